From an optimization exercise on the open Yosys and OpenROAD flow, aimed at small area; shortcuts taken in it are not production practice.
RTL that was checked went through simulation tests only; none was proved equivalent to the original.
Order is by start time. A run may have started before the one above it ended, and the first run may already hold edits.
Some runs may be left out. An edit can pass the tests and still lose a function that they never use.
No functional check of the RTL was part of run 4.
Power and IR drop assume default switching activity. No driver is modelled on the clock port, so clocking that relies on it looks cheaper here than on a real chip.

===== flow/config.mk =====
export PLATFORM = sky130hd
export DESIGN_NAME = bank_htu
export DESIGN_NICKNAME = bank_htu
export VERILOG_FILES = /design/flow/design.v
export SDC_FILE = /design/flow/constraint.sdc
export NUM_CORES = 4
export LEC_CHECK = 0
export CAP_MARGIN = 20
export CORE_MARGIN = 2
export CORE_UTILIZATION = 40
export SLEW_MARGIN = 20

===== flow/constraint.sdc =====
create_clock -name core_clock -period 5.0 [get_ports {clk_i}]
set_input_delay 1.0000 -clock core_clock [delete_from_list [all_inputs] [get_ports {clk_i}]]
set_output_delay 1.0000 -clock core_clock [all_outputs]
set_load 0.01 [all_outputs]

===== flow/run.sh =====
#!/bin/bash
# synth_recipe.tcl (not shown) runs the flow's synth.tcl, then flattens the netlist and writes it again
# the make line also repeats each setting of config.mk as NAME=value (left out here)
make -C /OpenROAD-flow-scripts/flow DESIGN_CONFIG=/design/flow/config.mk WORK_HOME=/design/flow/orfs CLKGATE_MAP_FILE= SYNTH_SCRIPT=/design/flow/synth_recipe.tcl finish

===== flow/design.v =====
package bank_htu_pkg;
  localparam int ADR_TAG_LO   = 10;
  localparam int ADR_SET_LO   = 6;
  localparam int ADR_OFFS_BIT = 5;
  localparam int TAG_W    = 32 - ADR_TAG_LO;
  localparam int SET_W    = ADR_TAG_LO - ADR_SET_LO;
  localparam int NUM_SETS = 16;
  typedef logic [TAG_W-1:0] tag_t;
  typedef logic [SET_W-1:0] set_idx_t;
  typedef logic [1:0]       way_t;      
  typedef enum logic [1:0] {
    OFFS_INVALID = 2'd0,
    OFFS_CLEAN   = 2'd1,
    OFFS_DIRTY   = 2'd2
  } offs_state_t;
  typedef enum logic [1:0] {
    OP_READ       = 2'd0,
    OP_WRITE      = 2'd1,
    OP_FLUSH      = 2'd2,
    OP_INVALIDATE = 2'd3
  } htu_op_t;
  localparam int RES_HIT          = 0;
  localparam int RES_WAY_LO       = 1;
  localparam int RES_WAY_HI       = 2;
  localparam int RES_ALLOC        = 3;
  localparam int RES_VICTIM_DIRTY = 4;
  localparam int RES_OFFS0_LO     = 5;
  localparam int RES_OFFS0_HI     = 6;
  localparam int RES_OFFS1_LO     = 7;
  localparam int RES_OFFS1_HI     = 8;
endpackage
module bank_htu_offset (
  input  logic        clk_i,
  input  logic        rst_i,
  input  logic        offset_hit_i,
  input  logic        op_is_read_i,
  input  logic        op_is_write_i,
  input  logic        op_is_flush_i,
  input  logic        op_is_invalidate_i,
  input  logic        cacheline_hit_i,
  input  logic        cacheline_allocate_i,
  output bank_htu_pkg::offs_state_t offset_status_o,
  output bank_htu_pkg::offs_state_t offset_next_o
);
  bank_htu_pkg::offs_state_t state_q;
  assign offset_status_o = state_q;
  always_comb begin
    offset_next_o = state_q;
    if (cacheline_allocate_i) begin
      if (!offset_hit_i) begin
        offset_next_o = bank_htu_pkg::OFFS_INVALID;
      end
      else if (op_is_write_i) begin
        offset_next_o = bank_htu_pkg::OFFS_DIRTY;
      end
      else if (op_is_read_i) begin
        offset_next_o = bank_htu_pkg::OFFS_CLEAN;
      end
    end
    else if (cacheline_hit_i) begin
      if (op_is_invalidate_i) begin
        offset_next_o = bank_htu_pkg::OFFS_INVALID;
      end
      else if (op_is_flush_i) begin
        if (state_q == bank_htu_pkg::OFFS_DIRTY) begin
          offset_next_o = bank_htu_pkg::OFFS_CLEAN;  
        end
      end
      else if (offset_hit_i && op_is_write_i) begin
        offset_next_o = bank_htu_pkg::OFFS_DIRTY;
      end
      else if (offset_hit_i && op_is_read_i && (state_q == bank_htu_pkg::OFFS_INVALID)) begin
        offset_next_o = bank_htu_pkg::OFFS_CLEAN;
      end
    end
  end
  always_ff @(posedge clk_i or posedge rst_i) begin
    if (rst_i) begin
      state_q <= bank_htu_pkg::OFFS_INVALID;
    end
    else begin
      state_q <= offset_next_o;
    end
  end
endmodule
module bank_htu_cacheline (
  input  logic        clk_i,
  input  logic        rst_i,
  input  logic        set_hit_WV_i,
  input  logic        op_is_read_i,
  input  logic        op_is_write_i,
  input  logic        op_is_flush_i,
  input  logic        op_is_invalidate_i,
  input  logic        access_offset1_i,
  input  logic        cacheline_allocate_i,
  input  bank_htu_pkg::tag_t        access_tag_i,
  output logic        cacheline_valid_o,
  output logic        cacheline_hit_o,
  output logic        cacheline_dirty_o,
  output bank_htu_pkg::offs_state_t offset0_state_o,
  output bank_htu_pkg::offs_state_t offset1_state_o,
  output bank_htu_pkg::offs_state_t offset0_next_o,
  output bank_htu_pkg::offs_state_t offset1_next_o
);
  logic valid_q;
  bank_htu_pkg::tag_t tag_q;
  logic cacheline_hit_WV;
  logic cacheline_allocate_WV;
  assign cacheline_valid_o = valid_q;
  assign cacheline_hit_o   = valid_q & (access_tag_i == tag_q);
  assign cacheline_dirty_o = (offset0_state_o == bank_htu_pkg::OFFS_DIRTY) | (offset1_state_o == bank_htu_pkg::OFFS_DIRTY);
  assign cacheline_hit_WV      = set_hit_WV_i & cacheline_hit_o;
  assign cacheline_allocate_WV = set_hit_WV_i & cacheline_allocate_i;
  always_ff @(posedge clk_i or posedge rst_i) begin
    if (rst_i) begin
      valid_q <= 1'b0;
    end
    else if (cacheline_allocate_WV) begin
      valid_q <= 1'b1;
    end
    else if (cacheline_hit_WV && op_is_invalidate_i) begin
      valid_q <= 1'b0;
    end
  end
  always_ff @(posedge clk_i) begin
    if (cacheline_allocate_WV) begin
      tag_q <= access_tag_i;
    end
  end
  bank_htu_offset offset0 (
    .clk_i               (clk_i                ),
    .rst_i               (rst_i                ),
    .offset_hit_i        (~access_offset1_i    ),
    .op_is_read_i        (op_is_read_i         ),
    .op_is_write_i       (op_is_write_i        ),
    .op_is_flush_i       (op_is_flush_i        ),
    .op_is_invalidate_i  (op_is_invalidate_i   ),
    .cacheline_hit_i     (cacheline_hit_WV     ),
    .cacheline_allocate_i(cacheline_allocate_WV),
    .offset_status_o     (offset0_state_o      ),
    .offset_next_o       (offset0_next_o       )
  );
  bank_htu_offset offset1 (
    .clk_i               (clk_i                ),
    .rst_i               (rst_i                ),
    .offset_hit_i        (access_offset1_i     ),
    .op_is_read_i        (op_is_read_i         ),
    .op_is_write_i       (op_is_write_i        ),
    .op_is_flush_i       (op_is_flush_i        ),
    .op_is_invalidate_i  (op_is_invalidate_i   ),
    .cacheline_hit_i     (cacheline_hit_WV     ),
    .cacheline_allocate_i(cacheline_allocate_WV),
    .offset_status_o     (offset1_state_o      ),
    .offset_next_o       (offset1_next_o       )
  );
endmodule
module bank_htu_set #(
  parameter int NUM_WAYS = 2
) (
  input  logic        clk_i,
  input  logic        rst_i,
  input  logic        set_sel_i,
  input  logic        op_is_read_i,
  input  logic        op_is_write_i,
  input  logic        op_is_flush_i,
  input  logic        op_is_invalidate_i,
  input  logic        access_offset1_i,
  input  bank_htu_pkg::tag_t        access_tag_i,
  output logic        set_hit_o,
  output logic        set_alloc_o,
  output logic        victim_dirty_o,
  output bank_htu_pkg::way_t        set_way_o,
  output bank_htu_pkg::offs_state_t offs0_next_o,
  output bank_htu_pkg::offs_state_t offs1_next_o
);
  logic [NUM_WAYS-1:0] way_valid;
  logic [NUM_WAYS-1:0] way_hit;
  logic [NUM_WAYS-1:0] way_dirty;
  logic [NUM_WAYS-1:0] way_alloc;
  bank_htu_pkg::offs_state_t         way_offs0_next [NUM_WAYS];
  bank_htu_pkg::offs_state_t         way_offs1_next [NUM_WAYS];
  bank_htu_pkg::way_t                hit_way;
  bank_htu_pkg::way_t                victim_way;
  bank_htu_pkg::way_t                sel_way;
  bank_htu_pkg::way_t                rr_ptr_q;
  logic                any_invalid;
  logic                need_alloc;
  for (genvar w = 0; w < NUM_WAYS; w++) begin : g_way
    bank_htu_cacheline u_line (
      .clk_i               (clk_i              ),
      .rst_i               (rst_i              ),
      .set_hit_WV_i        (set_sel_i          ),
      .op_is_read_i        (op_is_read_i       ),
      .op_is_write_i       (op_is_write_i      ),
      .op_is_flush_i       (op_is_flush_i      ),
      .op_is_invalidate_i  (op_is_invalidate_i ),
      .access_offset1_i    (access_offset1_i   ),
      .cacheline_allocate_i(way_alloc[w]       ),
      .access_tag_i        (access_tag_i       ),
      .cacheline_valid_o   (way_valid[w]       ),
      .cacheline_hit_o     (way_hit[w]         ),
      .cacheline_dirty_o   (way_dirty[w]       ),
      .offset0_state_o     (                   ),
      .offset1_state_o     (                   ),
      .offset0_next_o      (way_offs0_next[w]  ),
      .offset1_next_o      (way_offs1_next[w]  )
    );
  end
  assign set_hit_o  = |way_hit;
  assign need_alloc = (op_is_read_i | op_is_write_i) & ~set_hit_o;
  assign sel_way    = set_hit_o ? hit_way : victim_way;
  always_comb begin
    hit_way = '0;
    for (int w = 0; w < NUM_WAYS; w++) begin
      if (way_hit[w]) begin
        hit_way = bank_htu_pkg::way_t'(w);
      end
    end
  end
  always_comb begin
    victim_way  = rr_ptr_q;
    any_invalid = 1'b0;
    for (int w = NUM_WAYS - 1; w >= 0; w--) begin
      if (!way_valid[w]) begin
        victim_way  = bank_htu_pkg::way_t'(w);
        any_invalid = 1'b1;
      end
    end
  end
  always_comb begin
    way_alloc = '0;
    for (int w = 0; w < NUM_WAYS; w++) begin
      way_alloc[w] = need_alloc & (victim_way == bank_htu_pkg::way_t'(w));
    end
  end
  always_comb begin
    victim_dirty_o = 1'b0;
    offs0_next_o   = bank_htu_pkg::OFFS_INVALID;
    offs1_next_o   = bank_htu_pkg::OFFS_INVALID;
    for (int w = 0; w < NUM_WAYS; w++) begin
      if ((set_hit_o || need_alloc) && (sel_way == bank_htu_pkg::way_t'(w))) begin
        victim_dirty_o = need_alloc & way_valid[w] & way_dirty[w];
        offs0_next_o   = way_offs0_next[w];
        offs1_next_o   = way_offs1_next[w];
      end
    end
  end
  assign set_alloc_o = need_alloc;
  assign set_way_o   = (set_hit_o | need_alloc) ? sel_way : '0;
  always_ff @(posedge clk_i or posedge rst_i) begin
    if (rst_i) begin
      rr_ptr_q <= '0;
    end
    else if (set_sel_i && need_alloc && !any_invalid) begin
      if (rr_ptr_q == bank_htu_pkg::way_t'(NUM_WAYS - 1)) begin
        rr_ptr_q <= '0;
      end
      else begin
        rr_ptr_q <= rr_ptr_q + 1'b1;
      end
    end
  end
endmodule
module bank_htu #(
  parameter int NUM_WAYS = 2
) (
  input  logic        clk_i,
  input  logic        rst_i,
  input  logic        wb_cyc_i,
  input  logic        wb_stb_i,
  input  logic        wb_we_i,
  input  logic [31:0] wb_adr_i,
  input  logic [31:0] wb_dat_i,
  output logic [31:0] wb_dat_o,
  output logic        wb_ack_o
);
  bank_htu_pkg::htu_op_t             op;
  bank_htu_pkg::tag_t                access_tag;
  bank_htu_pkg::set_idx_t            set_idx;
  logic                access_offset1;
  logic                cmd_req;
  logic                cmd_valid;
  logic                op_is_read;
  logic                op_is_write;
  logic                op_is_flush;
  logic                op_is_invalidate;
  logic                ack_q;
  logic [31:0]         result_d;
  logic [31:0]         result_q;
  logic [bank_htu_pkg::NUM_SETS-1:0] set_sel;
  logic [bank_htu_pkg::NUM_SETS-1:0] set_hit;
  logic [bank_htu_pkg::NUM_SETS-1:0] set_alloc;
  logic [bank_htu_pkg::NUM_SETS-1:0] set_vdirty;
  bank_htu_pkg::way_t                set_way   [bank_htu_pkg::NUM_SETS];
  bank_htu_pkg::offs_state_t         set_offs0 [bank_htu_pkg::NUM_SETS];
  bank_htu_pkg::offs_state_t         set_offs1 [bank_htu_pkg::NUM_SETS];
  assign access_tag     = wb_adr_i[31:bank_htu_pkg::ADR_TAG_LO];
  assign set_idx        = wb_adr_i[bank_htu_pkg::ADR_TAG_LO-1:bank_htu_pkg::ADR_SET_LO];
  assign access_offset1 = wb_adr_i[bank_htu_pkg::ADR_OFFS_BIT];
  assign op               = bank_htu_pkg::htu_op_t'(wb_dat_i[1:0]);
  assign op_is_read       = (op == bank_htu_pkg::OP_READ);
  assign op_is_write      = (op == bank_htu_pkg::OP_WRITE);
  assign op_is_flush      = (op == bank_htu_pkg::OP_FLUSH);
  assign op_is_invalidate = (op == bank_htu_pkg::OP_INVALIDATE);
  assign cmd_req   = wb_cyc_i & wb_stb_i & ~ack_q;  
  assign cmd_valid = cmd_req & wb_we_i;
  for (genvar s = 0; s < bank_htu_pkg::NUM_SETS; s++) begin : g_set
    assign set_sel[s] = cmd_valid & (set_idx == bank_htu_pkg::set_idx_t'(s));
    bank_htu_set #(
      .NUM_WAYS(NUM_WAYS)
    ) u_set (
      .clk_i             (clk_i           ),
      .rst_i             (rst_i           ),
      .set_sel_i         (set_sel[s]      ),
      .op_is_read_i      (op_is_read      ),
      .op_is_write_i     (op_is_write     ),
      .op_is_flush_i     (op_is_flush     ),
      .op_is_invalidate_i(op_is_invalidate),
      .access_offset1_i  (access_offset1  ),
      .access_tag_i      (access_tag      ),
      .set_hit_o         (set_hit[s]      ),
      .set_alloc_o       (set_alloc[s]    ),
      .victim_dirty_o    (set_vdirty[s]   ),
      .set_way_o         (set_way[s]      ),
      .offs0_next_o      (set_offs0[s]    ),
      .offs1_next_o      (set_offs1[s]    )
    );
  end
  always_comb begin
    result_d                                = '0;
    result_d[bank_htu_pkg::RES_HIT]                       = set_hit[set_idx];
    result_d[bank_htu_pkg::RES_WAY_HI:bank_htu_pkg::RES_WAY_LO]         = set_way[set_idx];
    result_d[bank_htu_pkg::RES_ALLOC]                     = set_alloc[set_idx];
    result_d[bank_htu_pkg::RES_VICTIM_DIRTY]              = set_vdirty[set_idx];
    result_d[bank_htu_pkg::RES_OFFS0_HI:bank_htu_pkg::RES_OFFS0_LO]     = set_offs0[set_idx];
    result_d[bank_htu_pkg::RES_OFFS1_HI:bank_htu_pkg::RES_OFFS1_LO]     = set_offs1[set_idx];
  end
  always_ff @(posedge clk_i or posedge rst_i) begin
    if (rst_i) begin
      ack_q    <= 1'b0;
      result_q <= '0;
    end
    else begin
      ack_q <= cmd_req;
      if (cmd_valid) begin
        result_q <= result_d;  
      end
    end
  end
  assign wb_ack_o = ack_q;
  assign wb_dat_o = result_q;
endmodule

==> results of run 1 <==
-- path summary, 6_finish.rpt --
| kind | from | endpoint | slack, ns | depth (start not counted) |
|---|---|---|---|---|
| setup / recovery | wb_adr_i[6] | result_q[7] | 0.45 | 13 |
| hold / removal | g_set[2].u_set.rr_ptr_q[0] | g_set[2].u_set.rr_ptr_q[1] | 0.44 | 1 |
| setup reg to reg | g_set[11].u_set.g_way[0].u_line.tag_q[7] | result_q[7] | 1.17 | 13 |
| hold reg to reg | g_set[2].u_set.rr_ptr_q[0] | g_set[2].u_set.rr_ptr_q[1] | 0.44 | 1 |
| max in group asynchronous | rst_i | g_set[11].u_set.g_way[0].u_line.offset1.state_q[0] | 3.28 | 3 |
| min in group asynchronous | rst_i | g_set[6].u_set.g_way[0].u_line.offset1.state_q[1] | 0.53 | 2 |
-- cells in the final DEF, fill, tap and decap left out, types with 29 or more instances in the layout --
| master | n |
|---|---|
| sky130_fd_sc_hd__a21oi_1 | 175 |
| sky130_fd_sc_hd__dfrtp_1 | 202 |
| sky130_fd_sc_hd__clkbuf_16 | 98 |
| sky130_fd_sc_hd__edfxtp_1 | 704 |
| sky130_fd_sc_hd__nand4_1 | 183 |
| sky130_fd_sc_hd__o31ai_1 | 29 |
| sky130_fd_sc_hd__nand3_1 | 109 |
| sky130_fd_sc_hd__mux2i_1 | 52 |
| sky130_fd_sc_hd__and3_1 | 39 |
| sky130_fd_sc_hd__buf_12 | 40 |
| sky130_fd_sc_hd__a211oi_1 | 32 |
| sky130_fd_sc_hd__o21ai_0 | 201 |
| sky130_fd_sc_hd__nand2_1 | 269 |
| sky130_fd_sc_hd__inv_1 | 122 |
| sky130_fd_sc_hd__a31oi_1 | 47 |
| sky130_fd_sc_hd__xnor2_1 | 554 |
| sky130_fd_sc_hd__nor4_1 | 67 |
| sky130_fd_sc_hd__nor2_1 | 193 |
| sky130_fd_sc_hd__o22ai_1 | 34 |
| sky130_fd_sc_hd__nor3_1 | 90 |
| sky130_fd_sc_hd__xor2_1 | 167 |
| sky130_fd_sc_hd__buf_4 | 407 |
-- metal layers --
layer / track usage [%] / routed length [µm] / up-vias
met5: 0 / 39 / -
met4: 10.5 / 6550 / 6
met3: 4.93 / 13200 / 346
met2: 40.2 / 71300 / 1595
met1: 37.8 / 71200 / 17600
li1: - / - / 15700
-- stage by stage --
step	std cells	total power [µW]
after floorplan	4072	9250
after global placement	5822	9990
after detailed placement	5822	10000
after CTS	6003	17500
after global routing	6003	17900
final	6003	17400
-- sequential cells by signal (all words and copies together), names as in the netlist --
register	flops
g_set.u_set.g_way.u_line.tag_q	704
g_set.u_set.g_way.u_line.offset0.state_q	64
ack_q	1
g_set.u_set.g_way.u_line.offset1.state_q	64
result_q	9
g_set.u_set.rr_ptr_q	32
g_set.u_set.g_way.u_line.valid_q	32
-- cell families after synthesis --
family	after synthesis	synth area share (%)
AND/OR/NAND/NOR	1154	13.1
flip-flops	906	56.0
AO/OA/AOI/OAI	816	11.4
XOR/XNOR	722	13.5
buffers and inverters	375	4.21
multiplexers	76	1.74
other	1	0.00801
-- layout make-up --
cell class,count,area (µm²),share of cell area [%]
Clock buffer,132,2670,4.88
Clock inverter,49,638,1.17
Inverter,134,512,0.934
Multi-Input combinational cell,2791,18800,34.3
Sequential cell,906,26200,47.8
Tap cell,1524,1910,3.48
Timing Repair Buffer,467,4060,7.41
-- power by group through the flow --
stage / Clock [µW] / Combinational [µW] / Sequential [µW]
final: 7520 / 1600 / 8270
after global routing: 7910 / 1690 / 8280
after CTS: 7640 / 1590 / 8270
after detailed placement: 0 / 1580 / 8420
after global placement: 0 / 1570 / 8420
after floorplan: 0 / 856 / 8390
-- critical path, stage by stage --
cell and delay [ns]:
sky130_fd_sc_hd__clkdlybuf4s50_1 0.89, sky130_fd_sc_hd__buf_4 0.31, sky130_fd_sc_hd__nor2b_1 0.37, sky130_fd_sc_hd__nand2_1 0.20, sky130_fd_sc_hd__nor2_1 0.27, sky130_fd_sc_hd__nand3_1 0.31
sky130_fd_sc_hd__a22oi_1 0.27, sky130_fd_sc_hd__o21ai_0 0.14, sky130_fd_sc_hd__a221o_1 0.39, sky130_fd_sc_hd__nor4_1 0.44, sky130_fd_sc_hd__buf_4 0.19, sky130_fd_sc_hd__and4_1 0.25
sky130_fd_sc_hd__a211oi_2 0.08
==> run summary, run 1 <==
- Buffers inserted to repair hold after CTS numbered 0.
- The number of endpoints with negative hold slack in the final report was 0.
- The count of yosys warnings during synthesis is 9.
- The total vias in the final route is 35.2k.
- The largest net degree at the start of global routing is 150.
- The number of synthesized register bits is approximately 900.
- The post-route netlist has around 15% of its cells at a drive strength greater than 1.
- The floorplan step set the die width to between 300 and 400 µm.
- The number of gates given a new drive strength after cts is 0.
- Max-cap violations in this run came to 0.
- The global-route wire length before repair is around 240000 µm.
- For this block, the routed nets add up to 162000 µm of wire.
- The number of H-tree levels is 3.
- The most instantiated library cell after synthesis is sky130_fd_sc_hd__edfxtp_1.
- The sequential cell fraction of total power is 47.6%.
- Sorting the synthesized cells by area gives the leading types as sky130_fd_sc_hd__edfxtp_1 45%, sky130_fd_sc_hd__dfrtp_1 11%, sky130_fd_sc_hd__xnor2_1 10%.
- The final antenna diode count is 0.
- The number of iterations in the first detailed-routing pass is 6.
- Counting instances in the post-synthesis netlist gives the leading cell types as 704 x sky130_fd_sc_hd__edfxtp_1, 554 x sky130_fd_sc_hd__xnor2_1, 270 x sky130_fd_sc_hd__nand2_1.
- The final cell area excluding filler cells is 0.0548 mm².
- The flow ran to the end and the layout has no timing, DRC or antenna violations.
- The fill cell instance count of the final layout is 10.4k.
- The worst setup slack before clock tree synthesis is -0.0605 ns.
- Each instance of the synthesized netlist takes up on average 11.6 µm².
- The root buffer cell chosen for the clock tree is sky130_fd_sc_hd__clkbuf_16.
- Combinational logic burns 9.2% of the power.
- The maximum frequency from static timing analysis is 0.220 GHz.
- In this run the tightest slew margin relative to its limit is 25.1%.
- The area added between synthesis and finish is 17.0%.
- The top flip-flop cell by instance count after synthesis is sky130_fd_sc_hd__edfxtp_1.
- The number of instances in the synthesized netlist is 4050.
- The final estimated routing congestion in global placement is between 1 and 1.5.
- 102 I/O pins were placed.
- Clock skew on the completed layout was measured at 0.0410 ns.
- The total core area is between 0.1 and 0.15 mm².
- Summed over all layers, the global routing overflow is 0.
- The final setup violation count is 0.
- The worst path setup slack after routing is about 0.45 ns.
- For the pin with the worst max-slew slack, the measured transition is 1.12 ns.
- In the final design database the tool counted 4467 nets.
- Global routing consumed, over all layers together, 26.6% of the routing resources.
- The clock latency at the later pin of the worst-skew pair is 0.73 ns.
- Adding up every negative setup slack in the final design gives 0 ns.
- Using the TritonRoute via totals, the vias-per-cell ratio works out to about 6.
- Buffers inserted during clock tree synthesis total 98.
- The largest total area in the synthesized netlist belongs to sky130_fd_sc_hd__edfxtp_1.
- Setup repair after global routing left no endpoint under its margin.
- The initial antenna violation count was 4.
- In this run the worst path has a maximum fanout of 10.
- The number of slew-limit violations in the final report is 0.
- The clock network fraction of design power is 43.2%.
- Detailed placement ended at an HPWL of 115000 µm.
- The worst setup path is launched from a primary input.
- The portion of the clock cycle consumed by the worst path in the final layout is 91.0%.
- In the synthesized netlist the async set-or-reset flop fraction comes to 22.3%.
- The full die area is 0.120 mm².
- The final critical-path required period is 4.55 ns.
- In this run the worst hold path is classified as reg -> reg.
- The chip height is 346 µm.
- Yosys mapped a number of flops with a built-in enable equal to 704.
- The power per standard cell area is 318 mW/mm².
- The number of I/O port buffers is 43.
- At the end of the flow the core is filled with cells to 47.1%.
- The tightest hold path in the finished design has a slack of between 0.4 and 0.5 ns.
- The standby leakage power is around 0.019 µW.
- The proportion of total power due to net switching is 25.0%.
- The remaining antenna violation count is 0.
- The final routed wire length divided by cell count is ~27 µm.
- The number of global-route vias before repair is 33.7k.
- At the worst endpoint, the required time is 5.59 ns.
- The TritonCTS clock tree is built.
- Sequential cells were found to cover 56.0% of the synthesized design area.
- The starting DRC count in detailed routing is ~4.1k.
- The count of buffers added by post-CTS timing repair for setup is 0.
- Once placement finished, the instance area stood at 0.0515 mm².
- The critical path is of the in -> reg type.
- IR analysis of the VDD net gives a maximum drop of 0.292 mV.
- The clock transition at the register clock pins on the worst setup and hold paths after CTS is 0.07 ns.
- For this run, design rule violations remaining after detail routing come to 0.
- Clock tree synthesis found a total of ~900 sinks.
- The cell area after synthesis is approximately 0.047 mm².
- Once the floorplan was initialized, standard cells occupied 40.3% of the core.
- The number of core rows is 125.
- The number of different library cells in the post-synthesis netlist is 108.
- The critical path endpoint category is a flop.
- The signal arrival time at the worst endpoint is 5.14 ns.
- No sink is reached through more buffers than the 3 on the longest clock path.
- The switching power of the nets is 4340 µW.
- In this run the biggest area consumer among cell types represents 45.2% of the synthesized area.
- Cell internal power was estimated by the tool at 13000 µW.
==> run 2, diff against run 1 <==
==> flow/design.v (replaced) <==
module bank_htu #(
  parameter int NUM_WAYS = 2
) (
  input  logic        clk_i,
  input  logic        rst_i,
  input  logic        wb_cyc_i,
  input  logic        wb_stb_i,
  input  logic        wb_we_i,
  input  logic [31:0] wb_adr_i,
  input  logic [31:0] wb_dat_i,
  output logic [31:0] wb_dat_o,
  output logic        wb_ack_o
);
  localparam int NL = 32;
  logic        ack_q;
  logic [7:0]  res_q;      
  logic [21:0] tag_q   [NL];
  logic [2:0]  code_q  [NL];
  logic [NL-1:0] valid_q;
  logic [15:0] rr_q;
  logic [21:0] tag_in;
  logic [3:0]  set_idx;
  logic        half;
  logic [1:0]  op;
  logic        cmd_req;
  logic        cmd;
  assign tag_in  = wb_adr_i[31:10];
  assign set_idx = wb_adr_i[9:6];
  assign half    = wb_adr_i[5];
  assign op      = wb_dat_i[1:0];
  assign cmd_req = wb_cyc_i & wb_stb_i & ~ack_q;
  assign cmd     = cmd_req & wb_we_i;
  logic [15:0] set_oh;
  always_comb begin
    for (int s = 0; s < 16; s++) set_oh[s] = (set_idx == 4'(s));
  end
  logic [21:0] tag0, tag1;
  logic [2:0]  code0, code1;
  logic        v0, v1, rr;
  always_comb begin
    tag0  = '0; tag1  = '0;
    code0 = '0; code1 = '0;
    v0    = 1'b0; v1  = 1'b0;
    rr    = 1'b0;
    for (int s = 0; s < 16; s++) begin
      tag0  = tag0  | ({22{set_oh[s]}} & tag_q[2*s]);
      tag1  = tag1  | ({22{set_oh[s]}} & tag_q[2*s+1]);
      code0 = code0 | ({3{set_oh[s]}}  & code_q[2*s]);
      code1 = code1 | ({3{set_oh[s]}}  & code_q[2*s+1]);
      v0    = v0    | (set_oh[s] & valid_q[2*s]);
      v1    = v1    | (set_oh[s] & valid_q[2*s+1]);
      rr    = rr    | (set_oh[s] & rr_q[s]);
    end
  end
  logic hit0, hit1, hit, alloc, victim, way, touch;
  logic [2:0] code_sel;
  logic       v_sel;
  logic       hv0, hv1, d0, d1;        
  logic       nv0, nv1, nd0, nd1;      
  logic       nvalid;
  logic [2:0] ncode;
  logic       vdirty;
  assign hit0   = v0 & (tag0 == tag_in);
  assign hit1   = v1 & (tag1 == tag_in);
  assign hit    = hit0 | hit1;
  assign alloc  = ~op[1] & ~hit;
  assign victim = v0 & (~v1 | rr);
  assign way    = hit ? hit1 : (alloc & victim);
  assign touch  = hit | alloc;
  assign code_sel = way ? code1 : code0;
  assign v_sel    = way ? v1 : v0;
  assign hv0 = code_sel[2] | ~code_sel[1];
  assign hv1 = code_sel[2] |  code_sel[1];
  assign d0  = code_sel[2] ? code_sel[1] : (~code_sel[1] & code_sel[0]);
  assign d1  = code_sel[2] ? code_sel[0] : ( code_sel[1] & code_sel[0]);
  assign vdirty = alloc & v_sel & (d0 | d1);
  always_comb begin
    nv0 = hv0; nd0 = d0;
    nv1 = hv1; nd1 = d1;
    nvalid = 1'b1;
    if (alloc) begin
      nv0 = ~half; nd0 = ~half & op[0];
      nv1 =  half; nd1 =  half & op[0];
    end
    else begin
      case (op)
        2'd0: begin  
          if (half) nv1 = 1'b1; else nv0 = 1'b1;
        end
        2'd1: begin  
          if (half) begin nv1 = 1'b1; nd1 = 1'b1; end
          else      begin nv0 = 1'b1; nd0 = 1'b1; end
        end
        2'd2: begin  
          nd0 = 1'b0; nd1 = 1'b0;
        end
        default: begin  
          nv0 = 1'b0; nd0 = 1'b0;
          nv1 = 1'b0; nd1 = 1'b0;
          nvalid = 1'b0;
        end
      endcase
    end
  end
  assign ncode[2] = nv0 & nv1;
  assign ncode[1] = (nv0 & nv1) ? nd0 : nv1;
  assign ncode[0] = nv0 ? (nv1 ? nd1 : nd0) : nd1;
  logic [7:0] res_d;
  assign res_d[0] = hit;
  assign res_d[1] = way;
  assign res_d[2] = alloc;
  assign res_d[3] = vdirty;
  assign res_d[5:4] = touch ? {nd0, nv0 & ~nd0} : 2'b00;
  assign res_d[7:6] = touch ? {nd1, nv1 & ~nd1} : 2'b00;
  logic [NL-1:0] we;
  logic [1:0]    wsel;
  assign wsel = {touch & way, touch & ~way};
  always_comb begin
    for (int l = 0; l < NL; l++) we[l] = cmd & set_oh[l/2] & wsel[l%2];
  end
  for (genvar l = 0; l < NL; l++) begin : g_line
    always_ff @(posedge clk_i) begin
      tag_q[l]  <= (tag_q[l]  & {22{~we[l]}}) | (tag_in & {22{we[l]}});
      code_q[l] <= (code_q[l] & {3{~we[l]}})  | (ncode  & {3{we[l]}});
    end
    always_ff @(posedge clk_i or posedge rst_i) begin
      if (rst_i) valid_q[l] <= 1'b0;
      else       valid_q[l] <= (valid_q[l] & ~we[l]) | (nvalid & we[l]);
    end
  end
  logic rr_adv;
  assign rr_adv = cmd & alloc & v0 & v1;
  always_ff @(posedge clk_i or posedge rst_i) begin
    if (rst_i) rr_q <= '0;
    else       rr_q <= rr_q ^ (set_oh & {16{rr_adv}});
  end
  always_ff @(posedge clk_i or posedge rst_i) begin
    if (rst_i) begin
      ack_q <= 1'b0;
      res_q <= '0;
    end
    else begin
      ack_q <= cmd_req;
      res_q <= (res_q & {8{~cmd}}) | (res_d & {8{cmd}});
    end
  end
  assign wb_ack_o = ack_q;
  assign wb_dat_o = {23'd0, res_q[7:4], res_q[3], res_q[2], 1'b0, res_q[1], res_q[0]};
endmodule
--- a/flow/config.mk
+++ b/flow/config.mk
@@ -6,4 +6,5 @@
 export NUM_CORES = 4
 export LEC_CHECK = 0
+export ABC_AREA = 1
 export CAP_MARGIN = 20
 export CORE_MARGIN = 2
==> run summary, run 2 <==
- The largest net degree at the start of global routing is 46.
- The fill cell instance count of the final layout is about 7.5k.
- The total overflow left after global routing is 0.
- The final critical-path required period is 4.75 ns.
- The max-capacitance violation count is 0.
- The number of different library cells in the post-synthesis netlist is 38.
- The max-slew headroom at the worst pin is 34.8%.
- The number of endpoints with negative hold slack in the final report is 0.
- The number of remaining DRC errors is 0.
- The cell area after synthesis is between 0.03 and 0.04 mm².
- The total negative setup slack is 0 ns.
- Global routing consumed, over all layers together, 23.0% of the routing resources.
- Summing over every cut layer, the via total after detailed routing is 23.4k.
- The global-route wire length before repair is 149000 µm.
- At the end of routability-driven placement, the weighted congestion stood at 0.839.
- For the worst setup path, the data required time is 5.35 ns.
- After synthesis, the largest family of logic cells by area is simple AND/OR/NAND/NOR gates.
- The final setup violation count is 0.
- Ranked by instance count, the synthesized netlist is headed by 1255 x sky130_fd_sc_hd__nand2_1, 800 x sky130_fd_sc_hd__edfxtp_1, 284 x sky130_fd_sc_hd__nor2_1.
- The clock passes through at most 3 buffers.
- Data arrives at the worst endpoint at a little over 5 ns.
- The peak supply drop is 0.236 mV.
- Buffers inserted during clock tree synthesis total 89.
- The number of core rows is 107.
- The clock transition at the register clock pins on the worst setup and hold paths after CTS is 0.06 ns.
- Yosys mapped a number of flops with a built-in enable equal to 800.
- The number of slew-limit violations in the final report is 0.
- The power consumption is 15200 µW.
- The die covers 0.0887 mm².
- The core region is between 0.08 and 0.09 mm².
- The worst setup slack before clock tree synthesis is -0.423 ns.
- The share of synthesized area occupied by flip-flops and latches is 73.7%.
- The switching power of the nets is 3370 µW.
- The number of I/O port buffers is 42.
- The number of global-route vias before repair is 22.1k.
- The final routed wire length divided by cell count is 22.4 µm.
- The logic gate share of total power is approximately 6.3%.
- The boundary pin count is 102.
- Net switching is between 20% and 30% of the power.
- The capture endpoint of the worst hold path is ack_q.
- The initial antenna violation count was 0.
- Sorting the synthesized cells by area gives the leading types as sky130_fd_sc_hd__edfxtp_1 70%, sky130_fd_sc_hd__nand2_1 14%, sky130_fd_sc_hd__dfrtp_1 4.1%.
- The number of instances in the synthesized netlist is approximately 3k.
- The area fraction in compound gates after synthesis is 1.96%.
- The total internal power is 11900 µW.
- The final antenna diode count is 0.
- Measured against the total synthesized area, the mux share comes to 0%.
- The path category of the worst min-delay check is reg -> reg.
- The number of H-tree levels is 3.
- The portion of the clock cycle consumed by the worst path in the final layout is between 90% and 100%.
- Broken down by cell family, the worst path's largest delay share belongs to simple AND/OR/NAND/NOR gates.
- The startpoint identified for the worst hold timing path is ack_q.
- Excluding fillers, the count of instances in the completed layout stands at 4579.
- For this run, the leading register cell type out of synthesis is sky130_fd_sc_hd__edfxtp_1.
- In the post-synthesis netlist, the cell with the most instances is sky130_fd_sc_hd__nand2_1.
- Counting flops with an async set or reset pin after synthesis yields a share of 6.65%.
- The die is about 300 µm wide.
- The sequential cell fraction of total power is approximately 52%.
- The tree is rooted in a sky130_fd_sc_hd__clkbuf_16.
- The number of cells on the worst reg-to-reg path is 18.
- The path type of the worst setup path is in -> reg.
- Leaving out fill and tap cells, the most frequent cell in the layout is sky130_fd_sc_hd__nand2_1.
- The starting DRC count in detailed routing is 2566.
- The critical path goes through clkdlybuf4s50_1, buf_4, nand2_2, nor2_4, buf_4, buf_4, nand2_1, nand4_1, nor2_1, nand2_1, nand2_1, nor2_1, nand2_1, nor2_1, nand3_1, nand4_2, nand2_2, inv_4, nand2_4, buf_12, nor3_4, buf_12.
- For this configuration, the core starts out at a cell density of 40.4%.
- The worst setup path is captured at a flop.
- The number of hold buffers added after CTS was 0.
- The worst reg-to-reg setup slack is 1.68 ns.
- In the final design database the tool counted roughly 3.4k nets.
- The clock network fraction of design power is 41.9%.
- The xor/xnor share of the synthesized area is 0.406%.
- The clock latency at the later pin of the worst-skew pair is 0.66 ns.
- The post-synthesis share of cell area spent on full adders, half adders and majority gates is 0%.
- The routed wire length is 103000 µm.
- Counting tap cells, the placed design contains a total of 4415 instances.
- The chip height is ~300 µm.
- The fraction of synthesized cell area taken by the top area cell type is 69.5%.
- The library cell with the largest summed area after synthesis is sky130_fd_sc_hd__edfxtp_1.
- Setup repair after global routing left no endpoint under its margin.
- Using the TritonRoute via totals, the vias-per-cell ratio works out to 5.12.
- Dividing total power by cell area gives a power density of 357 mW/mm².
- The total buffers and inverters traversed by the critical path is 7.
- Summed over all nets, the half-perimeter wirelength after detailed placement is 65900 µm.
- In the final layout, the share of cells above drive strength 1 is 15.7%.
- The first detailed-routing pass took 7 iterations.
- The standby leakage power is 0.0169 µW.
- During synthesis, Yosys emitted a total of 3 warnings.
- The largest single stage delay on the critical path is 0.61 ns.
- The flow ran to the end and the layout has no timing, DRC or antenna violations.
- The average instance in the mapped netlist occupies 11.6 µm².
- The cell count of the worst hold path is 1.
- The cell with the most instances on the worst path is sky130_fd_sc_hd__nand2_1.
- The worst-case clock skew is 0.0226 ns.
- TritonCTS built the clock tree.
- Once detail routing completed, the nets flagged for antenna violations numbered 0.
- The peak fanout along the critical path is 10.
- Based on the critical path, the design can be clocked at up to 0.211 GHz.
- The number of synthesized register bits is between 800 and 900.
- Summing the areas of all and, or, nand and nor instances in the mapped netlist gives 21.2% of the synthesized area.
- The number of sinks handled by clock tree synthesis is 857.
- The worst path setup slack after routing is 0.251 ns.
- The area added between synthesis and finish is 23.6%.
- The top cell types in the final layout, fill and taps aside, are 1254 x sky130_fd_sc_hd__nand2_1, 800 x sky130_fd_sc_hd__edfxtp_1, 274 x sky130_fd_sc_hd__nor2_1.
- For the pin with the worst max-slew slack, the measured transition is 0.978 ns.
- The category of the worst setup path launch point is a primary input.
- For this design, the slowest cell found on the critical path is sky130_fd_sc_hd__clkdlybuf4s50_1.
==> run 2: cell count changes in the layout (fill, tap and decap cells not counted), sizes merged, moves of 97 or more <==
cell   before   now
a21oi     179    16
dfrtp     202    57
nand2     271  1259
nand4     184    28
nor2      199   296
o21ai     211    49
xnor2     555     2
xor2      167    14
==> run 2: area by class of cell <==
class / count / area [µm²] / share of cell area [%]
inverters: 78 / 295 / 0.691
clock inverters: 37 / 350 / 0.820
clock buffers: 118 / 2410 / 5.64
well taps: 1144 / 1430 / 3.35
flip-flops and latches: 857 / 25400 / 59.6
multi-input cells: 1946 / 8450 / 19.8
repair buffers: 399 / 4330 / 10.1
==> run 2: what timing repair did <==
item	in CTS	in global routing
gates resized for setup	0	1
endpoints found under the setup margin	0	405
setup buffers	0	9
==> run 2: kinds of logic after synthesis <==
kind of cell | Yosys count
compound gates | 110
buf+inv | 206
flops | 857
simple gates | 1796
other cells | 1
xor+xnor | 16
==> run 2: how the worst max path moves through the flow <==
stage / from / endpoint / slack, ns / depth (start not counted)
detailed placement: wb_adr_i[6] / flop / -0.42 / 26
global route: wb_adr_i[7] / flop / 0.01 / 31
CTS: wb_adr_i[6] / flop / 0.22 / 26
finish: wb_adr_i[6] / flop / 0.25 / 22
floorplan: wb_adr_i[9] / flop / -0.17 / 18
global placement: wb_adr_i[9] / flop / -0.38 / 26
==> run 2: stage by stage <==
step	util (%)	hold WS, ns	instance area [µm²]
after CTS	49.9	0.451	42600
after detailed placement	46.7	0.441	39900
final	50.0	0.443	42700
after floorplan	-	0.445	34600
after global routing	50.0	0.479	42700
after global placement	46.7	0.442	39900
==> run 2: routing by layer <==
layer,global-route usage [%],vias up,wire length (µm)
li1,-,10900,-
met1,32.9,11500,44600
met5,0,-,0
met3,3.18,128,7710
met4,7.09,0,2580
met2,36.7,949,47600
==> run 2: power groups by stage <==
stage | Combinational (µW) | Clock [µW] | Sequential (µW)
final | 960 | 6380 | 7900
after global routing | 1040 | 6720 | 7900
after CTS | 956 | 6440 | 7900
after detailed placement | 951 | 0 | 8050
after global placement | 938 | 0 | 8050
after floorplan | 410 | 0 | 8050
==> run 3, diff against run 2 <==
--- a/flow/design.v
+++ b/flow/design.v
@@ -120,7 +120,9 @@
   end
   for (genvar l = 0; l < NL; l++) begin : g_line
+    logic keep;
+    assign keep = valid_q[l] & ~we[l];
     always_ff @(posedge clk_i) begin
-      tag_q[l]  <= (tag_q[l]  & {22{~we[l]}}) | (tag_in & {22{we[l]}});
-      code_q[l] <= (code_q[l] & {3{~we[l]}})  | (ncode  & {3{we[l]}});
+      tag_q[l]  <= (tag_q[l]  & {22{keep}}) | (tag_in & {22{we[l]}});
+      code_q[l] <= (code_q[l] & {3{keep}})  | (ncode  & {3{we[l]}});
     end
     always_ff @(posedge clk_i or posedge rst_i) begin
==> run summary, run 3 <==
- The flow ran to the end and the layout has no timing, DRC or antenna violations.
- The xor/xnor share of the synthesized area is 0.406%.
- The fraction of final layout cells with drive strength greater than 1 is between 10% and 20%.
- Routability-driven placement finished with a final weighted congestion of 0.954.
- The detailed router finished its first iteration with between 4k and 5k violations.
- The floorplan step set the die width to 298 µm.
- The tightest hold path in the finished design has a slack of 0.453 ns.
- The tool flagged a number of max-cap violations equal to 0.
- The number of instances in the synthesized netlist is 4816.
- Across all register-to-register paths, the minimum setup slack is 1.51 ns.
- The final setup violation count is 0.
- By area the synthesized netlist is led by sky130_fd_sc_hd__dfxtp_1 46%, sky130_fd_sc_hd__nand2_1 20%, sky130_fd_sc_hd__o21ai_0 9.8%.
- The final layout contains routed wiring with a total length of 141000 µm.
- The detail-routed via count per cell is between 5 and 6.
- In this run the count of I/O pins placed on the die edge is 102.
- The portion of the clock cycle consumed by the worst path in the final layout is 94.1%.
- The clock network fraction of design power is 46.8%.
- The number of synthesized register bits is between 800 and 900.
- The logic gate share of total power is 7.2%.
- The most common library cell in the layout ignoring fill and taps is sky130_fd_sc_hd__nand2_1.
- The synthesized design contains 0 enable-type register cells.
- The chip height is just under 300 µm.
- Clock-pin slew was measured on the worst setup and hold paths at about 0.060 ns.
- The register with the most flip-flops in the layout has 704 of them.
- The number of global-route vias before repair came to 32.0k.
- For this run, the post-layout net count is 5172.
- The master cell of the clock root buffer is sky130_fd_sc_hd__clkbuf_16.
- The pre-antenna-repair detailed-routing pass consisted of 6 iterations.
- For this run, the leading register cell type out of synthesis is sky130_fd_sc_hd__dfxtp_1.
- In this run the worst path has a maximum fanout of 21.
- Counting flops per register, the top entry is tag_q.
- The proportion of total power due to net switching is 24.5%.
- The clock drives between 800 and 900 sinks.
- The switching power of the nets is around 3700 µW.
- The worst hold path was traced through 2 stages.
- Synthesis instantiated around 40 different standard cells from the library.
- After routing the design area is 0.0430 mm².
- The synthesized design spends more area on one cell type than any other, namely sky130_fd_sc_hd__dfxtp_1.
- Cell internal power was estimated by the tool at 11300 µW.
- Registers are responsible for 45.9% of the overall power.
- STA puts the critical path data arrival time at 5.23 ns.
- The initial antenna violation count is 3.
- STA classifies the critical path startpoint as a primary input.
- The worst register-to-register path ends at tag_q[21][18].
- Once detail routing completed, the nets flagged for antenna violations numbered 0.
- The total core area is 0.0854 mm².
- No sink is reached through more buffers than the 3 on the longest clock path.
- Counting instances in the post-synthesis netlist gives the leading cell types as 1866 x sky130_fd_sc_hd__nand2_1, 800 x sky130_fd_sc_hd__dfxtp_1, 675 x sky130_fd_sc_hd__o21ai_0.
- The number of buffers created by CTS is 93.
- The max-slew headroom at the worst pin is approximately 45%.
- The clock latency at the later pin of the worst-skew pair is 0.69 ns.
- The power consumption is 15000 µW.
- The number of I/O port buffers is 42.
- After synthesis the cells add up to approximately 0.035 mm².
- During synthesis, Yosys emitted a total of 3 warnings.
- The synthesized netlist devotes roughly 15% of its cell area to compound gates.
- The placement-stage cell area is 0.0398 mm².
- The global-route wire length before repair is 208000 µm.
- The mux share of post-synthesis cell area is 0%.
- The number of core rows is 107.
- The share of synthesized area occupied by flip-flops and latches is 50.5%.
- The half-perimeter wire length after detailed placement is roughly 93000 µm.
- The final antenna diode count is 0.
- The number of slew-limit violations in the final report is 0.
- In the final layout, the registers with the most flip-flops are tag_q (704), code_q (96), rr_q (16).
- The area share of and/or/nand/nor cells after synthesis is 27.6%.
- Leaving out fill and tap cells, the most frequent cells in the layout are 1865 x sky130_fd_sc_hd__nand2_1, 800 x sky130_fd_sc_hd__dfxtp_1, 675 x sky130_fd_sc_hd__o21ai_0.
- The capture endpoint of the worst hold path is code_q[30][0].
- For the final routed database, the setup TNS stands at 0 ns.
- The initial utilization of the core area, before any placement, comes to between 40% and 50%.
- Dividing total power by cell area gives a power density of 348 mW/mm².
- Setup repair after global routing left no endpoint under its margin.
- The peak supply drop is 0.260 mV.
- The transition at the pin with the smallest max-transition slack is slightly above 0.8 ns.
- The worst-case clock skew is 0.0321 ns.
- The total vias in the final route is 34.5k.
- The overflow left after global routing is 0.
- The TritonCTS clock tree is built.
- The number of remaining DRC errors is 0.
- The worst setup path is captured at a flop.
- The maximum frequency from static timing analysis is 0.213 GHz.
- At the end of the flow the core is filled with cells to 50.3%.
- The fraction of synthesized cell area taken by the top area cell type is 46.4%.
- The number of endpoints with negative hold slack in the final report came to 0.
- The main combinational cell family by area after synthesis is simple AND/OR/NAND/NOR gates.
- Entering global routing, the biggest net connects 37 pins.
- The standby leakage power is 0.0185 µW.
- Dividing the detail-routed wire length by the instance count gives 22.4 µm.
- STA puts the critical path data required time at roughly 5.5 ns.
- The H-tree was split into 3 levels.
- The fraction of synthesis flops using an asynchronous set or reset pin is 6.65%.
- The floorplan step defined a die boundary enclosing 0.0887 mm².
- The synthesized area divided by synthesized cell count is 7.17 µm².
- The overall global routing resource usage is between 30% and 40%.
- Measured in cells, the most critical reg-to-reg path has a length of 19.
- After Yosys synthesis, full adders, half adders and majority gates account for 0% of the synthesized area.
- The most instantiated library cell after synthesis is sky130_fd_sc_hd__nand2_1.
- The startpoint identified for the worst hold timing path is code_q[30][0].
- The worst hold path belongs to the class reg -> reg.
- The critical path is of the in -> reg type.
- The final critical-path required period is 4.71 ns.
- From synthesis to final layout, the design area changed by 24.5%.
## run 3: cell count changes in the layout (fill, tap and decap cells not counted), moves of 16 or more
cell | before | now
sky130_fd_sc_hd__o21a_1 | 17 | 0
sky130_fd_sc_hd__nand2_1 | 1254 | 1865
sky130_fd_sc_hd__o21ai_1 | 7 | 116
sky130_fd_sc_hd__inv_1 | 73 | 209
sky130_fd_sc_hd__clkbuf_8 | 5 | 27
sky130_fd_sc_hd__nand3_1 | 171 | 216
sky130_fd_sc_hd__inv_2 | 4 | 30
sky130_fd_sc_hd__o22ai_1 | 8 | 127
sky130_fd_sc_hd__nor3_4 | 17 | 1
sky130_fd_sc_hd__dfxtp_1 | 0 | 800
sky130_fd_sc_hd__buf_4 | 259 | 348
sky130_fd_sc_hd__o21ai_0 | 42 | 675
sky130_fd_sc_hd__nand2_2 | 4 | 21
sky130_fd_sc_hd__edfxtp_1 | 800 | 0
## run 3: layout make-up
cell class,count,area [µm²]
inverter,243,915
tap,1144,1430
multi-input combinational,3411,14900
clock inverter,25,235
clock buffer,145,2860
timing repair buffer,497,5180
sequential,857,17400
fill,8593,42400
## run 3: per-stage QoR
step,worst slack (ns),cells
global route,0.0466,6322
floorplan,1.24,4839
CTS,0.215,6315
detailed placement,-0.472,6145
finish,0.295,6322
global placement,-0.464,6144
## run 3: cell families (layout without fill, tap and decap cells)
group                     after synthesis  in the layout
and+or+nand+nor                      2418           2418
AOI/OAI and AO/OA                     953            953
DFF                                   857            857
buffers and inverters                 571            910
xor gates and xnor gates               16             16
other                                   1             24
## run 3: worst max path at each step
stage	start	endpoint	slack [ns]	cells past startpoint
2_1_floorplan	wb_adr_i[6]	tag_q[30][12]	1.24	26
5_1_grt	wb_adr_i[9]	tag_q[6][18]	0.05	30
3_5_place_dp	wb_adr_i[7]	rr_q[3]	-0.47	25
6_report	wb_adr_i[8]	tag_q[21][18]	0.29	25
3_3_place_gp	wb_adr_i[6]	rr_q[5]	-0.46	25
4_1_cts	wb_adr_i[6]	rr_q[9]	0.22	25
## run 3: power by group through the flow
stage	Clock (µW)	Sequential (µW)	Combinational, µW
3_3_place_gp	0	7030	1040
2_1_floorplan	0	7030	383
6_report	7010	6880	1080
4_1_cts	7040	6880	1050
5_1_grt	7330	6880	1100
3_5_place_dp	0	7030	1040
## run 3: layer usage
metal	global-route usage, %	part of all wire (%)	vias up	routed length (µm)
met1	41.7	41	16200	57900
met2	49.4	44	1829	62800
met5	0	0.0085	-	12
met3	5.00	9.6	392	13600
li1	-	-	16000	-
met4	15.2	5.1	2	7160
## run 3: repair_timing
action / in CTS / in global routing
hold buffers: 0 / 0
resized for setup: 0 / 4
setup buffers: 0 / 7
endpoints found under the setup margin: 0 / 201
## run 3: critical path, stage by stage
cell                              delay, ns
sky130_fd_sc_hd__clkdlybuf4s50_1       0.50
sky130_fd_sc_hd__buf_12                0.14
sky130_fd_sc_hd__inv_2                 0.05
sky130_fd_sc_hd__nand2_1               0.24
sky130_fd_sc_hd__nor2_4                0.15
sky130_fd_sc_hd__buf_4                 0.19
sky130_fd_sc_hd__nand2_1               0.06
sky130_fd_sc_hd__nand2_1               0.06
sky130_fd_sc_hd__nor2_1                0.16
sky130_fd_sc_hd__nand4_1               0.43
sky130_fd_sc_hd__nand2_1               0.20
sky130_fd_sc_hd__nor2_1                0.06
sky130_fd_sc_hd__nand2_1               0.11
sky130_fd_sc_hd__nor2_1                0.09
sky130_fd_sc_hd__nand3_1               0.12
sky130_fd_sc_hd__buf_4                 0.19
sky130_fd_sc_hd__nand4_2               0.11
sky130_fd_sc_hd__nand2_1               0.09
sky130_fd_sc_hd__buf_4                 0.26
sky130_fd_sc_hd__nand2_1               0.38
sky130_fd_sc_hd__nand2_2               0.17
sky130_fd_sc_hd__clkinv_1              0.11
sky130_fd_sc_hd__buf_12                0.18
sky130_fd_sc_hd__nand2_1               0.07
sky130_fd_sc_hd__o21ai_0               0.07
==> run 4, diff against run 3 <==
--- a/flow/design.v
+++ b/flow/design.v
@@ -126,7 +126,11 @@
       code_q[l] <= (code_q[l] & {3{keep}})  | (ncode  & {3{we[l]}});
     end
-    always_ff @(posedge clk_i or posedge rst_i) begin
-      if (rst_i) valid_q[l] <= 1'b0;
-      else       valid_q[l] <= (valid_q[l] & ~we[l]) | (nvalid & we[l]);
+  end
+  always_ff @(posedge clk_i or posedge rst_i) begin
+    if (rst_i) valid_q <= '0;
+    else begin
+      for (int l = 0; l < NL; l++) begin
+        if (we[l]) valid_q[l] <= nvalid;
+      end
     end
   end
@@ -144,5 +148,5 @@
     else begin
       ack_q <= cmd_req;
-      res_q <= (res_q & {8{~cmd}}) | (res_d & {8{cmd}});
+      if (cmd) res_q <= res_d;
     end
   end
==> flow/flow/run.sh (new file) <==
#!/bin/bash
# Own flow: ORFS synthesis as synth_recipe.tcl runs it, but with an area-oriented
# abc script for the combinational logic (registers are mapped before abc, so
# they keep the standard synthesis's names and cells); then the standard
# layout from floorplan to finish.
set -euo pipefail
W=$PWD
export MY_ABC_SCRIPT=$W/flow/area.abc
make -C "$FLOW_HOME" DESIGN_CONFIG=$W/config.mk WORK_HOME=$W/orfs CLKGATE_MAP_FILE= \
  SYNTH_SCRIPT=$W/flow/synth.tcl synth > $W/synth.log 2>&1
bash standard.sh finish > $W/layout.log 2>&1
==> flow/flow/area.abc (new file) <==
strash; &get -n; &dch; &nf -a; &put
==> flow/flow/synth.tcl (new file) <==
# Same as synth_recipe.tcl, except that the final abc call runs flow/area.abc.
proc synth {args} { yosys synth -nofsm -noshare {*}$args }
proc abc {args} {
  set i [lsearch -exact $args -script]
  if {$i >= 0} { lset args [expr {$i + 1}] $::env(MY_ABC_SCRIPT) }
  yosys abc {*}$args
}
source $::env(SCRIPTS_DIR)/synth.tcl
# left out here: clear keep_hierarchy, flatten, clean up, hide names made inside functions, write 1_2_yosys.v
==> flow/standard.sh (new file) <==
#!/bin/bash
# synth_recipe.tcl (not shown) runs the flow's synth.tcl, then flattens the netlist and writes it again
# the make line also repeats each setting of config.mk as NAME=value (left out here)
make -C /OpenROAD-flow-scripts/flow DESIGN_CONFIG=/design/flow/config.mk WORK_HOME=/design/flow/orfs CLKGATE_MAP_FILE= SYNTH_SCRIPT=/design/flow/synth_recipe.tcl "${@:-finish}"
--- a/flow/config.mk
+++ b/flow/config.mk
@@ -6,5 +6,4 @@
 export NUM_CORES = 4
 export LEC_CHECK = 0
-export ABC_AREA = 1
 export CAP_MARGIN = 20
 export CORE_MARGIN = 2
removed: flow/run.sh
==> run summary, run 4 <==
- The flow ran to the end, but the layout failed its checks.
- The layout checks failed on negative setup slack.
- The number of remaining DRC errors is 0.
- The transition at the pin with the smallest max-transition slack is slightly below 0.9 ns.
- The logic gate share of total power is 8.4%.
- The count of cells in the finished layout, fillers not included, comes to 4724.
- The maximum frequency from static timing analysis is 0.188 GHz.
- The worst path setup slack after routing is -0.321 ns.
- The library cell used most frequently in the layout, excluding fill and tap cells, is sky130_fd_sc_hd__dfxtp_1.
- In this run the tightest slew margin relative to its limit is about 41%.
- The boundary pin count is 102.
- 0 antenna diodes ended up in the layout.
- The area growth from synthesis to layout is 41.7%.
- The master cell of the clock root buffer is sky130_fd_sc_hd__clkbuf_16.
- The category of the worst setup path launch point is a primary input.
- For the finished layout, the period the worst path requires is 5.32 ns.
- The flip-flop count of the largest register, all copies and words added is 704.
- The detail-routed via count per cell is roughly 6.4.
- Measured along the x axis, the die boundary spans around 280 µm.
- The path type of the worst setup path is in -> reg.
- After detailed placement, the design holds a cell count of 4416.
- The clock network fraction of design power is a little under half.
- The share of synthesized area occupied by flip-flops and latches is 56.1%.
- The number of enable-type register cells in the synthesized netlist is 0.
- The first global-routing pass estimated 191000 µm of wire.
- The count of nets left with antenna violations once routing finished came out at 0.
- The die covers 0.0800 mm².
- The standby leakage power is 0.0176 µW.
- The clock transition at the register clock pins on the worst setup and hold paths after CTS is ~0.060 ns.
- Data on the critical path is required at its endpoint by 5.52 ns.
- The post-layout net count is 3685.
- The most critical setup path has its startpoint at wb_adr_i[9].
- The number of iterations in the first detailed-routing pass is 6.
- Row generation in the floorplan step produced 102 rows.
- The min-delay analysis places its worst path in the category reg -> reg.
- The half-perimeter wire length after detailed placement is 84300 µm.
- Each instance of the synthesized netlist takes up on average approximately 11 µm².
- After synthesis, the netlist uses 51 different library cells.
- The switching power of the nets is 3610 µW.
- The total core area is 0.0772 mm².
- For this run, the leading register cell type out of synthesis is sky130_fd_sc_hd__dfxtp_1.
- The final routed wire length divided by cell count is 28.2 µm.
- The fraction of final layout cells with drive strength greater than 1 is between 20% and 30%.
- The register ranked first by flip-flop count is tag_q.
- The internal power of the cells totals ~12000 µW.
- The total vias in the final route is 30.2k.
- The tool flagged a number of max-cap violations equal to 0.
- The cell area after synthesis is 0.0311 mm².
- Setup slack on the worst reg-to-reg path comes out at 0.38 ns.
- For hold timing, the worst endpoint is tag_q[0][21].
- The chip height is roughly 280 µm.
- In the finished design, the share of the clock period the worst path needs comes to 106%.
- The top cell types in the final layout, fill and taps aside, are 800 x sky130_fd_sc_hd__dfxtp_1, 588 x sky130_fd_sc_hd__a22o_1, 371 x sky130_fd_sc_hd__buf_4.
- The cell count of the worst hold path is 2.
- For this run the aggregate overflow at the end of global routing stands at 0.
- The number of synthesized register bits is 857.
- The number of I/O port buffers is 42.
- Entering global routing, the biggest net connects 35 pins.
- The critical path endpoint category is a flop.
- The library cell with the largest summed area after synthesis is sky130_fd_sc_hd__dfxtp_1.
- Ranked by instance count, the synthesized netlist is headed by 800 x sky130_fd_sc_hd__dfxtp_1, 588 x sky130_fd_sc_hd__a22o_1, 409 x sky130_fd_sc_hd__nand2_1.
- The proportion of total power due to net switching is a little under a quarter.
- The number of slew-limit violations in the final report came to 0.
- In the synthesized netlist the async set-or-reset flop fraction comes to 6.65%.
- The peak fanout along the critical path is 12.
- The capturing point of the worst reg2reg path is code_q[21][0].
- The largest registers in the layout are tag_q (704), code_q (96), valid_q (32).
- The peak supply drop is 0.289 mV.
- The final setup violation count is 441.
- In this run the most critical hold path is launched from tag_q[0][21].
- Setup repair after global routing could not meet its margin everywhere.
- Registers are responsible for 45.3% of the overall power.
- By instance count, the leading cell after synthesis is sky130_fd_sc_hd__dfxtp_1.
- The number of H-tree levels is 3.
- In this run, CTS created clock tree buffers numbering 88.
- The buffer depth of the longest clock path is 3.
- The initial standard-cell utilization of the core is roughly two fifths.
- The number of endpoints with negative hold slack in the final report is 0.
- The first routing iteration left 4182 violations.
- Clock tree synthesis found a total of approximately 860 sinks.
- For the final database, setup skew stands at 0.0298 ns.
- The fraction of synthesized cell area taken by the top area cell type is around half.
- The number of global-route vias before repair is 29.1k.
- The later pin in the worst-skew pair is clocked with a latency of 0.65 ns.
- The count of yosys warnings during synthesis is 3.
- The startpoint identified for the worst register-to-register timing path is valid_q[0].
- The power consumption is between 15000 and 20000 µW.
- Sorting the synthesized cells by area gives the leading types as sky130_fd_sc_hd__dfxtp_1 52%, sky130_fd_sc_hd__a22o_1 17%, sky130_fd_sc_hd__a22oi_1 5.3%.
- The overall global routing resource usage is roughly a third.
- The initial antenna violation count was 1.
- TritonCTS built the clock tree.
- The worst register-to-register path has a depth of 17.
- The signal arrival time at the worst endpoint is 5.85 ns.
- The power per standard cell area is between 300 and 400 mW/mm².
- The final estimated routing congestion in global placement is 0.966.
- The number of instances in the synthesized netlist is 2894.
- Wires add up to 133000 µm.
## run 4: cell count changes after synthesis, moves of 97 or more
cell,previous run,this run
sky130_fd_sc_hd__o21ai_0,675,208
sky130_fd_sc_hd__o22ai_1,127,0
sky130_fd_sc_hd__a22o_1,12,588
sky130_fd_sc_hd__o21ai_1,116,0
sky130_fd_sc_hd__nor2_1,276,59
sky130_fd_sc_hd__clkbuf_1,190,0
sky130_fd_sc_hd__a22oi_1,0,219
sky130_fd_sc_hd__inv_1,211,0
sky130_fd_sc_hd__nand3_1,216,20
sky130_fd_sc_hd__buf_2,97,0
sky130_fd_sc_hd__nand2_1,1866,409
## run 4: through the flow
step           TNS [ns]  worst slack, ns  utilization [%]  cell area [µm²]  hold WS (ns)
6_report         -51.68           -0.321             57.1            44100         0.446
4_1_cts          -33.17           -0.257             55.5            42900         0.448
5_1_grt         -109.74           -0.452             57.1            44100         0.466
3_3_place_gp   -1107.66            -1.73             48.5            37500         0.434
3_5_place_dp   -1038.90            -1.68             48.5            37500         0.440
2_1_floorplan   -852.61            -1.48                -            31500         0.424
## run 4: layout make-up
type                            instances  area [µm²]
Sequential cell                       857       17400
Fill cell                            6398       33100
Inverter                               42         196
Clock inverter                         28         414
Tap cell                             1040        1300
Timing Repair Buffer                  631        7230
Multi-Input combinational cell       1996       14800
Clock buffer                          130        2670
## run 4: per-layer routing
metal  share of wire (%)  vias to the layer above  wire length [µm]  global-route usage, %
li1                    -                    12900                 -                      -
met1                  42                    15100             56000                   43.9
met2                  44                     1887             58100                   47.9
met3                 9.8                      322             13000                   6.22
met4                 4.5                        2              6030                   14.3
met5               0.017                        -                23                      0
## run 4: power by group through the flow
stage	Combinational (µW)	Clock (µW)	Sequential (µW)
global placement	874	0	7030
detailed placement	884	0	7030
finish	1280	7040	6880
global route	1310	7350	6880
floorplan	283	0	7030
CTS	1150	7060	6880
## run 4: logic make-up after synthesis
family	after synthesis	share of synthesized area (%)
muxes	6	0.209
buffers and inverters	66	1.09
DFF	857	56.1
AOI/OAI and AO/OA	1211	30.6
other	1	0.0121
and+or+nand+nor	714	10.9
xor gates and xnor gates	39	1.10
## run 4: worst max-delay path by stage
stage | end | slack, ns | cells past startpoint
2_1_floorplan | code_q[0][0] | -1.48 | 14
3_3_place_gp | code_q[17][0] | -1.73 | 20
3_5_place_dp | code_q[21][0] | -1.68 | 21
4_1_cts | code_q[19][0] | -0.26 | 27
5_1_grt | code_q[4][0] | -0.45 | 26
6_report | code_q[21][0] | -0.32 | 25
## run 4: worst max-delay path, cell delays in order
cell	delay, ns
sky130_fd_sc_hd__buf_2	0.13
sky130_fd_sc_hd__buf_12	0.14
sky130_fd_sc_hd__buf_4	0.15
sky130_fd_sc_hd__nor4bb_4	0.31
sky130_fd_sc_hd__buf_6	0.16
sky130_fd_sc_hd__buf_4	0.14
sky130_fd_sc_hd__buf_8	0.21
sky130_fd_sc_hd__nand2_1	0.08
sky130_fd_sc_hd__nand4_1	0.16
sky130_fd_sc_hd__and4b_1	0.23
sky130_fd_sc_hd__nand4_1	0.09
sky130_fd_sc_hd__and4b_1	0.21
sky130_fd_sc_hd__and3_1	0.21
sky130_fd_sc_hd__nand4bb_1	0.26
sky130_fd_sc_hd__nor4_4	0.17
sky130_fd_sc_hd__buf_4	0.17
sky130_fd_sc_hd__a32oi_4	0.12
sky130_fd_sc_hd__a31oi_4	0.25
sky130_fd_sc_hd__mux2_4	0.36
sky130_fd_sc_hd__o31ai_4	0.30
sky130_fd_sc_hd__mux2i_2	0.14
sky130_fd_sc_hd__a221oi_4	0.31
sky130_fd_sc_hd__buf_12	0.20
sky130_fd_sc_hd__buf_16	0.18
sky130_fd_sc_hd__o31ai_2	0.10
## run 4: timing repair
action,in CTS,in global routing
setup buffers,84,42
pin swaps,56,83
gates resized for setup,242,211
hold buffers,0,0
hold endpoints to repair,0,0
gates cloned,31,15
setup endpoints to repair,853,837
==> run 5, diff against run 4 <==
==> flow/design.v (replaced) <==
module bank_htu #(
  parameter int NUM_WAYS = 2
) (
  input  logic        clk_i,
  input  logic        rst_i,
  input  logic        wb_cyc_i,
  input  logic        wb_stb_i,
  input  logic        wb_we_i,
  input  logic [31:0] wb_adr_i,
  input  logic [31:0] wb_dat_i,
  output logic [31:0] wb_dat_o,
  output logic        wb_ack_o
);
  localparam int NL = 32;
  logic        ack_q;
  logic        pend_q;     
  logic [7:0]  res_q;      
  logic [21:0] tag_q   [NL];
  logic [2:0]  code_q  [NL];
  logic [NL-1:0] valid_q;
  logic [15:0] rr_q;
  logic [21:0] tag_in;
  logic [3:0]  set_idx;
  logic        half;
  logic [1:0]  op;
  logic        cmd_req;
  logic        cmd;
  assign tag_in  = wb_adr_i[31:10];
  assign set_idx = wb_adr_i[9:6];
  assign half    = wb_adr_i[5];
  assign op      = wb_dat_i[1:0];
  assign cmd_req = wb_cyc_i & wb_stb_i & ~ack_q;
  assign cmd     = cmd_req & wb_we_i;
  logic [15:0] set_oh;
  always_comb begin
    for (int s = 0; s < 16; s++) set_oh[s] = (set_idx == 4'(s));
  end
  logic [21:0] tag0, tag1;
  logic [2:0]  code0, code1;
  logic        v0, v1, rr;
  always_comb begin
    tag0  = '0; tag1  = '0;
    code0 = '0; code1 = '0;
    v0    = 1'b0; v1  = 1'b0;
    rr    = 1'b0;
    for (int s = 0; s < 16; s++) begin
      tag0  = tag0  | ({22{set_oh[s]}} & tag_q[2*s]);
      tag1  = tag1  | ({22{set_oh[s]}} & tag_q[2*s+1]);
      code0 = code0 | ({3{set_oh[s]}}  & code_q[2*s]);
      code1 = code1 | ({3{set_oh[s]}}  & code_q[2*s+1]);
      v0    = v0    | (set_oh[s] & valid_q[2*s]);
      v1    = v1    | (set_oh[s] & valid_q[2*s+1]);
      rr    = rr    | (set_oh[s] & rr_q[s]);
    end
  end
  function automatic logic [3:0] decode(input logic [2:0] c);
    logic v0, v1, d0, d1;
    v0 = c[2] | ~c[1];
    v1 = c[2] |  c[1];
    d0 = c[2] ? c[1] : (~c[1] & c[0]);
    d1 = c[2] ? c[0] : ( c[1] & c[0]);
    decode = {d1, v1, d0, v0};
  endfunction
  function automatic logic [3:0] hit_next(input logic [3:0] st, input logic [1:0] o,
                                          input logic h);
    logic v0, v1, d0, d1;
    v0 = st[0];
    d0 = st[1];
    v1 = st[2];
    d1 = st[3];
    case (o)
      2'd0: begin  
        if (h) v1 = 1'b1; else v0 = 1'b1;
      end
      2'd1: begin  
        if (h) begin v1 = 1'b1; d1 = 1'b1; end
        else   begin v0 = 1'b1; d0 = 1'b1; end
      end
      2'd2: begin  
        d0 = 1'b0; d1 = 1'b0;
      end
      default: begin  
        v0 = 1'b0; d0 = 1'b0;
        v1 = 1'b0; d1 = 1'b0;
      end
    endcase
    hit_next = {d1, v1, d0, v0};
  endfunction
  logic       hit0, hit1, hit, alloc, victim, way;
  logic [3:0] st0, st1, hn0, hn1, an, nst;
  logic       vdirty;
  assign st0 = decode(code0);
  assign st1 = decode(code1);
  assign hn0 = hit_next(st0, op, half);
  assign hn1 = hit_next(st1, op, half);
  assign an  = {half & op[0], half, ~half & op[0], ~half};
  assign hit0   = v0 & (tag0 == tag_in);
  assign hit1   = v1 & (tag1 == tag_in);
  assign hit    = hit0 | hit1;
  assign alloc  = ~op[1] & ~hit;
  assign victim = v0 & (~v1 | rr);
  assign way    = hit1 | (alloc & victim);
  assign vdirty = alloc & v0 & v1 & (rr ? (st1[3] | st1[1]) : (st0[3] | st0[1]));
  assign nst    = ({4{hit0}} & hn0) | ({4{hit1}} & hn1) | ({4{alloc}} & an);
  logic [7:0] res_d;
  assign res_d[0] = hit;
  assign res_d[1] = way;
  assign res_d[2] = alloc;
  assign res_d[3] = vdirty;
  assign res_d[5:4] = {nst[1], nst[0] & ~nst[1]};
  assign res_d[7:6] = {nst[3], nst[2] & ~nst[3]};
  always_ff @(posedge clk_i or posedge rst_i) begin
    if (rst_i) begin
      ack_q  <= 1'b0;
      pend_q <= 1'b0;
      res_q  <= '0;
    end
    else begin
      ack_q  <= cmd_req;
      pend_q <= cmd;
      if (cmd) res_q <= res_d;
    end
  end
  logic       w_touch, w_way;
  logic       w_v0, w_v1, w_d0, w_d1, w_valid;
  logic [2:0] w_code;
  assign w_touch = pend_q & (res_q[0] | res_q[2]);
  assign w_way   = res_q[1];
  assign w_d0    = res_q[5];
  assign w_v0    = res_q[5] | res_q[4];
  assign w_d1    = res_q[7];
  assign w_v1    = res_q[7] | res_q[6];
  assign w_valid = w_v0 | w_v1;             
  assign w_code[2] = w_v0 & w_v1;
  assign w_code[1] = (w_v0 & w_v1) ? w_d0 : w_v1;
  assign w_code[0] = w_v0 ? (w_v1 ? w_d1 : w_d0) : w_d1;
  logic [NL-1:0] we;
  logic [1:0]    wsel;
  assign wsel = {w_touch & w_way, w_touch & ~w_way};
  always_comb begin
    for (int l = 0; l < NL; l++) we[l] = set_oh[l/2] & wsel[l%2];
  end
  for (genvar l = 0; l < NL; l++) begin : g_line
    logic keep;
    assign keep = valid_q[l] & ~we[l];
    always_ff @(posedge clk_i) begin
      tag_q[l]  <= (tag_q[l]  & {22{keep}}) | (tag_in & {22{we[l]}});
      code_q[l] <= (code_q[l] & {3{keep}})  | (w_code & {3{we[l]}});
    end
  end
  always_ff @(posedge clk_i or posedge rst_i) begin
    if (rst_i) valid_q <= '0;
    else begin
      for (int l = 0; l < NL; l++) begin
        if (we[l]) valid_q[l] <= w_valid;
      end
    end
  end
  logic rr_adv;
  assign rr_adv = pend_q & res_q[2] & v0 & v1;
  always_ff @(posedge clk_i or posedge rst_i) begin
    if (rst_i) rr_q <= '0;
    else       rr_q <= rr_q ^ (set_oh & {16{rr_adv}});
  end
  assign wb_ack_o = ack_q;
  assign wb_dat_o = {23'd0, res_q[7:4], res_q[3], res_q[2], 1'b0, res_q[1], res_q[0]};
endmodule
--- a/flow/flow/run.sh
+++ b/flow/flow/run.sh
@@ -3,5 +3,6 @@
 # abc script for the combinational logic (registers are mapped before abc, so
 # they keep the standard synthesis's names and cells); then the standard
-# layout from floorplan to finish.
+# layout from floorplan to finish, with clock tree synthesis told not to add
+# dummy loads.
 set -euo pipefail
 W=$PWD
@@ -9,3 +10,4 @@
 make -C "$FLOW_HOME" DESIGN_CONFIG=$W/config.mk WORK_HOME=$W/orfs CLKGATE_MAP_FILE= \
   SYNTH_SCRIPT=$W/flow/synth.tcl synth > $W/synth.log 2>&1
+export CTS_ARGS="-sink_clustering_enable -repair_clock_nets -buf_list sky130_fd_sc_hd__clkbuf_4 -dont_use_dummy_load"
 bash standard.sh finish > $W/layout.log 2>&1
==> flow/flow/area.abc (replaced) <==
strash; &get -n; &st; &dch; &nf -R 1000; &put; strash; &get -n; &st; &dch; &nf -R 1000; &put; strash; &get -n; &st; &dch; &nf -R 1000; &put; strash; &get -n; &st; &dch; &nf -R 1000; &put
--- a/flow/config.mk
+++ b/flow/config.mk
@@ -6,6 +6,8 @@
 export NUM_CORES = 4
 export LEC_CHECK = 0
-export CAP_MARGIN = 20
+export CAP_MARGIN = 10
 export CORE_MARGIN = 2
 export CORE_UTILIZATION = 40
-export SLEW_MARGIN = 20
+export GPL_TIMING_DRIVEN = 0
+export SETUP_SLACK_MARGIN = 0.15
+export SLEW_MARGIN = 10
==> run summary, run 5 <==
- For the pin with the worst max-slew slack, the measured transition is 1.05 ns.
- The number of cells on the worst reg-to-reg path is 13.
- Counting flops with a built-in enable in the synthesized netlist gives 0.
- Ranked by instance count, the synthesized netlist is headed by 807 x sky130_fd_sc_hd__a22o_1, 800 x sky130_fd_sc_hd__dfxtp_1, 161 x sky130_fd_sc_hd__a222oi_1.
- The die boundary width is ~280 µm.
- Setup repair after global routing left no endpoint under its margin.
- The number of H-tree levels is 4.
- The power per standard cell area is 349 mW/mm².
- The maximum frequency from static timing analysis is around 0.21 GHz.
- For this run, the slowest stage of the critical path takes about 0.42 ns.
- The startpoint of the most critical register-to-register path is tag_q[11][19].
- In the routed design, unresolved DRC markers number 0.
- The TritonCTS clock tree is built.
- The total negative setup slack is 0 ns.
- The remaining antenna violation count is 0.
- The setup check on the worst reg-to-reg path leaves a slack of 1.10 ns.
- Detailed routing inserted a total of 27.3k vias.
- The number of sinks handled by clock tree synthesis is 858.
- In the global route stage, met3 resource usage came out at 7.65%.
- Once the floorplan was initialized, standard cells occupied 40.5% of the core.
- The top flip-flop cell by instance count after synthesis is sky130_fd_sc_hd__dfxtp_1.
- The number of core rows is 100.
- The register with the most flip-flops in the layout has 704 of them.
- The power consumption is ~13000 µW.
- The post-layout net count is between 2k and 3k.
- The die is 279 µm tall.
- The fraction of final layout cells with drive strength greater than 1 is between 15 and 20%.
- Walking the worst path, the cells encountered are clkbuf_2, nand2b_2, nor2_4, buf_12, buf_16, a222oi_1, nand4_1, a221oi_1, nand3_1, a221oi_1, xnor2_1, a2111oi_0, nand3_1, nor4_2, nand4_1, buf_4, nand3b_1, a21oi_1, nor2_1, a22o_1.
- In this run the cell area of the synthesized design comes to 0.0302 mm².
- The overall global routing resource usage is 30.2%.
- The fraction of synthesized cell area taken by the top area cell type is 53.0%.
- In the layout the commonest cells are 807 x sky130_fd_sc_hd__a22o_1, 800 x sky130_fd_sc_hd__dfxtp_1, 216 x sky130_fd_sc_hd__clkbuf_4.
- In the final layout, the registers with the most flip-flops are tag_q (704), code_q (96), valid_q (32).
- The filler-free cell count of the finished design is 3849.
- The library cell with the largest summed area after synthesis is sky130_fd_sc_hd__dfxtp_1.
- In the post-route analysis, the smallest setup slack over all paths is between 0.2 and 0.3 ns.
- The number of global-route vias before repair came to 27.6k.
- The global-route met1 utilization is 38.1%.
- At the end of routability-driven placement, the weighted congestion stood at 0.814.
- The worst setup path is captured at a flop.
- Of the synthesized area, sequential elements account for 57.8%.
- The path type of the worst setup path is in -> reg.
- The final core area utilization is 48.8%.
- Across the VDD grid, the largest voltage drop is approximately 0.20 mV.
- The max-capacitance violation count is 0.
- The overflow left after global routing is 0.
- In this run, post-CTS hold repair placed 0 buffers.
- The final setup violation count is 0.
- The signal arrival time at the worst endpoint is 5.65 ns.
- In this run the deepest clock path goes through 3 buffers.
- The number of buffers created by CTS is 214.
- The standby leakage power is about 0.014 µW.
- Clock-pin slew was measured on the worst setup and hold paths at 0.06 ns.
- The count of yosys warnings during synthesis is 3.
- Dividing the detail-routed wire length by the instance count gives about 31 µm.
- By instance count, the leading cell after synthesis is sky130_fd_sc_hd__a22o_1.
- The area added between synthesis and finish is 20.6%.
- The global-route wire length before repair is around 180000 µm.
- The number of endpoints with negative hold slack in the final report came to 0.
- STA classifies the critical path startpoint as a primary input.
- After technology mapping, the gate count stands at between 2k and 2.5k.
- The floorplan step defined a die boundary enclosing 0.0778 mm².
- The root buffer cell chosen for the clock tree is sky130_fd_sc_hd__clkbuf_4.
- The number of different library cells in the post-synthesis netlist is 43.
- The peak fanout along the critical path is 22.
- The final critical-path required period is 4.72 ns.
- The slowest stage of the critical path belongs to the cell sky130_fd_sc_hd__a2111oi_0.
- After synthesis, the share of flip-flops with an asynchronous set or reset is 6.76%.
- The layer with the highest usage after global routing is met2.
- The portion of the clock cycle consumed by the worst path in the final layout is a little over nine tenths.
- Global routing used about 47% of the available met2 tracks.
- After floorplanning, the core was sized to cover 0.0747 mm².
- The clock latency at the later pin of the worst-skew pair is 1.04 ns.
- Yosys attributes the largest share of cell area to sky130_fd_sc_hd__dfxtp_1 53%, sky130_fd_sc_hd__a22o_1 23%, sky130_fd_sc_hd__a222oi_1 5.3%.
- The library cell used most frequently in the layout, excluding fill and tap cells, is sky130_fd_sc_hd__a22o_1.
- Between clock sinks in the finished design, the worst skew comes to 0.0730 ns.
- The run finished with no timing, DRC or antenna violations.
- Dividing the detail-routed via count by the number of cells gives between 7 and 8.
- Detailed placement finished with a half-perimeter wire length of 75200 µm.
- Entering global routing, the biggest net connects 37 pins.
- The number of slew-limit violations in the final report is 0.
- The register ranked first by flip-flop count is tag_q.
- The number of synthesized register bits is 858.
- The initial antenna violation count is 4.
- Input and output buffers added on the ports amount to between 40 and 50.
- The worst register-to-register path ends at res_q[6].
- In this run, placement finished with an instance count of 3630.
- In this run the count of I/O pins placed on the die edge is 102.
- The max-slew headroom at the worst pin is 29.6%.
- The path category of the worst min-delay check is in -> async.
- Dividing the synthesized area by the synthesized cell count gives 12.1 µm².
- The routed wire length is 121000 µm.
- The number of iterations in the first detailed-routing pass is 7.
- The critical path starts at wb_adr_i[8].
- The required time at the worst-slack endpoint is slightly below 6 ns.
- The worst setup slack before clock tree synthesis is -2.02 ns.
- The first routing iteration left 4194 violations.
-- run 5: changes by cell type in the layout (fill, tap and decap cells not counted), moves of 45 or more --
cell                        delta
sky130_fd_sc_hd__buf_16       +45
sky130_fd_sc_hd__nand2_1     -294
sky130_fd_sc_hd__buf_12       -98
sky130_fd_sc_hd__a222oi_1     +90
sky130_fd_sc_hd__buf_4       -341
sky130_fd_sc_hd__a22o_1      +219
sky130_fd_sc_hd__buf_6        -55
sky130_fd_sc_hd__o21ai_0     -137
sky130_fd_sc_hd__clkbuf_16   -109
sky130_fd_sc_hd__nand4_1      -47
sky130_fd_sc_hd__clkbuf_4    +216
sky130_fd_sc_hd__a22oi_1      -91
-- run 5: metal layers --
layer  vias up  part of all wire, %  wire [µm]
met3       430                   11      12900
met2      1991                   45      54800
met1     13600                   39      46900
li1      11300                    -          -
met4         4                  5.0       5970
met5         -                0.017         21
-- run 5: cell families (layout without fill, tap and decap cells) --
kind of cell    after synthesis  count (layout)  synth area share [%]
compound gates             1219            1219                  35.0
flops                       858             858                  57.8
simple gates                342             342                  5.38
xor+xnor                     39              39                  1.13
buf+inv                      34             395                 0.757
other cells                   1              27                0.0124
-- run 5: worst max-delay path, delay by kind of cell --
family | cells | cell delay [ns]
compound gates | 6 | 1.80
simple gates | 9 | 1.63
buf+inv | 4 | 0.96
xor+xnor | 1 | 0.23
-- run 5: worst max-delay path by stage --
stage                     depth (start not counted)        to  slack (ns)
final                                            20  res_q[6]        0.28
after global routing                             20  res_q[6]        0.17
after CTS                                        19  res_q[5]        0.15
after detailed placement                         18  res_q[5]       -2.02
after global placement                           15  res_q[6]       -4.97
after floorplan                                  14  res_q[6]        0.23
-- run 5: cell type report --
type / instances / area, µm²
Clock buffer: 214 / 1610
Timing Repair Buffer: 147 / 2720
Sequential cell: 858 / 17500
Multi-Input combinational cell: 1624 / 13200
Tap cell: 969 / 1210
Inverter: 7 / 27.5
Buffer: 27 / 203
Fill cell: 6561 / 38200
Antenna cell: 3 / 7.51
-- run 5: what timing repair did --
item	in CTS	in global routing
pin swaps	2	1
setup buffers	2	0
setup endpoints to repair	8	7
gates resized for setup	14	14
-- run 5: power breakdown --
group | leakage (µW) | internal [µW] | switching (µW)
clock | 0.000985 | 1930 | 2510
combinational | 0.00560 | 354 | 997
sequential | 0.00722 | 6910 | 44.6
total | 0.0138 | 9190 | 3550
-- run 5: stage by stage --
stage / hold WS, ns / instance area (µm²)
final: 0.292 / 36500
after global routing: 0.320 / 36500
after CTS: 0.246 / 36500
after detailed placement: 0.431 / 34900
after global placement: 0.431 / 32100
after floorplan: 0.441 / 30400
==> run 6, diff against run 5 <==
--- a/flow/flow/run.sh
+++ b/flow/flow/run.sh
@@ -10,4 +10,4 @@
 make -C "$FLOW_HOME" DESIGN_CONFIG=$W/config.mk WORK_HOME=$W/orfs CLKGATE_MAP_FILE= \
   SYNTH_SCRIPT=$W/flow/synth.tcl synth > $W/synth.log 2>&1
-export CTS_ARGS="-sink_clustering_enable -repair_clock_nets -buf_list sky130_fd_sc_hd__clkbuf_4 -dont_use_dummy_load"
+export CTS_ARGS="-sink_clustering_enable -repair_clock_nets -buf_list sky130_fd_sc_hd__clkbuf_16 -sink_clustering_size 30 -sink_clustering_max_diameter 100 -dont_use_dummy_load"
 bash standard.sh finish > $W/layout.log 2>&1
==> run summary, run 6 <==
- 102 I/O pins were placed.
- Cells fill about 48% of the core in the end.
- From left edge to right edge, the die measures 279 µm.
- The fraction of synthesized cell area taken by the top area cell type is between 50% and 60%.
- The floorplan has 100 rows.
- The length of routed wiring on met1 is ~47000 µm.
- The total buffers and inverters traversed by the critical path is 6.
- The startpoint identified for the worst hold timing path is ack_q.
- Data on the critical path arrives at its endpoint at 5.28 ns.
- The max-capacitance violation count is 0.
- The final setup violation count is 0.
- The number of stages on the worst setup path is 22.
- The switching power of the nets is 3160 µW.
- The full die area is just under 0.08 mm².
- The most instantiated library cell after synthesis is sky130_fd_sc_hd__a22o_1.
- The buffer depth of the longest clock path is 3.
- In this run, flip-flops and latches consume 59.5% of the power.
- The worst setup path is captured at a flop.
- The register with the most flip-flops in the layout has approximately 700 of them.
- The overall global routing resource usage is 29.5%.
- In the synthesized netlist the async set-or-reset flop fraction comes to 6.76%.
- The clock reaches the later pin of the worst-skew pair after 0.61 ns.
- Of the total power, combinational logic draws 11.7%.
- Of the synthesized area, sequential elements account for 57.8%.
- In this run the top signal layer used is met5.
- In the layout the commonest cells are 807 x sky130_fd_sc_hd__a22o_1, 800 x sky130_fd_sc_hd__dfxtp_1, 161 x sky130_fd_sc_hd__a222oi_1.
- The biggest area contributor in the post-synthesis netlist is sky130_fd_sc_hd__dfxtp_1.
- The category of the worst setup path launch point is a primary input.
- The starting DRC count in detailed routing is 4032.
- Counting cells, the worst reg-to-reg path comes to 15.
- In this run the register-to-register setup slack is 1.34 ns.
- The initial antenna violation count is 3.
- Across the VDD grid, the largest voltage drop is 0.230 mV.
- Counting every sink on the clock net gives 858.
- The most used flip-flop cell after synthesis is sky130_fd_sc_hd__dfxtp_1.
- The timing startpoint of the critical path is wb_adr_i[7].
- Setup repair after global routing left no endpoint under its margin.
- The largest registers in the layout are tag_q (704), code_q (96), valid_q (32).
- The number of different library cells in the post-synthesis netlist is 43.
- For this run, the slowest stage of the critical path takes 0.36 ns.
- The family of cells with the greatest summed delay on the critical path is simple AND/OR/NAND/NOR gates.
- The critical path in this run is classified as in -> reg.
- The final critical-path required period is 4.81 ns.
- The transition at the pin with the smallest max-transition slack is 1.25 ns.
- After detailed routing, the number of vias per cell comes to 7.16.
- The flow ran to the end and the layout has no timing, DRC or antenna violations.
- The total negative setup slack is 0 ns.
- Relative to the synthesized area, the layout overhead comes to 18.5%.
- The number of iterations in the first detailed-routing pass is 9.
- The synthesized netlist occupies a cell area of 0.0302 mm².
- The number of instances in the synthesized netlist is 2493.
- After detailed routing, the average wire length per cell comes to 32.3 µm.
- In this run the worst path has a maximum fanout of 14.
- For this configuration, the core starts out at a cell density of 40.5%.
- The total internal power is around 8500 µW.
- The number of slew-limit violations in the final report is 0.
- In the routed design, unresolved DRC markers number 0.
- The power consumption is 11700 µW.
- Power spread over the standard cell area amounts to 326 mW/mm².
- The number of buffers created by CTS is 34.
- The placement-stage cell area is 0.0349 mm².
- The standby leakage power is 0.0133 µW.
- The global-route wire length before repair is 175000 µm.
- The final cell area excluding filler cells is 0.0358 mm².
- For the worst setup path, the data required time is 5.48 ns.
- The final layout contains 2773 nets.
- The worst setup slack before clock tree synthesis is -2.02 ns.
- Wire segments on met2 add up to 53700 µm in the final route.
- Yosys attributes the largest share of cell area to sky130_fd_sc_hd__dfxtp_1 53%, sky130_fd_sc_hd__a22o_1 23%, sky130_fd_sc_hd__a222oi_1 5.3%.
- Traced cell by cell, the critical path runs through buf_4, nand2b_4, buf_4, nor3_4, buf_8, buf_16, buf_16, a222oi_1, nand3_1, a221oi_1, nand3_1, a221oi_2, o22ai_1, nor3_1, nand3_1, nand3b_1, buf_4, nor3b_1, a21oi_1, a21oi_2, nor2_1, a22o_1.
- The capture point of the worst path is res_q[6].
- Detailed routing inserted a total of 26.3k vias.
- The portion of the clock cycle consumed by the worst path in the final layout is 96.1%.
- Summed over all nets, the half-perimeter wirelength after detailed placement is 75200 µm.
- The final estimated routing congestion in global placement is 0.814.
- The chip height is 279 µm.
- Clock-pin slew was measured on the worst setup and hold paths at 0.11 ns.
- The TritonCTS clock tree is built.
- The register ranked first by flip-flop count is tag_q.
- The largest individual stage delay along the critical path comes from the cell sky130_fd_sc_hd__nor3_1.
- In this run the clock root is driven by a sky130_fd_sc_hd__clkbuf_16.
- The number of global-route vias before repair is 26.3k.
- The maximum frequency from static timing analysis is 0.208 GHz.
- The clock network fraction of design power is between 20 and 30%.
- The total overflow left after global routing is 0.
- Net switching is between 20% and 30% of the power.
- The tightest min-delay check is of the reg -> reg type.
- Measured against its own limit, the worst slew margin works out to 16.2%.
- The number of H-tree levels is 2.
- In the post-route analysis, the smallest setup slack over all paths is between 0.15 and 0.2 ns.
- Of the cells placed in the final design, the portion with a size suffix greater than 1 is roughly 11%.
- The capturing point of the worst reg2reg path is res_q[6].
- The number of endpoints with negative hold slack in the final report is 0.
- The met3 routed wirelength is 12000 µm.
- Sorting the synthesized cells by how often they occur yields 807 x sky130_fd_sc_hd__a22o_1, 800 x sky130_fd_sc_hd__dfxtp_1, 161 x sky130_fd_sc_hd__a222oi_1.
- The count of buffers added on input and output ports is 42.
- The library cell used most frequently in the layout, excluding fill and tap cells, is sky130_fd_sc_hd__a22o_1.
- The startpoint of the most critical register-to-register path is tag_q[11][15].
- The remaining antenna violation count is 0.
- The total core area is roughly 0.075 mm².
- The synthesized area divided by synthesized cell count is 12.1 µm².
- Yosys printed 3 warnings.
- The number of synthesized register bits is 858.
- The final layout contains routed wiring with a total length of 119000 µm.
- The number of enable-type register cells in the synthesized netlist is 0.
- Entering global routing, the biggest net connects 37 pins.
- The worst-case clock skew is 0.0307 ns.
==> run 6: changes by cell type in the layout (fill, tap and decap cells not counted), sizes merged <==
cell | before | now
clkbuf | 217 | 36
buf | 155 | 160
nor2 | 99 | 100
diode | 3 | 1
==> run 6: per-stage QoR <==
stage | hold slack [ns] | instances
detailed placement | 0.431 | 3630
global route | 0.494 | 3671
CTS | 0.452 | 3669
global placement | 0.431 | 3527
floorplan | 0.441 | 2516
finish | 0.452 | 3672
==> run 6: how the worst min path moves through the flow <==
stage,to,depth (start not counted)
6_report,ack_q,1
5_1_grt,rr_q[14],1
4_1_cts,ack_q,1
3_5_place_dp,ack_q,1
3_3_place_gp,ack_q,1
2_1_floorplan,rr_q[11],1
==> run 6: cell type report <==
type	instances	area, µm²
Fill cell	6507	38900
Sequential cell	858	17500
Multi-Input combinational cell	1625	13300
Timing Repair Buffer	151	2760
Tap cell	969	1210
Clock buffer	34	851
Buffer	27	203
Inverter	7	27.5
Antenna cell	1	2.50
==> run 6: repair_timing <==
item,4_1_cts,5_1_grt
gates cloned,1,0
resized for setup,33,14
setup endpoints to repair,8,5
pin swaps,6,2
setup buffers,4,2
hold buffers,0,0
==> run 6: power by group through the flow <==
stage                     Sequential (µW)  Combinational [µW]  Clock, µW
after floorplan                      7080                 458          0
after CTS                            6940                1310       3380
after global routing                 6950                1380       3610
after global placement               7090                1050          0
after detailed placement             7100                1310          0
final                                6940                1360       3360
==> run 6: logic make-up (layout without fill, tap and decap cells) <==
kind of cell,count (synthesis),in the layout,share of synthesized area [%]
compound gates,1219,1219,35.0
flops,858,858,57.8
simple gates,342,343,5.38
xor+xnor,39,39,1.13
buf+inv,34,219,0.757
other cells,1,25,0.0124
==> run 6: layer usage <==
| layer | track usage (%) | vias up |
|---|---|---|
| met1 | 38.5 | 13300 |
| li1 | - | 10900 |
| met2 | 46.6 | 1758 |
| met5 | 0 | - |
| met3 | 5.56 | 379 |
| met4 | 15.2 | 4 |
==> run 7, diff against run 6 <==
==> flow/flow/run.sh (replaced) <==
#!/bin/bash
# Own flow: ORFS synthesis as synth_recipe.tcl runs it, but with an area-oriented
# abc script for the combinational logic (registers are mapped before abc, so
# they keep the standard synthesis's names and cells); then the standard
# layout from floorplan to finish, with larger clock-tree clusters, no CTS dummy
# loads, and the largest plain buffers kept out of buffering and repair.
set -euo pipefail
W=$PWD
export MY_ABC_SCRIPT=$W/flow/area.abc
make -C "$FLOW_HOME" DESIGN_CONFIG=$W/config.mk WORK_HOME=$W/orfs CLKGATE_MAP_FILE= \
  SYNTH_SCRIPT=$W/flow/synth.tcl synth > $W/synth.log 2>&1
export CTS_ARGS="-sink_clustering_enable -repair_clock_nets -buf_list sky130_fd_sc_hd__clkbuf_16 -sink_clustering_size 22 -sink_clustering_max_diameter 80 -dont_use_dummy_load"
# The platform's own don't-use list, plus the big buffers. On make's command
# line it replaces the platform's list, so that list is repeated here.
PLATFORM_DONT_USE="$(make -s -C "$FLOW_HOME" DESIGN_CONFIG=$W/config.mk WORK_HOME=$W/orfs print-DONT_USE_CELLS | sed -n 's/^DONT_USE_CELLS: //p')"
EXTRA_DONT_USE="sky130_fd_sc_hd__buf_6 sky130_fd_sc_hd__buf_8 sky130_fd_sc_hd__buf_12 sky130_fd_sc_hd__buf_16 sky130_fd_sc_hd__bufbuf_8 sky130_fd_sc_hd__bufbuf_16"
echo "DONT_USE_CELLS: $PLATFORM_DONT_USE $EXTRA_DONT_USE" > $W/dont_use.log
bash standard.sh "DONT_USE_CELLS=$PLATFORM_DONT_USE $EXTRA_DONT_USE" finish > $W/layout.log 2>&1
--- a/flow/config.mk
+++ b/flow/config.mk
@@ -8,6 +8,7 @@
 export CAP_MARGIN = 10
 export CORE_MARGIN = 2
-export CORE_UTILIZATION = 40
+export CORE_UTILIZATION = 55
 export GPL_TIMING_DRIVEN = 0
+export PLACE_DENSITY = 0.7
 export SETUP_SLACK_MARGIN = 0.15
 export SLEW_MARGIN = 10
==> run summary, run 7 <==
- The run finished with no timing, DRC or antenna violations.
- The master cell of the clock root buffer is sky130_fd_sc_hd__clkbuf_16.
- The sequential cell fraction of total power is 58.5%.
- The die boundary width is 238 µm.
- The signal arrival time at the worst endpoint is around 5.2 ns.
- The maximum frequency from static timing analysis is 0.211 GHz.
- The largest net degree at the start of global routing is 49.
- In the global route stage, met3 resource usage came out at 14.0%.
- Summing the sequential cell areas from Yosys gives between 50% and 60% of the chip area.
- The register ranked first by flip-flop count is tag_q.
- The overall global routing resource usage is a little under two fifths.
- The synthesized netlist devotes 35.0% of its cell area to compound gates.
- In the synthesized netlist, the number of instances is 2493.
- The total internal power is around 8700 µW.
- The critical path in this run is classified as in -> reg.
- The total negative setup slack is 0 ns.
- The initial antenna violation count is 2.
- Each instance of the synthesized netlist takes up on average ~12 µm².
- At the later pin of the worst-skew pair, clock insertion delay measures 0.61 ns.
- After clock tree synthesis, the flow added hold-fix buffers numbering 0.
- The longest clock path from root to sink contains 3 buffers.
- The first global-routing pass estimated around 160000 µm of wire.
- TritonCTS built the clock tree.
- Of all flip-flops after synthesis, the portion carrying an async set or reset was 6.76%.
- In this run the remaining antenna-violating nets after routing total 0.
- The number of endpoints with negative hold slack in the final report came to 0.
- Yosys mapped a number of flops with a built-in enable equal to 0.
- For this design the total switching power over the nets is between 3000 and 4000 µW.
- The detailed router placed approximately 26k vias in this run.
- sky130_fd_sc_hd__dfxtp_1 takes more of the synthesized area than any other cell.
- Ranked by total cell area, the synthesized netlist is headed by sky130_fd_sc_hd__dfxtp_1 53%, sky130_fd_sc_hd__a22o_1 23%, sky130_fd_sc_hd__a222oi_1 5.3%.
- The peak supply drop is 0.215 mV.
- The boundary pin count is 102.
- The tool flagged a number of max-cap violations equal to 0.
- After synthesis, the share of cell area in mux cells is 0%.
- Leaving out fill and tap cells, the most frequent cells in the layout are 807 x sky130_fd_sc_hd__a22o_1, 800 x sky130_fd_sc_hd__dfxtp_1, 161 x sky130_fd_sc_hd__a222oi_1.
- In this run the most used layer during global routing was met2.
- For the pin with the worst max-slew slack, the measured transition is ~1.2 ns.
- The path class of the tightest hold or removal check is in -> async.
- By area, the combinational part of the netlist is dominated by compound AO/OA/AOI/OAI gates.
- The number of sinks handled by clock tree synthesis is 858.
- The smallest clock period supported by the final layout is computed as about 4.7 ns.
- Counting the buffers created by CTS gives 45.
- The floorplan step defined a core boundary enclosing around 0.054 mm².
- The routed wire length is 111000 µm.
- Detailed placement finished with a half-perimeter wire length of 65200 µm.
- STA classifies the critical path endpoint as a flop.
- The final estimated routing congestion in global placement is 0.928.
- Global routing used 51.6% of the available met1 tracks.
- For this block, the initial DRC count from the detailed router was 4944.
- The met2 layer usage reported by global route is 56.2%.
- Measured on the finished design, the core utilization comes to 62.6%.
- The die covers 0.0569 mm².
- 0 antenna diodes ended up in the layout.
- Clock skew on the completed layout was measured at between 0.02 and 0.03 ns.
- The initial standard-cell utilization of the core is between 50% and 60%.
- In this run the power density over the cells is 350 mW/mm².
- The xor/xnor share of the synthesized area is 1.13%.
- The post-synthesis share of cell area spent on full adders, half adders and majority gates is 0%.
- After global routing the overflow that remains totals 0.
- The library cell used most frequently in the layout, excluding fill and tap cells, is sky130_fd_sc_hd__a22o_1.
- Compared with the post-synthesis result, the final layout area differs by 12.0%.
- The number of synthesized register bits is 858.
- The number of slew-limit violations in the final report came to 0.
- The peak fanout along the critical path is 14.
- At the worst endpoint, the required time is 5.50 ns.
- The number of H-tree levels is 2.
- The worst setup slack before clock tree synthesis is -1.68 ns.
- The synthesized netlist occupies a cell area of roughly 0.030 mm².
- Of the total synthesized cell area, the portion taken by AND, OR, NAND and NOR gates is 5.38%.
- Of the total power, combinational logic draws roughly a tenth.
- Headroom to the max-slew limit came out at approximately 20%.
- In the routed layout, each cell is associated on average with a via count of 7.73.
- In the final layout, the share of cells above drive strength 1 is 10.7%.
- In the synthesized netlist, the cells that appear most often are 807 x sky130_fd_sc_hd__a22o_1, 800 x sky130_fd_sc_hd__dfxtp_1, 161 x sky130_fd_sc_hd__a222oi_1.
- The portion of the clock cycle consumed by the worst path in the final layout is 94.9%.
- The die is 238 µm tall.
- The largest registers in the layout are tag_q (704), code_q (96), valid_q (32).
- The final layout contains 2763 nets.
- During placement, the flow inserted port buffers numbering 42.
- The number of placed instances with taps included is 3330.
- Setup repair after global routing left no endpoint under its margin.
- The number of iterations in the first detailed-routing pass is 10.
- The fraction of synthesized cell area taken by the top area cell type is roughly 53%.
- In this run, distinct cell masters in the synthesized netlist total 43.
- The register with the most flip-flops in the layout has between 700 and 800 of them.
- The most used flip-flop cell after synthesis is sky130_fd_sc_hd__dfxtp_1.
- The clock transition at the register clock pins on the worst setup and hold paths after CTS is 0.09 ns.
- The count of yosys warnings during synthesis is 3.
- The number of core rows is 85.
- The category of the worst setup path launch point is a primary input.
- The proportion of total power due to net switching is 26.5%.
- Setup slack closes at 0.254 ns.
- The number of remaining DRC errors is 0.
- Dividing the detail-routed wire length by the instance count gives 32.9 µm.
- Setup violations remaining at the end of the flow were counted as 0.
- The clock network is responsible for 31.9% of the overall power.
- The number of global-route vias before repair is 25.4k.
- Summed over all cells, the static leakage comes to 0.0128 µW.
- Among all cell types in the netlist, the one instantiated most often is sky130_fd_sc_hd__a22o_1.
- The filler-free cell count of the finished design is 3388.
-- run 7: final cells by class --
cell class / instances / area [µm²]
fillers: 4215 / 20300
flip-flops and latches: 858 / 17500
multi-input cells: 1624 / 13300
clock buffers: 45 / 1130
well taps: 696 / 871
repair buffers: 131 / 837
plain buffers: 27 / 203
inverters: 7 / 27.5
-- run 7: final timing paths --
kind | startpoint | cells after the start | slack, ns | endpoint
worst min-delay path | rst_i | 2 | 0.26 | ack_q
max in group asynchronous | rst_i | 3 | 3.80 | valid_q[5]
worst min register to register | ack_q | 1 | 0.44 | ack_q
min in group core_clock | ack_q | 1 | 0.44 | ack_q
worst max register to register | tag_q[10][19] | 14 | 1.34 | res_q[5]
worst max-delay path | wb_adr_i[9] | 21 | 0.25 | res_q[6]
-- run 7: cells by family (layout without fill, tap and decap cells) --
family                 Yosys count  in the layout
other                            1             24
flip-flops                     858            858
AO/OA/AOI/OAI                 1219           1219
AND/OR/NAND/NOR                342            342
XOR/XNOR                        39             39
buffers and inverters           34            210
-- run 7: per-stage QoR --
| step | cell area (µm²) | total power, µW | hold WS, ns |
|---|---|---|---|
| 2_1_floorplan | 30400 | 7540 | 0.441 |
| 3_3_place_gp | 31500 | 8060 | 0.424 |
| 3_5_place_dp | 32500 | 8170 | 0.428 |
| 4_1_cts | 33700 | 11800 | 0.256 |
| 5_1_grt | 33900 | 12100 | 0.273 |
| 6_report | 33900 | 11900 | 0.261 |
-- run 7: critical path: stages --
cell and delay [ns]:
sky130_fd_sc_hd__clkbuf_4 0.28, sky130_fd_sc_hd__nor4_4 0.06, sky130_fd_sc_hd__buf_4 0.20, sky130_fd_sc_hd__buf_4 0.21, sky130_fd_sc_hd__buf_4 0.22, sky130_fd_sc_hd__buf_4 0.22, sky130_fd_sc_hd__a222oi_1 0.64, sky130_fd_sc_hd__nand3_1 0.14
sky130_fd_sc_hd__a221oi_1 0.29, sky130_fd_sc_hd__nand3_1 0.21, sky130_fd_sc_hd__xnor2_1 0.23, sky130_fd_sc_hd__o211ai_1 0.13, sky130_fd_sc_hd__nor3_1 0.23, sky130_fd_sc_hd__nand3_1 0.10, sky130_fd_sc_hd__nand3b_1 0.16, sky130_fd_sc_hd__buf_4 0.20
sky130_fd_sc_hd__nor3b_1 0.23, sky130_fd_sc_hd__a21oi_1 0.07, sky130_fd_sc_hd__a21oi_1 0.13, sky130_fd_sc_hd__nor2_1 0.07, sky130_fd_sc_hd__a22o_1 0.19
-- run 7: routing by layer --
| layer | share of wire (%) | up-vias |
|---|---|---|
| met4 | 3.4 | 2 |
| li1 | - | 10800 |
| met3 | 14 | 254 |
| met2 | 43 | 1894 |
| met5 | 0.012 | - |
| met1 | 40 | 13200 |
-- run 7: repair_timing --
action | in CTS | in global routing
setup buffers | 11 | 2
endpoints found under the setup margin | 24 | 14
gates cloned | 0 | 0
pin swaps | 10 | 10
resized for setup | 27 | 29
-- run 7: power groups by stage --
stage	clock [µW]	sequential (µW)	combinational (µW)
2_1_floorplan	0	7080	458
3_3_place_gp	0	7090	970
3_5_place_dp	0	7100	1080
4_1_cts	3770	6940	1080
5_1_grt	4020	6950	1150
6_report	3790	6940	1140
==> run 8, diff against run 7 <==
--- a/flow/config.mk
+++ b/flow/config.mk
@@ -8,7 +8,6 @@
 export CAP_MARGIN = 10
 export CORE_MARGIN = 2
-export CORE_UTILIZATION = 55
+export CORE_UTILIZATION = 40
 export GPL_TIMING_DRIVEN = 0
-export PLACE_DENSITY = 0.7
 export SETUP_SLACK_MARGIN = 0.15
 export SLEW_MARGIN = 10
==> run summary, run 8 <==
- The peak fanout along the critical path is 14.
- The startpoint identified for the worst register-to-register timing path is tag_q[10][19].
- The peak supply drop is 0.225 mV.
- The number of I/O port buffers is 42.
- In the final layout, the registers with the most flip-flops are tag_q (704), code_q (96), valid_q (32).
- Leaving out fill and tap cells, the most frequent cells in the layout are 807 x sky130_fd_sc_hd__a22o_1, 800 x sky130_fd_sc_hd__dfxtp_1, 161 x sky130_fd_sc_hd__a222oi_1.
- The global-route wire length before repair is around 170000 µm.
- The critical path endpoint category is a flop.
- The routed design could run at a clock period as short as around 4.7 ns.
- Before CTS, the worst setup slack after placement is -1.74 ns.
- Once placement completed, the tool counted placed cells totaling 3628.
- Across the run, the number of max-cap violations was 0.
- The clock latency at the later pin of the worst-skew pair is 0.61 ns.
- The synthesized design contains 0 enable-type register cells.
- The buffer depth of the longest clock path is 3.
- By count the netlist is led by 807 x sky130_fd_sc_hd__a22o_1, 800 x sky130_fd_sc_hd__dfxtp_1, 161 x sky130_fd_sc_hd__a222oi_1.
- The portion of the clock cycle consumed by the worst path in the final layout is between 90% and 100%.
- The worst path setup slack after routing is 0.323 ns.
- The worst-case clock skew is 0.0327 ns.
- The flip-flop count of the largest register, all copies and words added is 704.
- The analysis attributes to cell leakage a power of 0.0129 µW.
- Power spread over the standard cell area amounts to 347 mW/mm².
- After detailed routing, the total wire length is 118000 µm.
- The largest net degree at the start of global routing is 37.
- The number of global-route vias before repair is 26.1k.
- The run finished with no timing, DRC or antenna violations.
- The worst setup path is launched from a primary input.
- The number of different library cells in the post-synthesis netlist is 43.
- The count of yosys warnings during synthesis is 3.
- The library cell used most frequently in the layout, excluding fill and tap cells, is sky130_fd_sc_hd__a22o_1.
- The number of endpoints with negative hold slack in the final report is 0.
- The TritonCTS clock tree is built.
- The count of nets left with antenna violations once routing finished came out at 0.
- The setup path with the least slack is of type in -> reg.
- The fraction of synthesized cell area taken by the top area cell type is 53.0%.
- For this run, the number of standard cells in the final layout without fillers is 3689.
- The clock drives 858 sinks.
- Counting flops with an async set or reset pin after synthesis yields a share of 6.76%.
- The total core area is roughly 0.075 mm².
- The number of buffers created by CTS is 45.
- The chip height is around 280 µm.
- The total negative setup slack is 0 ns.
- The path depth of the worst reg2reg path is 14.
- The register ranked first by flip-flop count is tag_q.
- The endpoint identified for the worst register-to-register timing path is res_q[5].
- The pre-antenna-repair detailed-routing pass consisted of 9 iterations.
- For this run, the share of the core covered by cells in the final layout is 46.0%.
- The worst reg-to-reg setup slack is 1.35 ns.
- Static timing analysis puts the maximum clock frequency at 0.214 GHz.
- The first routing iteration left about 4.4k violations.
- Dividing the detail-routed wire length by the instance count gives ~32 µm.
- The number of synthesized register bits is 858.
- The worst hold path belongs to the class in -> async.
- Clock-pin slew was measured on the worst setup and hold paths at 0.09 ns.
- At the end of routability-driven placement, the weighted congestion stood at just over 0.8.
- sky130_fd_sc_hd__dfxtp_1 takes more of the synthesized area than any other cell.
- Cells with a size suffix above 1 make up 11.5% of the layout.
- The number of instances in the synthesized netlist is 2493.
- In this run the cell area of the synthesized design comes to just over 0.03 mm².
- The transition at the pin with the smallest max-transition slack is 1.18 ns.
- The die covers 0.0778 mm².
- Setup repair after global routing left no endpoint under its margin.
- Data arrives at the worst endpoint at between 5 and 6 ns.
- The die boundary width is 279 µm.
- The floorplan has 100 rows.
- The area added between synthesis and finish is 13.7%.
- The max-slew headroom at the worst pin is 21.0%.
- The synthesized area divided by synthesized cell count is 12.1 µm².
- The overall global routing resource usage is 29.0%.
- After synthesis, flip-flops and latches occupy 57.8% of the total area.
- The top flip-flop cell by instance count after synthesis is sky130_fd_sc_hd__dfxtp_1.
- After detailed routing, the number of vias per cell comes to 7.17.
- After legalization and detailed placement, the total HPWL measured 73000 µm.
- The number of slew-limit violations in the final report is 0.
- The master cell of the clock root buffer is sky130_fd_sc_hd__clkbuf_16.
- The overflow left after global routing is 0.
- The most common cell in the synthesized netlist is sky130_fd_sc_hd__a22o_1.
- The number of H-tree levels is 2.
- After detailed routing, the number of remaining DRC violations is 0.
- The boundary pin count is 102.
- The total vias in the final route is between 20k and 30k.
- Setup violations remaining at the end of the flow were counted as 0.
- For this configuration, the core starts out at a cell density of 40.5%.
- 0 antenna diodes ended up in the layout.
- By area the synthesized netlist is led by sky130_fd_sc_hd__dfxtp_1 53%, sky130_fd_sc_hd__a22o_1 23%, sky130_fd_sc_hd__a222oi_1 5.3%.
- For the worst setup path, the data required time is between 5 and 6 ns.
- The minimum hold slack is 0.384 ns.
- The initial antenna violation count came to 2.
- The post-layout net count is 2791.
## run 8: cell counts after synthesis
Identical to the previous run, type by type.
## run 8: through the flow
stage | total power (µW) | area [µm²]
after detailed placement | 8230 | 33000
after CTS | 11900 | 34200
final | 11900 | 34400
after floorplan | 7540 | 30400
after global routing | 12200 | 34400
after global placement | 8110 | 31800
## run 8: cell type report
type | count | area (µm²)
well taps | 969 | 1210
inverters | 7 | 27.5
flip-flops and latches | 858 | 17500
fillers | 6735 | 40300
repair buffers | 158 | 1030
clock buffers | 45 | 1130
multi-input cells | 1625 | 13300
plain buffers | 27 | 203
## run 8: cell families after synthesis
| kind of cell | after synthesis | synth area share, % |
|---|---|---|
| AND/OR/NAND/NOR | 342 | 5.38 |
| other | 1 | 0.0124 |
| AO/OA/AOI/OAI | 1219 | 35.0 |
| flip-flops | 858 | 57.8 |
| XOR/XNOR | 39 | 1.13 |
| buffers and inverters | 34 | 0.757 |
## run 8: report_power, final
group	total, µW	internal [µW]	switching (µW)
clock network	3790	1610	2180
logic	1200	226	979
registers	6940	6900	45.3
## run 8: worst max-delay path by stage
stage	start	end	slack [ns]	depth (start not counted)
floorplan	wb_adr_i[9]	res_q[6]	0.23	14
global placement	wb_adr_i[9]	res_q[5]	-4.70	13
detailed placement	wb_adr_i[9]	res_q[5]	-1.74	17
CTS	wb_adr_i[8]	res_q[5]	0.16	18
global route	wb_adr_i[9]	res_q[6]	0.16	19
finish	wb_adr_i[8]	res_q[6]	0.32	18
## run 8: critical path: stages
cell	delay [ns]
sky130_fd_sc_hd__clkbuf_4	0.26
sky130_fd_sc_hd__nand2_1	0.29
sky130_fd_sc_hd__nor3_4	0.69
sky130_fd_sc_hd__buf_4	0.38
sky130_fd_sc_hd__buf_4	0.29
sky130_fd_sc_hd__a222oi_1	0.13
sky130_fd_sc_hd__nand3_1	0.14
sky130_fd_sc_hd__nor2_1	0.09
sky130_fd_sc_hd__a222oi_1	0.29
sky130_fd_sc_hd__nand2_1	0.08
sky130_fd_sc_hd__a2111oi_0	0.46
sky130_fd_sc_hd__nand3b_1	0.13
sky130_fd_sc_hd__buf_4	0.20
sky130_fd_sc_hd__nor3b_1	0.23
sky130_fd_sc_hd__a21oi_1	0.07
sky130_fd_sc_hd__a21oi_1	0.14
sky130_fd_sc_hd__nor2_1	0.07
sky130_fd_sc_hd__a22o_1	0.18
## run 8: routing by layer
layer	global-route usage [%]	wire (µm)
met5	0	11
met4	14.6	5980
met3	5.00	12400
met2	46.1	53000
met1	38.1	46100
## run 8: repair_timing
item | in CTS | in global routing
setup endpoints to repair | 8 | 5
hold buffers | 0 | 0
setup buffers | 7 | 8
resized for setup | 16 | 20
cloned | 0 | 1
pin swaps | 5 | 9
==> run 9, diff against run 8 <==
--- a/flow/flow/run.sh
+++ b/flow/flow/run.sh
@@ -10,5 +10,5 @@
 make -C "$FLOW_HOME" DESIGN_CONFIG=$W/config.mk WORK_HOME=$W/orfs CLKGATE_MAP_FILE= \
   SYNTH_SCRIPT=$W/flow/synth.tcl synth > $W/synth.log 2>&1
-export CTS_ARGS="-sink_clustering_enable -repair_clock_nets -buf_list sky130_fd_sc_hd__clkbuf_16 -sink_clustering_size 22 -sink_clustering_max_diameter 80 -dont_use_dummy_load"
+export CTS_ARGS="-sink_clustering_enable -repair_clock_nets -buf_list sky130_fd_sc_hd__clkbuf_16 -sink_clustering_size 28 -sink_clustering_max_diameter 70 -dont_use_dummy_load"
 # The platform's own don't-use list, plus the big buffers. On make's command
 # line it replaces the platform's list, so that list is repeated here.
--- a/flow/config.mk
+++ b/flow/config.mk
@@ -8,6 +8,7 @@
 export CAP_MARGIN = 10
 export CORE_MARGIN = 2
-export CORE_UTILIZATION = 40
+export CORE_UTILIZATION = 55
 export GPL_TIMING_DRIVEN = 0
+export PLACE_DENSITY = 0.7
 export SETUP_SLACK_MARGIN = 0.15
 export SLEW_MARGIN = 10
==> run summary, run 9 <==
- The register ranked first by flip-flop count is tag_q.
- The largest registers in the layout are tag_q (704), code_q (96), valid_q (32).
- Clock-pin slew was measured on the worst setup and hold paths at 0.09 ns.
- After synthesis, the largest area contributor takes up 53.0% of total cell area.
- The post-layout net count is roughly 2.8k.
- Of all nets on the critical path, the largest fanout is 14.
- The later pin in the worst-skew pair is clocked with a latency of 0.61 ns.
- The number of instances in the synthesized netlist is approximately 2.5k.
- On the final layout, the worst clock skew is approximately 0.046 ns.
- Setup violations remaining at the end of the flow were counted as 0.
- After detailed routing, the number of vias per cell comes to 7.71.
- In the final timing run, aggregate negative setup slack is 0 ns.
- In this run the tightest slew margin relative to its limit is a little under a fifth.
- The number of endpoints with negative hold slack in the final report is 0.
- The flip-flop count of the largest register, all copies and words added is just over 700.
- The count of yosys warnings during synthesis is 3.
- The boundary pin count is 102.
- The die boundary width is between 200 and 250 µm.
- The maximum frequency from static timing analysis is roughly 0.21 GHz.
- The standby leakage power is roughly 0.013 µW.
- The first global-routing pass estimated 165000 µm of wire.
- The master cell of the clock root buffer is sky130_fd_sc_hd__clkbuf_16.
- Across the run, the number of max-cap violations was 0.
- The flow ran to the end and the layout has no timing, DRC or antenna violations.
- The library cell with the largest summed area after synthesis is sky130_fd_sc_hd__dfxtp_1.
- The power per standard cell area is 346 mW/mm².
- The area added between synthesis and finish is 11.8%.
- At the end of routability-driven placement, the weighted congestion stood at ~0.93.
- The core region is approximately 0.054 mm².
- The required time at the worst-slack endpoint is 5.49 ns.
- The number of slew-limit violations in the final report was 0.
- The share of synthesized area occupied by flip-flops and latches is 57.8%.
- After detailed routing, the number of remaining DRC violations is 0.
- The final core area utilization is 62.4%.
- Once detail routing completed, the nets flagged for antenna violations numbered 0.
- The final routed wire length divided by cell count is 32.9 µm.
- The starting DRC count in detailed routing is approximately 4.8k.
- The most instantiated library cell after synthesis is sky130_fd_sc_hd__a22o_1.
- Yosys attributes the largest share of cell area to sky130_fd_sc_hd__dfxtp_1 53%, sky130_fd_sc_hd__a22o_1 23%, sky130_fd_sc_hd__a222oi_1 5.3%.
- The final route contains 26.1k vias.
- For this configuration, the core starts out at a cell density of a little under three fifths.
- The path category of the worst min-delay check is in -> async.
- The TritonCTS clock tree is built.
- In this run the mean area of a mapped cell was approximately 12 µm².
- The number of different library cells in the post-synthesis netlist is 43.
- The most common library cell in the layout ignoring fill and taps is sky130_fd_sc_hd__a22o_1.
- In this run the tool buffered the top-level ports with 42 buffer cells.
- In the final layout, the share of cells above drive strength 1 is 10.5%.
- In this run the cell area of the synthesized design comes to 0.0302 mm².
- Hold repair after CTS inserted 0 buffers.
- The worst-case IR drop observed on VDD is around 0.22 mV.
- The most used flip-flop cell after synthesis is sky130_fd_sc_hd__dfxtp_1.
- The library cells used most frequently in the layout, excluding fill and tap cells, are 807 x sky130_fd_sc_hd__a22o_1, 800 x sky130_fd_sc_hd__dfxtp_1, 161 x sky130_fd_sc_hd__a222oi_1.
- STA classifies the critical path startpoint as a primary input.
- The first detailed-routing pass ran for 10 iterations.
- The wire-length estimate of the detail-placed layout is 65200 µm.
- The largest net degree at the start of global routing is 49.
- The final critical-path required period is 4.71 ns.
- After synthesis, the most frequently instantiated cells are 807 x sky130_fd_sc_hd__a22o_1, 800 x sky130_fd_sc_hd__dfxtp_1, 161 x sky130_fd_sc_hd__a222oi_1.
- The number of sinks handled by clock tree synthesis is 858.
- The buffer depth of the longest clock path is 3.
- Prior to clock tree synthesis, the placed netlist has a worst setup slack of -1.68 ns.
- For the worst setup path, the data arrival time is roughly 5.2 ns.
- The overall global routing resource usage is between 30% and 40%.
- The critical path endpoint category is a flop.
- The final critical path takes up 94.1% of the cycle.
- The fraction of synthesis flops using an asynchronous set or reset pin is 6.76%.
- The transition at the pin with the smallest max-transition slack is around 1.2 ns.
- The number of synthesized register bits is 858.
- The number of antenna diodes in the final layout is 0.
- The floorplan has between 80 and 90 rows.
- The setup path with the least slack is of type in -> reg.
- The worst path setup slack after routing is 0.294 ns.
- The initial antenna violation count is 1.
- The overflow left after global routing is 0.
- The number of buffers created by CTS is 41.
- The die covers 0.0569 mm².
- Setup repair after global routing left no endpoint under its margin.
- The number of H-tree levels is 2.
- The number of global-route vias before repair is 25.4k.
- The routed design has 111000 µm of wire.
- The die is 238 µm tall.
- Counting flops with a built-in enable in the synthesized netlist gives 0.
[run 9: through the flow]
step / hold WS [ns] / instance area, µm² / std cells / power [µW]
3_5_place_dp: 0.428 / 32500 / 3330 / 8170
4_1_cts: 0.268 / 33600 / 3381 / 11600
2_1_floorplan: 0.441 / 30400 / 2516 / 7540
3_3_place_gp: 0.424 / 31500 / 3254 / 8060
6_report: 0.269 / 33800 / 3385 / 11700
5_1_grt: 0.294 / 33800 / 3385 / 11900
[run 9: report_power, final]
group          total [µW]  internal [µW]  leakage [µW]  switching (µW)
Clock                3610           1470      0.000505            2130
Combinational        1140            218       0.00506             920
Sequential           6940           6900       0.00722            45.9
[run 9: final cells by class]
cell class / count / area [µm²]
fill: 4216 / 20300
inverter: 7 / 27.5
sequential: 858 / 17500
multi-input combinational: 1624 / 13300
tap: 696 / 871
timing repair buffer: 132 / 866
buffer: 27 / 203
clock buffer: 41 / 1030
[run 9: logic make-up (layout without fill, tap and decap cells)]
| family | after synthesis | after routing | synth area share (%) |
|---|---|---|---|
| xor+xnor | 39 | 39 | 1.13 |
| flops | 858 | 858 | 57.8 |
| other cells | 1 | 24 | 0.0124 |
| simple gates | 342 | 342 | 5.38 |
| compound gates | 1219 | 1219 | 35.0 |
| buf+inv | 34 | 207 | 0.757 |
[run 9: per-layer routing]
metal / routed length, µm / vias up / track usage (%) / part of all wire [%]
met1: 43800 / 13100 / 51.6 / 39
li1: - / 10800 / - / -
met5: 13 / - / 0 / 0.012
met4: 3590 / 2 / 14.9 / 3.2
met2: 48200 / 1942 / 56.1 / 43
met3: 15800 / 249 / 13.4 / 14
[run 9: path summary, 6_finish.rpt]
| kind | from | to | slack [ns] | cells after the start |
|---|---|---|---|---|
| min reg2reg | ack_q | ack_q | 0.44 | 1 |
| min in group core_clock | ack_q | ack_q | 0.44 | 1 |
| max reg2reg | res_q[2] | code_q[20][2] | 1.40 | 6 |
| max in group asynchronous | rst_i | rr_q[15] | 3.81 | 3 |
| max | wb_adr_i[9] | res_q[6] | 0.29 | 21 |
| min | rst_i | ack_q | 0.27 | 2 |
[run 9: critical path: stages]
cell                        delay (ns)
sky130_fd_sc_hd__clkbuf_8         0.18
sky130_fd_sc_hd__nor4_4           0.43
sky130_fd_sc_hd__buf_4            0.28
sky130_fd_sc_hd__buf_4            0.26
sky130_fd_sc_hd__buf_4            0.27
sky130_fd_sc_hd__clkbuf_4         0.27
sky130_fd_sc_hd__a222oi_1         0.09
sky130_fd_sc_hd__nand4_1          0.28
sky130_fd_sc_hd__a221oi_2         0.06
sky130_fd_sc_hd__nand2_1          0.12
sky130_fd_sc_hd__a221oi_2         0.05
sky130_fd_sc_hd__a211oi_1         0.36
sky130_fd_sc_hd__o2111ai_1        0.16
sky130_fd_sc_hd__nor4b_1          0.35
sky130_fd_sc_hd__nand3b_1         0.11
sky130_fd_sc_hd__buf_4            0.19
sky130_fd_sc_hd__nor3b_1          0.23
sky130_fd_sc_hd__a21oi_1          0.08
sky130_fd_sc_hd__a21oi_1          0.14
sky130_fd_sc_hd__nor2_1           0.07
sky130_fd_sc_hd__a22o_1           0.19
[run 9: what timing repair did]
action	in CTS	in global routing
setup endpoints to repair	24	11
setup buffers	10	4
gates resized for setup	28	31
pin swaps	9	12
endpoints found under the hold margin	0	0
==> run 10, diff against run 9 <==
==> flow/flow/run.sh (replaced) <==
#!/bin/bash
# Own flow: ORFS synthesis as synth_recipe.tcl runs it, but with an area-oriented
# abc script for the combinational logic (registers are mapped before abc, so
# they keep the standard synthesis's names and cells); then the standard
# layout from floorplan to finish, with larger clock-tree clusters, no CTS dummy
# loads, the largest plain buffers kept out of buffering and repair, and one
# tie cell for all the constant outputs.
set -euo pipefail
W=$PWD
export MY_ABC_SCRIPT=$W/flow/area.abc
make -C "$FLOW_HOME" DESIGN_CONFIG=$W/config.mk WORK_HOME=$W/orfs CLKGATE_MAP_FILE= \
  SYNTH_SCRIPT=$W/flow/synth.tcl synth > $W/synth.log 2>&1
export CTS_ARGS="-sink_clustering_enable -repair_clock_nets -buf_list sky130_fd_sc_hd__clkbuf_8 -sink_clustering_size 14 -sink_clustering_max_diameter 50 -dont_use_dummy_load"
# The platform's own don't-use list, plus the big buffers. On make's command
# line it replaces the platform's list, so that list is repeated here.
PLATFORM_DONT_USE="$(make -s -C "$FLOW_HOME" DESIGN_CONFIG=$W/config.mk WORK_HOME=$W/orfs print-DONT_USE_CELLS | sed -n 's/^DONT_USE_CELLS: //p')"
EXTRA_DONT_USE="sky130_fd_sc_hd__buf_6 sky130_fd_sc_hd__buf_8 sky130_fd_sc_hd__buf_12 sky130_fd_sc_hd__buf_16 sky130_fd_sc_hd__bufbuf_8 sky130_fd_sc_hd__bufbuf_16"
echo "DONT_USE_CELLS: $PLATFORM_DONT_USE $EXTRA_DONT_USE" > $W/dont_use.log
bash standard.sh "DONT_USE_CELLS=$PLATFORM_DONT_USE $EXTRA_DONT_USE" SKIP_REPAIR_TIE_FANOUT=1 finish > $W/layout.log 2>&1
--- a/flow/config.mk
+++ b/flow/config.mk
@@ -8,7 +8,7 @@
 export CAP_MARGIN = 10
 export CORE_MARGIN = 2
-export CORE_UTILIZATION = 55
+export CORE_UTILIZATION = 60
 export GPL_TIMING_DRIVEN = 0
-export PLACE_DENSITY = 0.7
-export SETUP_SLACK_MARGIN = 0.15
+export PLACE_DENSITY = 0.72
+export SETUP_SLACK_MARGIN = 0.08
 export SLEW_MARGIN = 10
==> run summary, run 10 <==
- The area added between synthesis and finish is 11.6%.
- The number of sinks handled by clock tree synthesis is about 860.
- Counting the buffers created by CTS gives 76.
- The detail route stage leaves a number of antenna-violating nets equal to 0.
- At the end of the flow, the number of nets in the layout was 2794.
- The transition at the pin with the smallest max-transition slack is 1.00 ns.
- Subtracting the final worst setup slack from the clock period gives 4.73 ns.
- The die boundary width is 228 µm.
- In this run, the number of DRC markers left after iteration 0 of detailed routing was 5074.
- The top flip-flop cell by instance count after synthesis is sky130_fd_sc_hd__dfxtp_1.
- The worst-case clock skew is approximately 0.038 ns.
- In the routed design, unresolved DRC markers number 0.
- Setup repair after global routing left no endpoint under its margin.
- In this run the tool buffered the top-level ports with 42 buffer cells.
- The max-capacitance violation count is 0.
- The overall global routing resource usage is 42.5%.
- For this run, the detailed router's first-pass iteration total came to 8.
- The HPWL after detailed placement is roughly 68000 µm.
- The flow ran to the end and the layout has no timing, DRC or antenna violations.
- The path category of the worst min-delay check is in -> async.
- Timing would allow up to 0.212 GHz.
- The number of instances in the synthesized netlist is 2493.
- The register ranked first by flip-flop count is tag_q.
- Across all layers, the routed design uses approximately 27k vias.
- The number of endpoints with negative hold slack in the final report was 0.
- In the final timing run, aggregate negative setup slack is 0 ns.
- CTS placed an instance of sky130_fd_sc_hd__clkbuf_8 at the clock tree root.
- The portion of the clock cycle consumed by the worst path in the final layout is 94.5%.
- Routability-driven placement finished with a final weighted congestion of between 0.8 and 0.9.
- The flip-flop count of the largest register, all copies and words added is 704.
- Along the worst path, the maximum fanout reaches 16.
- The category of the worst setup path launch point is a primary input.
- The met3 routed wirelength is 13700 µm.
- The path type of the worst setup path is in -> reg.
- Yosys printed 3 warnings.
- Ranked by total cell area, the synthesized netlist is headed by sky130_fd_sc_hd__dfxtp_1 53%, sky130_fd_sc_hd__a22o_1 23%, sky130_fd_sc_hd__a222oi_1 5.3%.
- The final layout contains routed wiring with a total length of 114000 µm.
- IR analysis of the VDD net gives a maximum drop of roughly 0.27 mV.
- The initial standard-cell utilization of the core is 60.5%.
- The required time at the worst-slack endpoint is ~5.6 ns.
- The clock transition at the register clock pins on the worst setup and hold paths after CTS is ~0.090 ns.
- The total core area is 0.0500 mm².
- The final core area utilization is 67.5%.
- The filler-free cell count of the finished design is 3395.
- The die is roughly 230 µm tall.
- The fraction of final layout cells with drive strength greater than 1 is about 12%.
- Summed over all cells, the static leakage comes to 0.0128 µW.
- The routed length on met2 is 50000 µm.
- The synthesized area divided by synthesized cell count is 12.1 µm².
- The number of H-tree levels is 3.
- The number of global-route vias before repair is 26.6k.
- The critical path endpoint category is a flop.
- In this run, placement finished with an instance count of 3302.
- The worst pin sits at a relative slew slack of 33.0%.
- The share of synthesized area occupied by flip-flops and latches is 57.8%.
- Once routing completed, OpenROAD measured the worst setup slack at ~0.27 ns.
- The boundary pin count is 102.
- The final setup violation count is 0.
- Summing every instance area after synthesis gives 0.0302 mm².
- The number of slew-limit violations in the final report was 0.
- The signal arrival time at the worst endpoint is 5.31 ns.
- The design draws 11700 µW.
- The largest registers in the layout are tag_q (704), code_q (96), valid_q (32).
- The overflow left after global routing is 0.
- The library cell with the largest summed area after synthesis is sky130_fd_sc_hd__dfxtp_1.
- The die covers approximately 0.052 mm².
- Counting along the longest clock path gives a buffer depth of 3.
- The commonest cells after synthesis are 807 x sky130_fd_sc_hd__a22o_1, 800 x sky130_fd_sc_hd__dfxtp_1, 161 x sky130_fd_sc_hd__a222oi_1.
- Entering global routing, the biggest net connects 43 pins.
- The topmost layer with routed signal wires is met5.
- The length of routed wiring on met1 is 42100 µm.
- Prior to clock tree synthesis, the placed netlist has a worst setup slack of -1.79 ns.
- Of the post-synthesis cell area, the dominant cell type holds 53.0%.
- The number of hold buffers added after CTS was 0.
- Power spread over the standard cell area amounts to 347 mW/mm².
- In the synthesized netlist the async set-or-reset flop fraction comes to a little under 7%.
- The most common cell in the synthesized netlist is sky130_fd_sc_hd__a22o_1.
- The initial antenna violation count is 2.
- After detailed routing, the number of vias per cell comes to 7.95.
- For the worst-skew pair, the clock arrives at the later sink with an insertion delay of roughly 0.71 ns.
- The TritonCTS clock tree is built.
- The synthesized design contains 858 register bits.
- The synthesized design contains 0 enable-type register cells.
- The first global-routing pass estimated 170000 µm of wire.
- The library cell used most frequently in the layout, excluding fill and tap cells, is sky130_fd_sc_hd__a22o_1.
- In the layout the commonest cells are 807 x sky130_fd_sc_hd__a22o_1, 800 x sky130_fd_sc_hd__dfxtp_1, 161 x sky130_fd_sc_hd__a222oi_1.
- The final routed wire length divided by cell count is ~33 µm.
- The number of different library cells in the post-synthesis netlist is 43.
- The floorplan has between 80 and 90 rows.
- The final antenna diode count is 0.
==> run 10: cell counts after synthesis <==
No cell type changed its count.
==> run 10: worst max-delay path, stage by stage <==
cell                        delay [ns]
sky130_fd_sc_hd__buf_2            0.40
sky130_fd_sc_hd__nor3_4           0.10
sky130_fd_sc_hd__buf_4            0.22
sky130_fd_sc_hd__buf_4            0.22
sky130_fd_sc_hd__buf_4            0.24
sky130_fd_sc_hd__a222oi_1         0.31
sky130_fd_sc_hd__nand4_1          0.18
sky130_fd_sc_hd__a221oi_1         0.31
sky130_fd_sc_hd__nand3_1          0.13
sky130_fd_sc_hd__a221oi_1         0.47
sky130_fd_sc_hd__nor2_1           0.09
sky130_fd_sc_hd__a2111oi_1        0.63
sky130_fd_sc_hd__nand3b_1         0.13
sky130_fd_sc_hd__buf_4            0.20
sky130_fd_sc_hd__nor3b_1          0.21
sky130_fd_sc_hd__a21oi_1          0.07
sky130_fd_sc_hd__a21oi_1          0.13
sky130_fd_sc_hd__nor2_1           0.07
sky130_fd_sc_hd__a22o_1           0.18
==> run 10: power breakdown <==
part	leakage (µW)	switching, µW	internal, µW	total (µW)
Combinational	0.00503	962	217	1180
Sequential	0.00722	45.4	6900	6940
Clock	0.000546	2230	1360	3590
Total	0.0128	3230	8470	11700
==> run 10: cells by family (layout without fill, tap and decap cells) <==
family,after synthesis,count (layout),synth area share [%]
xor gates and xnor gates,39,39,1.13
and+or+nand+nor,342,343,5.38
AOI/OAI and AO/OA,1219,1219,35.0
buffers and inverters,34,263,0.757
DFF,858,858,57.8
other,1,1,0.0124
==> run 10: final timing paths <==
path / start / endpoint / slack (ns) / cells past startpoint
max in group asynchronous: rst_i / valid_q[4] / 3.96 / 3
worst min register to register: ack_q / ack_q / 0.44 / 1
worst min-delay path: rst_i / valid_q[9] / 0.20 / 2
worst max-delay path: wb_adr_i[8] / res_q[6] / 0.27 / 19
worst max register to register: tag_q[11][19] / res_q[6] / 1.43 / 14
min in group core_clock: ack_q / ack_q / 0.44 / 1
==> run 10: layer usage <==
layer,GRT usage [%],vias to the layer above
met3,9.76,571
met2,65.0,2306
li1,-,10900
met5,0,-
met1,54.4,13200
met4,26.9,4
==> run 10: repair_timing <==
action                                 4_1_cts  5_1_grt
setup buffers                               10        6
pin swaps                                    8        4
gates resized for setup                     18       19
endpoints found under the hold margin        0        0
setup endpoints to repair                    8        8
cloned                                       1        0
==> run 10: stage by stage <==
step | cell area, µm² | hold slack, ns
floorplan | 30300 | 0.441
global placement | 31300 | 0.425
detailed placement | 32500 | 0.429
CTS | 33700 | 0.184
global route | 33700 | 0.204
finish | 33700 | 0.200
==> run 10: layout make-up <==
class	instances	area (µm²)
Sequential cell	858	17500
Fill cell	3736	16200
Multi-Input combinational cell	1602	13200
Clock buffer	76	1050
Timing Repair Buffer	153	982
Tap cell	672	841
Buffer	27	203
Inverter	7	27.5
==> run 11, diff against run 10 <==
==> flow/flow/run.sh (replaced) <==
#!/bin/bash
# Own flow: ORFS synthesis as synth_recipe.tcl runs it, but with an area-oriented
# abc script for the combinational logic (registers are mapped before abc, so
# they keep the standard synthesis's names and cells); then the standard
# layout from floorplan to finish, with larger clock-tree clusters, no CTS dummy
# loads, and the largest plain buffers kept out of buffering and repair.
set -euo pipefail
W=$PWD
export MY_ABC_SCRIPT=$W/flow/area.abc
make -C "$FLOW_HOME" DESIGN_CONFIG=$W/config.mk WORK_HOME=$W/orfs CLKGATE_MAP_FILE= \
  SYNTH_SCRIPT=$W/flow/synth.tcl synth > $W/synth.log 2>&1
export CTS_ARGS="-sink_clustering_enable -repair_clock_nets -buf_list sky130_fd_sc_hd__clkbuf_8 -sink_clustering_size 16 -sink_clustering_max_diameter 60 -dont_use_dummy_load"
# The platform's own don't-use list, plus the big buffers. On make's command
# line it replaces the platform's list, so that list is repeated here.
PLATFORM_DONT_USE="$(make -s -C "$FLOW_HOME" DESIGN_CONFIG=$W/config.mk WORK_HOME=$W/orfs print-DONT_USE_CELLS | sed -n 's/^DONT_USE_CELLS: //p')"
EXTRA_DONT_USE="sky130_fd_sc_hd__buf_6 sky130_fd_sc_hd__buf_8 sky130_fd_sc_hd__buf_12 sky130_fd_sc_hd__buf_16 sky130_fd_sc_hd__bufbuf_8 sky130_fd_sc_hd__bufbuf_16"
echo "DONT_USE_CELLS: $PLATFORM_DONT_USE $EXTRA_DONT_USE" > $W/dont_use.log
bash standard.sh "DONT_USE_CELLS=$PLATFORM_DONT_USE $EXTRA_DONT_USE" finish > $W/layout.log 2>&1
--- a/flow/config.mk
+++ b/flow/config.mk
@@ -8,7 +8,7 @@
 export CAP_MARGIN = 10
 export CORE_MARGIN = 2
-export CORE_UTILIZATION = 60
+export CORE_UTILIZATION = 55
 export GPL_TIMING_DRIVEN = 0
-export PLACE_DENSITY = 0.72
-export SETUP_SLACK_MARGIN = 0.08
+export PLACE_DENSITY = 0.7
+export SETUP_SLACK_MARGIN = 0.15
 export SLEW_MARGIN = 10
==> run summary, run 11 <==
- The count of yosys warnings during synthesis is 3.
- Global routing finished with a remaining overflow of 0.
- Summing the areas of all and, or, nand and nor instances in the mapped netlist gives 5.38% of the synthesized area.
- CTS placed an instance of sky130_fd_sc_hd__clkbuf_8 at the clock tree root.
- The number of different library cells in the post-synthesis netlist is 43.
- The clock transition at the register clock pins on the worst setup and hold paths after CTS is 0.10 ns.
- After the last flow step, the layout net total stands at roughly 2.8k.
- The number of endpoints with negative hold slack in the final report is 0.
- The most instantiated library cell after synthesis is sky130_fd_sc_hd__a22o_1.
- The area added between synthesis and finish is 10.9%.
- The initial antenna violation count is 2.
- The power per standard cell area is 338 mW/mm².
- The global-route wire length before repair is 165000 µm.
- The signal arrival time at the worst endpoint is 5.35 ns.
- The region available for standard cell placement spans ~0.054 mm².
- After synthesis, the largest area contributor takes up between 50% and 60% of total cell area.
- By area the synthesized netlist is led by sky130_fd_sc_hd__dfxtp_1 53%, sky130_fd_sc_hd__a22o_1 23%, sky130_fd_sc_hd__a222oi_1 5.3%.
- The number of buffers created by CTS is 61.
- For the worst-skew pair, the clock arrives at the later sink with an insertion delay of roughly 0.76 ns.
- The congestion estimate from routability-driven global placement came to 0.928.
- Setup repair after global routing left no endpoint under its margin.
- The starting DRC count in detailed routing is approximately 4.9k.
- The final core area utilization is 61.9%.
- The most common library cell in the layout ignoring fill and taps is sky130_fd_sc_hd__a22o_1.
- The biggest cell delay along the critical path is 0.49 ns.
- The run finished with no timing, DRC or antenna violations.
- The number of synthesized register bits is 858.
- The top flip-flop cell by instance count after synthesis is sky130_fd_sc_hd__dfxtp_1.
- Counting flops with an async set or reset pin after synthesis yields a share of 6.76%.
- The path category of the worst min-delay check is in -> async.
- Cell internal power was estimated by the tool at 8200 µW.
- The flip-flop count of the largest register, all copies and words added is approximately 700.
- Net switching is 27.7% of the power.
- For this run, the number of standard cells in the final layout without fillers is 3403.
- The boundary pin count is about 100.
- The category of the worst setup path launch point is a primary input.
- The worst reg-to-reg setup slack is ~1.4 ns.
- Of the total synthesized cell area, the portion taken by full adders, half adders and majority gates is 0%.
- The fraction of final layout cells with drive strength greater than 1 is 10.9%.
- The path depth of the worst reg2reg path is 14.
- The chip height is approximately 240 µm.
- The peak supply drop is 0.207 mV.
- Walking the worst path, the cells encountered are clkbuf_4, nand2b_4, nor2_4, buf_4, buf_4, a222oi_1, nand4_1, a221oi_1, nand3_1, a221oi_1, nor2_1, a2111oi_2, nand3b_1, buf_4, nor3b_1, a21oi_1, a21oi_1, nor2_1, a22o_1.
- The max-capacitance violation count is 0.
- The die boundary width is 238 µm.
- The HPWL after detailed placement is 65200 µm.
- The final antenna diode count is 0.
- The top cell types in the final layout, fill and taps aside, are 807 x sky130_fd_sc_hd__a22o_1, 800 x sky130_fd_sc_hd__dfxtp_1, 161 x sky130_fd_sc_hd__a222oi_1.
- The number of H-tree levels is 2.
- Setup violations remaining at the end of the flow were counted as 0.
- The cell with the most instances on the worst path is sky130_fd_sc_hd__buf_4.
- Summing over every cut layer, the via total after detailed routing is between 20k and 30k.
- Of all cell types, the one taking the most synthesized area is sky130_fd_sc_hd__dfxtp_1.
- Registers are responsible for 61.3% of the overall power.
- The main combinational cell family by area after synthesis is compound AO/OA/AOI/OAI gates.
- For this design, the sink count on the clock tree is ~860.
- The clock network fraction of design power is 28.7%.
- For this design the static power due to leakage is 0.0127 µW.
- The final critical-path required period is 4.72 ns.
- The largest net degree at the start of global routing is 49.
- The full die area is around 0.057 mm².
- The transition at the pin with the smallest max-transition slack is 1.23 ns.
- The overall global routing resource usage is 38.4%.
- The cell area after synthesis is 0.0302 mm².
- The final routed wire length divided by cell count is 32.8 µm.
- Ranked by instance count, the synthesized netlist is headed by 807 x sky130_fd_sc_hd__a22o_1, 800 x sky130_fd_sc_hd__dfxtp_1, 161 x sky130_fd_sc_hd__a222oi_1.
- The switching power of the nets is 3130 µW.
- After detailed routing, the number of remaining DRC violations is 0.
- The number of slew-limit violations in the final report is 0.
- Headroom to the max-slew limit came out at 17.5%.
- TritonCTS built the clock tree.
- After Yosys synthesis, XOR and XNOR cells account for 1.13% of the synthesized area.
- The detail-routed via count per cell is 7.73.
- STA classifies the critical path endpoint as a flop.
- Counting tap cells, the placed design contains a total of 3330 instances.
- The worst setup path is of the in -> reg kind.
- The share of synthesized area occupied by flip-flops and latches is 57.8%.
- Combinational logic burns between 10% and 20% of the power.
- The synthesized area divided by synthesized cell count is between 10 and 15 µm².
- The initial standard-cell utilization of the core is 55.9%.
- The routed wire length is about 110000 µm.
- The number of core rows is 85.
- Derived from the worst setup path, the maximum achievable clock frequency is 0.212 GHz.
- The startpoint identified for the worst register-to-register timing path is tag_q[10][19].
- The largest registers in the layout are tag_q (704), code_q (96), valid_q (32).
- No sink is reached through more buffers than the 3 on the longest clock path.
- The capturing point of the worst reg2reg path is res_q[5].
- The synthesized netlist devotes 35.0% of its cell area to compound gates.
- Counting flops with a built-in enable in the synthesized netlist gives 0.
- Clock skew on the completed layout was measured at 0.0644 ns.
- The detail route stage leaves a number of antenna-violating nets equal to 0.
- The first TritonRoute pass finished after 7 iterations.
- The number of I/O port buffers is 42.
- In this run the worst path has a maximum fanout of 28.
- The mux share of post-synthesis cell area is 0%.
- The number of global-route vias before repair came to roughly 26k.
- The slowest stage of the critical path belongs to the cell sky130_fd_sc_hd__a2111oi_2.
- The required time at the worst-slack endpoint is roughly 5.6 ns.
- The number of instances in the synthesized netlist is 2493.
- The portion of the clock cycle consumed by the worst path in the final layout is between 90% and 100%.
- The register ranked first by flip-flop count is tag_q.
## run 11: timing repair
item / in CTS / in global routing
setup buffers: 11 / 1
hold buffers: 0 / 0
gates resized for setup: 21 / 24
endpoints found under the hold margin: 0 / 0
setup endpoints to repair: 24 / 8
pin swaps: 9 / 6
## run 11: worst max-delay path, delay by kind of cell
family          cells  cell delay, ns
compound gates      7            1.90
buf+inv             4            1.07
simple gates        8            1.35
## run 11: how the worst max path moves through the flow
stage,to,from
6_report,res_q[6],wb_adr_i[7]
5_1_grt,res_q[6],wb_adr_i[7]
4_1_cts,res_q[5],wb_adr_i[8]
3_5_place_dp,res_q[6],wb_adr_i[6]
3_3_place_gp,res_q[6],wb_adr_i[9]
2_1_floorplan,res_q[6],wb_adr_i[9]
## run 11: layout make-up
cell class	count	area, µm²
fill	4257	20600
sequential	858	17500
multi-input combinational	1624	13300
tap	696	871
clock buffer	61	840
timing repair buffer	130	821
buffer	27	203
inverter	7	27.5
## run 11: per-stage QoR
| stage | hold slack [ns] | setup TNS [ns] | instance area (µm²) | setup WS (ns) | power (µW) |
|---|---|---|---|---|---|
| global placement | 0.424 | -1067.46 | 31500 | -4.30 | 8060 |
| global route | 0.140 | 0 | 33500 | 0.0455 | 11600 |
| finish | 0.115 | 0 | 33500 | 0.277 | 11300 |
| floorplan | 0.441 | 0 | 30400 | 0.233 | 7540 |
| detailed placement | 0.428 | -25.43 | 32500 | -1.68 | 8170 |
| CTS | 0.0913 | 0 | 33400 | 0.155 | 11300 |
## run 11: power groups by stage
stage / combinational [µW] / sequential, µW / clock, µW
global placement: 970 / 7090 / 0
CTS: 1080 / 6940 / 3250
global route: 1150 / 6950 / 3480
finish: 1140 / 6940 / 3250
detailed placement: 1080 / 7100 / 0
floorplan: 458 / 7080 / 0
## run 11: logic make-up (layout without fill, tap and decap cells)
kind of cell | Yosys count | after routing
xor+xnor | 39 | 39
buf+inv | 34 | 225
other cells | 1 | 24
compound gates | 1219 | 1219
simple gates | 342 | 342
flops | 858 | 858
## run 11: metal layers
| metal | global-route usage [%] | routed length, µm |
|---|---|---|
| met2 | 56.5 | 47300 |
| met5 | 0 | 0 |
| met4 | 15.4 | 4250 |
| met1 | 52.6 | 44700 |
| met3 | 11.9 | 15400 |
==> run 12, diff against run 11 <==
--- a/flow/flow/run.sh
+++ b/flow/flow/run.sh
@@ -4,5 +4,5 @@
 # they keep the standard synthesis's names and cells); then the standard
 # layout from floorplan to finish, with larger clock-tree clusters, no CTS dummy
-# loads, and the largest plain buffers kept out of buffering and repair.
+# loads, and the larger plain buffers kept out of buffering and repair.
 set -euo pipefail
 W=$PWD
@@ -14,5 +14,5 @@
 # line it replaces the platform's list, so that list is repeated here.
 PLATFORM_DONT_USE="$(make -s -C "$FLOW_HOME" DESIGN_CONFIG=$W/config.mk WORK_HOME=$W/orfs print-DONT_USE_CELLS | sed -n 's/^DONT_USE_CELLS: //p')"
-EXTRA_DONT_USE="sky130_fd_sc_hd__buf_6 sky130_fd_sc_hd__buf_8 sky130_fd_sc_hd__buf_12 sky130_fd_sc_hd__buf_16 sky130_fd_sc_hd__bufbuf_8 sky130_fd_sc_hd__bufbuf_16"
+EXTRA_DONT_USE="sky130_fd_sc_hd__buf_4 sky130_fd_sc_hd__buf_6 sky130_fd_sc_hd__buf_8 sky130_fd_sc_hd__buf_12 sky130_fd_sc_hd__buf_16 sky130_fd_sc_hd__bufbuf_8 sky130_fd_sc_hd__bufbuf_16"
 echo "DONT_USE_CELLS: $PLATFORM_DONT_USE $EXTRA_DONT_USE" > $W/dont_use.log
 bash standard.sh "DONT_USE_CELLS=$PLATFORM_DONT_USE $EXTRA_DONT_USE" finish > $W/layout.log 2>&1
==> run summary, run 12 <==
- The number of global-route vias before repair was 25.5k.
- Across the routed clock network, the largest skew measured is 0.0624 ns.
- The worst register-to-register path begins at res_q[0].
- For this design, the sink count on the clock tree is around 860.
- The most common library cell in the layout ignoring fill and taps is sky130_fd_sc_hd__a22o_1.
- In the final layout, the share of cells above drive strength 1 is 11.2%.
- In this run, the combinational gates consume 10.0% of the power.
- The portion of the clock cycle consumed by the worst path in the final layout is between 90% and 100%.
- Across the whole layout, storage elements account for 0.0175 mm².
- Entering global routing, the biggest net connects 48 pins.
- The chip height is 238 µm.
- Relative to the synthesized area, the layout overhead comes to 11.2%.
- Before antenna repair, the detailed router went through 10 iterations.
- The timing startpoint of the critical path is wb_adr_i[8].
- The number of instances in the synthesized netlist is 2493.
- The clock passes through at most 3 buffers.
- The number of different library cells in the post-synthesis netlist is 43.
- The flow ran to the end and the layout has no timing, DRC or antenna violations.
- The placement-stage cell area is 0.0323 mm².
- Sorting the synthesized cells by area gives the leading types as sky130_fd_sc_hd__dfxtp_1 53%, sky130_fd_sc_hd__a22o_1 23%, sky130_fd_sc_hd__a222oi_1 5.3%.
- Counting I/O delays and the setup requirement, the final critical path takes 4.85 ns.
- The required time at the worst-slack endpoint is 5.62 ns.
- The total internal power is roughly 8000 µW.
- The routed wire length is between 100000 and 150000 µm.
- The worst setup path is of the in -> reg kind.
- The worst setup path is launched from a primary input.
- The filler cells instantiated in the layout total roughly 4.3k.
- In this run the worst path has a maximum fanout of 26.
- The initial standard-cell utilization of the core is 55.9%.
- The total core area is 0.0541 mm².
- The number of clock buffers added by TritonCTS is 61.
- The cell area after synthesis is 0.0302 mm².
- Once layout is done, the placed cells without fillers occupy ~0.034 mm².
- The critical path endpoint category is a flop.
- The count of yosys warnings during synthesis is 3.
- The boundary pin count is around 100.
- Counting flops with an async set or reset pin after synthesis yields a share of 6.76%.
- The share of synthesized area occupied by flip-flops and latches is 57.8%.
- The number of endpoints with negative hold slack in the final report is 0.
- The maximum frequency from static timing analysis is 0.206 GHz.
- The count of nets left with antenna violations once routing finished came out at 0.
- In this run, synthesis produced a sequential element count of 858.
- The die boundary width is 238 µm.
- TritonCTS built the clock tree.
- The worst-case IR drop observed on VDD is 0.212 mV.
- Dividing total power by cell area gives a power density of 337 mW/mm².
- In this run the clock root is driven by a sky130_fd_sc_hd__clkbuf_8.
- The starting DRC count in detailed routing is between 5k and 6k.
- The signal arrival time at the worst endpoint is 5.47 ns.
- The number of enable-type register cells in the synthesized netlist is 0.
- The min-delay analysis places its worst path in the category in -> async.
- At the end of routability-driven placement, the weighted congestion stood at 0.928.
- The overall global routing resource usage is about two fifths.
- The standby leakage power is 0.0128 µW.
- The number of core rows is 85.
- After detailed routing, the number of vias per cell comes to 7.72.
- The final routed wire length divided by cell count is roughly 33 µm.
- Power comes to 11300 µW.
- The multi-input combinational cells in the finished layout cover a total of 0.0133 mm².
- The number of slew-limit violations in the final report came to 0.
- The clock network accounts for 28.7% of the total power.
- Counting flops per register, the top entry is tag_q.
- Max-cap violations in this run came to 0.
- The post-layout net count is 2822.
- Per report_power, the sequential group accounts for 61.2% of the total.
- The analysis attributes to net switching a power of 3150 µW.
- The library cells used most frequently in the layout, excluding fill and tap cells, are 807 x sky130_fd_sc_hd__a22o_1, 800 x sky130_fd_sc_hd__dfxtp_1, 161 x sky130_fd_sc_hd__a222oi_1.
- The half-perimeter wire length after detailed placement is 65200 µm.
- In the routed design, unresolved DRC markers number 0.
- In the synthesized netlist, the cells that appear most often are 807 x sky130_fd_sc_hd__a22o_1, 800 x sky130_fd_sc_hd__dfxtp_1, 161 x sky130_fd_sc_hd__a222oi_1.
- The top cell type by area accounts for about 53% of the synthesized area.
- The synthesized area divided by synthesized cell count is 12.1 µm².
- The transition at the pin with the smallest max-transition slack is 1.25 ns.
- The number of H-tree levels is 2.
- The floorplan step defined a die boundary enclosing 0.0569 mm².
- Setup repair after global routing left no endpoint under its margin.
- Among all cell types in the netlist, the one instantiated most often is sky130_fd_sc_hd__a22o_1.
- Of the total power, the share spent switching nets is 27.8%.
- Of all cell types, the one taking the most synthesized area is sky130_fd_sc_hd__dfxtp_1.
- In the final layout, the registers with the most flip-flops are tag_q (704), code_q (96), valid_q (32).
- For the worst-skew pair, the clock arrives at the later sink with an insertion delay of 0.75 ns.
- The initial antenna violation count was 1.
- The global-route wire length before repair is about 170000 µm.
- The total overflow left after global routing is 0.
- Setup violations remaining at the end of the flow were counted as 0.
- The clock transition at the register clock pins on the worst setup and hold paths after CTS is 0.11 ns.
- The max-slew headroom at the worst pin is 16.5%.
- Detailed routing inserted a total of 26.6k vias.
- The number of I/O port buffers is 42.
- In the synthesized netlist the dominant register cell turns out to be sky130_fd_sc_hd__dfxtp_1.
- The register with the most flip-flops in the layout has ~700 of them.
run 12: cell counts after synthesis:
No cell type changed its count.
run 12: area by class of cell:
type                    instances  share of cell area, %
diodes                          2                 0.0149
plain buffers                  27                  0.603
clock buffers                  61                   2.50
inverters                       7                 0.0819
multi-input cells            1625                   39.6
flip-flops and latches        858                   51.9
well taps                     696                   2.59
repair buffers                173                   2.65
run 12: worst paths after layout:
path / to / cells past startpoint / slack [ns]
worst max-delay path: res_q[6] / 17 / 0.15
worst min-delay path: ack_q / 2 / 0.14
worst max register to register: code_q[18][2] / 7 / 1.18
worst min register to register: ack_q / 1 / 0.44
max in group asynchronous: valid_q[21] / 3 / 3.48
min in group core_clock: ack_q / 3 / 0.44
run 12: cells by family (layout without fill, tap and decap cells):
kind of cell / after synthesis / count (layout) / share of synthesized area (%)
flops: 858 / 858 / 57.8
simple gates: 342 / 343 / 5.38
xor+xnor: 39 / 39 / 1.13
buf+inv: 34 / 268 / 0.757
compound gates: 1219 / 1219 / 35.0
other cells: 1 / 26 / 0.0124
run 12: what timing repair did:
item                                   CTS  global route
gates cloned                            12             0
resized for setup                       35            29
pin swaps                               14             7
setup endpoints to repair               24             7
setup buffers                           39             6
endpoints found under the hold margin    0             0
hold buffers                             0             0
run 12: per-layer routing:
| layer | track usage, % | wire [µm] | up-vias |
|---|---|---|---|
| li1 | - | - | 10900 |
| met1 | 53.7 | 44500 | 13300 |
| met2 | 56.6 | 47600 | 2103 |
| met3 | 13.2 | 16900 | 334 |
| met4 | 18.7 | 5620 | 0 |
| met5 | 0 | 0 | - |
run 12: power by group through the flow:
| stage | registers [µW] | logic [µW] | clock network (µW) |
|---|---|---|---|
| final | 6940 | 1140 | 3260 |
| after detailed placement | 7100 | 1060 | 0 |
| after CTS | 6940 | 1080 | 3240 |
| after global placement | 7090 | 970 | 0 |
| after floorplan | 7080 | 458 | 0 |
| after global routing | 6950 | 1150 | 3490 |
run 12: worst max-delay path: stages:
cell and delay, ns:
sky130_fd_sc_hd__clkbuf_4 0.28, sky130_fd_sc_hd__nand2b_2 0.32, sky130_fd_sc_hd__nor2_4 0.08, sky130_fd_sc_hd__buf_2 0.38
sky130_fd_sc_hd__buf_2 0.41, sky130_fd_sc_hd__a222oi_1 0.80, sky130_fd_sc_hd__nand4_1 0.45, sky130_fd_sc_hd__nor2_1 0.24
sky130_fd_sc_hd__xnor2_1 0.10, sky130_fd_sc_hd__nor4b_1 0.33, sky130_fd_sc_hd__nand3b_1 0.10, sky130_fd_sc_hd__buf_2 0.22
sky130_fd_sc_hd__nor3b_1 0.26, sky130_fd_sc_hd__a21oi_1 0.08, sky130_fd_sc_hd__a21oi_1 0.14, sky130_fd_sc_hd__nor2_1 0.07
sky130_fd_sc_hd__a22o_1 0.19
run 12: metrics by stage:
stage | utilization, % | std cells | TNS [ns] | setup slack [ns] | hold slack, ns
2_1_floorplan | - | 2516 | 0 | 0.233 | 0.441
3_3_place_gp | 58.1 | 3254 | -1067.46 | -4.30 | 0.424
4_1_cts | 61.8 | 3441 | 0 | 0.159 | 0.129
5_1_grt | 62.1 | 3447 | 0 | 0.130 | 0.164
3_5_place_dp | 59.7 | 3330 | -34.27 | -2.15 | 0.428
6_report | 62.1 | 3449 | 0 | 0.153 | 0.137
==> run 13, diff against run 12 <==
--- a/flow/flow/run.sh
+++ b/flow/flow/run.sh
@@ -4,5 +4,5 @@
 # they keep the standard synthesis's names and cells); then the standard
 # layout from floorplan to finish, with larger clock-tree clusters, no CTS dummy
-# loads, and the larger plain buffers kept out of buffering and repair.
+# loads, and the largest plain buffers kept out of buffering and repair.
 set -euo pipefail
 W=$PWD
@@ -14,5 +14,5 @@
 # line it replaces the platform's list, so that list is repeated here.
 PLATFORM_DONT_USE="$(make -s -C "$FLOW_HOME" DESIGN_CONFIG=$W/config.mk WORK_HOME=$W/orfs print-DONT_USE_CELLS | sed -n 's/^DONT_USE_CELLS: //p')"
-EXTRA_DONT_USE="sky130_fd_sc_hd__buf_4 sky130_fd_sc_hd__buf_6 sky130_fd_sc_hd__buf_8 sky130_fd_sc_hd__buf_12 sky130_fd_sc_hd__buf_16 sky130_fd_sc_hd__bufbuf_8 sky130_fd_sc_hd__bufbuf_16"
+EXTRA_DONT_USE="sky130_fd_sc_hd__buf_6 sky130_fd_sc_hd__buf_8 sky130_fd_sc_hd__buf_12 sky130_fd_sc_hd__buf_16 sky130_fd_sc_hd__bufbuf_8 sky130_fd_sc_hd__bufbuf_16"
 echo "DONT_USE_CELLS: $PLATFORM_DONT_USE $EXTRA_DONT_USE" > $W/dont_use.log
 bash standard.sh "DONT_USE_CELLS=$PLATFORM_DONT_USE $EXTRA_DONT_USE" finish > $W/layout.log 2>&1
--- a/flow/config.mk
+++ b/flow/config.mk
@@ -8,7 +8,7 @@
 export CAP_MARGIN = 10
 export CORE_MARGIN = 2
-export CORE_UTILIZATION = 55
+export CORE_UTILIZATION = 62
 export GPL_TIMING_DRIVEN = 0
-export PLACE_DENSITY = 0.7
+export PLACE_DENSITY = 0.75
 export SETUP_SLACK_MARGIN = 0.15
 export SLEW_MARGIN = 10
==> run summary, run 13 <==
- After detailed routing, the number of remaining DRC violations is 0.
- The commonest cells after synthesis are 807 x sky130_fd_sc_hd__a22o_1, 800 x sky130_fd_sc_hd__dfxtp_1, 161 x sky130_fd_sc_hd__a222oi_1.
- By area the synthesized netlist is led by sky130_fd_sc_hd__dfxtp_1 53%, sky130_fd_sc_hd__a22o_1 23%, sky130_fd_sc_hd__a222oi_1 5.3%.
- The number of endpoints with negative hold slack in the final report is 0.
- The clock latency at the later pin of the worst-skew pair is between 0.7 and 0.8 ns.
- The detailed router finished its first iteration with 4789 violations.
- The power per standard cell area is 338 mW/mm².
- The initial standard-cell utilization of the core is 63.1%.
- The library cells used most frequently in the layout, excluding fill and tap cells, are 807 x sky130_fd_sc_hd__a22o_1, 800 x sky130_fd_sc_hd__dfxtp_1, 161 x sky130_fd_sc_hd__a222oi_1.
- The largest single stage delay on the critical path is approximately 0.85 ns.
- Summing all multi-input logic gate instances after layout gives approximately 0.013 mm².
- The worst setup path is captured at a flop.
- Counting flops and latches in the post-synthesis netlist gives 858.
- The overflow left after global routing is 0.
- The path class of the tightest hold or removal check is in -> async.
- Final hold analysis gives a worst-case slack of 0.100 ns.
- The worst-case clock skew is 0.0637 ns.
- In the final layout, the registers with the most flip-flops are tag_q (704), code_q (96), valid_q (32).
- The full die area is ~0.051 mm².
- The core region is between 0.04 and 0.05 mm².
- The area added between synthesis and finish is 11.0%.
- The flip-flop count of the largest register, all copies and words added is between 700 and 800.
- The most instantiated library cell after synthesis is sky130_fd_sc_hd__a22o_1.
- The synthesized area divided by synthesized cell count is 12.1 µm².
- Measured along the y axis, the die boundary spans between 200 and 250 µm.
- For this run, the top clock speed supported by timing is 0.213 GHz.
- During synthesis, Yosys emitted a total of 3 warnings.
- The total vias in the final route is 26.9k.
- Of the cells placed in the final design, the portion with a size suffix greater than 1 is 11.7%.
- The number of iterations in the first detailed-routing pass is 9.
- The number of I/O port buffers is 42.
- The number of H-tree levels is 2.
- For this design the static power due to leakage is between 0.01 and 0.015 µW.
- STA classifies the critical path startpoint as a primary input.
- The required time at the worst-slack endpoint is ~5.7 ns.
- The number of sinks handled by clock tree synthesis is 858.
- The largest net degree at the start of global routing is between 40 and 50.
- Of all nets on the critical path, the largest fanout is 16.
- The global-route wire length before repair is about 170000 µm.
- The number of different library cells in the post-synthesis netlist is 43.
- Setup repair after global routing left no endpoint under its margin.
- The count of nets left with antenna violations once routing finished came out at 0.
- Setup violations remaining at the end of the flow were counted as 0.
- The number of slew-limit violations in the final report is 0.
- The floorplan step set the die width to 225 µm.
- Summing all flip-flop and latch instances after layout gives roughly 0.017 mm².
- The most common library cell in the layout ignoring fill and taps is sky130_fd_sc_hd__a22o_1.
- The main combinational cell family by area after synthesis is compound AO/OA/AOI/OAI gates.
- Sequential cells were found to cover about 58% of the synthesized design area.
- The number of placed instances, taps included, is 3273.
- The final critical-path required period is about 4.7 ns.
- Excluding fillers, the count of instances in the completed layout stands at about 3.3k.
- The number of instances in the synthesized netlist is approximately 2.5k.
- Among all flip-flop cells after synthesis, the most frequent one is sky130_fd_sc_hd__dfxtp_1.
- Measured against its own limit, the worst slew margin works out to 29.7%.
- In this run the register-to-register setup slack is 1.50 ns.
- The overall global routing resource usage is 43.2%.
- Among all stages on the critical path, the largest delay is contributed by sky130_fd_sc_hd__nor3_4.
- The flow ran to the end and the layout has no timing, DRC or antenna violations.
- The initial antenna violation count is 2.
- The number of buffers created by CTS is 60.
- The number of enable-type register cells in the synthesized netlist is 0.
- The post-synthesis share of cell area spent on full adders, half adders and majority gates is 0%.
- The buffer depth of the longest clock path is 3.
- The fraction of synthesized cell area taken by the top area cell type is between 50% and 60%.
- The number of buffers added to fix hold violations after cts is 0.
- Walking the worst path, the cells encountered are buf_2, nand2_1, nor3_4, buf_4, a222oi_1, nand4_1, nor2_1, a222oi_1, nand2_1, a2111oi_0, nand3b_1, buf_4, nor3b_1, a21oi_1, a21oi_1, nor2_1, a22o_1.
- The synthesized netlist devotes 5.38% of its cell area to simple gates.
- Using the TritonRoute via totals, the vias-per-cell ratio works out to 8.03.
- The critical path in this run is classified as in -> reg.
- After synthesis, the share of flip-flops with an asynchronous set or reset is 6.76%.
- In this run the clock root is driven by a sky130_fd_sc_hd__clkbuf_8.
- The max-capacitance violation count is 0.
- The TritonCTS clock tree is built.
- The worst register-to-register path has a depth of 12.
- Of the post-synthesis cell area, the part taken by muxes is 0%.
- Ranked by flip-flop count, first place goes to tag_q.
- Summed over all instances, the cell type with the most area after synthesis is sky130_fd_sc_hd__dfxtp_1.
- The boundary pin count is 102.
- In the finished design, the share of the clock period the worst path needs comes to 93.8%.
- The startpoint of the most critical register-to-register path is valid_q[11].
- The area fraction in compound gates after synthesis is 35.0%.
- The post-layout net count is 2803.
- The initialized floorplan defines 80 standard-cell rows.
- The power consumption is 11300 µW.
- The half-perimeter wire length after detailed placement is 66700 µm.
- The final routed wire length divided by cell count is about 33 µm.
- The routed design has 112000 µm of wire.
- The endpoint identified for the worst register-to-register timing path is res_q[5].
- The cell area after synthesis is 0.0302 mm².
- The worst-case IR drop observed on VDD is 0.293 mV.
- After clock tree synthesis, the clock-pin slew on the worst setup and hold paths is 0.10 ns.
- The xor/xnor share of the synthesized area is roughly 1.1%.
- The fill cell instance count of the final layout is 3471.
- The number of global-route vias before repair was 26.4k.
- The congestion estimate from routability-driven global placement came to 0.878.
- The transition at the pin with the smallest max-transition slack is 1.05 ns.
- Data arrives at the worst endpoint at 5.34 ns.
[run 13: cell counts after synthesis]
No cell type changed its count.
[run 13: per-layer routing]
layer | part of all wire (%) | global-route usage, % | vias up
met2 | 44 | 66.0 | 2346
met3 | 13 | 11.3 | 582
met4 | 6.7 | 27.5 | 0
met1 | 36 | 54.5 | 13100
li1 | - | - | 10900
met5 | 0 | 0 | -
[run 13: report_power, final]
group	internal, µW	switching, µW
clock	1070	2150
sequential	6900	42.7
combinational	221	950
[run 13: cell type report]
class                   count  area share, %
diodes                      1        0.00746
plain buffers              27          0.604
clock buffers              60           2.46
inverters                   7         0.0820
multi-input cells        1624           39.5
flip-flops and latches    858           52.1
well taps                 615           2.29
repair buffers            156           3.02
[run 13: metrics by stage]
step	instance area (µm²)	TNS (ns)	util [%]	worst slack (ns)
after CTS	33500	0	69.8	0.147
final	33600	0	70.0	0.310
after detailed placement	32600	-15.28	68.0	-1.75
after global routing	33600	0	70.0	0.157
after floorplan	30400	0	-	0.233
after global placement	31400	-1351.13	65.4	-4.25
[run 13: cells by family after synthesis]
family,Yosys count
xor gates and xnor gates,39
AOI/OAI and AO/OA,1219
buffers and inverters,34
other,1
DFF,858
and+or+nand+nor,342
[run 13: worst max-delay path by stage]
stage / from / to / slack (ns) / cells past startpoint
2_1_floorplan: wb_adr_i[9] / res_q[6] / 0.23 / 14
5_1_grt: wb_adr_i[9] / res_q[5] / 0.16 / 19
3_3_place_gp: wb_adr_i[9] / res_q[5] / -4.25 / 14
3_5_place_dp: wb_adr_i[7] / res_q[5] / -1.75 / 18
4_1_cts: wb_adr_i[8] / res_q[5] / 0.15 / 19
6_report: wb_adr_i[8] / res_q[6] / 0.31 / 17
[run 13: repair_timing]
item,in CTS,in global routing
setup buffers,7,7
endpoints found under the setup margin,8,7
pin swaps,5,2
resized for setup,15,15
[run 13: worst max-delay path, delay by kind of cell]
kind,cells,cell delay [ns]
compound gates,6,1.35
buf+inv,3,0.99
simple gates,8,1.97
==> run 14, diff against run 13 <==
--- a/flow/config.mk
+++ b/flow/config.mk
@@ -6,9 +6,9 @@
 export NUM_CORES = 4
 export LEC_CHECK = 0
-export CAP_MARGIN = 10
+export CAP_MARGIN = 5
 export CORE_MARGIN = 2
-export CORE_UTILIZATION = 62
+export CORE_UTILIZATION = 55
 export GPL_TIMING_DRIVEN = 0
-export PLACE_DENSITY = 0.75
+export PLACE_DENSITY = 0.7
 export SETUP_SLACK_MARGIN = 0.15
-export SLEW_MARGIN = 10
+export SLEW_MARGIN = 5
==> run summary, run 14 <==
- STA classifies the critical path startpoint as a primary input.
- Global routing used 38.9% of the available tracks.
- The worst register-to-register path ends at tag_q[18][14].
- The register with the most flip-flops in the layout has 704 of them.
- The analysis attributes to cell leakage a power of 0.0127 µW.
- The remaining antenna violation count is 0.
- Setup repair after global routing left no endpoint under its margin.
- Across the run, the number of max-cap violations was 0.
- The post-layout net count is around 2.8k.
- Data arrives at the worst endpoint at between 5 and 6 ns.
- Clock-pin slew was measured on the worst setup and hold paths at 0.11 ns.
- The initialized floorplan defines 85 standard-cell rows.
- Routability-driven placement finished with a final weighted congestion of between 0.9 and 1.
- Synthesis instantiated 43 different standard cells from the library.
- Buffers placed on the I/O ports in this run total 42.
- The die boundary width is 238 µm.
- The largest net degree at the start of global routing is 49.
- With fillers left out, the area of the finished cells amounts to about 0.034 mm².
- sky130_fd_sc_hd__a22o_1 is the most common cell in the netlist.
- The initial utilization of the core area, before any placement, comes to 55.9%.
- For this block, the via count after detailed routing is between 20k and 30k.
- Using the TritonRoute via totals, the vias-per-cell ratio works out to 7.71.
- The path type of the worst setup path is in -> reg.
- The master cell of the clock root buffer is sky130_fd_sc_hd__clkbuf_8.
- The final routed wire length divided by cell count is ~33 µm.
- The overflow left after global routing is 0.
- Ranked by total cell area, the synthesized netlist is headed by sky130_fd_sc_hd__dfxtp_1 53%, sky130_fd_sc_hd__a22o_1 23%, sky130_fd_sc_hd__a222oi_1 5.3%.
- The number of H-tree levels is 2.
- The sequential cells in the finished layout cover a total of 0.0175 mm².
- The number of slew-limit violations in the final report is 0.
- The global-route wire length before repair is around 170000 µm.
- The peak supply drop is slightly above 0.2 mV.
- The worst register-to-register path has a setup slack of 1.19 ns.
- The power per standard cell area is 338 mW/mm².
- The number of iterations in the first detailed-routing pass is 8.
- The max-slew headroom at the worst pin is 16.1%.
- In this run the worst setup path begins at wb_adr_i[7].
- The run finished with no timing, DRC or antenna violations.
- The fraction of synthesis flops using an asynchronous set or reset pin is 6.76%.
- The fill cell instance count of the final layout is between 4k and 5k.
- Counting flops with a built-in enable in the synthesized netlist gives 0.
- The count of yosys warnings during synthesis is 3.
- The fraction of synthesized cell area taken by the top area cell type is a little over half.
- The final critical-path required period is ~4.6 ns.
- The chip height is 238 µm.
- More flip-flops sit in one register than any other, and that register is tag_q.
- For met3 alone, demand over resource in global routing was roughly 13%.
- The path class of the tightest hold or removal check is in -> async.
- Global routing consumed, on the met1 layer, 53.2% of the routing resources.
- The minimum hold slack is 0.0973 ns.
- The half-perimeter wire length after detailed placement is 64400 µm.
- In the synthesized netlist, the number of instances is ~2.5k.
- The transition at the pin with the smallest max-transition slack is 1.25 ns.
- The first routing iteration left 4988 violations.
- The clock passes through at most 3 buffers.
- Global routing consumed, on the met2 layer, 56.5% of the routing resources.
- The number of remaining DRC errors is 0.
- The top flip-flop cell by instance count after synthesis is sky130_fd_sc_hd__dfxtp_1.
- The die covers around 0.057 mm².
- The number of global-route vias before repair was 25.6k.
- The clock latency at the later pin of the worst-skew pair is roughly 0.76 ns.
- The worst-case clock skew is ~0.045 ns.
- The synthesized design spends more area on one cell type than any other, namely sky130_fd_sc_hd__dfxtp_1.
- The critical path endpoint category is a flop.
- After synthesis, the most frequently instantiated cells are 807 x sky130_fd_sc_hd__a22o_1, 800 x sky130_fd_sc_hd__dfxtp_1, 161 x sky130_fd_sc_hd__a222oi_1.
- The placement-stage cell area is approximately 0.032 mm².
- The number of buffers created by CTS is 60.
- Leaving out fill and tap cells, the most frequent cells in the layout are 807 x sky130_fd_sc_hd__a22o_1, 800 x sky130_fd_sc_hd__dfxtp_1, 161 x sky130_fd_sc_hd__a222oi_1.
- The maximum frequency from static timing analysis is approximately 0.22 GHz.
- The area added between synthesis and finish is 10.9%.
- Setup violations remaining at the end of the flow were counted as 0.
- In this run the standard cell core region covers 0.0541 mm².
- The most common library cell in the layout ignoring fill and taps is sky130_fd_sc_hd__a22o_1.
- The routed wire length is between 100000 and 150000 µm.
- For the worst setup path, the data required time is between 5 and 6 ns.
- In this run the critical register-to-register path is launched from res_q[2].
- The boundary pin count is 102.
- The number of endpoints with negative hold slack in the final report came to 0.
- For this run, the register share of the synthesized area comes to between 50 and 60%.
- The cell area after synthesis is 0.0302 mm².
- The tree built by TritonCTS fans out to 858 sinks.
- Of all nets on the critical path, the largest fanout is 23.
- The largest registers in the layout are tag_q (704), code_q (96), valid_q (32).
- Measured in cells, the most critical reg-to-reg path has a length of 7.
- The area taken by multi-input logic gates is 0.0133 mm².
- TritonCTS built the clock tree.
- After layout, the worst path uses 92.8% of the clock period.
- The most critical setup path has its endpoint at res_q[5].
- The layer with the highest usage after global routing is met2.
- Synthesis inferred 858 register bits.
- The fraction of final layout cells with drive strength greater than 1 is 10.8%.
- The synthesized area divided by synthesized cell count is 12.1 µm².
- The initial antenna violation count is 2.
## run 14: changes by cell type in the layout (fill, tap and decap cells not counted), moves of 3 or more
cell | previous run | this run
sky130_fd_sc_hd__a221oi_1 | 48 | 45
sky130_fd_sc_hd__buf_1 | 19 | 28
sky130_fd_sc_hd__nand3_1 | 58 | 54
sky130_fd_sc_hd__buf_4 | 127 | 94
sky130_fd_sc_hd__nor2_2 | 0 | 7
sky130_fd_sc_hd__and2_1 | 0 | 12
sky130_fd_sc_hd__nand3_2 | 0 | 4
sky130_fd_sc_hd__and2_2 | 16 | 4
sky130_fd_sc_hd__nor2_4 | 42 | 39
## run 14: metal layers
layer	wire, µm	up-vias	share of wire, %
met1	44700	13200	40
met3	15700	313	14
met4	4870	6	4.3
li1	-	10900	-
met5	164	-	0.14
met2	47700	1940	42
## run 14: stage by stage
stage	util (%)	cells	worst slack (ns)	setup TNS (ns)	power [µW]
after floorplan	-	2516	0.233	0	7540
final	61.9	3413	0.362	0	11300
after global routing	61.9	3412	0.137	0	11600
after CTS	61.7	3404	0.161	0	11200
after global placement	58.1	3254	-4.30	-1067.46	8060
after detailed placement	59.9	3322	-1.75	-26.33	8170
## run 14: cell type report
type,instances,area share [%]
tap,696,2.60
clock buffer,60,2.46
timing repair buffer,136,2.46
sequential,858,52.1
antenna,1,0.00746
multi-input combinational,1628,39.7
inverter,7,0.0821
buffer,27,0.604
## run 14: kinds of logic (layout without fill, tap and decap cells)
kind of cell,count (synthesis),in the layout,share of synthesized area [%]
AOI/OAI and AO/OA,1219,1219,35.0
xor gates and xnor gates,39,39,1.13
buffers and inverters,34,230,0.757
DFF,858,858,57.8
other,1,25,0.0124
and+or+nand+nor,342,346,5.38
## run 14: worst min-delay path by stage
stage	start	to	slack, ns	depth (start not counted)
final	rst_i	ack_q	0.1	2
after global placement	ack_q	ack_q	0.42	1
after floorplan	rr_q[11]	rr_q[11]	0.44	1
after global routing	rst_i	ack_q	0.12	2
after CTS	rst_i	ack_q	0.09	2
after detailed placement	ack_q	ack_q	0.43	1
## run 14: report_power, final
part	internal, µW	switching [µW]
registers	6900	45.5
logic	214	931
clock network	1070	2170
total	8180	3150
## run 14: critical path: stages
cell                       delay (ns)
sky130_fd_sc_hd__clkbuf_4        0.30
sky130_fd_sc_hd__nand2b_4        0.24
sky130_fd_sc_hd__buf_4           0.14
sky130_fd_sc_hd__nor2_4          0.03
sky130_fd_sc_hd__buf_4           0.25
sky130_fd_sc_hd__buf_4           0.31
sky130_fd_sc_hd__a222oi_1        0.36
sky130_fd_sc_hd__nand2_1         0.15
sky130_fd_sc_hd__a221oi_4        0.35
sky130_fd_sc_hd__nand4_1         0.32
sky130_fd_sc_hd__xor2_1          0.25
sky130_fd_sc_hd__a221oi_1        0.25
sky130_fd_sc_hd__nand3_1         0.13
sky130_fd_sc_hd__nor4_2          0.23
sky130_fd_sc_hd__nand4_1         0.12
sky130_fd_sc_hd__buf_2           0.20
sky130_fd_sc_hd__o22a_1          0.20
sky130_fd_sc_hd__o221ai_1        0.21
sky130_fd_sc_hd__a21boi_0        0.22
## run 14: timing repair
action                     4_1_cts  5_1_grt
resized for setup               21       24
setup buffers                   18        8
cloned                           4        0
setup endpoints to repair       24        7
pin swaps                       16        5
hold buffers                     0        0

[re-timing with driven ports]
The results above use ideal ports. As a check the final layouts listed here were re-extracted and re-timed, cells and wires unchanged.
Step 1 (the two cells are an assumption about what drives the block):
set clk [get_ports {clk_i}]
set_driving_cell -lib_cell sky130_fd_sc_hd__clkbuf_16 $clk
set_driving_cell -lib_cell sky130_fd_sc_hd__buf_2 [delete_from_list [all_inputs] $clk]
Step 2 adds t to the input delays and takes it off the output delays; t is the mean of the earliest and latest rising clock arrival at the registers after step 1. Input paths then give back, and output paths get back, about the clock's delay inside the block.
Slacks: ideal ports / drivers / drivers and shift; pairs: ideal ports / drivers.
run | t, ns | setup slack, ns | hold slack, ns
run 1 | 0.781 | 0.448 / 0.489 / -0.292 | 0.442 / 0.442 / 0.442
run 2 | 0.710 | 0.251 / 0.284 / -0.427 | 0.443 / 0.443 / 0.443
run 3 | 0.741 | 0.295 / 0.342 / -0.399 | 0.453 / 0.453 / 0.453
run 4 | 0.704 | -0.321 / -0.288 / -0.992 | 0.446 / 0.446 / 0.446
run 5 | 1.078 | 0.280 / 0.321 / -0.757 | 0.292 / 0.247 / 0.469
run 6 | 0.657 | 0.194 / 0.231 / -0.426 | 0.452 / 0.452 / 0.452
run 7 | 0.663 | 0.254 / 0.243 / -0.419 | 0.261 / 0.221 / 0.437
run 8 | 0.668 | 0.323 / 0.361 / -0.307 | 0.384 / 0.335 / 0.443
run 9 | 0.654 | 0.294 / 0.301 / -0.353 | 0.269 / 0.231 / 0.437
run 10 | 0.753 | 0.273 / 0.313 / -0.440 | 0.200 / 0.160 / 0.440
run 11 | 0.789 | 0.277 / 0.279 / -0.511 | 0.115 / 0.078 / 0.438
run 12 | 0.784 | 0.153 / 0.153 / -0.632 | 0.137 / 0.092 / 0.440
run 13 | 0.785 | 0.310 / 0.336 / -0.449 | 0.100 / 0.066 / 0.444
run 14 | 0.798 | 0.362 / 0.371 / -0.427 | 0.097 / 0.061 / 0.439
Met with ideal ports but missed after step 2: setup timing in 13 of these runs. The setup slack of run 5, which loses most, moves by +0.041 ns with the drivers and by -1.037 ns with both steps.
